What follows belongs to an exercise in optimizing a design on an open flow for small area, a short achievable clock period and few clock cycles per item; a production flow would make more cautious choices.
At most, simulation tests tie the RTL to the original design; equivalence was not proved.
Runs are listed by start time; runs that overlapped did not see each other's results, and the first one shown may already differ from the original design.
Some runs may be left out. An edit can pass the tests and still lose a function that they never use.
No functional check of the RTL was part of runs 1 to 3 and 6.

[design/flow/config.mk]
export PLATFORM = sky130hd
export DESIGN_NAME = lehmer_random_generator
export DESIGN_NICKNAME = lehmer_random_generator
export VERILOG_FILES = /design/flow/design.v
export SDC_FILE = /design/flow/constraint.sdc
export NUM_CORES = 4
export LEC_CHECK = 0
export CAP_MARGIN = 20
export CORE_MARGIN = 2
export CORE_UTILIZATION = 40
export SLEW_MARGIN = 20
[design/flow/run.sh]
#!/bin/bash
# synth_recipe.tcl (not shown) runs the flow's synth.tcl, then flattens the netlist and writes it again
# the make line also repeats each setting of config.mk as NAME=value (left out here)
make -C /OpenROAD-flow-scripts/flow DESIGN_CONFIG=/design/flow/config.mk WORK_HOME=/design/flow/orfs CLKGATE_MAP_FILE= SYNTH_SCRIPT=/design/flow/synth_recipe.tcl finish
[design/flow/constraint.sdc]
create_clock -name core_clock -period 10.0 [get_ports {clk}]
set_input_delay 2.0000 -clock core_clock [delete_from_list [all_inputs] [get_ports {clk}]]
set_output_delay 2.0000 -clock core_clock [all_outputs]
set_load 0.01 [all_outputs]
[design/flow/design.v]
package lrg_pkg;
  localparam logic [30:0] LRG_MOD  = 31'h7FFF_FFFF;
  localparam logic [16:0] LRG_MULT = 17'd48271;
  localparam logic [30:0] LRG_INIT = 31'd123456789;
  localparam logic [1:0] OP_SEED  = 2'd0;
  localparam logic [1:0] OP_DRAW  = 2'd1;
  localparam logic [1:0] OP_BERN  = 2'd2;
  localparam logic [1:0] OP_RANGE = 2'd3;
  typedef struct packed {
    logic [30:0] a;
    logic [16:0] b;
  } lrg_mul_req_t;
endpackage
module lrg_mul (
  input  logic [30:0] a,
  input  logic [16:0] neg,
  input  logic [16:0] one,
  input  logic [16:0] two,
  output logic [62:0] ca,
  output logic [62:0] cb
);
  logic pp0_0, pp0_1, pp0_2, pp0_3, pp0_4, pp0_5, pp0_6, pp0_7, pp0_8, pp0_9, pp0_10, pp0_11;
  logic pp0_12, pp0_13, pp0_14, pp0_15, pp0_16, pp0_17, pp0_18, pp0_19, pp0_20, pp0_21, pp0_22, pp0_23;
  logic pp0_24, pp0_25, pp0_26, pp0_27, pp0_28, pp0_29, pp0_30, pp0_31, ns0, pp1_0, pp1_1, pp1_2;
  logic pp1_3, pp1_4, pp1_5, pp1_6, pp1_7, pp1_8, pp1_9, pp1_10, pp1_11, pp1_12, pp1_13, pp1_14;
  logic pp1_15, pp1_16, pp1_17, pp1_18, pp1_19, pp1_20, pp1_21, pp1_22, pp1_23, pp1_24, pp1_25, pp1_26;
  logic pp1_27, pp1_28, pp1_29, pp1_30, pp1_31, ns1, pp2_0, pp2_1, pp2_2, pp2_3, pp2_4, pp2_5;
  logic pp2_6, pp2_7, pp2_8, pp2_9, pp2_10, pp2_11, pp2_12, pp2_13, pp2_14, pp2_15, pp2_16, pp2_17;
  logic pp2_18, pp2_19, pp2_20, pp2_21, pp2_22, pp2_23, pp2_24, pp2_25, pp2_26, pp2_27, pp2_28, pp2_29;
  logic pp2_30, pp2_31, ns2, pp3_0, pp3_1, pp3_2, pp3_3, pp3_4, pp3_5, pp3_6, pp3_7, pp3_8;
  logic pp3_9, pp3_10, pp3_11, pp3_12, pp3_13, pp3_14, pp3_15, pp3_16, pp3_17, pp3_18, pp3_19, pp3_20;
  logic pp3_21, pp3_22, pp3_23, pp3_24, pp3_25, pp3_26, pp3_27, pp3_28, pp3_29, pp3_30, pp3_31, ns3;
  logic pp4_0, pp4_1, pp4_2, pp4_3, pp4_4, pp4_5, pp4_6, pp4_7, pp4_8, pp4_9, pp4_10, pp4_11;
  logic pp4_12, pp4_13, pp4_14, pp4_15, pp4_16, pp4_17, pp4_18, pp4_19, pp4_20, pp4_21, pp4_22, pp4_23;
  logic pp4_24, pp4_25, pp4_26, pp4_27, pp4_28, pp4_29, pp4_30, pp4_31, ns4, pp5_0, pp5_1, pp5_2;
  logic pp5_3, pp5_4, pp5_5, pp5_6, pp5_7, pp5_8, pp5_9, pp5_10, pp5_11, pp5_12, pp5_13, pp5_14;
  logic pp5_15, pp5_16, pp5_17, pp5_18, pp5_19, pp5_20, pp5_21, pp5_22, pp5_23, pp5_24, pp5_25, pp5_26;
  logic pp5_27, pp5_28, pp5_29, pp5_30, pp5_31, ns5, pp6_0, pp6_1, pp6_2, pp6_3, pp6_4, pp6_5;
  logic pp6_6, pp6_7, pp6_8, pp6_9, pp6_10, pp6_11, pp6_12, pp6_13, pp6_14, pp6_15, pp6_16, pp6_17;
  logic pp6_18, pp6_19, pp6_20, pp6_21, pp6_22, pp6_23, pp6_24, pp6_25, pp6_26, pp6_27, pp6_28, pp6_29;
  logic pp6_30, pp6_31, ns6, pp7_0, pp7_1, pp7_2, pp7_3, pp7_4, pp7_5, pp7_6, pp7_7, pp7_8;
  logic pp7_9, pp7_10, pp7_11, pp7_12, pp7_13, pp7_14, pp7_15, pp7_16, pp7_17, pp7_18, pp7_19, pp7_20;
  logic pp7_21, pp7_22, pp7_23, pp7_24, pp7_25, pp7_26, pp7_27, pp7_28, pp7_29, pp7_30, pp7_31, ns7;
  logic pp8_0, pp8_1, pp8_2, pp8_3, pp8_4, pp8_5, pp8_6, pp8_7, pp8_8, pp8_9, pp8_10, pp8_11;
  logic pp8_12, pp8_13, pp8_14, pp8_15, pp8_16, pp8_17, pp8_18, pp8_19, pp8_20, pp8_21, pp8_22, pp8_23;
  logic pp8_24, pp8_25, pp8_26, pp8_27, pp8_28, pp8_29, pp8_30, pp8_31, ns8, pp9_0, pp9_1, pp9_2;
  logic pp9_3, pp9_4, pp9_5, pp9_6, pp9_7, pp9_8, pp9_9, pp9_10, pp9_11, pp9_12, pp9_13, pp9_14;
  logic pp9_15, pp9_16, pp9_17, pp9_18, pp9_19, pp9_20, pp9_21, pp9_22, pp9_23, pp9_24, pp9_25, pp9_26;
  logic pp9_27, pp9_28, pp9_29, pp9_30, pp9_31, ns9, pp10_0, pp10_1, pp10_2, pp10_3, pp10_4, pp10_5;
  logic pp10_6, pp10_7, pp10_8, pp10_9, pp10_10, pp10_11, pp10_12, pp10_13, pp10_14, pp10_15, pp10_16, pp10_17;
  logic pp10_18, pp10_19, pp10_20, pp10_21, pp10_22, pp10_23, pp10_24, pp10_25, pp10_26, pp10_27, pp10_28, pp10_29;
  logic pp10_30, pp10_31, ns10, pp11_0, pp11_1, pp11_2, pp11_3, pp11_4, pp11_5, pp11_6, pp11_7, pp11_8;
  logic pp11_9, pp11_10, pp11_11, pp11_12, pp11_13, pp11_14, pp11_15, pp11_16, pp11_17, pp11_18, pp11_19, pp11_20;
  logic pp11_21, pp11_22, pp11_23, pp11_24, pp11_25, pp11_26, pp11_27, pp11_28, pp11_29, pp11_30, pp11_31, ns11;
  logic pp12_0, pp12_1, pp12_2, pp12_3, pp12_4, pp12_5, pp12_6, pp12_7, pp12_8, pp12_9, pp12_10, pp12_11;
  logic pp12_12, pp12_13, pp12_14, pp12_15, pp12_16, pp12_17, pp12_18, pp12_19, pp12_20, pp12_21, pp12_22, pp12_23;
  logic pp12_24, pp12_25, pp12_26, pp12_27, pp12_28, pp12_29, pp12_30, pp12_31, ns12, pp13_0, pp13_1, pp13_2;
  logic pp13_3, pp13_4, pp13_5, pp13_6, pp13_7, pp13_8, pp13_9, pp13_10, pp13_11, pp13_12, pp13_13, pp13_14;
  logic pp13_15, pp13_16, pp13_17, pp13_18, pp13_19, pp13_20, pp13_21, pp13_22, pp13_23, pp13_24, pp13_25, pp13_26;
  logic pp13_27, pp13_28, pp13_29, pp13_30, pp13_31, ns13, pp14_0, pp14_1, pp14_2, pp14_3, pp14_4, pp14_5;
  logic pp14_6, pp14_7, pp14_8, pp14_9, pp14_10, pp14_11, pp14_12, pp14_13, pp14_14, pp14_15, pp14_16, pp14_17;
  logic pp14_18, pp14_19, pp14_20, pp14_21, pp14_22, pp14_23, pp14_24, pp14_25, pp14_26, pp14_27, pp14_28, pp14_29;
  logic pp14_30, pp14_31, ns14, pp15_0, pp15_1, pp15_2, pp15_3, pp15_4, pp15_5, pp15_6, pp15_7, pp15_8;
  logic pp15_9, pp15_10, pp15_11, pp15_12, pp15_13, pp15_14, pp15_15, pp15_16, pp15_17, pp15_18, pp15_19, pp15_20;
  logic pp15_21, pp15_22, pp15_23, pp15_24, pp15_25, pp15_26, pp15_27, pp15_28, pp15_29, pp15_30, pp15_31, ns15;
  logic pp16_0, pp16_1, pp16_2, pp16_3, pp16_4, pp16_5, pp16_6, pp16_7, pp16_8, pp16_9, pp16_10, pp16_11;
  logic pp16_12, pp16_13, pp16_14, pp16_15, pp16_16, pp16_17, pp16_18, pp16_19, pp16_20, pp16_21, pp16_22, pp16_23;
  logic pp16_24, pp16_25, pp16_26, pp16_27, pp16_28, pp16_29, pp16_30, hs0, hc0, hs1, hc1, fs2;
  logic fc2, hs3, hc3, fs4, fc4, hs5, hc5, fs6, fc6, fs7, fc7, hs8;
  logic hc8, fs9, fc9, fs10, fc10, hs11, hc11, fs12, fc12, fs13, fc13, fs14;
  logic fc14, hs15, hc15, fs16, fc16, fs17, fc17, fs18, fc18, hs19, hc19, fs20;
  logic fc20, fs21, fc21, fs22, fc22, fs23, fc23, hs24, hc24, fs25, fc25, fs26;
  logic fc26, fs27, fc27, fs28, fc28, hs29, hc29, fs30, fc30, fs31, fc31, fs32;
  logic fc32, fs33, fc33, fs34, fc34, fs35, fc35, fs36, fc36, hs37, hc37, fs38;
  logic fc38, fs39, fc39, fs40, fc40, fs41, fc41, fs42, fc42, hs43, hc43, fs44;
  logic fc44, fs45, fc45, fs46, fc46, hs47, hc47, fs48, fc48, hs49, hc49, hs50;
  logic hc50, hs51, hc51, fs52, fc52, hs53, hc53, fs54, fc54, hs55, hc55, fs56;
  logic fc56, fs57, fc57, hs58, hc58, fs59, fc59, fs60, fc60, hs61, hc61, fs62;
  logic fc62, fs63, fc63, fs64, fc64, hs65, hc65, fs66, fc66, fs67, fc67, fs68;
  logic fc68, hs69, hc69, fs70, fc70, fs71, fc71, fs72, fc72, fs73, fc73, fs74;
  logic fc74, fs75, fc75, fs76, fc76, fs77, fc77, fs78, fc78, fs79, fc79, fs80;
  logic fc80, fs81, fc81, fs82, fc82, fs83, fc83, fs84, fc84, fs85, fc85, fs86;
  logic fc86, fs87, fc87, fs88, fc88, fs89, fc89, fs90, fc90, fs91, fc91, fs92;
  logic fc92, fs93, fc93, fs94, fc94, fs95, fc95, fs96, fc96, fs97, fc97, fs98;
  logic fc98, fs99, fc99, fs100, fc100, fs101, fc101, fs102, fc102, fs103, fc103, fs104;
  logic fc104, fs105, fc105, fs106, fc106, fs107, fc107, fs108, fc108, fs109, fc109, fs110;
  logic fc110, fs111, fc111, fs112, fc112, fs113, fc113, fs114, fc114, fs115, fc115, fs116;
  logic fc116, fs117, fc117, fs118, fc118, fs119, fc119, fs120, fc120, fs121, fc121, fs122;
  logic fc122, fs123, fc123, fs124, fc124, fs125, fc125, fs126, fc126, fs127, fc127, fs128;
  logic fc128, fs129, fc129, fs130, fc130, fs131, fc131, fs132, fc132, fs133, fc133, fs134;
  logic fc134, fs135, fc135, fs136, fc136, fs137, fc137, fs138, fc138, fs139, fc139, fs140;
  logic fc140, fs141, fc141, fs142, fc142, fs143, fc143, fs144, fc144, fs145, fc145, fs146;
  logic fc146, fs147, fc147, fs148, fc148, hs149, hc149, fs150, fc150, fs151, fc151, fs152;
  logic fc152, fs153, fc153, fs154, fc154, hs155, hc155, fs156, fc156, fs157, fc157, fs158;
  logic fc158, hs159, hc159, fs160, fc160, hs161, hc161, hs162, hc162, hs163, hc163, fs164;
  logic fc164, hs165, hc165, fs166, fc166, hs167, hc167, fs168, fc168, fs169, fc169, hs170;
  logic hc170, fs171, fc171, fs172, fc172, hs173, hc173, fs174, fc174, fs175, fc175, fs176;
  logic fc176, fs177, fc177, fs178, fc178, fs179, fc179, fs180, fc180, fs181, fc181, fs182;
  logic fc182, fs183, fc183, fs184, fc184, fs185, fc185, fs186, fc186, fs187, fc187, fs188;
  logic fc188, fs189, fc189, fs190, fc190, fs191, fc191, fs192, fc192, fs193, fc193, fs194;
  logic fc194, fs195, fc195, fs196, fc196, fs197, fc197, fs198, fc198, fs199, fc199, fs200;
  logic fc200, fs201, fc201, fs202, fc202, fs203, fc203, fs204, fc204, fs205, fc205, fs206;
  logic fc206, fs207, fc207, fs208, fc208, fs209, fc209, fs210, fc210, fs211, fc211, fs212;
  logic fc212, fs213, fc213, fs214, fc214, fs215, fc215, fs216, fc216, fs217, fc217, fs218;
  logic fc218, fs219, fc219, fs220, fc220, fs221, fc221, fs222, fc222, fs223, fc223, fs224;
  logic fc224, fs225, fc225, fs226, fc226, fs227, fc227, fs228, fc228, fs229, fc229, fs230;
  logic fc230, fs231, fc231, fs232, fc232, fs233, fc233, fs234, fc234, fs235, fc235, fs236;
  logic fc236, fs237, fc237, fs238, fc238, fs239, fc239, fs240, fc240, fs241, fc241, fs242;
  logic fc242, fs243, fc243, fs244, fc244, fs245, fc245, fs246, fc246, fs247, fc247, fs248;
  logic fc248, fs249, fc249, fs250, fc250, fs251, fc251, fs252, fc252, fs253, fc253, fs254;
  logic fc254, fs255, fc255, fs256, fc256, fs257, fc257, fs258, fc258, fs259, fc259, fs260;
  logic fc260, fs261, fc261, fs262, fc262, fs263, fc263, fs264, fc264, fs265, fc265, fs266;
  logic fc266, fs267, fc267, fs268, fc268, fs269, fc269, fs270, fc270, fs271, fc271, fs272;
  logic fc272, fs273, fc273, fs274, fc274, fs275, fc275, fs276, fc276, fs277, fc277, fs278;
  logic fc278, fs279, fc279, fs280, fc280, hs281, hc281, fs282, fc282, fs283, fc283, fs284;
  logic fc284, hs285, hc285, fs286, fc286, hs287, hc287, hs288, hc288, hs289, hc289, fs290;
  logic fc290, hs291, hc291, fs292, fc292, hs293, hc293, fs294, fc294, fs295, fc295, fs296;
  logic fc296, fs297, fc297, fs298, fc298, fs299, fc299, fs300, fc300, fs301, fc301, fs302;
  logic fc302, fs303, fc303, fs304, fc304, fs305, fc305, fs306, fc306, fs307, fc307, fs308;
  logic fc308, fs309, fc309, fs310, fc310, fs311, fc311, fs312, fc312, fs313, fc313, fs314;
  logic fc314, fs315, fc315, fs316, fc316, fs317, fc317, fs318, fc318, fs319, fc319, fs320;
  logic fc320, fs321, fc321, fs322, fc322, fs323, fc323, fs324, fc324, fs325, fc325, fs326;
  logic fc326, fs327, fc327, fs328, fc328, fs329, fc329, fs330, fc330, fs331, fc331, fs332;
  logic fc332, fs333, fc333, fs334, fc334, fs335, fc335, fs336, fc336, fs337, fc337, fs338;
  logic fc338, fs339, fc339, fs340, fc340, fs341, fc341, fs342, fc342, fs343, fc343, fs344;
  logic fc344, fs345, fc345, fs346, fc346, fs347, fc347, fs348, fc348, fs349, fc349, fs350;
  logic fc350, fs351, fc351, fs352, fc352, fs353, fc353, fs354, fc354, fs355, fc355, fs356;
  logic fc356, fs357, fc357, fs358, fc358, fs359, fc359, fs360, fc360, fs361, fc361, fs362;
  logic fc362, fs363, fc363, fs364, fc364, fs365, fc365, fs366, fc366, fs367, fc367, fs368;
  logic fc368, fs369, fc369, fs370, fc370, fs371, fc371, fs372, fc372, fs373, fc373, fs374;
  logic fc374, fs375, fc375, fs376, fc376, fs377, fc377, fs378, fc378, fs379, fc379, fs380;
  logic fc380, fs381, fc381, fs382, fc382, fs383, fc383, fs384, fc384, fs385, fc385, fs386;
  logic fc386, fs387, fc387, fs388, fc388, hs389, hc389, fs390, fc390, hs391, hc391, hs392;
  logic hc392, hs393, hc393, fs394, fc394, fs395, fc395, fs396, fc396, fs397, fc397, fs398;
  logic fc398, fs399, fc399, fs400, fc400, fs401, fc401, fs402, fc402, fs403, fc403, fs404;
  logic fc404, fs405, fc405, fs406, fc406, fs407, fc407, fs408, fc408, fs409, fc409, fs410;
  logic fc410, fs411, fc411, fs412, fc412, fs413, fc413, fs414, fc414, fs415, fc415, fs416;
  logic fc416, fs417, fc417, fs418, fc418, fs419, fc419, fs420, fc420, fs421, fc421, fs422;
  logic fc422, fs423, fc423, fs424, fc424, fs425, fc425, fs426, fc426, fs427, fc427, fs428;
  logic fc428, fs429, fc429, fs430, fc430, fs431, fc431, fs432, fc432, fs433, fc433, fs434;
  logic fc434, fs435, fc435, fs436, fc436, fs437, fc437, fs438, fc438, fs439, fc439, fs440;
  logic fc440, fs441, fc441, fs442, fc442, fs443, fc443, fs444, fc444, fs445, fc445, fs446;
  logic fc446, fs447, fc447, fs448, fc448, hs449, hc449, hs450, hc450, hs451, hc451, fs452;
  logic fc452, fs453, fc453, fs454, fc454, fs455, fc455, fs456, fc456, fs457, fc457, fs458;
  logic fc458, fs459, fc459, fs460, fc460, fs461, fc461, fs462, fc462, fs463, fc463, fs464;
  logic fc464, fs465, fc465, fs466, fc466, fs467, fc467, fs468, fc468, fs469, fc469, fs470;
  logic fc470, fs471, fc471, fs472, fc472, fs473, fc473, fs474, fc474, fs475, fc475, fs476;
  logic fc476, fs477, fc477, fs478, fc478, fs479, fc479, fs480, fc480, fs481, fc481, fs482;
  logic fc482, fs483, fc483, fs484, fc484, fs485, fc485, fs486, fc486, fs487, fc487, fs488;
  logic fc488, fs489, fc489, fs490, fc490, fs491, fc491, fs492, fc492, fs493, fc493, fs494;
  logic fc494, fs495, fc495, fs496, fc496, fs497, fc497, fs498, fc498, fs499, fc499, fs500;
  logic fc500, fs501, fc501, fs502, fc502, fs503, fc503, fs504, fc504, fs505, fc505, fs506;
  logic fc506, fs507, fc507, fs508, fc508, fs509, fc509, fs510, fc510;
  assign pp0_0 = ((a[0] & one[0])) ^ neg[0];
  assign pp0_1 = ((a[1] & one[0]) | (a[0] & two[0])) ^ neg[0];
  assign pp0_2 = ((a[2] & one[0]) | (a[1] & two[0])) ^ neg[0];
  assign pp0_3 = ((a[3] & one[0]) | (a[2] & two[0])) ^ neg[0];
  assign pp0_4 = ((a[4] & one[0]) | (a[3] & two[0])) ^ neg[0];
  assign pp0_5 = ((a[5] & one[0]) | (a[4] & two[0])) ^ neg[0];
  assign pp0_6 = ((a[6] & one[0]) | (a[5] & two[0])) ^ neg[0];
  assign pp0_7 = ((a[7] & one[0]) | (a[6] & two[0])) ^ neg[0];
  assign pp0_8 = ((a[8] & one[0]) | (a[7] & two[0])) ^ neg[0];
  assign pp0_9 = ((a[9] & one[0]) | (a[8] & two[0])) ^ neg[0];
  assign pp0_10 = ((a[10] & one[0]) | (a[9] & two[0])) ^ neg[0];
  assign pp0_11 = ((a[11] & one[0]) | (a[10] & two[0])) ^ neg[0];
  assign pp0_12 = ((a[12] & one[0]) | (a[11] & two[0])) ^ neg[0];
  assign pp0_13 = ((a[13] & one[0]) | (a[12] & two[0])) ^ neg[0];
  assign pp0_14 = ((a[14] & one[0]) | (a[13] & two[0])) ^ neg[0];
  assign pp0_15 = ((a[15] & one[0]) | (a[14] & two[0])) ^ neg[0];
  assign pp0_16 = ((a[16] & one[0]) | (a[15] & two[0])) ^ neg[0];
  assign pp0_17 = ((a[17] & one[0]) | (a[16] & two[0])) ^ neg[0];
  assign pp0_18 = ((a[18] & one[0]) | (a[17] & two[0])) ^ neg[0];
  assign pp0_19 = ((a[19] & one[0]) | (a[18] & two[0])) ^ neg[0];
  assign pp0_20 = ((a[20] & one[0]) | (a[19] & two[0])) ^ neg[0];
  assign pp0_21 = ((a[21] & one[0]) | (a[20] & two[0])) ^ neg[0];
  assign pp0_22 = ((a[22] & one[0]) | (a[21] & two[0])) ^ neg[0];
  assign pp0_23 = ((a[23] & one[0]) | (a[22] & two[0])) ^ neg[0];
  assign pp0_24 = ((a[24] & one[0]) | (a[23] & two[0])) ^ neg[0];
  assign pp0_25 = ((a[25] & one[0]) | (a[24] & two[0])) ^ neg[0];
  assign pp0_26 = ((a[26] & one[0]) | (a[25] & two[0])) ^ neg[0];
  assign pp0_27 = ((a[27] & one[0]) | (a[26] & two[0])) ^ neg[0];
  assign pp0_28 = ((a[28] & one[0]) | (a[27] & two[0])) ^ neg[0];
  assign pp0_29 = ((a[29] & one[0]) | (a[28] & two[0])) ^ neg[0];
  assign pp0_30 = ((a[30] & one[0]) | (a[29] & two[0])) ^ neg[0];
  assign pp0_31 = ((a[30] & two[0])) ^ neg[0];
  assign ns0 = ~neg[0];
  assign pp1_0 = ((a[0] & one[1])) ^ neg[1];
  assign pp1_1 = ((a[1] & one[1]) | (a[0] & two[1])) ^ neg[1];
  assign pp1_2 = ((a[2] & one[1]) | (a[1] & two[1])) ^ neg[1];
  assign pp1_3 = ((a[3] & one[1]) | (a[2] & two[1])) ^ neg[1];
  assign pp1_4 = ((a[4] & one[1]) | (a[3] & two[1])) ^ neg[1];
  assign pp1_5 = ((a[5] & one[1]) | (a[4] & two[1])) ^ neg[1];
  assign pp1_6 = ((a[6] & one[1]) | (a[5] & two[1])) ^ neg[1];
  assign pp1_7 = ((a[7] & one[1]) | (a[6] & two[1])) ^ neg[1];
  assign pp1_8 = ((a[8] & one[1]) | (a[7] & two[1])) ^ neg[1];
  assign pp1_9 = ((a[9] & one[1]) | (a[8] & two[1])) ^ neg[1];
  assign pp1_10 = ((a[10] & one[1]) | (a[9] & two[1])) ^ neg[1];
  assign pp1_11 = ((a[11] & one[1]) | (a[10] & two[1])) ^ neg[1];
  assign pp1_12 = ((a[12] & one[1]) | (a[11] & two[1])) ^ neg[1];
  assign pp1_13 = ((a[13] & one[1]) | (a[12] & two[1])) ^ neg[1];
  assign pp1_14 = ((a[14] & one[1]) | (a[13] & two[1])) ^ neg[1];
  assign pp1_15 = ((a[15] & one[1]) | (a[14] & two[1])) ^ neg[1];
  assign pp1_16 = ((a[16] & one[1]) | (a[15] & two[1])) ^ neg[1];
  assign pp1_17 = ((a[17] & one[1]) | (a[16] & two[1])) ^ neg[1];
  assign pp1_18 = ((a[18] & one[1]) | (a[17] & two[1])) ^ neg[1];
  assign pp1_19 = ((a[19] & one[1]) | (a[18] & two[1])) ^ neg[1];
  assign pp1_20 = ((a[20] & one[1]) | (a[19] & two[1])) ^ neg[1];
  assign pp1_21 = ((a[21] & one[1]) | (a[20] & two[1])) ^ neg[1];
  assign pp1_22 = ((a[22] & one[1]) | (a[21] & two[1])) ^ neg[1];
  assign pp1_23 = ((a[23] & one[1]) | (a[22] & two[1])) ^ neg[1];
  assign pp1_24 = ((a[24] & one[1]) | (a[23] & two[1])) ^ neg[1];
  assign pp1_25 = ((a[25] & one[1]) | (a[24] & two[1])) ^ neg[1];
  assign pp1_26 = ((a[26] & one[1]) | (a[25] & two[1])) ^ neg[1];
  assign pp1_27 = ((a[27] & one[1]) | (a[26] & two[1])) ^ neg[1];
  assign pp1_28 = ((a[28] & one[1]) | (a[27] & two[1])) ^ neg[1];
  assign pp1_29 = ((a[29] & one[1]) | (a[28] & two[1])) ^ neg[1];
  assign pp1_30 = ((a[30] & one[1]) | (a[29] & two[1])) ^ neg[1];
  assign pp1_31 = ((a[30] & two[1])) ^ neg[1];
  assign ns1 = ~neg[1];
  assign pp2_0 = ((a[0] & one[2])) ^ neg[2];
  assign pp2_1 = ((a[1] & one[2]) | (a[0] & two[2])) ^ neg[2];
  assign pp2_2 = ((a[2] & one[2]) | (a[1] & two[2])) ^ neg[2];
  assign pp2_3 = ((a[3] & one[2]) | (a[2] & two[2])) ^ neg[2];
  assign pp2_4 = ((a[4] & one[2]) | (a[3] & two[2])) ^ neg[2];
  assign pp2_5 = ((a[5] & one[2]) | (a[4] & two[2])) ^ neg[2];
  assign pp2_6 = ((a[6] & one[2]) | (a[5] & two[2])) ^ neg[2];
  assign pp2_7 = ((a[7] & one[2]) | (a[6] & two[2])) ^ neg[2];
  assign pp2_8 = ((a[8] & one[2]) | (a[7] & two[2])) ^ neg[2];
  assign pp2_9 = ((a[9] & one[2]) | (a[8] & two[2])) ^ neg[2];
  assign pp2_10 = ((a[10] & one[2]) | (a[9] & two[2])) ^ neg[2];
  assign pp2_11 = ((a[11] & one[2]) | (a[10] & two[2])) ^ neg[2];
  assign pp2_12 = ((a[12] & one[2]) | (a[11] & two[2])) ^ neg[2];
  assign pp2_13 = ((a[13] & one[2]) | (a[12] & two[2])) ^ neg[2];
  assign pp2_14 = ((a[14] & one[2]) | (a[13] & two[2])) ^ neg[2];
  assign pp2_15 = ((a[15] & one[2]) | (a[14] & two[2])) ^ neg[2];
  assign pp2_16 = ((a[16] & one[2]) | (a[15] & two[2])) ^ neg[2];
  assign pp2_17 = ((a[17] & one[2]) | (a[16] & two[2])) ^ neg[2];
  assign pp2_18 = ((a[18] & one[2]) | (a[17] & two[2])) ^ neg[2];
  assign pp2_19 = ((a[19] & one[2]) | (a[18] & two[2])) ^ neg[2];
  assign pp2_20 = ((a[20] & one[2]) | (a[19] & two[2])) ^ neg[2];
  assign pp2_21 = ((a[21] & one[2]) | (a[20] & two[2])) ^ neg[2];
  assign pp2_22 = ((a[22] & one[2]) | (a[21] & two[2])) ^ neg[2];
  assign pp2_23 = ((a[23] & one[2]) | (a[22] & two[2])) ^ neg[2];
  assign pp2_24 = ((a[24] & one[2]) | (a[23] & two[2])) ^ neg[2];
  assign pp2_25 = ((a[25] & one[2]) | (a[24] & two[2])) ^ neg[2];
  assign pp2_26 = ((a[26] & one[2]) | (a[25] & two[2])) ^ neg[2];
  assign pp2_27 = ((a[27] & one[2]) | (a[26] & two[2])) ^ neg[2];
  assign pp2_28 = ((a[28] & one[2]) | (a[27] & two[2])) ^ neg[2];
  assign pp2_29 = ((a[29] & one[2]) | (a[28] & two[2])) ^ neg[2];
  assign pp2_30 = ((a[30] & one[2]) | (a[29] & two[2])) ^ neg[2];
  assign pp2_31 = ((a[30] & two[2])) ^ neg[2];
  assign ns2 = ~neg[2];
  assign pp3_0 = ((a[0] & one[3])) ^ neg[3];
  assign pp3_1 = ((a[1] & one[3]) | (a[0] & two[3])) ^ neg[3];
  assign pp3_2 = ((a[2] & one[3]) | (a[1] & two[3])) ^ neg[3];
  assign pp3_3 = ((a[3] & one[3]) | (a[2] & two[3])) ^ neg[3];
  assign pp3_4 = ((a[4] & one[3]) | (a[3] & two[3])) ^ neg[3];
  assign pp3_5 = ((a[5] & one[3]) | (a[4] & two[3])) ^ neg[3];
  assign pp3_6 = ((a[6] & one[3]) | (a[5] & two[3])) ^ neg[3];
  assign pp3_7 = ((a[7] & one[3]) | (a[6] & two[3])) ^ neg[3];
  assign pp3_8 = ((a[8] & one[3]) | (a[7] & two[3])) ^ neg[3];
  assign pp3_9 = ((a[9] & one[3]) | (a[8] & two[3])) ^ neg[3];
  assign pp3_10 = ((a[10] & one[3]) | (a[9] & two[3])) ^ neg[3];
  assign pp3_11 = ((a[11] & one[3]) | (a[10] & two[3])) ^ neg[3];
  assign pp3_12 = ((a[12] & one[3]) | (a[11] & two[3])) ^ neg[3];
  assign pp3_13 = ((a[13] & one[3]) | (a[12] & two[3])) ^ neg[3];
  assign pp3_14 = ((a[14] & one[3]) | (a[13] & two[3])) ^ neg[3];
  assign pp3_15 = ((a[15] & one[3]) | (a[14] & two[3])) ^ neg[3];
  assign pp3_16 = ((a[16] & one[3]) | (a[15] & two[3])) ^ neg[3];
  assign pp3_17 = ((a[17] & one[3]) | (a[16] & two[3])) ^ neg[3];
  assign pp3_18 = ((a[18] & one[3]) | (a[17] & two[3])) ^ neg[3];
  assign pp3_19 = ((a[19] & one[3]) | (a[18] & two[3])) ^ neg[3];
  assign pp3_20 = ((a[20] & one[3]) | (a[19] & two[3])) ^ neg[3];
  assign pp3_21 = ((a[21] & one[3]) | (a[20] & two[3])) ^ neg[3];
  assign pp3_22 = ((a[22] & one[3]) | (a[21] & two[3])) ^ neg[3];
  assign pp3_23 = ((a[23] & one[3]) | (a[22] & two[3])) ^ neg[3];
  assign pp3_24 = ((a[24] & one[3]) | (a[23] & two[3])) ^ neg[3];
  assign pp3_25 = ((a[25] & one[3]) | (a[24] & two[3])) ^ neg[3];
  assign pp3_26 = ((a[26] & one[3]) | (a[25] & two[3])) ^ neg[3];
  assign pp3_27 = ((a[27] & one[3]) | (a[26] & two[3])) ^ neg[3];
  assign pp3_28 = ((a[28] & one[3]) | (a[27] & two[3])) ^ neg[3];
  assign pp3_29 = ((a[29] & one[3]) | (a[28] & two[3])) ^ neg[3];
  assign pp3_30 = ((a[30] & one[3]) | (a[29] & two[3])) ^ neg[3];
  assign pp3_31 = ((a[30] & two[3])) ^ neg[3];
  assign ns3 = ~neg[3];
  assign pp4_0 = ((a[0] & one[4])) ^ neg[4];
  assign pp4_1 = ((a[1] & one[4]) | (a[0] & two[4])) ^ neg[4];
  assign pp4_2 = ((a[2] & one[4]) | (a[1] & two[4])) ^ neg[4];
  assign pp4_3 = ((a[3] & one[4]) | (a[2] & two[4])) ^ neg[4];
  assign pp4_4 = ((a[4] & one[4]) | (a[3] & two[4])) ^ neg[4];
  assign pp4_5 = ((a[5] & one[4]) | (a[4] & two[4])) ^ neg[4];
  assign pp4_6 = ((a[6] & one[4]) | (a[5] & two[4])) ^ neg[4];
  assign pp4_7 = ((a[7] & one[4]) | (a[6] & two[4])) ^ neg[4];
  assign pp4_8 = ((a[8] & one[4]) | (a[7] & two[4])) ^ neg[4];
  assign pp4_9 = ((a[9] & one[4]) | (a[8] & two[4])) ^ neg[4];
  assign pp4_10 = ((a[10] & one[4]) | (a[9] & two[4])) ^ neg[4];
  assign pp4_11 = ((a[11] & one[4]) | (a[10] & two[4])) ^ neg[4];
  assign pp4_12 = ((a[12] & one[4]) | (a[11] & two[4])) ^ neg[4];
  assign pp4_13 = ((a[13] & one[4]) | (a[12] & two[4])) ^ neg[4];
  assign pp4_14 = ((a[14] & one[4]) | (a[13] & two[4])) ^ neg[4];
  assign pp4_15 = ((a[15] & one[4]) | (a[14] & two[4])) ^ neg[4];
  assign pp4_16 = ((a[16] & one[4]) | (a[15] & two[4])) ^ neg[4];
  assign pp4_17 = ((a[17] & one[4]) | (a[16] & two[4])) ^ neg[4];
  assign pp4_18 = ((a[18] & one[4]) | (a[17] & two[4])) ^ neg[4];
  assign pp4_19 = ((a[19] & one[4]) | (a[18] & two[4])) ^ neg[4];
  assign pp4_20 = ((a[20] & one[4]) | (a[19] & two[4])) ^ neg[4];
  assign pp4_21 = ((a[21] & one[4]) | (a[20] & two[4])) ^ neg[4];
  assign pp4_22 = ((a[22] & one[4]) | (a[21] & two[4])) ^ neg[4];
  assign pp4_23 = ((a[23] & one[4]) | (a[22] & two[4])) ^ neg[4];
  assign pp4_24 = ((a[24] & one[4]) | (a[23] & two[4])) ^ neg[4];
  assign pp4_25 = ((a[25] & one[4]) | (a[24] & two[4])) ^ neg[4];
  assign pp4_26 = ((a[26] & one[4]) | (a[25] & two[4])) ^ neg[4];
  assign pp4_27 = ((a[27] & one[4]) | (a[26] & two[4])) ^ neg[4];
  assign pp4_28 = ((a[28] & one[4]) | (a[27] & two[4])) ^ neg[4];
  assign pp4_29 = ((a[29] & one[4]) | (a[28] & two[4])) ^ neg[4];
  assign pp4_30 = ((a[30] & one[4]) | (a[29] & two[4])) ^ neg[4];
  assign pp4_31 = ((a[30] & two[4])) ^ neg[4];
  assign ns4 = ~neg[4];
  assign pp5_0 = ((a[0] & one[5])) ^ neg[5];
  assign pp5_1 = ((a[1] & one[5]) | (a[0] & two[5])) ^ neg[5];
  assign pp5_2 = ((a[2] & one[5]) | (a[1] & two[5])) ^ neg[5];
  assign pp5_3 = ((a[3] & one[5]) | (a[2] & two[5])) ^ neg[5];
  assign pp5_4 = ((a[4] & one[5]) | (a[3] & two[5])) ^ neg[5];
  assign pp5_5 = ((a[5] & one[5]) | (a[4] & two[5])) ^ neg[5];
  assign pp5_6 = ((a[6] & one[5]) | (a[5] & two[5])) ^ neg[5];
  assign pp5_7 = ((a[7] & one[5]) | (a[6] & two[5])) ^ neg[5];
  assign pp5_8 = ((a[8] & one[5]) | (a[7] & two[5])) ^ neg[5];
  assign pp5_9 = ((a[9] & one[5]) | (a[8] & two[5])) ^ neg[5];
  assign pp5_10 = ((a[10] & one[5]) | (a[9] & two[5])) ^ neg[5];
  assign pp5_11 = ((a[11] & one[5]) | (a[10] & two[5])) ^ neg[5];
  assign pp5_12 = ((a[12] & one[5]) | (a[11] & two[5])) ^ neg[5];
  assign pp5_13 = ((a[13] & one[5]) | (a[12] & two[5])) ^ neg[5];
  assign pp5_14 = ((a[14] & one[5]) | (a[13] & two[5])) ^ neg[5];
  assign pp5_15 = ((a[15] & one[5]) | (a[14] & two[5])) ^ neg[5];
  assign pp5_16 = ((a[16] & one[5]) | (a[15] & two[5])) ^ neg[5];
  assign pp5_17 = ((a[17] & one[5]) | (a[16] & two[5])) ^ neg[5];
  assign pp5_18 = ((a[18] & one[5]) | (a[17] & two[5])) ^ neg[5];
  assign pp5_19 = ((a[19] & one[5]) | (a[18] & two[5])) ^ neg[5];
  assign pp5_20 = ((a[20] & one[5]) | (a[19] & two[5])) ^ neg[5];
  assign pp5_21 = ((a[21] & one[5]) | (a[20] & two[5])) ^ neg[5];
  assign pp5_22 = ((a[22] & one[5]) | (a[21] & two[5])) ^ neg[5];
  assign pp5_23 = ((a[23] & one[5]) | (a[22] & two[5])) ^ neg[5];
  assign pp5_24 = ((a[24] & one[5]) | (a[23] & two[5])) ^ neg[5];
  assign pp5_25 = ((a[25] & one[5]) | (a[24] & two[5])) ^ neg[5];
  assign pp5_26 = ((a[26] & one[5]) | (a[25] & two[5])) ^ neg[5];
  assign pp5_27 = ((a[27] & one[5]) | (a[26] & two[5])) ^ neg[5];
  assign pp5_28 = ((a[28] & one[5]) | (a[27] & two[5])) ^ neg[5];
  assign pp5_29 = ((a[29] & one[5]) | (a[28] & two[5])) ^ neg[5];
  assign pp5_30 = ((a[30] & one[5]) | (a[29] & two[5])) ^ neg[5];
  assign pp5_31 = ((a[30] & two[5])) ^ neg[5];
  assign ns5 = ~neg[5];
  assign pp6_0 = ((a[0] & one[6])) ^ neg[6];
  assign pp6_1 = ((a[1] & one[6]) | (a[0] & two[6])) ^ neg[6];
  assign pp6_2 = ((a[2] & one[6]) | (a[1] & two[6])) ^ neg[6];
  assign pp6_3 = ((a[3] & one[6]) | (a[2] & two[6])) ^ neg[6];
  assign pp6_4 = ((a[4] & one[6]) | (a[3] & two[6])) ^ neg[6];
  assign pp6_5 = ((a[5] & one[6]) | (a[4] & two[6])) ^ neg[6];
  assign pp6_6 = ((a[6] & one[6]) | (a[5] & two[6])) ^ neg[6];
  assign pp6_7 = ((a[7] & one[6]) | (a[6] & two[6])) ^ neg[6];
  assign pp6_8 = ((a[8] & one[6]) | (a[7] & two[6])) ^ neg[6];
  assign pp6_9 = ((a[9] & one[6]) | (a[8] & two[6])) ^ neg[6];
  assign pp6_10 = ((a[10] & one[6]) | (a[9] & two[6])) ^ neg[6];
  assign pp6_11 = ((a[11] & one[6]) | (a[10] & two[6])) ^ neg[6];
  assign pp6_12 = ((a[12] & one[6]) | (a[11] & two[6])) ^ neg[6];
  assign pp6_13 = ((a[13] & one[6]) | (a[12] & two[6])) ^ neg[6];
  assign pp6_14 = ((a[14] & one[6]) | (a[13] & two[6])) ^ neg[6];
  assign pp6_15 = ((a[15] & one[6]) | (a[14] & two[6])) ^ neg[6];
  assign pp6_16 = ((a[16] & one[6]) | (a[15] & two[6])) ^ neg[6];
  assign pp6_17 = ((a[17] & one[6]) | (a[16] & two[6])) ^ neg[6];
  assign pp6_18 = ((a[18] & one[6]) | (a[17] & two[6])) ^ neg[6];
  assign pp6_19 = ((a[19] & one[6]) | (a[18] & two[6])) ^ neg[6];
  assign pp6_20 = ((a[20] & one[6]) | (a[19] & two[6])) ^ neg[6];
  assign pp6_21 = ((a[21] & one[6]) | (a[20] & two[6])) ^ neg[6];
  assign pp6_22 = ((a[22] & one[6]) | (a[21] & two[6])) ^ neg[6];
  assign pp6_23 = ((a[23] & one[6]) | (a[22] & two[6])) ^ neg[6];
  assign pp6_24 = ((a[24] & one[6]) | (a[23] & two[6])) ^ neg[6];
  assign pp6_25 = ((a[25] & one[6]) | (a[24] & two[6])) ^ neg[6];
  assign pp6_26 = ((a[26] & one[6]) | (a[25] & two[6])) ^ neg[6];
  assign pp6_27 = ((a[27] & one[6]) | (a[26] & two[6])) ^ neg[6];
  assign pp6_28 = ((a[28] & one[6]) | (a[27] & two[6])) ^ neg[6];
  assign pp6_29 = ((a[29] & one[6]) | (a[28] & two[6])) ^ neg[6];
  assign pp6_30 = ((a[30] & one[6]) | (a[29] & two[6])) ^ neg[6];
  assign pp6_31 = ((a[30] & two[6])) ^ neg[6];
  assign ns6 = ~neg[6];
  assign pp7_0 = ((a[0] & one[7])) ^ neg[7];
  assign pp7_1 = ((a[1] & one[7]) | (a[0] & two[7])) ^ neg[7];
  assign pp7_2 = ((a[2] & one[7]) | (a[1] & two[7])) ^ neg[7];
  assign pp7_3 = ((a[3] & one[7]) | (a[2] & two[7])) ^ neg[7];
  assign pp7_4 = ((a[4] & one[7]) | (a[3] & two[7])) ^ neg[7];
  assign pp7_5 = ((a[5] & one[7]) | (a[4] & two[7])) ^ neg[7];
  assign pp7_6 = ((a[6] & one[7]) | (a[5] & two[7])) ^ neg[7];
  assign pp7_7 = ((a[7] & one[7]) | (a[6] & two[7])) ^ neg[7];
  assign pp7_8 = ((a[8] & one[7]) | (a[7] & two[7])) ^ neg[7];
  assign pp7_9 = ((a[9] & one[7]) | (a[8] & two[7])) ^ neg[7];
  assign pp7_10 = ((a[10] & one[7]) | (a[9] & two[7])) ^ neg[7];
  assign pp7_11 = ((a[11] & one[7]) | (a[10] & two[7])) ^ neg[7];
  assign pp7_12 = ((a[12] & one[7]) | (a[11] & two[7])) ^ neg[7];
  assign pp7_13 = ((a[13] & one[7]) | (a[12] & two[7])) ^ neg[7];
  assign pp7_14 = ((a[14] & one[7]) | (a[13] & two[7])) ^ neg[7];
  assign pp7_15 = ((a[15] & one[7]) | (a[14] & two[7])) ^ neg[7];
  assign pp7_16 = ((a[16] & one[7]) | (a[15] & two[7])) ^ neg[7];
  assign pp7_17 = ((a[17] & one[7]) | (a[16] & two[7])) ^ neg[7];
  assign pp7_18 = ((a[18] & one[7]) | (a[17] & two[7])) ^ neg[7];
  assign pp7_19 = ((a[19] & one[7]) | (a[18] & two[7])) ^ neg[7];
  assign pp7_20 = ((a[20] & one[7]) | (a[19] & two[7])) ^ neg[7];
  assign pp7_21 = ((a[21] & one[7]) | (a[20] & two[7])) ^ neg[7];
  assign pp7_22 = ((a[22] & one[7]) | (a[21] & two[7])) ^ neg[7];
  assign pp7_23 = ((a[23] & one[7]) | (a[22] & two[7])) ^ neg[7];
  assign pp7_24 = ((a[24] & one[7]) | (a[23] & two[7])) ^ neg[7];
  assign pp7_25 = ((a[25] & one[7]) | (a[24] & two[7])) ^ neg[7];
  assign pp7_26 = ((a[26] & one[7]) | (a[25] & two[7])) ^ neg[7];
  assign pp7_27 = ((a[27] & one[7]) | (a[26] & two[7])) ^ neg[7];
  assign pp7_28 = ((a[28] & one[7]) | (a[27] & two[7])) ^ neg[7];
  assign pp7_29 = ((a[29] & one[7]) | (a[28] & two[7])) ^ neg[7];
  assign pp7_30 = ((a[30] & one[7]) | (a[29] & two[7])) ^ neg[7];
  assign pp7_31 = ((a[30] & two[7])) ^ neg[7];
  assign ns7 = ~neg[7];
  assign pp8_0 = ((a[0] & one[8])) ^ neg[8];
  assign pp8_1 = ((a[1] & one[8]) | (a[0] & two[8])) ^ neg[8];
  assign pp8_2 = ((a[2] & one[8]) | (a[1] & two[8])) ^ neg[8];
  assign pp8_3 = ((a[3] & one[8]) | (a[2] & two[8])) ^ neg[8];
  assign pp8_4 = ((a[4] & one[8]) | (a[3] & two[8])) ^ neg[8];
  assign pp8_5 = ((a[5] & one[8]) | (a[4] & two[8])) ^ neg[8];
  assign pp8_6 = ((a[6] & one[8]) | (a[5] & two[8])) ^ neg[8];
  assign pp8_7 = ((a[7] & one[8]) | (a[6] & two[8])) ^ neg[8];
  assign pp8_8 = ((a[8] & one[8]) | (a[7] & two[8])) ^ neg[8];
  assign pp8_9 = ((a[9] & one[8]) | (a[8] & two[8])) ^ neg[8];
  assign pp8_10 = ((a[10] & one[8]) | (a[9] & two[8])) ^ neg[8];
  assign pp8_11 = ((a[11] & one[8]) | (a[10] & two[8])) ^ neg[8];
  assign pp8_12 = ((a[12] & one[8]) | (a[11] & two[8])) ^ neg[8];
  assign pp8_13 = ((a[13] & one[8]) | (a[12] & two[8])) ^ neg[8];
  assign pp8_14 = ((a[14] & one[8]) | (a[13] & two[8])) ^ neg[8];
  assign pp8_15 = ((a[15] & one[8]) | (a[14] & two[8])) ^ neg[8];
  assign pp8_16 = ((a[16] & one[8]) | (a[15] & two[8])) ^ neg[8];
  assign pp8_17 = ((a[17] & one[8]) | (a[16] & two[8])) ^ neg[8];
  assign pp8_18 = ((a[18] & one[8]) | (a[17] & two[8])) ^ neg[8];
  assign pp8_19 = ((a[19] & one[8]) | (a[18] & two[8])) ^ neg[8];
  assign pp8_20 = ((a[20] & one[8]) | (a[19] & two[8])) ^ neg[8];
  assign pp8_21 = ((a[21] & one[8]) | (a[20] & two[8])) ^ neg[8];
  assign pp8_22 = ((a[22] & one[8]) | (a[21] & two[8])) ^ neg[8];
  assign pp8_23 = ((a[23] & one[8]) | (a[22] & two[8])) ^ neg[8];
  assign pp8_24 = ((a[24] & one[8]) | (a[23] & two[8])) ^ neg[8];
  assign pp8_25 = ((a[25] & one[8]) | (a[24] & two[8])) ^ neg[8];
  assign pp8_26 = ((a[26] & one[8]) | (a[25] & two[8])) ^ neg[8];
  assign pp8_27 = ((a[27] & one[8]) | (a[26] & two[8])) ^ neg[8];
  assign pp8_28 = ((a[28] & one[8]) | (a[27] & two[8])) ^ neg[8];
  assign pp8_29 = ((a[29] & one[8]) | (a[28] & two[8])) ^ neg[8];
  assign pp8_30 = ((a[30] & one[8]) | (a[29] & two[8])) ^ neg[8];
  assign pp8_31 = ((a[30] & two[8])) ^ neg[8];
  assign ns8 = ~neg[8];
  assign pp9_0 = ((a[0] & one[9])) ^ neg[9];
  assign pp9_1 = ((a[1] & one[9]) | (a[0] & two[9])) ^ neg[9];
  assign pp9_2 = ((a[2] & one[9]) | (a[1] & two[9])) ^ neg[9];
  assign pp9_3 = ((a[3] & one[9]) | (a[2] & two[9])) ^ neg[9];
  assign pp9_4 = ((a[4] & one[9]) | (a[3] & two[9])) ^ neg[9];
  assign pp9_5 = ((a[5] & one[9]) | (a[4] & two[9])) ^ neg[9];
  assign pp9_6 = ((a[6] & one[9]) | (a[5] & two[9])) ^ neg[9];
  assign pp9_7 = ((a[7] & one[9]) | (a[6] & two[9])) ^ neg[9];
  assign pp9_8 = ((a[8] & one[9]) | (a[7] & two[9])) ^ neg[9];
  assign pp9_9 = ((a[9] & one[9]) | (a[8] & two[9])) ^ neg[9];
  assign pp9_10 = ((a[10] & one[9]) | (a[9] & two[9])) ^ neg[9];
  assign pp9_11 = ((a[11] & one[9]) | (a[10] & two[9])) ^ neg[9];
  assign pp9_12 = ((a[12] & one[9]) | (a[11] & two[9])) ^ neg[9];
  assign pp9_13 = ((a[13] & one[9]) | (a[12] & two[9])) ^ neg[9];
  assign pp9_14 = ((a[14] & one[9]) | (a[13] & two[9])) ^ neg[9];
  assign pp9_15 = ((a[15] & one[9]) | (a[14] & two[9])) ^ neg[9];
  assign pp9_16 = ((a[16] & one[9]) | (a[15] & two[9])) ^ neg[9];
  assign pp9_17 = ((a[17] & one[9]) | (a[16] & two[9])) ^ neg[9];
  assign pp9_18 = ((a[18] & one[9]) | (a[17] & two[9])) ^ neg[9];
  assign pp9_19 = ((a[19] & one[9]) | (a[18] & two[9])) ^ neg[9];
  assign pp9_20 = ((a[20] & one[9]) | (a[19] & two[9])) ^ neg[9];
  assign pp9_21 = ((a[21] & one[9]) | (a[20] & two[9])) ^ neg[9];
  assign pp9_22 = ((a[22] & one[9]) | (a[21] & two[9])) ^ neg[9];
  assign pp9_23 = ((a[23] & one[9]) | (a[22] & two[9])) ^ neg[9];
  assign pp9_24 = ((a[24] & one[9]) | (a[23] & two[9])) ^ neg[9];
  assign pp9_25 = ((a[25] & one[9]) | (a[24] & two[9])) ^ neg[9];
  assign pp9_26 = ((a[26] & one[9]) | (a[25] & two[9])) ^ neg[9];
  assign pp9_27 = ((a[27] & one[9]) | (a[26] & two[9])) ^ neg[9];
  assign pp9_28 = ((a[28] & one[9]) | (a[27] & two[9])) ^ neg[9];
  assign pp9_29 = ((a[29] & one[9]) | (a[28] & two[9])) ^ neg[9];
  assign pp9_30 = ((a[30] & one[9]) | (a[29] & two[9])) ^ neg[9];
  assign pp9_31 = ((a[30] & two[9])) ^ neg[9];
  assign ns9 = ~neg[9];
  assign pp10_0 = ((a[0] & one[10])) ^ neg[10];
  assign pp10_1 = ((a[1] & one[10]) | (a[0] & two[10])) ^ neg[10];
  assign pp10_2 = ((a[2] & one[10]) | (a[1] & two[10])) ^ neg[10];
  assign pp10_3 = ((a[3] & one[10]) | (a[2] & two[10])) ^ neg[10];
  assign pp10_4 = ((a[4] & one[10]) | (a[3] & two[10])) ^ neg[10];
  assign pp10_5 = ((a[5] & one[10]) | (a[4] & two[10])) ^ neg[10];
  assign pp10_6 = ((a[6] & one[10]) | (a[5] & two[10])) ^ neg[10];
  assign pp10_7 = ((a[7] & one[10]) | (a[6] & two[10])) ^ neg[10];
  assign pp10_8 = ((a[8] & one[10]) | (a[7] & two[10])) ^ neg[10];
  assign pp10_9 = ((a[9] & one[10]) | (a[8] & two[10])) ^ neg[10];
  assign pp10_10 = ((a[10] & one[10]) | (a[9] & two[10])) ^ neg[10];
  assign pp10_11 = ((a[11] & one[10]) | (a[10] & two[10])) ^ neg[10];
  assign pp10_12 = ((a[12] & one[10]) | (a[11] & two[10])) ^ neg[10];
  assign pp10_13 = ((a[13] & one[10]) | (a[12] & two[10])) ^ neg[10];
  assign pp10_14 = ((a[14] & one[10]) | (a[13] & two[10])) ^ neg[10];
  assign pp10_15 = ((a[15] & one[10]) | (a[14] & two[10])) ^ neg[10];
  assign pp10_16 = ((a[16] & one[10]) | (a[15] & two[10])) ^ neg[10];
  assign pp10_17 = ((a[17] & one[10]) | (a[16] & two[10])) ^ neg[10];
  assign pp10_18 = ((a[18] & one[10]) | (a[17] & two[10])) ^ neg[10];
  assign pp10_19 = ((a[19] & one[10]) | (a[18] & two[10])) ^ neg[10];
  assign pp10_20 = ((a[20] & one[10]) | (a[19] & two[10])) ^ neg[10];
  assign pp10_21 = ((a[21] & one[10]) | (a[20] & two[10])) ^ neg[10];
  assign pp10_22 = ((a[22] & one[10]) | (a[21] & two[10])) ^ neg[10];
  assign pp10_23 = ((a[23] & one[10]) | (a[22] & two[10])) ^ neg[10];
  assign pp10_24 = ((a[24] & one[10]) | (a[23] & two[10])) ^ neg[10];
  assign pp10_25 = ((a[25] & one[10]) | (a[24] & two[10])) ^ neg[10];
  assign pp10_26 = ((a[26] & one[10]) | (a[25] & two[10])) ^ neg[10];
  assign pp10_27 = ((a[27] & one[10]) | (a[26] & two[10])) ^ neg[10];
  assign pp10_28 = ((a[28] & one[10]) | (a[27] & two[10])) ^ neg[10];
  assign pp10_29 = ((a[29] & one[10]) | (a[28] & two[10])) ^ neg[10];
  assign pp10_30 = ((a[30] & one[10]) | (a[29] & two[10])) ^ neg[10];
  assign pp10_31 = ((a[30] & two[10])) ^ neg[10];
  assign ns10 = ~neg[10];
  assign pp11_0 = ((a[0] & one[11])) ^ neg[11];
  assign pp11_1 = ((a[1] & one[11]) | (a[0] & two[11])) ^ neg[11];
  assign pp11_2 = ((a[2] & one[11]) | (a[1] & two[11])) ^ neg[11];
  assign pp11_3 = ((a[3] & one[11]) | (a[2] & two[11])) ^ neg[11];
  assign pp11_4 = ((a[4] & one[11]) | (a[3] & two[11])) ^ neg[11];
  assign pp11_5 = ((a[5] & one[11]) | (a[4] & two[11])) ^ neg[11];
  assign pp11_6 = ((a[6] & one[11]) | (a[5] & two[11])) ^ neg[11];
  assign pp11_7 = ((a[7] & one[11]) | (a[6] & two[11])) ^ neg[11];
  assign pp11_8 = ((a[8] & one[11]) | (a[7] & two[11])) ^ neg[11];
  assign pp11_9 = ((a[9] & one[11]) | (a[8] & two[11])) ^ neg[11];
  assign pp11_10 = ((a[10] & one[11]) | (a[9] & two[11])) ^ neg[11];
  assign pp11_11 = ((a[11] & one[11]) | (a[10] & two[11])) ^ neg[11];
  assign pp11_12 = ((a[12] & one[11]) | (a[11] & two[11])) ^ neg[11];
  assign pp11_13 = ((a[13] & one[11]) | (a[12] & two[11])) ^ neg[11];
  assign pp11_14 = ((a[14] & one[11]) | (a[13] & two[11])) ^ neg[11];
  assign pp11_15 = ((a[15] & one[11]) | (a[14] & two[11])) ^ neg[11];
  assign pp11_16 = ((a[16] & one[11]) | (a[15] & two[11])) ^ neg[11];
  assign pp11_17 = ((a[17] & one[11]) | (a[16] & two[11])) ^ neg[11];
  assign pp11_18 = ((a[18] & one[11]) | (a[17] & two[11])) ^ neg[11];
  assign pp11_19 = ((a[19] & one[11]) | (a[18] & two[11])) ^ neg[11];
  assign pp11_20 = ((a[20] & one[11]) | (a[19] & two[11])) ^ neg[11];
  assign pp11_21 = ((a[21] & one[11]) | (a[20] & two[11])) ^ neg[11];
  assign pp11_22 = ((a[22] & one[11]) | (a[21] & two[11])) ^ neg[11];
  assign pp11_23 = ((a[23] & one[11]) | (a[22] & two[11])) ^ neg[11];
  assign pp11_24 = ((a[24] & one[11]) | (a[23] & two[11])) ^ neg[11];
  assign pp11_25 = ((a[25] & one[11]) | (a[24] & two[11])) ^ neg[11];
  assign pp11_26 = ((a[26] & one[11]) | (a[25] & two[11])) ^ neg[11];
  assign pp11_27 = ((a[27] & one[11]) | (a[26] & two[11])) ^ neg[11];
  assign pp11_28 = ((a[28] & one[11]) | (a[27] & two[11])) ^ neg[11];
  assign pp11_29 = ((a[29] & one[11]) | (a[28] & two[11])) ^ neg[11];
  assign pp11_30 = ((a[30] & one[11]) | (a[29] & two[11])) ^ neg[11];
  assign pp11_31 = ((a[30] & two[11])) ^ neg[11];
  assign ns11 = ~neg[11];
  assign pp12_0 = ((a[0] & one[12])) ^ neg[12];
  assign pp12_1 = ((a[1] & one[12]) | (a[0] & two[12])) ^ neg[12];
  assign pp12_2 = ((a[2] & one[12]) | (a[1] & two[12])) ^ neg[12];
  assign pp12_3 = ((a[3] & one[12]) | (a[2] & two[12])) ^ neg[12];
  assign pp12_4 = ((a[4] & one[12]) | (a[3] & two[12])) ^ neg[12];
  assign pp12_5 = ((a[5] & one[12]) | (a[4] & two[12])) ^ neg[12];
  assign pp12_6 = ((a[6] & one[12]) | (a[5] & two[12])) ^ neg[12];
  assign pp12_7 = ((a[7] & one[12]) | (a[6] & two[12])) ^ neg[12];
  assign pp12_8 = ((a[8] & one[12]) | (a[7] & two[12])) ^ neg[12];
  assign pp12_9 = ((a[9] & one[12]) | (a[8] & two[12])) ^ neg[12];
  assign pp12_10 = ((a[10] & one[12]) | (a[9] & two[12])) ^ neg[12];
  assign pp12_11 = ((a[11] & one[12]) | (a[10] & two[12])) ^ neg[12];
  assign pp12_12 = ((a[12] & one[12]) | (a[11] & two[12])) ^ neg[12];
  assign pp12_13 = ((a[13] & one[12]) | (a[12] & two[12])) ^ neg[12];
  assign pp12_14 = ((a[14] & one[12]) | (a[13] & two[12])) ^ neg[12];
  assign pp12_15 = ((a[15] & one[12]) | (a[14] & two[12])) ^ neg[12];
  assign pp12_16 = ((a[16] & one[12]) | (a[15] & two[12])) ^ neg[12];
  assign pp12_17 = ((a[17] & one[12]) | (a[16] & two[12])) ^ neg[12];
  assign pp12_18 = ((a[18] & one[12]) | (a[17] & two[12])) ^ neg[12];
  assign pp12_19 = ((a[19] & one[12]) | (a[18] & two[12])) ^ neg[12];
  assign pp12_20 = ((a[20] & one[12]) | (a[19] & two[12])) ^ neg[12];
  assign pp12_21 = ((a[21] & one[12]) | (a[20] & two[12])) ^ neg[12];
  assign pp12_22 = ((a[22] & one[12]) | (a[21] & two[12])) ^ neg[12];
  assign pp12_23 = ((a[23] & one[12]) | (a[22] & two[12])) ^ neg[12];
  assign pp12_24 = ((a[24] & one[12]) | (a[23] & two[12])) ^ neg[12];
  assign pp12_25 = ((a[25] & one[12]) | (a[24] & two[12])) ^ neg[12];
  assign pp12_26 = ((a[26] & one[12]) | (a[25] & two[12])) ^ neg[12];
  assign pp12_27 = ((a[27] & one[12]) | (a[26] & two[12])) ^ neg[12];
  assign pp12_28 = ((a[28] & one[12]) | (a[27] & two[12])) ^ neg[12];
  assign pp12_29 = ((a[29] & one[12]) | (a[28] & two[12])) ^ neg[12];
  assign pp12_30 = ((a[30] & one[12]) | (a[29] & two[12])) ^ neg[12];
  assign pp12_31 = ((a[30] & two[12])) ^ neg[12];
  assign ns12 = ~neg[12];
  assign pp13_0 = ((a[0] & one[13])) ^ neg[13];
  assign pp13_1 = ((a[1] & one[13]) | (a[0] & two[13])) ^ neg[13];
  assign pp13_2 = ((a[2] & one[13]) | (a[1] & two[13])) ^ neg[13];
  assign pp13_3 = ((a[3] & one[13]) | (a[2] & two[13])) ^ neg[13];
  assign pp13_4 = ((a[4] & one[13]) | (a[3] & two[13])) ^ neg[13];
  assign pp13_5 = ((a[5] & one[13]) | (a[4] & two[13])) ^ neg[13];
  assign pp13_6 = ((a[6] & one[13]) | (a[5] & two[13])) ^ neg[13];
  assign pp13_7 = ((a[7] & one[13]) | (a[6] & two[13])) ^ neg[13];
  assign pp13_8 = ((a[8] & one[13]) | (a[7] & two[13])) ^ neg[13];
  assign pp13_9 = ((a[9] & one[13]) | (a[8] & two[13])) ^ neg[13];
  assign pp13_10 = ((a[10] & one[13]) | (a[9] & two[13])) ^ neg[13];
  assign pp13_11 = ((a[11] & one[13]) | (a[10] & two[13])) ^ neg[13];
  assign pp13_12 = ((a[12] & one[13]) | (a[11] & two[13])) ^ neg[13];
  assign pp13_13 = ((a[13] & one[13]) | (a[12] & two[13])) ^ neg[13];
  assign pp13_14 = ((a[14] & one[13]) | (a[13] & two[13])) ^ neg[13];
  assign pp13_15 = ((a[15] & one[13]) | (a[14] & two[13])) ^ neg[13];
  assign pp13_16 = ((a[16] & one[13]) | (a[15] & two[13])) ^ neg[13];
  assign pp13_17 = ((a[17] & one[13]) | (a[16] & two[13])) ^ neg[13];
  assign pp13_18 = ((a[18] & one[13]) | (a[17] & two[13])) ^ neg[13];
  assign pp13_19 = ((a[19] & one[13]) | (a[18] & two[13])) ^ neg[13];
  assign pp13_20 = ((a[20] & one[13]) | (a[19] & two[13])) ^ neg[13];
  assign pp13_21 = ((a[21] & one[13]) | (a[20] & two[13])) ^ neg[13];
  assign pp13_22 = ((a[22] & one[13]) | (a[21] & two[13])) ^ neg[13];
  assign pp13_23 = ((a[23] & one[13]) | (a[22] & two[13])) ^ neg[13];
  assign pp13_24 = ((a[24] & one[13]) | (a[23] & two[13])) ^ neg[13];
  assign pp13_25 = ((a[25] & one[13]) | (a[24] & two[13])) ^ neg[13];
  assign pp13_26 = ((a[26] & one[13]) | (a[25] & two[13])) ^ neg[13];
  assign pp13_27 = ((a[27] & one[13]) | (a[26] & two[13])) ^ neg[13];
  assign pp13_28 = ((a[28] & one[13]) | (a[27] & two[13])) ^ neg[13];
  assign pp13_29 = ((a[29] & one[13]) | (a[28] & two[13])) ^ neg[13];
  assign pp13_30 = ((a[30] & one[13]) | (a[29] & two[13])) ^ neg[13];
  assign pp13_31 = ((a[30] & two[13])) ^ neg[13];
  assign ns13 = ~neg[13];
  assign pp14_0 = ((a[0] & one[14])) ^ neg[14];
  assign pp14_1 = ((a[1] & one[14]) | (a[0] & two[14])) ^ neg[14];
  assign pp14_2 = ((a[2] & one[14]) | (a[1] & two[14])) ^ neg[14];
  assign pp14_3 = ((a[3] & one[14]) | (a[2] & two[14])) ^ neg[14];
  assign pp14_4 = ((a[4] & one[14]) | (a[3] & two[14])) ^ neg[14];
  assign pp14_5 = ((a[5] & one[14]) | (a[4] & two[14])) ^ neg[14];
  assign pp14_6 = ((a[6] & one[14]) | (a[5] & two[14])) ^ neg[14];
  assign pp14_7 = ((a[7] & one[14]) | (a[6] & two[14])) ^ neg[14];
  assign pp14_8 = ((a[8] & one[14]) | (a[7] & two[14])) ^ neg[14];
  assign pp14_9 = ((a[9] & one[14]) | (a[8] & two[14])) ^ neg[14];
  assign pp14_10 = ((a[10] & one[14]) | (a[9] & two[14])) ^ neg[14];
  assign pp14_11 = ((a[11] & one[14]) | (a[10] & two[14])) ^ neg[14];
  assign pp14_12 = ((a[12] & one[14]) | (a[11] & two[14])) ^ neg[14];
  assign pp14_13 = ((a[13] & one[14]) | (a[12] & two[14])) ^ neg[14];
  assign pp14_14 = ((a[14] & one[14]) | (a[13] & two[14])) ^ neg[14];
  assign pp14_15 = ((a[15] & one[14]) | (a[14] & two[14])) ^ neg[14];
  assign pp14_16 = ((a[16] & one[14]) | (a[15] & two[14])) ^ neg[14];
  assign pp14_17 = ((a[17] & one[14]) | (a[16] & two[14])) ^ neg[14];
  assign pp14_18 = ((a[18] & one[14]) | (a[17] & two[14])) ^ neg[14];
  assign pp14_19 = ((a[19] & one[14]) | (a[18] & two[14])) ^ neg[14];
  assign pp14_20 = ((a[20] & one[14]) | (a[19] & two[14])) ^ neg[14];
  assign pp14_21 = ((a[21] & one[14]) | (a[20] & two[14])) ^ neg[14];
  assign pp14_22 = ((a[22] & one[14]) | (a[21] & two[14])) ^ neg[14];
  assign pp14_23 = ((a[23] & one[14]) | (a[22] & two[14])) ^ neg[14];
  assign pp14_24 = ((a[24] & one[14]) | (a[23] & two[14])) ^ neg[14];
  assign pp14_25 = ((a[25] & one[14]) | (a[24] & two[14])) ^ neg[14];
  assign pp14_26 = ((a[26] & one[14]) | (a[25] & two[14])) ^ neg[14];
  assign pp14_27 = ((a[27] & one[14]) | (a[26] & two[14])) ^ neg[14];
  assign pp14_28 = ((a[28] & one[14]) | (a[27] & two[14])) ^ neg[14];
  assign pp14_29 = ((a[29] & one[14]) | (a[28] & two[14])) ^ neg[14];
  assign pp14_30 = ((a[30] & one[14]) | (a[29] & two[14])) ^ neg[14];
  assign pp14_31 = ((a[30] & two[14])) ^ neg[14];
  assign ns14 = ~neg[14];
  assign pp15_0 = ((a[0] & one[15])) ^ neg[15];
  assign pp15_1 = ((a[1] & one[15]) | (a[0] & two[15])) ^ neg[15];
  assign pp15_2 = ((a[2] & one[15]) | (a[1] & two[15])) ^ neg[15];
  assign pp15_3 = ((a[3] & one[15]) | (a[2] & two[15])) ^ neg[15];
  assign pp15_4 = ((a[4] & one[15]) | (a[3] & two[15])) ^ neg[15];
  assign pp15_5 = ((a[5] & one[15]) | (a[4] & two[15])) ^ neg[15];
  assign pp15_6 = ((a[6] & one[15]) | (a[5] & two[15])) ^ neg[15];
  assign pp15_7 = ((a[7] & one[15]) | (a[6] & two[15])) ^ neg[15];
  assign pp15_8 = ((a[8] & one[15]) | (a[7] & two[15])) ^ neg[15];
  assign pp15_9 = ((a[9] & one[15]) | (a[8] & two[15])) ^ neg[15];
  assign pp15_10 = ((a[10] & one[15]) | (a[9] & two[15])) ^ neg[15];
  assign pp15_11 = ((a[11] & one[15]) | (a[10] & two[15])) ^ neg[15];
  assign pp15_12 = ((a[12] & one[15]) | (a[11] & two[15])) ^ neg[15];
  assign pp15_13 = ((a[13] & one[15]) | (a[12] & two[15])) ^ neg[15];
  assign pp15_14 = ((a[14] & one[15]) | (a[13] & two[15])) ^ neg[15];
  assign pp15_15 = ((a[15] & one[15]) | (a[14] & two[15])) ^ neg[15];
  assign pp15_16 = ((a[16] & one[15]) | (a[15] & two[15])) ^ neg[15];
  assign pp15_17 = ((a[17] & one[15]) | (a[16] & two[15])) ^ neg[15];
  assign pp15_18 = ((a[18] & one[15]) | (a[17] & two[15])) ^ neg[15];
  assign pp15_19 = ((a[19] & one[15]) | (a[18] & two[15])) ^ neg[15];
  assign pp15_20 = ((a[20] & one[15]) | (a[19] & two[15])) ^ neg[15];
  assign pp15_21 = ((a[21] & one[15]) | (a[20] & two[15])) ^ neg[15];
  assign pp15_22 = ((a[22] & one[15]) | (a[21] & two[15])) ^ neg[15];
  assign pp15_23 = ((a[23] & one[15]) | (a[22] & two[15])) ^ neg[15];
  assign pp15_24 = ((a[24] & one[15]) | (a[23] & two[15])) ^ neg[15];
  assign pp15_25 = ((a[25] & one[15]) | (a[24] & two[15])) ^ neg[15];
  assign pp15_26 = ((a[26] & one[15]) | (a[25] & two[15])) ^ neg[15];
  assign pp15_27 = ((a[27] & one[15]) | (a[26] & two[15])) ^ neg[15];
  assign pp15_28 = ((a[28] & one[15]) | (a[27] & two[15])) ^ neg[15];
  assign pp15_29 = ((a[29] & one[15]) | (a[28] & two[15])) ^ neg[15];
  assign pp15_30 = ((a[30] & one[15]) | (a[29] & two[15])) ^ neg[15];
  assign pp15_31 = ((a[30] & two[15])) ^ neg[15];
  assign ns15 = ~neg[15];
  assign pp16_0 = (a[0] & one[16]);
  assign pp16_1 = (a[1] & one[16]) | (a[0] & two[16]);
  assign pp16_2 = (a[2] & one[16]) | (a[1] & two[16]);
  assign pp16_3 = (a[3] & one[16]) | (a[2] & two[16]);
  assign pp16_4 = (a[4] & one[16]) | (a[3] & two[16]);
  assign pp16_5 = (a[5] & one[16]) | (a[4] & two[16]);
  assign pp16_6 = (a[6] & one[16]) | (a[5] & two[16]);
  assign pp16_7 = (a[7] & one[16]) | (a[6] & two[16]);
  assign pp16_8 = (a[8] & one[16]) | (a[7] & two[16]);
  assign pp16_9 = (a[9] & one[16]) | (a[8] & two[16]);
  assign pp16_10 = (a[10] & one[16]) | (a[9] & two[16]);
  assign pp16_11 = (a[11] & one[16]) | (a[10] & two[16]);
  assign pp16_12 = (a[12] & one[16]) | (a[11] & two[16]);
  assign pp16_13 = (a[13] & one[16]) | (a[12] & two[16]);
  assign pp16_14 = (a[14] & one[16]) | (a[13] & two[16]);
  assign pp16_15 = (a[15] & one[16]) | (a[14] & two[16]);
  assign pp16_16 = (a[16] & one[16]) | (a[15] & two[16]);
  assign pp16_17 = (a[17] & one[16]) | (a[16] & two[16]);
  assign pp16_18 = (a[18] & one[16]) | (a[17] & two[16]);
  assign pp16_19 = (a[19] & one[16]) | (a[18] & two[16]);
  assign pp16_20 = (a[20] & one[16]) | (a[19] & two[16]);
  assign pp16_21 = (a[21] & one[16]) | (a[20] & two[16]);
  assign pp16_22 = (a[22] & one[16]) | (a[21] & two[16]);
  assign pp16_23 = (a[23] & one[16]) | (a[22] & two[16]);
  assign pp16_24 = (a[24] & one[16]) | (a[23] & two[16]);
  assign pp16_25 = (a[25] & one[16]) | (a[24] & two[16]);
  assign pp16_26 = (a[26] & one[16]) | (a[25] & two[16]);
  assign pp16_27 = (a[27] & one[16]) | (a[26] & two[16]);
  assign pp16_28 = (a[28] & one[16]) | (a[27] & two[16]);
  assign pp16_29 = (a[29] & one[16]) | (a[28] & two[16]);
  assign pp16_30 = (a[30] & one[16]) | (a[29] & two[16]);
  assign hs0 = pp0_24 ^ pp1_22;
  assign hc0 = pp0_24 & pp1_22;
  assign hs1 = pp0_25 ^ pp1_23;
  assign hc1 = pp0_25 & pp1_23;
  assign fs2 = pp0_26 ^ pp1_24 ^ pp2_22;
  assign fc2 = (pp0_26 & pp1_24) | (pp0_26 & pp2_22) | (pp1_24 & pp2_22);
  assign hs3 = pp3_20 ^ pp4_18;
  assign hc3 = pp3_20 & pp4_18;
  assign fs4 = pp0_27 ^ pp1_25 ^ pp2_23;
  assign fc4 = (pp0_27 & pp1_25) | (pp0_27 & pp2_23) | (pp1_25 & pp2_23);
  assign hs5 = pp3_21 ^ pp4_19;
  assign hc5 = pp3_21 & pp4_19;
  assign fs6 = pp0_28 ^ pp1_26 ^ pp2_24;
  assign fc6 = (pp0_28 & pp1_26) | (pp0_28 & pp2_24) | (pp1_26 & pp2_24);
  assign fs7 = pp3_22 ^ pp4_20 ^ pp5_18;
  assign fc7 = (pp3_22 & pp4_20) | (pp3_22 & pp5_18) | (pp4_20 & pp5_18);
  assign hs8 = pp6_16 ^ pp7_14;
  assign hc8 = pp6_16 & pp7_14;
  assign fs9 = pp0_29 ^ pp1_27 ^ pp2_25;
  assign fc9 = (pp0_29 & pp1_27) | (pp0_29 & pp2_25) | (pp1_27 & pp2_25);
  assign fs10 = pp3_23 ^ pp4_21 ^ pp5_19;
  assign fc10 = (pp3_23 & pp4_21) | (pp3_23 & pp5_19) | (pp4_21 & pp5_19);
  assign hs11 = pp6_17 ^ pp7_15;
  assign hc11 = pp6_17 & pp7_15;
  assign fs12 = pp0_30 ^ pp1_28 ^ pp2_26;
  assign fc12 = (pp0_30 & pp1_28) | (pp0_30 & pp2_26) | (pp1_28 & pp2_26);
  assign fs13 = pp3_24 ^ pp4_22 ^ pp5_20;
  assign fc13 = (pp3_24 & pp4_22) | (pp3_24 & pp5_20) | (pp4_22 & pp5_20);
  assign fs14 = pp6_18 ^ pp7_16 ^ pp8_14;
  assign fc14 = (pp6_18 & pp7_16) | (pp6_18 & pp8_14) | (pp7_16 & pp8_14);
  assign hs15 = pp9_12 ^ pp10_10;
  assign hc15 = pp9_12 & pp10_10;
  assign fs16 = pp0_31 ^ pp1_29 ^ pp2_27;
  assign fc16 = (pp0_31 & pp1_29) | (pp0_31 & pp2_27) | (pp1_29 & pp2_27);
  assign fs17 = pp3_25 ^ pp4_23 ^ pp5_21;
  assign fc17 = (pp3_25 & pp4_23) | (pp3_25 & pp5_21) | (pp4_23 & pp5_21);
  assign fs18 = pp6_19 ^ pp7_17 ^ pp8_15;
  assign fc18 = (pp6_19 & pp7_17) | (pp6_19 & pp8_15) | (pp7_17 & pp8_15);
  assign hs19 = pp9_13 ^ pp10_11;
  assign hc19 = pp9_13 & pp10_11;
  assign fs20 = ns0 ^ pp1_30 ^ pp2_28;
  assign fc20 = (ns0 & pp1_30) | (ns0 & pp2_28) | (pp1_30 & pp2_28);
  assign fs21 = pp3_26 ^ pp4_24 ^ pp5_22;
  assign fc21 = (pp3_26 & pp4_24) | (pp3_26 & pp5_22) | (pp4_24 & pp5_22);
  assign fs22 = pp6_20 ^ pp7_18 ^ pp8_16;
  assign fc22 = (pp6_20 & pp7_18) | (pp6_20 & pp8_16) | (pp7_18 & pp8_16);
  assign fs23 = pp9_14 ^ pp10_12 ^ pp11_10;
  assign fc23 = (pp9_14 & pp10_12) | (pp9_14 & pp11_10) | (pp10_12 & pp11_10);
  assign hs24 = pp12_8 ^ pp13_6;
  assign hc24 = pp12_8 & pp13_6;
  assign fs25 = pp1_31 ^ pp2_29 ^ pp3_27;
  assign fc25 = (pp1_31 & pp2_29) | (pp1_31 & pp3_27) | (pp2_29 & pp3_27);
  assign fs26 = pp4_25 ^ pp5_23 ^ pp6_21;
  assign fc26 = (pp4_25 & pp5_23) | (pp4_25 & pp6_21) | (pp5_23 & pp6_21);
  assign fs27 = pp7_19 ^ pp8_17 ^ pp9_15;
  assign fc27 = (pp7_19 & pp8_17) | (pp7_19 & pp9_15) | (pp8_17 & pp9_15);
  assign fs28 = pp10_13 ^ pp11_11 ^ pp12_9;
  assign fc28 = (pp10_13 & pp11_11) | (pp10_13 & pp12_9) | (pp11_11 & pp12_9);
  assign hs29 = pp13_7 ^ pp14_5;
  assign hc29 = pp13_7 & pp14_5;
  assign fs30 = ns1 ^ pp2_30 ^ pp3_28;
  assign fc30 = (ns1 & pp2_30) | (ns1 & pp3_28) | (pp2_30 & pp3_28);
  assign fs31 = pp4_26 ^ pp5_24 ^ pp6_22;
  assign fc31 = (pp4_26 & pp5_24) | (pp4_26 & pp6_22) | (pp5_24 & pp6_22);
  assign fs32 = pp7_20 ^ pp8_18 ^ pp9_16;
  assign fc32 = (pp7_20 & pp8_18) | (pp7_20 & pp9_16) | (pp8_18 & pp9_16);
  assign fs33 = pp10_14 ^ pp11_12 ^ pp12_10;
  assign fc33 = (pp10_14 & pp11_12) | (pp10_14 & pp12_10) | (pp11_12 & pp12_10);
  assign fs34 = pp2_31 ^ pp3_29 ^ pp4_27;
  assign fc34 = (pp2_31 & pp3_29) | (pp2_31 & pp4_27) | (pp3_29 & pp4_27);
  assign fs35 = pp5_25 ^ pp6_23 ^ pp7_21;
  assign fc35 = (pp5_25 & pp6_23) | (pp5_25 & pp7_21) | (pp6_23 & pp7_21);
  assign fs36 = pp8_19 ^ pp9_17 ^ pp10_15;
  assign fc36 = (pp8_19 & pp9_17) | (pp8_19 & pp10_15) | (pp9_17 & pp10_15);
  assign hs37 = pp11_13 ^ pp12_11;
  assign hc37 = pp11_13 & pp12_11;
  assign fs38 = ns2 ^ pp3_30 ^ pp4_28;
  assign fc38 = (ns2 & pp3_30) | (ns2 & pp4_28) | (pp3_30 & pp4_28);
  assign fs39 = pp5_26 ^ pp6_24 ^ pp7_22;
  assign fc39 = (pp5_26 & pp6_24) | (pp5_26 & pp7_22) | (pp6_24 & pp7_22);
  assign fs40 = pp8_20 ^ pp9_18 ^ pp10_16;
  assign fc40 = (pp8_20 & pp9_18) | (pp8_20 & pp10_16) | (pp9_18 & pp10_16);
  assign fs41 = pp3_31 ^ pp4_29 ^ pp5_27;
  assign fc41 = (pp3_31 & pp4_29) | (pp3_31 & pp5_27) | (pp4_29 & pp5_27);
  assign fs42 = pp6_25 ^ pp7_23 ^ pp8_21;
  assign fc42 = (pp6_25 & pp7_23) | (pp6_25 & pp8_21) | (pp7_23 & pp8_21);
  assign hs43 = pp9_19 ^ pp10_17;
  assign hc43 = pp9_19 & pp10_17;
  assign fs44 = ns3 ^ pp4_30 ^ pp5_28;
  assign fc44 = (ns3 & pp4_30) | (ns3 & pp5_28) | (pp4_30 & pp5_28);
  assign fs45 = pp6_26 ^ pp7_24 ^ pp8_22;
  assign fc45 = (pp6_26 & pp7_24) | (pp6_26 & pp8_22) | (pp7_24 & pp8_22);
  assign fs46 = pp4_31 ^ pp5_29 ^ pp6_27;
  assign fc46 = (pp4_31 & pp5_29) | (pp4_31 & pp6_27) | (pp5_29 & pp6_27);
  assign hs47 = pp7_25 ^ pp8_23;
  assign hc47 = pp7_25 & pp8_23;
  assign fs48 = ns4 ^ pp5_30 ^ pp6_28;
  assign fc48 = (ns4 & pp5_30) | (ns4 & pp6_28) | (pp5_30 & pp6_28);
  assign hs49 = pp5_31 ^ pp6_29;
  assign hc49 = pp5_31 & pp6_29;
  assign hs50 = pp0_16 ^ pp1_14;
  assign hc50 = pp0_16 & pp1_14;
  assign hs51 = pp0_17 ^ pp1_15;
  assign hc51 = pp0_17 & pp1_15;
  assign fs52 = pp0_18 ^ pp1_16 ^ pp2_14;
  assign fc52 = (pp0_18 & pp1_16) | (pp0_18 & pp2_14) | (pp1_16 & pp2_14);
  assign hs53 = pp3_12 ^ pp4_10;
  assign hc53 = pp3_12 & pp4_10;
  assign fs54 = pp0_19 ^ pp1_17 ^ pp2_15;
  assign fc54 = (pp0_19 & pp1_17) | (pp0_19 & pp2_15) | (pp1_17 & pp2_15);
  assign hs55 = pp3_13 ^ pp4_11;
  assign hc55 = pp3_13 & pp4_11;
  assign fs56 = pp0_20 ^ pp1_18 ^ pp2_16;
  assign fc56 = (pp0_20 & pp1_18) | (pp0_20 & pp2_16) | (pp1_18 & pp2_16);
  assign fs57 = pp3_14 ^ pp4_12 ^ pp5_10;
  assign fc57 = (pp3_14 & pp4_12) | (pp3_14 & pp5_10) | (pp4_12 & pp5_10);
  assign hs58 = pp6_8 ^ pp7_6;
  assign hc58 = pp6_8 & pp7_6;
  assign fs59 = pp0_21 ^ pp1_19 ^ pp2_17;
  assign fc59 = (pp0_21 & pp1_19) | (pp0_21 & pp2_17) | (pp1_19 & pp2_17);
  assign fs60 = pp3_15 ^ pp4_13 ^ pp5_11;
  assign fc60 = (pp3_15 & pp4_13) | (pp3_15 & pp5_11) | (pp4_13 & pp5_11);
  assign hs61 = pp6_9 ^ pp7_7;
  assign hc61 = pp6_9 & pp7_7;
  assign fs62 = pp0_22 ^ pp1_20 ^ pp2_18;
  assign fc62 = (pp0_22 & pp1_20) | (pp0_22 & pp2_18) | (pp1_20 & pp2_18);
  assign fs63 = pp3_16 ^ pp4_14 ^ pp5_12;
  assign fc63 = (pp3_16 & pp4_14) | (pp3_16 & pp5_12) | (pp4_14 & pp5_12);
  assign fs64 = pp6_10 ^ pp7_8 ^ pp8_6;
  assign fc64 = (pp6_10 & pp7_8) | (pp6_10 & pp8_6) | (pp7_8 & pp8_6);
  assign hs65 = pp9_4 ^ pp10_2;
  assign hc65 = pp9_4 & pp10_2;
  assign fs66 = pp0_23 ^ pp1_21 ^ pp2_19;
  assign fc66 = (pp0_23 & pp1_21) | (pp0_23 & pp2_19) | (pp1_21 & pp2_19);
  assign fs67 = pp3_17 ^ pp4_15 ^ pp5_13;
  assign fc67 = (pp3_17 & pp4_15) | (pp3_17 & pp5_13) | (pp4_15 & pp5_13);
  assign fs68 = pp6_11 ^ pp7_9 ^ pp8_7;
  assign fc68 = (pp6_11 & pp7_9) | (pp6_11 & pp8_7) | (pp7_9 & pp8_7);
  assign hs69 = pp9_5 ^ pp10_3;
  assign hc69 = pp9_5 & pp10_3;
  assign fs70 = hs0 ^ pp2_20 ^ pp3_18;
  assign fc70 = (hs0 & pp2_20) | (hs0 & pp3_18) | (pp2_20 & pp3_18);
  assign fs71 = pp4_16 ^ pp5_14 ^ pp6_12;
  assign fc71 = (pp4_16 & pp5_14) | (pp4_16 & pp6_12) | (pp5_14 & pp6_12);
  assign fs72 = pp7_10 ^ pp8_8 ^ pp9_6;
  assign fc72 = (pp7_10 & pp8_8) | (pp7_10 & pp9_6) | (pp8_8 & pp9_6);
  assign fs73 = pp10_4 ^ pp11_2 ^ pp12_0;
  assign fc73 = (pp10_4 & pp11_2) | (pp10_4 & pp12_0) | (pp11_2 & pp12_0);
  assign fs74 = hs1 ^ pp2_21 ^ pp3_19;
  assign fc74 = (hs1 & pp2_21) | (hs1 & pp3_19) | (pp2_21 & pp3_19);
  assign fs75 = pp4_17 ^ pp5_15 ^ pp6_13;
  assign fc75 = (pp4_17 & pp5_15) | (pp4_17 & pp6_13) | (pp5_15 & pp6_13);
  assign fs76 = pp7_11 ^ pp8_9 ^ pp9_7;
  assign fc76 = (pp7_11 & pp8_9) | (pp7_11 & pp9_7) | (pp8_9 & pp9_7);
  assign fs77 = pp10_5 ^ pp11_3 ^ pp12_1;
  assign fc77 = (pp10_5 & pp11_3) | (pp10_5 & pp12_1) | (pp11_3 & pp12_1);
  assign fs78 = fs2 ^ hs3 ^ pp5_16;
  assign fc78 = (fs2 & hs3) | (fs2 & pp5_16) | (hs3 & pp5_16);
  assign fs79 = pp6_14 ^ pp7_12 ^ pp8_10;
  assign fc79 = (pp6_14 & pp7_12) | (pp6_14 & pp8_10) | (pp7_12 & pp8_10);
  assign fs80 = pp9_8 ^ pp10_6 ^ pp11_4;
  assign fc80 = (pp9_8 & pp10_6) | (pp9_8 & pp11_4) | (pp10_6 & pp11_4);
  assign fs81 = pp12_2 ^ pp13_0 ^ neg[13];
  assign fc81 = (pp12_2 & pp13_0) | (pp12_2 & neg[13]) | (pp13_0 & neg[13]);
  assign fs82 = fs4 ^ hs5 ^ pp5_17;
  assign fc82 = (fs4 & hs5) | (fs4 & pp5_17) | (hs5 & pp5_17);
  assign fs83 = pp6_15 ^ pp7_13 ^ pp8_11;
  assign fc83 = (pp6_15 & pp7_13) | (pp6_15 & pp8_11) | (pp7_13 & pp8_11);
  assign fs84 = pp9_9 ^ pp10_7 ^ pp11_5;
  assign fc84 = (pp9_9 & pp10_7) | (pp9_9 & pp11_5) | (pp10_7 & pp11_5);
  assign fs85 = pp12_3 ^ pp13_1 ^ fc2;
  assign fc85 = (pp12_3 & pp13_1) | (pp12_3 & fc2) | (pp13_1 & fc2);
  assign fs86 = fs6 ^ fs7 ^ hs8;
  assign fc86 = (fs6 & fs7) | (fs6 & hs8) | (fs7 & hs8);
  assign fs87 = pp8_12 ^ pp9_10 ^ pp10_8;
  assign fc87 = (pp8_12 & pp9_10) | (pp8_12 & pp10_8) | (pp9_10 & pp10_8);
  assign fs88 = pp11_6 ^ pp12_4 ^ pp13_2;
  assign fc88 = (pp11_6 & pp12_4) | (pp11_6 & pp13_2) | (pp12_4 & pp13_2);
  assign fs89 = pp14_0 ^ neg[14] ^ fc4;
  assign fc89 = (pp14_0 & neg[14]) | (pp14_0 & fc4) | (neg[14] & fc4);
  assign fs90 = fs9 ^ fs10 ^ hs11;
  assign fc90 = (fs9 & fs10) | (fs9 & hs11) | (fs10 & hs11);
  assign fs91 = pp8_13 ^ pp9_11 ^ pp10_9;
  assign fc91 = (pp8_13 & pp9_11) | (pp8_13 & pp10_9) | (pp9_11 & pp10_9);
  assign fs92 = pp11_7 ^ pp12_5 ^ pp13_3;
  assign fc92 = (pp11_7 & pp12_5) | (pp11_7 & pp13_3) | (pp12_5 & pp13_3);
  assign fs93 = pp14_1 ^ fc6 ^ fc7;
  assign fc93 = (pp14_1 & fc6) | (pp14_1 & fc7) | (fc6 & fc7);
  assign fs94 = fs12 ^ fs13 ^ fs14;
  assign fc94 = (fs12 & fs13) | (fs12 & fs14) | (fs13 & fs14);
  assign fs95 = hs15 ^ pp11_8 ^ pp12_6;
  assign fc95 = (hs15 & pp11_8) | (hs15 & pp12_6) | (pp11_8 & pp12_6);
  assign fs96 = pp13_4 ^ pp14_2 ^ pp15_0;
  assign fc96 = (pp13_4 & pp14_2) | (pp13_4 & pp15_0) | (pp14_2 & pp15_0);
  assign fs97 = neg[15] ^ fc9 ^ fc10;
  assign fc97 = (neg[15] & fc9) | (neg[15] & fc10) | (fc9 & fc10);
  assign fs98 = fs16 ^ fs17 ^ fs18;
  assign fc98 = (fs16 & fs17) | (fs16 & fs18) | (fs17 & fs18);
  assign fs99 = hs19 ^ pp11_9 ^ pp12_7;
  assign fc99 = (hs19 & pp11_9) | (hs19 & pp12_7) | (pp11_9 & pp12_7);
  assign fs100 = pp13_5 ^ pp14_3 ^ pp15_1;
  assign fc100 = (pp13_5 & pp14_3) | (pp13_5 & pp15_1) | (pp14_3 & pp15_1);
  assign fs101 = fc12 ^ fc13 ^ fc14;
  assign fc101 = (fc12 & fc13) | (fc12 & fc14) | (fc13 & fc14);
  assign fs102 = fs20 ^ fs21 ^ fs22;
  assign fc102 = (fs20 & fs21) | (fs20 & fs22) | (fs21 & fs22);
  assign fs103 = fs23 ^ hs24 ^ pp14_4;
  assign fc103 = (fs23 & hs24) | (fs23 & pp14_4) | (hs24 & pp14_4);
  assign fs104 = pp15_2 ^ pp16_0 ^ fc16;
  assign fc104 = (pp15_2 & pp16_0) | (pp15_2 & fc16) | (pp16_0 & fc16);
  assign fs105 = fc17 ^ fc18 ^ hc19;
  assign fc105 = (fc17 & fc18) | (fc17 & hc19) | (fc18 & hc19);
  assign fs106 = fs25 ^ fs26 ^ fs27;
  assign fc106 = (fs25 & fs26) | (fs25 & fs27) | (fs26 & fs27);
  assign fs107 = fs28 ^ hs29 ^ pp15_3;
  assign fc107 = (fs28 & hs29) | (fs28 & pp15_3) | (hs29 & pp15_3);
  assign fs108 = pp16_1 ^ fc20 ^ fc21;
  assign fc108 = (pp16_1 & fc20) | (pp16_1 & fc21) | (fc20 & fc21);
  assign fs109 = fc22 ^ fc23 ^ hc24;
  assign fc109 = (fc22 & fc23) | (fc22 & hc24) | (fc23 & hc24);
  assign fs110 = fs30 ^ fs31 ^ fs32;
  assign fc110 = (fs30 & fs31) | (fs30 & fs32) | (fs31 & fs32);
  assign fs111 = fs33 ^ pp13_8 ^ pp14_6;
  assign fc111 = (fs33 & pp13_8) | (fs33 & pp14_6) | (pp13_8 & pp14_6);
  assign fs112 = pp15_4 ^ pp16_2 ^ fc25;
  assign fc112 = (pp15_4 & pp16_2) | (pp15_4 & fc25) | (pp16_2 & fc25);
  assign fs113 = fc26 ^ fc27 ^ fc28;
  assign fc113 = (fc26 & fc27) | (fc26 & fc28) | (fc27 & fc28);
  assign fs114 = fs34 ^ fs35 ^ fs36;
  assign fc114 = (fs34 & fs35) | (fs34 & fs36) | (fs35 & fs36);
  assign fs115 = hs37 ^ pp13_9 ^ pp14_7;
  assign fc115 = (hs37 & pp13_9) | (hs37 & pp14_7) | (pp13_9 & pp14_7);
  assign fs116 = pp15_5 ^ pp16_3 ^ fc30;
  assign fc116 = (pp15_5 & pp16_3) | (pp15_5 & fc30) | (pp16_3 & fc30);
  assign fs117 = fc31 ^ fc32 ^ fc33;
  assign fc117 = (fc31 & fc32) | (fc31 & fc33) | (fc32 & fc33);
  assign fs118 = fs38 ^ fs39 ^ fs40;
  assign fc118 = (fs38 & fs39) | (fs38 & fs40) | (fs39 & fs40);
  assign fs119 = pp11_14 ^ pp12_12 ^ pp13_10;
  assign fc119 = (pp11_14 & pp12_12) | (pp11_14 & pp13_10) | (pp12_12 & pp13_10);
  assign fs120 = pp14_8 ^ pp15_6 ^ pp16_4;
  assign fc120 = (pp14_8 & pp15_6) | (pp14_8 & pp16_4) | (pp15_6 & pp16_4);
  assign fs121 = fc34 ^ fc35 ^ fc36;
  assign fc121 = (fc34 & fc35) | (fc34 & fc36) | (fc35 & fc36);
  assign fs122 = fs41 ^ fs42 ^ hs43;
  assign fc122 = (fs41 & fs42) | (fs41 & hs43) | (fs42 & hs43);
  assign fs123 = pp11_15 ^ pp12_13 ^ pp13_11;
  assign fc123 = (pp11_15 & pp12_13) | (pp11_15 & pp13_11) | (pp12_13 & pp13_11);
  assign fs124 = pp14_9 ^ pp15_7 ^ pp16_5;
  assign fc124 = (pp14_9 & pp15_7) | (pp14_9 & pp16_5) | (pp15_7 & pp16_5);
  assign fs125 = fc38 ^ fc39 ^ fc40;
  assign fc125 = (fc38 & fc39) | (fc38 & fc40) | (fc39 & fc40);
  assign fs126 = fs44 ^ fs45 ^ pp9_20;
  assign fc126 = (fs44 & fs45) | (fs44 & pp9_20) | (fs45 & pp9_20);
  assign fs127 = pp10_18 ^ pp11_16 ^ pp12_14;
  assign fc127 = (pp10_18 & pp11_16) | (pp10_18 & pp12_14) | (pp11_16 & pp12_14);
  assign fs128 = pp13_12 ^ pp14_10 ^ pp15_8;
  assign fc128 = (pp13_12 & pp14_10) | (pp13_12 & pp15_8) | (pp14_10 & pp15_8);
  assign fs129 = pp16_6 ^ fc41 ^ fc42;
  assign fc129 = (pp16_6 & fc41) | (pp16_6 & fc42) | (fc41 & fc42);
  assign fs130 = fs46 ^ hs47 ^ pp9_21;
  assign fc130 = (fs46 & hs47) | (fs46 & pp9_21) | (hs47 & pp9_21);
  assign fs131 = pp10_19 ^ pp11_17 ^ pp12_15;
  assign fc131 = (pp10_19 & pp11_17) | (pp10_19 & pp12_15) | (pp11_17 & pp12_15);
  assign fs132 = pp13_13 ^ pp14_11 ^ pp15_9;
  assign fc132 = (pp13_13 & pp14_11) | (pp13_13 & pp15_9) | (pp14_11 & pp15_9);
  assign fs133 = pp16_7 ^ fc44 ^ fc45;
  assign fc133 = (pp16_7 & fc44) | (pp16_7 & fc45) | (fc44 & fc45);
  assign fs134 = fs48 ^ pp7_26 ^ pp8_24;
  assign fc134 = (fs48 & pp7_26) | (fs48 & pp8_24) | (pp7_26 & pp8_24);
  assign fs135 = pp9_22 ^ pp10_20 ^ pp11_18;
  assign fc135 = (pp9_22 & pp10_20) | (pp9_22 & pp11_18) | (pp10_20 & pp11_18);
  assign fs136 = pp12_16 ^ pp13_14 ^ pp14_12;
  assign fc136 = (pp12_16 & pp13_14) | (pp12_16 & pp14_12) | (pp13_14 & pp14_12);
  assign fs137 = pp15_10 ^ pp16_8 ^ fc46;
  assign fc137 = (pp15_10 & pp16_8) | (pp15_10 & fc46) | (pp16_8 & fc46);
  assign fs138 = hs49 ^ pp7_27 ^ pp8_25;
  assign fc138 = (hs49 & pp7_27) | (hs49 & pp8_25) | (pp7_27 & pp8_25);
  assign fs139 = pp9_23 ^ pp10_21 ^ pp11_19;
  assign fc139 = (pp9_23 & pp10_21) | (pp9_23 & pp11_19) | (pp10_21 & pp11_19);
  assign fs140 = pp12_17 ^ pp13_15 ^ pp14_13;
  assign fc140 = (pp12_17 & pp13_15) | (pp12_17 & pp14_13) | (pp13_15 & pp14_13);
  assign fs141 = pp15_11 ^ pp16_9 ^ fc48;
  assign fc141 = (pp15_11 & pp16_9) | (pp15_11 & fc48) | (pp16_9 & fc48);
  assign fs142 = ns5 ^ pp6_30 ^ pp7_28;
  assign fc142 = (ns5 & pp6_30) | (ns5 & pp7_28) | (pp6_30 & pp7_28);
  assign fs143 = pp8_26 ^ pp9_24 ^ pp10_22;
  assign fc143 = (pp8_26 & pp9_24) | (pp8_26 & pp10_22) | (pp9_24 & pp10_22);
  assign fs144 = pp11_20 ^ pp12_18 ^ pp13_16;
  assign fc144 = (pp11_20 & pp12_18) | (pp11_20 & pp13_16) | (pp12_18 & pp13_16);
  assign fs145 = pp14_14 ^ pp15_12 ^ pp16_10;
  assign fc145 = (pp14_14 & pp15_12) | (pp14_14 & pp16_10) | (pp15_12 & pp16_10);
  assign fs146 = pp6_31 ^ pp7_29 ^ pp8_27;
  assign fc146 = (pp6_31 & pp7_29) | (pp6_31 & pp8_27) | (pp7_29 & pp8_27);
  assign fs147 = pp9_25 ^ pp10_23 ^ pp11_21;
  assign fc147 = (pp9_25 & pp10_23) | (pp9_25 & pp11_21) | (pp10_23 & pp11_21);
  assign fs148 = pp12_19 ^ pp13_17 ^ pp14_15;
  assign fc148 = (pp12_19 & pp13_17) | (pp12_19 & pp14_15) | (pp13_17 & pp14_15);
  assign hs149 = pp15_13 ^ pp16_11;
  assign hc149 = pp15_13 & pp16_11;
  assign fs150 = ns6 ^ pp7_30 ^ pp8_28;
  assign fc150 = (ns6 & pp7_30) | (ns6 & pp8_28) | (pp7_30 & pp8_28);
  assign fs151 = pp9_26 ^ pp10_24 ^ pp11_22;
  assign fc151 = (pp9_26 & pp10_24) | (pp9_26 & pp11_22) | (pp10_24 & pp11_22);
  assign fs152 = pp12_20 ^ pp13_18 ^ pp14_16;
  assign fc152 = (pp12_20 & pp13_18) | (pp12_20 & pp14_16) | (pp13_18 & pp14_16);
  assign fs153 = pp7_31 ^ pp8_29 ^ pp9_27;
  assign fc153 = (pp7_31 & pp8_29) | (pp7_31 & pp9_27) | (pp8_29 & pp9_27);
  assign fs154 = pp10_25 ^ pp11_23 ^ pp12_21;
  assign fc154 = (pp10_25 & pp11_23) | (pp10_25 & pp12_21) | (pp11_23 & pp12_21);
  assign hs155 = pp13_19 ^ pp14_17;
  assign hc155 = pp13_19 & pp14_17;
  assign fs156 = ns7 ^ pp8_30 ^ pp9_28;
  assign fc156 = (ns7 & pp8_30) | (ns7 & pp9_28) | (pp8_30 & pp9_28);
  assign fs157 = pp10_26 ^ pp11_24 ^ pp12_22;
  assign fc157 = (pp10_26 & pp11_24) | (pp10_26 & pp12_22) | (pp11_24 & pp12_22);
  assign fs158 = pp8_31 ^ pp9_29 ^ pp10_27;
  assign fc158 = (pp8_31 & pp9_29) | (pp8_31 & pp10_27) | (pp9_29 & pp10_27);
  assign hs159 = pp11_25 ^ pp12_23;
  assign hc159 = pp11_25 & pp12_23;
  assign fs160 = ns8 ^ pp9_30 ^ pp10_28;
  assign fc160 = (ns8 & pp9_30) | (ns8 & pp10_28) | (pp9_30 & pp10_28);
  assign hs161 = pp9_31 ^ pp10_29;
  assign hc161 = pp9_31 & pp10_29;
  assign hs162 = pp0_10 ^ pp1_8;
  assign hc162 = pp0_10 & pp1_8;
  assign hs163 = pp0_11 ^ pp1_9;
  assign hc163 = pp0_11 & pp1_9;
  assign fs164 = pp0_12 ^ pp1_10 ^ pp2_8;
  assign fc164 = (pp0_12 & pp1_10) | (pp0_12 & pp2_8) | (pp1_10 & pp2_8);
  assign hs165 = pp3_6 ^ pp4_4;
  assign hc165 = pp3_6 & pp4_4;
  assign fs166 = pp0_13 ^ pp1_11 ^ pp2_9;
  assign fc166 = (pp0_13 & pp1_11) | (pp0_13 & pp2_9) | (pp1_11 & pp2_9);
  assign hs167 = pp3_7 ^ pp4_5;
  assign hc167 = pp3_7 & pp4_5;
  assign fs168 = pp0_14 ^ pp1_12 ^ pp2_10;
  assign fc168 = (pp0_14 & pp1_12) | (pp0_14 & pp2_10) | (pp1_12 & pp2_10);
  assign fs169 = pp3_8 ^ pp4_6 ^ pp5_4;
  assign fc169 = (pp3_8 & pp4_6) | (pp3_8 & pp5_4) | (pp4_6 & pp5_4);
  assign hs170 = pp6_2 ^ pp7_0;
  assign hc170 = pp6_2 & pp7_0;
  assign fs171 = pp0_15 ^ pp1_13 ^ pp2_11;
  assign fc171 = (pp0_15 & pp1_13) | (pp0_15 & pp2_11) | (pp1_13 & pp2_11);
  assign fs172 = pp3_9 ^ pp4_7 ^ pp5_5;
  assign fc172 = (pp3_9 & pp4_7) | (pp3_9 & pp5_5) | (pp4_7 & pp5_5);
  assign hs173 = pp6_3 ^ pp7_1;
  assign hc173 = pp6_3 & pp7_1;
  assign fs174 = hs50 ^ pp2_12 ^ pp3_10;
  assign fc174 = (hs50 & pp2_12) | (hs50 & pp3_10) | (pp2_12 & pp3_10);
  assign fs175 = pp4_8 ^ pp5_6 ^ pp6_4;
  assign fc175 = (pp4_8 & pp5_6) | (pp4_8 & pp6_4) | (pp5_6 & pp6_4);
  assign fs176 = pp7_2 ^ pp8_0 ^ neg[8];
  assign fc176 = (pp7_2 & pp8_0) | (pp7_2 & neg[8]) | (pp8_0 & neg[8]);
  assign fs177 = hs51 ^ pp2_13 ^ pp3_11;
  assign fc177 = (hs51 & pp2_13) | (hs51 & pp3_11) | (pp2_13 & pp3_11);
  assign fs178 = pp4_9 ^ pp5_7 ^ pp6_5;
  assign fc178 = (pp4_9 & pp5_7) | (pp4_9 & pp6_5) | (pp5_7 & pp6_5);
  assign fs179 = pp7_3 ^ pp8_1 ^ hc50;
  assign fc179 = (pp7_3 & pp8_1) | (pp7_3 & hc50) | (pp8_1 & hc50);
  assign fs180 = fs52 ^ hs53 ^ pp5_8;
  assign fc180 = (fs52 & hs53) | (fs52 & pp5_8) | (hs53 & pp5_8);
  assign fs181 = pp6_6 ^ pp7_4 ^ pp8_2;
  assign fc181 = (pp6_6 & pp7_4) | (pp6_6 & pp8_2) | (pp7_4 & pp8_2);
  assign fs182 = pp9_0 ^ neg[9] ^ hc51;
  assign fc182 = (pp9_0 & neg[9]) | (pp9_0 & hc51) | (neg[9] & hc51);
  assign fs183 = fs54 ^ hs55 ^ pp5_9;
  assign fc183 = (fs54 & hs55) | (fs54 & pp5_9) | (hs55 & pp5_9);
  assign fs184 = pp6_7 ^ pp7_5 ^ pp8_3;
  assign fc184 = (pp6_7 & pp7_5) | (pp6_7 & pp8_3) | (pp7_5 & pp8_3);
  assign fs185 = pp9_1 ^ fc52 ^ hc53;
  assign fc185 = (pp9_1 & fc52) | (pp9_1 & hc53) | (fc52 & hc53);
  assign fs186 = fs56 ^ fs57 ^ hs58;
  assign fc186 = (fs56 & fs57) | (fs56 & hs58) | (fs57 & hs58);
  assign fs187 = pp8_4 ^ pp9_2 ^ pp10_0;
  assign fc187 = (pp8_4 & pp9_2) | (pp8_4 & pp10_0) | (pp9_2 & pp10_0);
  assign fs188 = neg[10] ^ fc54 ^ hc55;
  assign fc188 = (neg[10] & fc54) | (neg[10] & hc55) | (fc54 & hc55);
  assign fs189 = fs59 ^ fs60 ^ hs61;
  assign fc189 = (fs59 & fs60) | (fs59 & hs61) | (fs60 & hs61);
  assign fs190 = pp8_5 ^ pp9_3 ^ pp10_1;
  assign fc190 = (pp8_5 & pp9_3) | (pp8_5 & pp10_1) | (pp9_3 & pp10_1);
  assign fs191 = fc56 ^ fc57 ^ hc58;
  assign fc191 = (fc56 & fc57) | (fc56 & hc58) | (fc57 & hc58);
  assign fs192 = fs62 ^ fs63 ^ fs64;
  assign fc192 = (fs62 & fs63) | (fs62 & fs64) | (fs63 & fs64);
  assign fs193 = hs65 ^ pp11_0 ^ neg[11];
  assign fc193 = (hs65 & pp11_0) | (hs65 & neg[11]) | (pp11_0 & neg[11]);
  assign fs194 = fc59 ^ fc60 ^ hc61;
  assign fc194 = (fc59 & fc60) | (fc59 & hc61) | (fc60 & hc61);
  assign fs195 = fs66 ^ fs67 ^ fs68;
  assign fc195 = (fs66 & fs67) | (fs66 & fs68) | (fs67 & fs68);
  assign fs196 = hs69 ^ pp11_1 ^ fc62;
  assign fc196 = (hs69 & pp11_1) | (hs69 & fc62) | (pp11_1 & fc62);
  assign fs197 = fc63 ^ fc64 ^ hc65;
  assign fc197 = (fc63 & fc64) | (fc63 & hc65) | (fc64 & hc65);
  assign fs198 = fs70 ^ fs71 ^ fs72;
  assign fc198 = (fs70 & fs71) | (fs70 & fs72) | (fs71 & fs72);
  assign fs199 = fs73 ^ neg[12] ^ fc66;
  assign fc199 = (fs73 & neg[12]) | (fs73 & fc66) | (neg[12] & fc66);
  assign fs200 = fc67 ^ fc68 ^ hc69;
  assign fc200 = (fc67 & fc68) | (fc67 & hc69) | (fc68 & hc69);
  assign fs201 = fs74 ^ fs75 ^ fs76;
  assign fc201 = (fs74 & fs75) | (fs74 & fs76) | (fs75 & fs76);
  assign fs202 = fs77 ^ hc0 ^ fc70;
  assign fc202 = (fs77 & hc0) | (fs77 & fc70) | (hc0 & fc70);
  assign fs203 = fc71 ^ fc72 ^ fc73;
  assign fc203 = (fc71 & fc72) | (fc71 & fc73) | (fc72 & fc73);
  assign fs204 = fs78 ^ fs79 ^ fs80;
  assign fc204 = (fs78 & fs79) | (fs78 & fs80) | (fs79 & fs80);
  assign fs205 = fs81 ^ hc1 ^ fc74;
  assign fc205 = (fs81 & hc1) | (fs81 & fc74) | (hc1 & fc74);
  assign fs206 = fc75 ^ fc76 ^ fc77;
  assign fc206 = (fc75 & fc76) | (fc75 & fc77) | (fc76 & fc77);
  assign fs207 = fs82 ^ fs83 ^ fs84;
  assign fc207 = (fs82 & fs83) | (fs82 & fs84) | (fs83 & fs84);
  assign fs208 = fs85 ^ hc3 ^ fc78;
  assign fc208 = (fs85 & hc3) | (fs85 & fc78) | (hc3 & fc78);
  assign fs209 = fc79 ^ fc80 ^ fc81;
  assign fc209 = (fc79 & fc80) | (fc79 & fc81) | (fc80 & fc81);
  assign fs210 = fs86 ^ fs87 ^ fs88;
  assign fc210 = (fs86 & fs87) | (fs86 & fs88) | (fs87 & fs88);
  assign fs211 = fs89 ^ hc5 ^ fc82;
  assign fc211 = (fs89 & hc5) | (fs89 & fc82) | (hc5 & fc82);
  assign fs212 = fc83 ^ fc84 ^ fc85;
  assign fc212 = (fc83 & fc84) | (fc83 & fc85) | (fc84 & fc85);
  assign fs213 = fs90 ^ fs91 ^ fs92;
  assign fc213 = (fs90 & fs91) | (fs90 & fs92) | (fs91 & fs92);
  assign fs214 = fs93 ^ hc8 ^ fc86;
  assign fc214 = (fs93 & hc8) | (fs93 & fc86) | (hc8 & fc86);
  assign fs215 = fc87 ^ fc88 ^ fc89;
  assign fc215 = (fc87 & fc88) | (fc87 & fc89) | (fc88 & fc89);
  assign fs216 = fs94 ^ fs95 ^ fs96;
  assign fc216 = (fs94 & fs95) | (fs94 & fs96) | (fs95 & fs96);
  assign fs217 = fs97 ^ hc11 ^ fc90;
  assign fc217 = (fs97 & hc11) | (fs97 & fc90) | (hc11 & fc90);
  assign fs218 = fc91 ^ fc92 ^ fc93;
  assign fc218 = (fc91 & fc92) | (fc91 & fc93) | (fc92 & fc93);
  assign fs219 = fs98 ^ fs99 ^ fs100;
  assign fc219 = (fs98 & fs99) | (fs98 & fs100) | (fs99 & fs100);
  assign fs220 = fs101 ^ hc15 ^ fc94;
  assign fc220 = (fs101 & hc15) | (fs101 & fc94) | (hc15 & fc94);
  assign fs221 = fc95 ^ fc96 ^ fc97;
  assign fc221 = (fc95 & fc96) | (fc95 & fc97) | (fc96 & fc97);
  assign fs222 = fs102 ^ fs103 ^ fs104;
  assign fc222 = (fs102 & fs103) | (fs102 & fs104) | (fs103 & fs104);
  assign fs223 = fs105 ^ fc98 ^ fc99;
  assign fc223 = (fs105 & fc98) | (fs105 & fc99) | (fc98 & fc99);
  assign fs224 = fc100 ^ fc101 ^ 1'b1;
  assign fc224 = (fc100 & fc101) | (fc100 & 1'b1) | (fc101 & 1'b1);
  assign fs225 = fs106 ^ fs107 ^ fs108;
  assign fc225 = (fs106 & fs107) | (fs106 & fs108) | (fs107 & fs108);
  assign fs226 = fs109 ^ fc102 ^ fc103;
  assign fc226 = (fs109 & fc102) | (fs109 & fc103) | (fc102 & fc103);
  assign fs227 = fc104 ^ fc105 ^ 1'b1;
  assign fc227 = (fc104 & fc105) | (fc104 & 1'b1) | (fc105 & 1'b1);
  assign fs228 = fs110 ^ fs111 ^ fs112;
  assign fc228 = (fs110 & fs111) | (fs110 & fs112) | (fs111 & fs112);
  assign fs229 = fs113 ^ hc29 ^ fc106;
  assign fc229 = (fs113 & hc29) | (fs113 & fc106) | (hc29 & fc106);
  assign fs230 = fc107 ^ fc108 ^ fc109;
  assign fc230 = (fc107 & fc108) | (fc107 & fc109) | (fc108 & fc109);
  assign fs231 = fs114 ^ fs115 ^ fs116;
  assign fc231 = (fs114 & fs115) | (fs114 & fs116) | (fs115 & fs116);
  assign fs232 = fs117 ^ fc110 ^ fc111;
  assign fc232 = (fs117 & fc110) | (fs117 & fc111) | (fc110 & fc111);
  assign fs233 = fc112 ^ fc113 ^ 1'b1;
  assign fc233 = (fc112 & fc113) | (fc112 & 1'b1) | (fc113 & 1'b1);
  assign fs234 = fs118 ^ fs119 ^ fs120;
  assign fc234 = (fs118 & fs119) | (fs118 & fs120) | (fs119 & fs120);
  assign fs235 = fs121 ^ hc37 ^ fc114;
  assign fc235 = (fs121 & hc37) | (fs121 & fc114) | (hc37 & fc114);
  assign fs236 = fc115 ^ fc116 ^ fc117;
  assign fc236 = (fc115 & fc116) | (fc115 & fc117) | (fc116 & fc117);
  assign fs237 = fs122 ^ fs123 ^ fs124;
  assign fc237 = (fs122 & fs123) | (fs122 & fs124) | (fs123 & fs124);
  assign fs238 = fs125 ^ fc118 ^ fc119;
  assign fc238 = (fs125 & fc118) | (fs125 & fc119) | (fc118 & fc119);
  assign fs239 = fc120 ^ fc121 ^ 1'b1;
  assign fc239 = (fc120 & fc121) | (fc120 & 1'b1) | (fc121 & 1'b1);
  assign fs240 = fs126 ^ fs127 ^ fs128;
  assign fc240 = (fs126 & fs127) | (fs126 & fs128) | (fs127 & fs128);
  assign fs241 = fs129 ^ hc43 ^ fc122;
  assign fc241 = (fs129 & hc43) | (fs129 & fc122) | (hc43 & fc122);
  assign fs242 = fc123 ^ fc124 ^ fc125;
  assign fc242 = (fc123 & fc124) | (fc123 & fc125) | (fc124 & fc125);
  assign fs243 = fs130 ^ fs131 ^ fs132;
  assign fc243 = (fs130 & fs131) | (fs130 & fs132) | (fs131 & fs132);
  assign fs244 = fs133 ^ fc126 ^ fc127;
  assign fc244 = (fs133 & fc126) | (fs133 & fc127) | (fc126 & fc127);
  assign fs245 = fc128 ^ fc129 ^ 1'b1;
  assign fc245 = (fc128 & fc129) | (fc128 & 1'b1) | (fc129 & 1'b1);
  assign fs246 = fs134 ^ fs135 ^ fs136;
  assign fc246 = (fs134 & fs135) | (fs134 & fs136) | (fs135 & fs136);
  assign fs247 = fs137 ^ hc47 ^ fc130;
  assign fc247 = (fs137 & hc47) | (fs137 & fc130) | (hc47 & fc130);
  assign fs248 = fc131 ^ fc132 ^ fc133;
  assign fc248 = (fc131 & fc132) | (fc131 & fc133) | (fc132 & fc133);
  assign fs249 = fs138 ^ fs139 ^ fs140;
  assign fc249 = (fs138 & fs139) | (fs138 & fs140) | (fs139 & fs140);
  assign fs250 = fs141 ^ fc134 ^ fc135;
  assign fc250 = (fs141 & fc134) | (fs141 & fc135) | (fc134 & fc135);
  assign fs251 = fc136 ^ fc137 ^ 1'b1;
  assign fc251 = (fc136 & fc137) | (fc136 & 1'b1) | (fc137 & 1'b1);
  assign fs252 = fs142 ^ fs143 ^ fs144;
  assign fc252 = (fs142 & fs143) | (fs142 & fs144) | (fs143 & fs144);
  assign fs253 = fs145 ^ hc49 ^ fc138;
  assign fc253 = (fs145 & hc49) | (fs145 & fc138) | (hc49 & fc138);
  assign fs254 = fc139 ^ fc140 ^ fc141;
  assign fc254 = (fc139 & fc140) | (fc139 & fc141) | (fc140 & fc141);
  assign fs255 = fs146 ^ fs147 ^ fs148;
  assign fc255 = (fs146 & fs147) | (fs146 & fs148) | (fs147 & fs148);
  assign fs256 = hs149 ^ fc142 ^ fc143;
  assign fc256 = (hs149 & fc142) | (hs149 & fc143) | (fc142 & fc143);
  assign fs257 = fc144 ^ fc145 ^ 1'b1;
  assign fc257 = (fc144 & fc145) | (fc144 & 1'b1) | (fc145 & 1'b1);
  assign fs258 = fs150 ^ fs151 ^ fs152;
  assign fc258 = (fs150 & fs151) | (fs150 & fs152) | (fs151 & fs152);
  assign fs259 = pp15_14 ^ pp16_12 ^ fc146;
  assign fc259 = (pp15_14 & pp16_12) | (pp15_14 & fc146) | (pp16_12 & fc146);
  assign fs260 = fc147 ^ fc148 ^ hc149;
  assign fc260 = (fc147 & fc148) | (fc147 & hc149) | (fc148 & hc149);
  assign fs261 = fs153 ^ fs154 ^ hs155;
  assign fc261 = (fs153 & fs154) | (fs153 & hs155) | (fs154 & hs155);
  assign fs262 = pp15_15 ^ pp16_13 ^ fc150;
  assign fc262 = (pp15_15 & pp16_13) | (pp15_15 & fc150) | (pp16_13 & fc150);
  assign fs263 = fc151 ^ fc152 ^ 1'b1;
  assign fc263 = (fc151 & fc152) | (fc151 & 1'b1) | (fc152 & 1'b1);
  assign fs264 = fs156 ^ fs157 ^ pp13_20;
  assign fc264 = (fs156 & fs157) | (fs156 & pp13_20) | (fs157 & pp13_20);
  assign fs265 = pp14_18 ^ pp15_16 ^ pp16_14;
  assign fc265 = (pp14_18 & pp15_16) | (pp14_18 & pp16_14) | (pp15_16 & pp16_14);
  assign fs266 = fc153 ^ fc154 ^ hc155;
  assign fc266 = (fc153 & fc154) | (fc153 & hc155) | (fc154 & hc155);
  assign fs267 = fs158 ^ hs159 ^ pp13_21;
  assign fc267 = (fs158 & hs159) | (fs158 & pp13_21) | (hs159 & pp13_21);
  assign fs268 = pp14_19 ^ pp15_17 ^ pp16_15;
  assign fc268 = (pp14_19 & pp15_17) | (pp14_19 & pp16_15) | (pp15_17 & pp16_15);
  assign fs269 = fc156 ^ fc157 ^ 1'b1;
  assign fc269 = (fc156 & fc157) | (fc156 & 1'b1) | (fc157 & 1'b1);
  assign fs270 = fs160 ^ pp11_26 ^ pp12_24;
  assign fc270 = (fs160 & pp11_26) | (fs160 & pp12_24) | (pp11_26 & pp12_24);
  assign fs271 = pp13_22 ^ pp14_20 ^ pp15_18;
  assign fc271 = (pp13_22 & pp14_20) | (pp13_22 & pp15_18) | (pp14_20 & pp15_18);
  assign fs272 = pp16_16 ^ fc158 ^ hc159;
  assign fc272 = (pp16_16 & fc158) | (pp16_16 & hc159) | (fc158 & hc159);
  assign fs273 = hs161 ^ pp11_27 ^ pp12_25;
  assign fc273 = (hs161 & pp11_27) | (hs161 & pp12_25) | (pp11_27 & pp12_25);
  assign fs274 = pp13_23 ^ pp14_21 ^ pp15_19;
  assign fc274 = (pp13_23 & pp14_21) | (pp13_23 & pp15_19) | (pp14_21 & pp15_19);
  assign fs275 = pp16_17 ^ fc160 ^ 1'b1;
  assign fc275 = (pp16_17 & fc160) | (pp16_17 & 1'b1) | (fc160 & 1'b1);
  assign fs276 = ns9 ^ pp10_30 ^ pp11_28;
  assign fc276 = (ns9 & pp10_30) | (ns9 & pp11_28) | (pp10_30 & pp11_28);
  assign fs277 = pp12_26 ^ pp13_24 ^ pp14_22;
  assign fc277 = (pp12_26 & pp13_24) | (pp12_26 & pp14_22) | (pp13_24 & pp14_22);
  assign fs278 = pp15_20 ^ pp16_18 ^ hc161;
  assign fc278 = (pp15_20 & pp16_18) | (pp15_20 & hc161) | (pp16_18 & hc161);
  assign fs279 = pp10_31 ^ pp11_29 ^ pp12_27;
  assign fc279 = (pp10_31 & pp11_29) | (pp10_31 & pp12_27) | (pp11_29 & pp12_27);
  assign fs280 = pp13_25 ^ pp14_23 ^ pp15_21;
  assign fc280 = (pp13_25 & pp14_23) | (pp13_25 & pp15_21) | (pp14_23 & pp15_21);
  assign hs281 = pp16_19 ^ 1'b1;
  assign hc281 = pp16_19 & 1'b1;
  assign fs282 = ns10 ^ pp11_30 ^ pp12_28;
  assign fc282 = (ns10 & pp11_30) | (ns10 & pp12_28) | (pp11_30 & pp12_28);
  assign fs283 = pp13_26 ^ pp14_24 ^ pp15_22;
  assign fc283 = (pp13_26 & pp14_24) | (pp13_26 & pp15_22) | (pp14_24 & pp15_22);
  assign fs284 = pp11_31 ^ pp12_29 ^ pp13_27;
  assign fc284 = (pp11_31 & pp12_29) | (pp11_31 & pp13_27) | (pp12_29 & pp13_27);
  assign hs285 = pp14_25 ^ pp15_23;
  assign hc285 = pp14_25 & pp15_23;
  assign fs286 = ns11 ^ pp12_30 ^ pp13_28;
  assign fc286 = (ns11 & pp12_30) | (ns11 & pp13_28) | (pp12_30 & pp13_28);
  assign hs287 = pp12_31 ^ pp13_29;
  assign hc287 = pp12_31 & pp13_29;
  assign hs288 = pp0_6 ^ pp1_4;
  assign hc288 = pp0_6 & pp1_4;
  assign hs289 = pp0_7 ^ pp1_5;
  assign hc289 = pp0_7 & pp1_5;
  assign fs290 = pp0_8 ^ pp1_6 ^ pp2_4;
  assign fc290 = (pp0_8 & pp1_6) | (pp0_8 & pp2_4) | (pp1_6 & pp2_4);
  assign hs291 = pp3_2 ^ pp4_0;
  assign hc291 = pp3_2 & pp4_0;
  assign fs292 = pp0_9 ^ pp1_7 ^ pp2_5;
  assign fc292 = (pp0_9 & pp1_7) | (pp0_9 & pp2_5) | (pp1_7 & pp2_5);
  assign hs293 = pp3_3 ^ pp4_1;
  assign hc293 = pp3_3 & pp4_1;
  assign fs294 = hs162 ^ pp2_6 ^ pp3_4;
  assign fc294 = (hs162 & pp2_6) | (hs162 & pp3_4) | (pp2_6 & pp3_4);
  assign fs295 = pp4_2 ^ pp5_0 ^ neg[5];
  assign fc295 = (pp4_2 & pp5_0) | (pp4_2 & neg[5]) | (pp5_0 & neg[5]);
  assign fs296 = hs163 ^ pp2_7 ^ pp3_5;
  assign fc296 = (hs163 & pp2_7) | (hs163 & pp3_5) | (pp2_7 & pp3_5);
  assign fs297 = pp4_3 ^ pp5_1 ^ hc162;
  assign fc297 = (pp4_3 & pp5_1) | (pp4_3 & hc162) | (pp5_1 & hc162);
  assign fs298 = fs164 ^ hs165 ^ pp5_2;
  assign fc298 = (fs164 & hs165) | (fs164 & pp5_2) | (hs165 & pp5_2);
  assign fs299 = pp6_0 ^ neg[6] ^ hc163;
  assign fc299 = (pp6_0 & neg[6]) | (pp6_0 & hc163) | (neg[6] & hc163);
  assign fs300 = fs166 ^ hs167 ^ pp5_3;
  assign fc300 = (fs166 & hs167) | (fs166 & pp5_3) | (hs167 & pp5_3);
  assign fs301 = pp6_1 ^ fc164 ^ hc165;
  assign fc301 = (pp6_1 & fc164) | (pp6_1 & hc165) | (fc164 & hc165);
  assign fs302 = fs168 ^ fs169 ^ hs170;
  assign fc302 = (fs168 & fs169) | (fs168 & hs170) | (fs169 & hs170);
  assign fs303 = neg[7] ^ fc166 ^ hc167;
  assign fc303 = (neg[7] & fc166) | (neg[7] & hc167) | (fc166 & hc167);
  assign fs304 = fs171 ^ fs172 ^ hs173;
  assign fc304 = (fs171 & fs172) | (fs171 & hs173) | (fs172 & hs173);
  assign fs305 = fc168 ^ fc169 ^ hc170;
  assign fc305 = (fc168 & fc169) | (fc168 & hc170) | (fc169 & hc170);
  assign fs306 = fs174 ^ fs175 ^ fs176;
  assign fc306 = (fs174 & fs175) | (fs174 & fs176) | (fs175 & fs176);
  assign fs307 = fc171 ^ fc172 ^ hc173;
  assign fc307 = (fc171 & fc172) | (fc171 & hc173) | (fc172 & hc173);
  assign fs308 = fs177 ^ fs178 ^ fs179;
  assign fc308 = (fs177 & fs178) | (fs177 & fs179) | (fs178 & fs179);
  assign fs309 = fc174 ^ fc175 ^ fc176;
  assign fc309 = (fc174 & fc175) | (fc174 & fc176) | (fc175 & fc176);
  assign fs310 = fs180 ^ fs181 ^ fs182;
  assign fc310 = (fs180 & fs181) | (fs180 & fs182) | (fs181 & fs182);
  assign fs311 = fc177 ^ fc178 ^ fc179;
  assign fc311 = (fc177 & fc178) | (fc177 & fc179) | (fc178 & fc179);
  assign fs312 = fs183 ^ fs184 ^ fs185;
  assign fc312 = (fs183 & fs184) | (fs183 & fs185) | (fs184 & fs185);
  assign fs313 = fc180 ^ fc181 ^ fc182;
  assign fc313 = (fc180 & fc181) | (fc180 & fc182) | (fc181 & fc182);
  assign fs314 = fs186 ^ fs187 ^ fs188;
  assign fc314 = (fs186 & fs187) | (fs186 & fs188) | (fs187 & fs188);
  assign fs315 = fc183 ^ fc184 ^ fc185;
  assign fc315 = (fc183 & fc184) | (fc183 & fc185) | (fc184 & fc185);
  assign fs316 = fs189 ^ fs190 ^ fs191;
  assign fc316 = (fs189 & fs190) | (fs189 & fs191) | (fs190 & fs191);
  assign fs317 = fc186 ^ fc187 ^ fc188;
  assign fc317 = (fc186 & fc187) | (fc186 & fc188) | (fc187 & fc188);
  assign fs318 = fs192 ^ fs193 ^ fs194;
  assign fc318 = (fs192 & fs193) | (fs192 & fs194) | (fs193 & fs194);
  assign fs319 = fc189 ^ fc190 ^ fc191;
  assign fc319 = (fc189 & fc190) | (fc189 & fc191) | (fc190 & fc191);
  assign fs320 = fs195 ^ fs196 ^ fs197;
  assign fc320 = (fs195 & fs196) | (fs195 & fs197) | (fs196 & fs197);
  assign fs321 = fc192 ^ fc193 ^ fc194;
  assign fc321 = (fc192 & fc193) | (fc192 & fc194) | (fc193 & fc194);
  assign fs322 = fs198 ^ fs199 ^ fs200;
  assign fc322 = (fs198 & fs199) | (fs198 & fs200) | (fs199 & fs200);
  assign fs323 = fc195 ^ fc196 ^ fc197;
  assign fc323 = (fc195 & fc196) | (fc195 & fc197) | (fc196 & fc197);
  assign fs324 = fs201 ^ fs202 ^ fs203;
  assign fc324 = (fs201 & fs202) | (fs201 & fs203) | (fs202 & fs203);
  assign fs325 = fc198 ^ fc199 ^ fc200;
  assign fc325 = (fc198 & fc199) | (fc198 & fc200) | (fc199 & fc200);
  assign fs326 = fs204 ^ fs205 ^ fs206;
  assign fc326 = (fs204 & fs205) | (fs204 & fs206) | (fs205 & fs206);
  assign fs327 = fc201 ^ fc202 ^ fc203;
  assign fc327 = (fc201 & fc202) | (fc201 & fc203) | (fc202 & fc203);
  assign fs328 = fs207 ^ fs208 ^ fs209;
  assign fc328 = (fs207 & fs208) | (fs207 & fs209) | (fs208 & fs209);
  assign fs329 = fc204 ^ fc205 ^ fc206;
  assign fc329 = (fc204 & fc205) | (fc204 & fc206) | (fc205 & fc206);
  assign fs330 = fs210 ^ fs211 ^ fs212;
  assign fc330 = (fs210 & fs211) | (fs210 & fs212) | (fs211 & fs212);
  assign fs331 = fc207 ^ fc208 ^ fc209;
  assign fc331 = (fc207 & fc208) | (fc207 & fc209) | (fc208 & fc209);
  assign fs332 = fs213 ^ fs214 ^ fs215;
  assign fc332 = (fs213 & fs214) | (fs213 & fs215) | (fs214 & fs215);
  assign fs333 = fc210 ^ fc211 ^ fc212;
  assign fc333 = (fc210 & fc211) | (fc210 & fc212) | (fc211 & fc212);
  assign fs334 = fs216 ^ fs217 ^ fs218;
  assign fc334 = (fs216 & fs217) | (fs216 & fs218) | (fs217 & fs218);
  assign fs335 = fc213 ^ fc214 ^ fc215;
  assign fc335 = (fc213 & fc214) | (fc213 & fc215) | (fc214 & fc215);
  assign fs336 = fs219 ^ fs220 ^ fs221;
  assign fc336 = (fs219 & fs220) | (fs219 & fs221) | (fs220 & fs221);
  assign fs337 = fc216 ^ fc217 ^ fc218;
  assign fc337 = (fc216 & fc217) | (fc216 & fc218) | (fc217 & fc218);
  assign fs338 = fs222 ^ fs223 ^ fs224;
  assign fc338 = (fs222 & fs223) | (fs222 & fs224) | (fs223 & fs224);
  assign fs339 = fc219 ^ fc220 ^ fc221;
  assign fc339 = (fc219 & fc220) | (fc219 & fc221) | (fc220 & fc221);
  assign fs340 = fs225 ^ fs226 ^ fs227;
  assign fc340 = (fs225 & fs226) | (fs225 & fs227) | (fs226 & fs227);
  assign fs341 = fc222 ^ fc223 ^ fc224;
  assign fc341 = (fc222 & fc223) | (fc222 & fc224) | (fc223 & fc224);
  assign fs342 = fs228 ^ fs229 ^ fs230;
  assign fc342 = (fs228 & fs229) | (fs228 & fs230) | (fs229 & fs230);
  assign fs343 = fc225 ^ fc226 ^ fc227;
  assign fc343 = (fc225 & fc226) | (fc225 & fc227) | (fc226 & fc227);
  assign fs344 = fs231 ^ fs232 ^ fs233;
  assign fc344 = (fs231 & fs232) | (fs231 & fs233) | (fs232 & fs233);
  assign fs345 = fc228 ^ fc229 ^ fc230;
  assign fc345 = (fc228 & fc229) | (fc228 & fc230) | (fc229 & fc230);
  assign fs346 = fs234 ^ fs235 ^ fs236;
  assign fc346 = (fs234 & fs235) | (fs234 & fs236) | (fs235 & fs236);
  assign fs347 = fc231 ^ fc232 ^ fc233;
  assign fc347 = (fc231 & fc232) | (fc231 & fc233) | (fc232 & fc233);
  assign fs348 = fs237 ^ fs238 ^ fs239;
  assign fc348 = (fs237 & fs238) | (fs237 & fs239) | (fs238 & fs239);
  assign fs349 = fc234 ^ fc235 ^ fc236;
  assign fc349 = (fc234 & fc235) | (fc234 & fc236) | (fc235 & fc236);
  assign fs350 = fs240 ^ fs241 ^ fs242;
  assign fc350 = (fs240 & fs241) | (fs240 & fs242) | (fs241 & fs242);
  assign fs351 = fc237 ^ fc238 ^ fc239;
  assign fc351 = (fc237 & fc238) | (fc237 & fc239) | (fc238 & fc239);
  assign fs352 = fs243 ^ fs244 ^ fs245;
  assign fc352 = (fs243 & fs244) | (fs243 & fs245) | (fs244 & fs245);
  assign fs353 = fc240 ^ fc241 ^ fc242;
  assign fc353 = (fc240 & fc241) | (fc240 & fc242) | (fc241 & fc242);
  assign fs354 = fs246 ^ fs247 ^ fs248;
  assign fc354 = (fs246 & fs247) | (fs246 & fs248) | (fs247 & fs248);
  assign fs355 = fc243 ^ fc244 ^ fc245;
  assign fc355 = (fc243 & fc244) | (fc243 & fc245) | (fc244 & fc245);
  assign fs356 = fs249 ^ fs250 ^ fs251;
  assign fc356 = (fs249 & fs250) | (fs249 & fs251) | (fs250 & fs251);
  assign fs357 = fc246 ^ fc247 ^ fc248;
  assign fc357 = (fc246 & fc247) | (fc246 & fc248) | (fc247 & fc248);
  assign fs358 = fs252 ^ fs253 ^ fs254;
  assign fc358 = (fs252 & fs253) | (fs252 & fs254) | (fs253 & fs254);
  assign fs359 = fc249 ^ fc250 ^ fc251;
  assign fc359 = (fc249 & fc250) | (fc249 & fc251) | (fc250 & fc251);
  assign fs360 = fs255 ^ fs256 ^ fs257;
  assign fc360 = (fs255 & fs256) | (fs255 & fs257) | (fs256 & fs257);
  assign fs361 = fc252 ^ fc253 ^ fc254;
  assign fc361 = (fc252 & fc253) | (fc252 & fc254) | (fc253 & fc254);
  assign fs362 = fs258 ^ fs259 ^ fs260;
  assign fc362 = (fs258 & fs259) | (fs258 & fs260) | (fs259 & fs260);
  assign fs363 = fc255 ^ fc256 ^ fc257;
  assign fc363 = (fc255 & fc256) | (fc255 & fc257) | (fc256 & fc257);
  assign fs364 = fs261 ^ fs262 ^ fs263;
  assign fc364 = (fs261 & fs262) | (fs261 & fs263) | (fs262 & fs263);
  assign fs365 = fc258 ^ fc259 ^ fc260;
  assign fc365 = (fc258 & fc259) | (fc258 & fc260) | (fc259 & fc260);
  assign fs366 = fs264 ^ fs265 ^ fs266;
  assign fc366 = (fs264 & fs265) | (fs264 & fs266) | (fs265 & fs266);
  assign fs367 = fc261 ^ fc262 ^ fc263;
  assign fc367 = (fc261 & fc262) | (fc261 & fc263) | (fc262 & fc263);
  assign fs368 = fs267 ^ fs268 ^ fs269;
  assign fc368 = (fs267 & fs268) | (fs267 & fs269) | (fs268 & fs269);
  assign fs369 = fc264 ^ fc265 ^ fc266;
  assign fc369 = (fc264 & fc265) | (fc264 & fc266) | (fc265 & fc266);
  assign fs370 = fs270 ^ fs271 ^ fs272;
  assign fc370 = (fs270 & fs271) | (fs270 & fs272) | (fs271 & fs272);
  assign fs371 = fc267 ^ fc268 ^ fc269;
  assign fc371 = (fc267 & fc268) | (fc267 & fc269) | (fc268 & fc269);
  assign fs372 = fs273 ^ fs274 ^ fs275;
  assign fc372 = (fs273 & fs274) | (fs273 & fs275) | (fs274 & fs275);
  assign fs373 = fc270 ^ fc271 ^ fc272;
  assign fc373 = (fc270 & fc271) | (fc270 & fc272) | (fc271 & fc272);
  assign fs374 = fs276 ^ fs277 ^ fs278;
  assign fc374 = (fs276 & fs277) | (fs276 & fs278) | (fs277 & fs278);
  assign fs375 = fc273 ^ fc274 ^ fc275;
  assign fc375 = (fc273 & fc274) | (fc273 & fc275) | (fc274 & fc275);
  assign fs376 = fs279 ^ fs280 ^ hs281;
  assign fc376 = (fs279 & fs280) | (fs279 & hs281) | (fs280 & hs281);
  assign fs377 = fc276 ^ fc277 ^ fc278;
  assign fc377 = (fc276 & fc277) | (fc276 & fc278) | (fc277 & fc278);
  assign fs378 = fs282 ^ fs283 ^ pp16_20;
  assign fc378 = (fs282 & fs283) | (fs282 & pp16_20) | (fs283 & pp16_20);
  assign fs379 = fc279 ^ fc280 ^ hc281;
  assign fc379 = (fc279 & fc280) | (fc279 & hc281) | (fc280 & hc281);
  assign fs380 = fs284 ^ hs285 ^ pp16_21;
  assign fc380 = (fs284 & hs285) | (fs284 & pp16_21) | (hs285 & pp16_21);
  assign fs381 = fc282 ^ fc283 ^ 1'b1;
  assign fc381 = (fc282 & fc283) | (fc282 & 1'b1) | (fc283 & 1'b1);
  assign fs382 = fs286 ^ pp14_26 ^ pp15_24;
  assign fc382 = (fs286 & pp14_26) | (fs286 & pp15_24) | (pp14_26 & pp15_24);
  assign fs383 = pp16_22 ^ fc284 ^ hc285;
  assign fc383 = (pp16_22 & fc284) | (pp16_22 & hc285) | (fc284 & hc285);
  assign fs384 = hs287 ^ pp14_27 ^ pp15_25;
  assign fc384 = (hs287 & pp14_27) | (hs287 & pp15_25) | (pp14_27 & pp15_25);
  assign fs385 = pp16_23 ^ fc286 ^ 1'b1;
  assign fc385 = (pp16_23 & fc286) | (pp16_23 & 1'b1) | (fc286 & 1'b1);
  assign fs386 = ns12 ^ pp13_30 ^ pp14_28;
  assign fc386 = (ns12 & pp13_30) | (ns12 & pp14_28) | (pp13_30 & pp14_28);
  assign fs387 = pp15_26 ^ pp16_24 ^ hc287;
  assign fc387 = (pp15_26 & pp16_24) | (pp15_26 & hc287) | (pp16_24 & hc287);
  assign fs388 = pp13_31 ^ pp14_29 ^ pp15_27;
  assign fc388 = (pp13_31 & pp14_29) | (pp13_31 & pp15_27) | (pp14_29 & pp15_27);
  assign hs389 = pp16_25 ^ 1'b1;
  assign hc389 = pp16_25 & 1'b1;
  assign fs390 = ns13 ^ pp14_30 ^ pp15_28;
  assign fc390 = (ns13 & pp14_30) | (ns13 & pp15_28) | (pp14_30 & pp15_28);
  assign hs391 = pp14_31 ^ pp15_29;
  assign hc391 = pp14_31 & pp15_29;
  assign hs392 = pp0_4 ^ pp1_2;
  assign hc392 = pp0_4 & pp1_2;
  assign hs393 = pp0_5 ^ pp1_3;
  assign hc393 = pp0_5 & pp1_3;
  assign fs394 = hs288 ^ pp2_2 ^ pp3_0;
  assign fc394 = (hs288 & pp2_2) | (hs288 & pp3_0) | (pp2_2 & pp3_0);
  assign fs395 = hs289 ^ pp2_3 ^ pp3_1;
  assign fc395 = (hs289 & pp2_3) | (hs289 & pp3_1) | (pp2_3 & pp3_1);
  assign fs396 = fs290 ^ hs291 ^ neg[4];
  assign fc396 = (fs290 & hs291) | (fs290 & neg[4]) | (hs291 & neg[4]);
  assign fs397 = fs292 ^ hs293 ^ fc290;
  assign fc397 = (fs292 & hs293) | (fs292 & fc290) | (hs293 & fc290);
  assign fs398 = fs294 ^ fs295 ^ fc292;
  assign fc398 = (fs294 & fs295) | (fs294 & fc292) | (fs295 & fc292);
  assign fs399 = fs296 ^ fs297 ^ fc294;
  assign fc399 = (fs296 & fs297) | (fs296 & fc294) | (fs297 & fc294);
  assign fs400 = fs298 ^ fs299 ^ fc296;
  assign fc400 = (fs298 & fs299) | (fs298 & fc296) | (fs299 & fc296);
  assign fs401 = fs300 ^ fs301 ^ fc298;
  assign fc401 = (fs300 & fs301) | (fs300 & fc298) | (fs301 & fc298);
  assign fs402 = fs302 ^ fs303 ^ fc300;
  assign fc402 = (fs302 & fs303) | (fs302 & fc300) | (fs303 & fc300);
  assign fs403 = fs304 ^ fs305 ^ fc302;
  assign fc403 = (fs304 & fs305) | (fs304 & fc302) | (fs305 & fc302);
  assign fs404 = fs306 ^ fs307 ^ fc304;
  assign fc404 = (fs306 & fs307) | (fs306 & fc304) | (fs307 & fc304);
  assign fs405 = fs308 ^ fs309 ^ fc306;
  assign fc405 = (fs308 & fs309) | (fs308 & fc306) | (fs309 & fc306);
  assign fs406 = fs310 ^ fs311 ^ fc308;
  assign fc406 = (fs310 & fs311) | (fs310 & fc308) | (fs311 & fc308);
  assign fs407 = fs312 ^ fs313 ^ fc310;
  assign fc407 = (fs312 & fs313) | (fs312 & fc310) | (fs313 & fc310);
  assign fs408 = fs314 ^ fs315 ^ fc312;
  assign fc408 = (fs314 & fs315) | (fs314 & fc312) | (fs315 & fc312);
  assign fs409 = fs316 ^ fs317 ^ fc314;
  assign fc409 = (fs316 & fs317) | (fs316 & fc314) | (fs317 & fc314);
  assign fs410 = fs318 ^ fs319 ^ fc316;
  assign fc410 = (fs318 & fs319) | (fs318 & fc316) | (fs319 & fc316);
  assign fs411 = fs320 ^ fs321 ^ fc318;
  assign fc411 = (fs320 & fs321) | (fs320 & fc318) | (fs321 & fc318);
  assign fs412 = fs322 ^ fs323 ^ fc320;
  assign fc412 = (fs322 & fs323) | (fs322 & fc320) | (fs323 & fc320);
  assign fs413 = fs324 ^ fs325 ^ fc322;
  assign fc413 = (fs324 & fs325) | (fs324 & fc322) | (fs325 & fc322);
  assign fs414 = fs326 ^ fs327 ^ fc324;
  assign fc414 = (fs326 & fs327) | (fs326 & fc324) | (fs327 & fc324);
  assign fs415 = fs328 ^ fs329 ^ fc326;
  assign fc415 = (fs328 & fs329) | (fs328 & fc326) | (fs329 & fc326);
  assign fs416 = fs330 ^ fs331 ^ fc328;
  assign fc416 = (fs330 & fs331) | (fs330 & fc328) | (fs331 & fc328);
  assign fs417 = fs332 ^ fs333 ^ fc330;
  assign fc417 = (fs332 & fs333) | (fs332 & fc330) | (fs333 & fc330);
  assign fs418 = fs334 ^ fs335 ^ fc332;
  assign fc418 = (fs334 & fs335) | (fs334 & fc332) | (fs335 & fc332);
  assign fs419 = fs336 ^ fs337 ^ fc334;
  assign fc419 = (fs336 & fs337) | (fs336 & fc334) | (fs337 & fc334);
  assign fs420 = fs338 ^ fs339 ^ fc336;
  assign fc420 = (fs338 & fs339) | (fs338 & fc336) | (fs339 & fc336);
  assign fs421 = fs340 ^ fs341 ^ fc338;
  assign fc421 = (fs340 & fs341) | (fs340 & fc338) | (fs341 & fc338);
  assign fs422 = fs342 ^ fs343 ^ fc340;
  assign fc422 = (fs342 & fs343) | (fs342 & fc340) | (fs343 & fc340);
  assign fs423 = fs344 ^ fs345 ^ fc342;
  assign fc423 = (fs344 & fs345) | (fs344 & fc342) | (fs345 & fc342);
  assign fs424 = fs346 ^ fs347 ^ fc344;
  assign fc424 = (fs346 & fs347) | (fs346 & fc344) | (fs347 & fc344);
  assign fs425 = fs348 ^ fs349 ^ fc346;
  assign fc425 = (fs348 & fs349) | (fs348 & fc346) | (fs349 & fc346);
  assign fs426 = fs350 ^ fs351 ^ fc348;
  assign fc426 = (fs350 & fs351) | (fs350 & fc348) | (fs351 & fc348);
  assign fs427 = fs352 ^ fs353 ^ fc350;
  assign fc427 = (fs352 & fs353) | (fs352 & fc350) | (fs353 & fc350);
  assign fs428 = fs354 ^ fs355 ^ fc352;
  assign fc428 = (fs354 & fs355) | (fs354 & fc352) | (fs355 & fc352);
  assign fs429 = fs356 ^ fs357 ^ fc354;
  assign fc429 = (fs356 & fs357) | (fs356 & fc354) | (fs357 & fc354);
  assign fs430 = fs358 ^ fs359 ^ fc356;
  assign fc430 = (fs358 & fs359) | (fs358 & fc356) | (fs359 & fc356);
  assign fs431 = fs360 ^ fs361 ^ fc358;
  assign fc431 = (fs360 & fs361) | (fs360 & fc358) | (fs361 & fc358);
  assign fs432 = fs362 ^ fs363 ^ fc360;
  assign fc432 = (fs362 & fs363) | (fs362 & fc360) | (fs363 & fc360);
  assign fs433 = fs364 ^ fs365 ^ fc362;
  assign fc433 = (fs364 & fs365) | (fs364 & fc362) | (fs365 & fc362);
  assign fs434 = fs366 ^ fs367 ^ fc364;
  assign fc434 = (fs366 & fs367) | (fs366 & fc364) | (fs367 & fc364);
  assign fs435 = fs368 ^ fs369 ^ fc366;
  assign fc435 = (fs368 & fs369) | (fs368 & fc366) | (fs369 & fc366);
  assign fs436 = fs370 ^ fs371 ^ fc368;
  assign fc436 = (fs370 & fs371) | (fs370 & fc368) | (fs371 & fc368);
  assign fs437 = fs372 ^ fs373 ^ fc370;
  assign fc437 = (fs372 & fs373) | (fs372 & fc370) | (fs373 & fc370);
  assign fs438 = fs374 ^ fs375 ^ fc372;
  assign fc438 = (fs374 & fs375) | (fs374 & fc372) | (fs375 & fc372);
  assign fs439 = fs376 ^ fs377 ^ fc374;
  assign fc439 = (fs376 & fs377) | (fs376 & fc374) | (fs377 & fc374);
  assign fs440 = fs378 ^ fs379 ^ fc376;
  assign fc440 = (fs378 & fs379) | (fs378 & fc376) | (fs379 & fc376);
  assign fs441 = fs380 ^ fs381 ^ fc378;
  assign fc441 = (fs380 & fs381) | (fs380 & fc378) | (fs381 & fc378);
  assign fs442 = fs382 ^ fs383 ^ fc380;
  assign fc442 = (fs382 & fs383) | (fs382 & fc380) | (fs383 & fc380);
  assign fs443 = fs384 ^ fs385 ^ fc382;
  assign fc443 = (fs384 & fs385) | (fs384 & fc382) | (fs385 & fc382);
  assign fs444 = fs386 ^ fs387 ^ fc384;
  assign fc444 = (fs386 & fs387) | (fs386 & fc384) | (fs387 & fc384);
  assign fs445 = fs388 ^ hs389 ^ fc386;
  assign fc445 = (fs388 & hs389) | (fs388 & fc386) | (hs389 & fc386);
  assign fs446 = fs390 ^ pp16_26 ^ fc388;
  assign fc446 = (fs390 & pp16_26) | (fs390 & fc388) | (pp16_26 & fc388);
  assign fs447 = hs391 ^ pp16_27 ^ fc390;
  assign fc447 = (hs391 & pp16_27) | (hs391 & fc390) | (pp16_27 & fc390);
  assign fs448 = ns14 ^ pp15_30 ^ pp16_28;
  assign fc448 = (ns14 & pp15_30) | (ns14 & pp16_28) | (pp15_30 & pp16_28);
  assign hs449 = pp15_31 ^ pp16_29;
  assign hc449 = pp15_31 & pp16_29;
  assign hs450 = pp0_2 ^ pp1_0;
  assign hc450 = pp0_2 & pp1_0;
  assign hs451 = pp0_3 ^ pp1_1;
  assign hc451 = pp0_3 & pp1_1;
  assign fs452 = hs392 ^ pp2_0 ^ neg[2];
  assign fc452 = (hs392 & pp2_0) | (hs392 & neg[2]) | (pp2_0 & neg[2]);
  assign fs453 = hs393 ^ pp2_1 ^ hc392;
  assign fc453 = (hs393 & pp2_1) | (hs393 & hc392) | (pp2_1 & hc392);
  assign fs454 = fs394 ^ neg[3] ^ hc393;
  assign fc454 = (fs394 & neg[3]) | (fs394 & hc393) | (neg[3] & hc393);
  assign fs455 = fs395 ^ hc288 ^ fc394;
  assign fc455 = (fs395 & hc288) | (fs395 & fc394) | (hc288 & fc394);
  assign fs456 = fs396 ^ hc289 ^ fc395;
  assign fc456 = (fs396 & hc289) | (fs396 & fc395) | (hc289 & fc395);
  assign fs457 = fs397 ^ hc291 ^ fc396;
  assign fc457 = (fs397 & hc291) | (fs397 & fc396) | (hc291 & fc396);
  assign fs458 = fs398 ^ hc293 ^ fc397;
  assign fc458 = (fs398 & hc293) | (fs398 & fc397) | (hc293 & fc397);
  assign fs459 = fs399 ^ fc295 ^ fc398;
  assign fc459 = (fs399 & fc295) | (fs399 & fc398) | (fc295 & fc398);
  assign fs460 = fs400 ^ fc297 ^ fc399;
  assign fc460 = (fs400 & fc297) | (fs400 & fc399) | (fc297 & fc399);
  assign fs461 = fs401 ^ fc299 ^ fc400;
  assign fc461 = (fs401 & fc299) | (fs401 & fc400) | (fc299 & fc400);
  assign fs462 = fs402 ^ fc301 ^ fc401;
  assign fc462 = (fs402 & fc301) | (fs402 & fc401) | (fc301 & fc401);
  assign fs463 = fs403 ^ fc303 ^ fc402;
  assign fc463 = (fs403 & fc303) | (fs403 & fc402) | (fc303 & fc402);
  assign fs464 = fs404 ^ fc305 ^ fc403;
  assign fc464 = (fs404 & fc305) | (fs404 & fc403) | (fc305 & fc403);
  assign fs465 = fs405 ^ fc307 ^ fc404;
  assign fc465 = (fs405 & fc307) | (fs405 & fc404) | (fc307 & fc404);
  assign fs466 = fs406 ^ fc309 ^ fc405;
  assign fc466 = (fs406 & fc309) | (fs406 & fc405) | (fc309 & fc405);
  assign fs467 = fs407 ^ fc311 ^ fc406;
  assign fc467 = (fs407 & fc311) | (fs407 & fc406) | (fc311 & fc406);
  assign fs468 = fs408 ^ fc313 ^ fc407;
  assign fc468 = (fs408 & fc313) | (fs408 & fc407) | (fc313 & fc407);
  assign fs469 = fs409 ^ fc315 ^ fc408;
  assign fc469 = (fs409 & fc315) | (fs409 & fc408) | (fc315 & fc408);
  assign fs470 = fs410 ^ fc317 ^ fc409;
  assign fc470 = (fs410 & fc317) | (fs410 & fc409) | (fc317 & fc409);
  assign fs471 = fs411 ^ fc319 ^ fc410;
  assign fc471 = (fs411 & fc319) | (fs411 & fc410) | (fc319 & fc410);
  assign fs472 = fs412 ^ fc321 ^ fc411;
  assign fc472 = (fs412 & fc321) | (fs412 & fc411) | (fc321 & fc411);
  assign fs473 = fs413 ^ fc323 ^ fc412;
  assign fc473 = (fs413 & fc323) | (fs413 & fc412) | (fc323 & fc412);
  assign fs474 = fs414 ^ fc325 ^ fc413;
  assign fc474 = (fs414 & fc325) | (fs414 & fc413) | (fc325 & fc413);
  assign fs475 = fs415 ^ fc327 ^ fc414;
  assign fc475 = (fs415 & fc327) | (fs415 & fc414) | (fc327 & fc414);
  assign fs476 = fs416 ^ fc329 ^ fc415;
  assign fc476 = (fs416 & fc329) | (fs416 & fc415) | (fc329 & fc415);
  assign fs477 = fs417 ^ fc331 ^ fc416;
  assign fc477 = (fs417 & fc331) | (fs417 & fc416) | (fc331 & fc416);
  assign fs478 = fs418 ^ fc333 ^ fc417;
  assign fc478 = (fs418 & fc333) | (fs418 & fc417) | (fc333 & fc417);
  assign fs479 = fs419 ^ fc335 ^ fc418;
  assign fc479 = (fs419 & fc335) | (fs419 & fc418) | (fc335 & fc418);
  assign fs480 = fs420 ^ fc337 ^ fc419;
  assign fc480 = (fs420 & fc337) | (fs420 & fc419) | (fc337 & fc419);
  assign fs481 = fs421 ^ fc339 ^ fc420;
  assign fc481 = (fs421 & fc339) | (fs421 & fc420) | (fc339 & fc420);
  assign fs482 = fs422 ^ fc341 ^ fc421;
  assign fc482 = (fs422 & fc341) | (fs422 & fc421) | (fc341 & fc421);
  assign fs483 = fs423 ^ fc343 ^ fc422;
  assign fc483 = (fs423 & fc343) | (fs423 & fc422) | (fc343 & fc422);
  assign fs484 = fs424 ^ fc345 ^ fc423;
  assign fc484 = (fs424 & fc345) | (fs424 & fc423) | (fc345 & fc423);
  assign fs485 = fs425 ^ fc347 ^ fc424;
  assign fc485 = (fs425 & fc347) | (fs425 & fc424) | (fc347 & fc424);
  assign fs486 = fs426 ^ fc349 ^ fc425;
  assign fc486 = (fs426 & fc349) | (fs426 & fc425) | (fc349 & fc425);
  assign fs487 = fs427 ^ fc351 ^ fc426;
  assign fc487 = (fs427 & fc351) | (fs427 & fc426) | (fc351 & fc426);
  assign fs488 = fs428 ^ fc353 ^ fc427;
  assign fc488 = (fs428 & fc353) | (fs428 & fc427) | (fc353 & fc427);
  assign fs489 = fs429 ^ fc355 ^ fc428;
  assign fc489 = (fs429 & fc355) | (fs429 & fc428) | (fc355 & fc428);
  assign fs490 = fs430 ^ fc357 ^ fc429;
  assign fc490 = (fs430 & fc357) | (fs430 & fc429) | (fc357 & fc429);
  assign fs491 = fs431 ^ fc359 ^ fc430;
  assign fc491 = (fs431 & fc359) | (fs431 & fc430) | (fc359 & fc430);
  assign fs492 = fs432 ^ fc361 ^ fc431;
  assign fc492 = (fs432 & fc361) | (fs432 & fc431) | (fc361 & fc431);
  assign fs493 = fs433 ^ fc363 ^ fc432;
  assign fc493 = (fs433 & fc363) | (fs433 & fc432) | (fc363 & fc432);
  assign fs494 = fs434 ^ fc365 ^ fc433;
  assign fc494 = (fs434 & fc365) | (fs434 & fc433) | (fc365 & fc433);
  assign fs495 = fs435 ^ fc367 ^ fc434;
  assign fc495 = (fs435 & fc367) | (fs435 & fc434) | (fc367 & fc434);
  assign fs496 = fs436 ^ fc369 ^ fc435;
  assign fc496 = (fs436 & fc369) | (fs436 & fc435) | (fc369 & fc435);
  assign fs497 = fs437 ^ fc371 ^ fc436;
  assign fc497 = (fs437 & fc371) | (fs437 & fc436) | (fc371 & fc436);
  assign fs498 = fs438 ^ fc373 ^ fc437;
  assign fc498 = (fs438 & fc373) | (fs438 & fc437) | (fc373 & fc437);
  assign fs499 = fs439 ^ fc375 ^ fc438;
  assign fc499 = (fs439 & fc375) | (fs439 & fc438) | (fc375 & fc438);
  assign fs500 = fs440 ^ fc377 ^ fc439;
  assign fc500 = (fs440 & fc377) | (fs440 & fc439) | (fc377 & fc439);
  assign fs501 = fs441 ^ fc379 ^ fc440;
  assign fc501 = (fs441 & fc379) | (fs441 & fc440) | (fc379 & fc440);
  assign fs502 = fs442 ^ fc381 ^ fc441;
  assign fc502 = (fs442 & fc381) | (fs442 & fc441) | (fc381 & fc441);
  assign fs503 = fs443 ^ fc383 ^ fc442;
  assign fc503 = (fs443 & fc383) | (fs443 & fc442) | (fc383 & fc442);
  assign fs504 = fs444 ^ fc385 ^ fc443;
  assign fc504 = (fs444 & fc385) | (fs444 & fc443) | (fc385 & fc443);
  assign fs505 = fs445 ^ fc387 ^ fc444;
  assign fc505 = (fs445 & fc387) | (fs445 & fc444) | (fc387 & fc444);
  assign fs506 = fs446 ^ hc389 ^ fc445;
  assign fc506 = (fs446 & hc389) | (fs446 & fc445) | (hc389 & fc445);
  assign fs507 = fs447 ^ fc446 ^ 1'b1;
  assign fc507 = (fs447 & fc446) | (fs447 & 1'b1) | (fc446 & 1'b1);
  assign fs508 = fs448 ^ hc391 ^ fc447;
  assign fc508 = (fs448 & hc391) | (fs448 & fc447) | (hc391 & fc447);
  assign fs509 = hs449 ^ fc448 ^ 1'b1;
  assign fc509 = (hs449 & fc448) | (hs449 & 1'b1) | (fc448 & 1'b1);
  assign fs510 = ns15 ^ pp16_30 ^ hc449;
  assign fc510 = (ns15 & pp16_30) | (ns15 & hc449) | (pp16_30 & hc449);
  assign ca = {fs510, fs509, fs508, fs507, fs506, fs505, fs504, fs503, fs502, fs501, fs500, fs499, fs498, fs497, fs496, fs495, fs494, fs493, fs492, fs491, fs490, fs489, fs488, fs487, fs486, fs485, fs484, fs483, fs482, fs481, fs480, fs479, fs478, fs477, fs476, fs475, fs474, fs473, fs472, fs471, fs470, fs469, fs468, fs467, fs466, fs465, fs464, fs463, fs462, fs461, fs460, fs459, fs458, fs457, fs456, fs455, fs454, fs453, fs452, hs451, hs450, pp0_1, pp0_0};
  assign cb = {fc509, fc508, fc507, fc506, fc505, fc504, fc503, fc502, fc501, fc500, fc499, fc498, fc497, fc496, fc495, fc494, fc493, fc492, fc491, fc490, fc489, fc488, fc487, fc486, fc485, fc484, fc483, fc482, fc481, fc480, fc479, fc478, fc477, fc476, fc475, fc474, fc473, fc472, fc471, fc470, fc469, fc468, fc467, fc466, fc465, fc464, fc463, fc462, fc461, fc460, fc459, fc458, fc457, fc456, fc455, fc454, fc453, fc452, hc451, hc450, neg[1], 1'b0, neg[0]};
endmodule
module lehmer_random_generator (
  input  logic         clk,
  input  logic         rst_n,
  input  logic         in_tvalid,
  output logic         in_tready,
  input  logic [127:0] in_tdata,
  input  logic [1:0]   in_tuser,
  output logic         out_tvalid,
  input  logic         out_tready,
  output logic [63:0]  out_tdata,
  output logic         out_tuser
);
  localparam logic [30:0] MOD = lrg_pkg::LRG_MOD;
  logic vo;
  logic adv;
  assign adv = !vo || out_tready;
  assign in_tready = adv;
  logic        v1;
  logic [1:0]  op1;
  logic [31:0] x1;    
  logic [31:0] y1;    
  always_ff @(posedge clk) begin
    if (!rst_n) v1 <= 1'b0;
    else if (adv) v1 <= in_tvalid;
    if (adv) begin
      op1 <= in_tuser;
      x1  <= in_tuser[0] ? in_tdata[94:63] : (in_tuser[1] ? {1'b0, in_tdata[62:32]} : in_tdata[31:0]);
      y1  <= in_tdata[126:95];
    end
  end
  logic [30:0] st;
  logic        bad1, adv_st;
  logic [31:0] mag;
  logic [30:0] seedv;
  logic [30:0] nx;
  assign bad1   = $signed(x1) > $signed(y1);
  assign adv_st = (op1 != lrg_pkg::OP_SEED) && !((op1 == lrg_pkg::OP_RANGE) && bad1);
  assign mag    = x1[31] ? (32'd0 - x1) : x1;
  assign seedv  = (mag >= {1'b0, MOD}) ? 31'(mag - {1'b0, MOD}) : mag[30:0];
  lrg_next u_next (.s(st), .n(nx));
  logic        v2;
  logic [1:0]  op2;
  logic        err2;
  logic [32:0] span1;
  logic [34:0] bx;
  logic [16:0] neg1, one1, two1;
  logic [16:0] neg2, one2, two2;
  assign span1 = {y1[31], y1} - {x1[31], x1} + 33'd1;
  assign bx = {1'b0, span1, 1'b0};
  always_comb begin
    for (int i = 0; i < 17; i++) begin
      neg1[i] = bx[2*i+2];
      one1[i] = bx[2*i+1] ^ bx[2*i];
      two1[i] = (bx[2*i+2] & ~bx[2*i+1] & ~bx[2*i]) | (~bx[2*i+2] & bx[2*i+1] & bx[2*i]);
    end
  end
  logic [31:0] low2;
  always_ff @(posedge clk) begin
    if (!rst_n) begin
      st <= lrg_pkg::LRG_INIT;
      v2 <= 1'b0;
    end else if (adv) begin
      v2 <= v1;
      if (v1) begin
        if (op1 == lrg_pkg::OP_SEED) st <= seedv;
        else if (adv_st) st <= nx;
      end
    end
    if (adv) begin
      op2   <= op1;
      err2  <= (op1 == lrg_pkg::OP_RANGE) && bad1;
      neg2  <= neg1;
      one2  <= one1;
      two2  <= two1;
      low2  <= x1;
    end
  end
  logic [62:0] pa, pb;
  lrg_mul u_mul (.a(st), .neg(neg2), .one(one2), .two(two2), .ca(pa), .cb(pb));
  logic        v3;
  logic        rng3, err3, coin3;
  logic [30:0] st3;
  logic [31:0] low3;
  logic [62:0] pa3, pb3;
  always_ff @(posedge clk) begin
    if (!rst_n) v3 <= 1'b0;
    else if (adv) v3 <= v2;
    if (adv) begin
      rng3  <= (op2 == lrg_pkg::OP_RANGE) && !err2;
      err3  <= err2;
      coin3 <= (op2 == lrg_pkg::OP_BERN) && (st < low2[30:0]);
      st3   <= st;
      low3  <= low2;
      pa3   <= pa;
      pb3   <= pb;
    end
  end
  logic [62:0] x3;
  logic        t3, c3;
  logic [31:0] hl3;
  logic [31:0] rv3;
  assign x3  = pa3 + pb3;
  assign t3  = x3[62] | (&x3[61:0]);
  logic [31:0] lsum;
  assign lsum = {1'b0, x3[30:0]} + {1'b0, x3[61:31]} + 32'd1 + {31'd0, t3};
  assign c3  = lsum[31];
  assign hl3 = x3[62:31] + low3 + {31'd0, t3};
  assign rv3 = c3 ? (hl3 + 32'd1) : hl3;
  logic [64:0] res;
  assign res = {err3, rng3 ? rv3 : 32'd0, coin3, st3};
  logic [64:0] od;
  always_ff @(posedge clk) begin
    if (!rst_n) vo <= 1'b0;
    else if (adv) vo <= v3;
    if (adv) od <= res;
  end
  assign out_tvalid = vo;
  assign out_tdata  = od[63:0];
  assign out_tuser  = od[64];
endmodule
module lrg_next (
  input  logic [30:0] s,
  output logic [30:0] n
);
  logic [30:0] t0, t1, t2, t3, t4, t5;
  assign t0 = {s[14:0], s[30:15]};
  assign t1 = ~{s[16:0], s[30:17]};
  assign t2 = ~{s[20:0], s[30:21]};
  assign t3 = {s[23:0], s[30:24]};
  assign t4 = {s[26:0], s[30:27]};
  assign t5 = ~s;
  logic [30:0] s1, c1, s2, c2, s3, c3, s4, c4, m1, m2, m3, m4;
  always_comb begin
    s1 = t0 ^ t1 ^ t2;
    m1 = (t0 & t1) | (t0 & t2) | (t1 & t2);
    c1 = {m1[29:0], m1[30]};
    s2 = t3 ^ t4 ^ t5;
    m2 = (t3 & t4) | (t3 & t5) | (t4 & t5);
    c2 = {m2[29:0], m2[30]};
    s3 = s1 ^ c1 ^ s2;
    m3 = (s1 & c1) | (s1 & s2) | (c1 & s2);
    c3 = {m3[29:0], m3[30]};
    s4 = s3 ^ c3 ^ c2;
    m4 = (s3 & c3) | (s3 & c2) | (c3 & c2);
    c4 = {m4[29:0], m4[30]};
  end
  logic [31:0] sum0, sum1;
  logic [30:0] r;
  assign sum0 = {1'b0, s4} + {1'b0, c4};
  assign sum1 = {1'b0, s4} + {1'b0, c4} + 32'd1;
  assign r    = sum0[31] ? sum1[30:0] : sum0[30:0];
  localparam logic [30:0] MODV = 31'h7FFF_FFFF;
  logic zero;
  assign zero = (s == 31'd0) || (s == MODV);
  assign n = zero ? MODV : r;
endmodule
==> metrics.md, run 1 <==
| Metric | Value |
|---|---|
| Gr usage total | `27.53%` |
| Initial drt markers | `5049` |
| Worst slack, placed | `1.292 ns` |
| Fin crit share | `87.01%` |
| Top_reg_cell synth | `edfxtp_1` |
| FFs w/ async S/R, synth | `0%` |
| Worst hold slack | `0.4128 ns` |
| Nature of the critical path startpoint | `flip-flop` |
| Critical Path Sink Type | `flip-flop` |
| Post-DP HPWL | `129.0 mm` |
| CP Buf/Inv Count | `0` |
| Die height | `369.5 um` |
| Post-synth EDFFs | `407` |
| IO Port Bufs | `199` |
| CTS root buffer | `clkbuf_16` |
| Total core area | `133000 um2` |
| Fmax | `114.9 MHz` |
| CP max stage cell | `nor3_1` |
| Post-synthesis net count | `6424` |
| Drt total wl | `190.2 mm` |
| Row cnt | `134` |
| Clock skew | `0.04299 ns` |
| Most frequent cells in the layout | `inv_1, fa_1, a22oi_1` |
| Register bit total from synthesis | `442` |
| Final cell count without fillers | `7132` |
| Largest net degree at the start of global routing | `158` |
| Total number of vias | `43041` |
| Cts hold-fix bufs | `0` |
| RSZ-0062 raised after global routing | `false` |
| Slew Viols, Final | `0` |
| Initial antenna violation count | `16` |
| Cells after synthesis | `5349` |
| Clock slew at reported path FFs | `0.06 ns` |
| Hold Fails Final Rpt | `0` |
| Clk buf depth | `3` |
| First-pass GRT wire length | `280.9 mm` |
| Placed cell count | `7039` |
| Final worst slack | `1.299 ns` |
| Share of cells above drive strength 1 | `5.017%` |
| DR WL/cell | `26.67 um` |
| H-tree levels | `2` |
| Vias in the first global route | `43866` |
| Final net count | `6397` |
| Syn. warnings | `2` |
| Number of setup buffers added after CTS | `0` |
| Post-Syn Area | `53430 um2` |
| CTS buffer count | `49` |
| Setup TNS Final | `0 ns` |
| Initial Util | `40.19%` |
| Minimum clock period | `8.701 ns` |
| Most common cell after layout, fill and taps aside | `inv_1` |
| CTS tree | `done` |
| Least-Margin Pin Slew | `1.125 ns` |
| Worst-path fanout max | `6` |
| # clock sinks | `442` |
| Seq/Total Area, Yosys | `24.19%` |
| GR Overflow Total | `0` |
| Mean number of vias per cell | `6.035` |
| Worst path required time | `10.49 ns` |
| Routed Antenna Nets | `0` |
| Synth unique cells | `99` |
| Final-layout fill cell count | `12582` |
| Area of the multi-input gates | `36610 um2` |
| Final-report setup violation count | `0` |
| Max-Cap Viols | `0` |
| Post-CTS Resized | `0` |
| Die span in x | `369.5 um` |
| Synth-to-Final Area Change | `9.880%` |
| Setup CP Type | `reg -> reg` |
| Routability cong. | `0.9343` |
| Status | `no timing/DRC/antenna violations` |
| CP Data Arrival Time | `9.19 ns` |
| Hold/Removal Path Class | `reg -> reg` |
| Die ar. | `136500 um2` |
| Later-pin clock latency in the skew report | `0.64 ns` |
| Crit-path leading delay family | `compound AO/OA/AOI/OAI gates` |
| Register area | `12990 um2` |
| Worst relative slew slack | `24.92%` |
| Residual DRC | `0` |
| IO Pins | `201` |
| CP max stage delay | `0.72 ns` |
| 1st-pass router iterations | `6` |
| Syn_area_per_cell | `9.989 um2` |
[synthesized netlist by cell type, drive strengths merged (23+ instances only)]
| cell | count | area [um2] |
|---|---|---|
| edfxtp | 407 | 12220 |
| buf | 144 | 550.5 |
| a21o | 120 | 900.9 |
| nor4 | 33 | 255.2 |
| mux2i | 42 | 420.4 |
| xnor2 | 375 | 3284 |
| clkbuf | 225 | 844.6 |
| a211oi | 27 | 237.7 |
| inv | 672 | 2522 |
| and3 | 39 | 244.0 |
| dfxtp | 35 | 700.7 |
| ha | 370 | 4629 |
| o211ai | 33 | 247.7 |
| o21ai | 163 | 838.3 |
| o21a | 31 | 232.7 |
| a31oi | 33 | 206.5 |
| and2 | 47 | 294.0 |
| fa | 571 | 11430 |
| nor2b | 32 | 200.2 |
| o31ai | 23 | 177.7 |
| a22oi | 498 | 3739 |
| xor2 | 369 | 3232 |
| nor2 | 134 | 515.5 |
| nor3 | 52 | 276.5 |
| nand2 | 240 | 903.4 |
| nand4 | 81 | 513.0 |
| nand3 | 77 | 395.4 |
| o21bai | 29 | 225.2 |
| a21oi | 176 | 880.8 |
| nand2b | 29 | 181.4 |
[registers in the layout, summed over array words and instances, names as in the netlist, 16 cells and up]
signal / flops
low2: 32
low3: 32
neg2: 16
od: 65
one2: 17
pa3: 63
pb3: 62
st: 31
st3: 31
two2: 17
x1: 32
y1: 32
[cells by family (layout without fill, tap and decap cells)]
family	count (synthesis)	count (layout)	share of synthesized area [%]
compound gates	1278	1278	16.83
buf+inv	1042	1055	7.339
flops	442	442	24.19
other cells	0	2	0
mux	49	49	0.9414
fa+ha+maj	941	941	30.06
xor+xnor	745	745	12.24
simple gates	852	852	8.409
[final cells by class]
| class | instances | area share (%) |
|---|---|---|
| Multi-Input combinational cell | 3865 | 62.35 |
| Antenna cell | 2 | 0.008525 |
| Timing Repair Buffer | 291 | 4.580 |
| Inverter | 673 | 4.309 |
| Tap cell | 1768 | 3.768 |
| Clock inverter | 36 | 0.7331 |
| Sequential cell | 442 | 22.12 |
| Clock buffer | 55 | 2.127 |
[path summary, 6_finish.rpt]
check              start      to  slack, ns  cells past startpoint
setup / recovery  pa3[7]  od[63]       1.30                     27
hold / removal    st3[8]   od[8]       0.41                      0
setup reg to reg  pa3[7]  od[63]       1.30                     27
hold reg to reg   st3[8]   od[8]       0.41                      0
[per-stage QoR]
step | utilization, % | area (um2)
floorplan | - | 53430
global placement | 42.88 | 57010
detailed placement | 42.88 | 57010
CTS | 44.14 | 58690
global route | 44.15 | 58710
finish | 44.16 | 58710
[routing by layer]
| metal | vias up | part of all wire, % | global-route usage, % |
|---|---|---|---|
| met4 | 10 | 6.1 | 15.11 |
| li1 | 18511 | - | - |
| met1 | 21326 | 39 | 35.44 |
| met5 | - | 0.035 | 0 |
| met3 | 630 | 11 | 6.744 |
| met2 | 2564 | 44 | 42.48 |
Power of run 1 is left out: the tool's default activity adds up to more than one toggle a clock period on the data nets, which glitch-free logic cannot reach.
==> run 2: changes to the inputs <==
--- a/design/flow/config.mk
+++ b/design/flow/config.mk
@@ -8,4 +8,5 @@
 export CAP_MARGIN = 20
 export CORE_MARGIN = 2
 export CORE_UTILIZATION = 40
+export SETUP_SLACK_MARGIN = 5
 export SLEW_MARGIN = 20
==> run 2 against run 1 <==
- global-route usage up 2.1 points
- critical path depth up 1
- non-clock buffer count up 233
- die area unchanged
- routed wire length up 8.1%
- final cell count up 3.4%
- maximum frequency up 27%
==> metrics.md, run 2 <==
| Metric | Value |
|---|---|
| CP max stage delay | `0.44 ns (-0.28 ns)` |
| Mean number of vias per cell | `6.098 (+1.0%)` |
| # clock sinks | `442 (unchanged)` |
| Largest registers | `od x65, pa3 x63, pb3 x62` |
| Later-pin clock latency in the skew report | `0.65 ns (about the same)` |
| Crit-path leading delay family | `compound AO/OA/AOI/OAI gates` |
| Routed Antenna Nets | `0 (unchanged)` |
| Max FFs per register | `65 (unchanged)` |
| Slew Viols, Final | `0 (unchanged)` |
| RSZ-0062 raised after global routing | `true` |
| H-tree levels | `2 (unchanged)` |
| Leading area contributor after synthesis | `edfxtp_1` |
| Hold/Removal Path Class | `reg -> reg` |
| Synth unique cells | `99 (unchanged)` |
| CTS buffer count | `49 (unchanged)` |
| CP Data Arrival Time | `7.24 ns (-1.95 ns)` |
| Share of cells above drive strength 1 | `14.99% (+10 points)` |
| Drt total wl | `205.6 mm (+8.1%)` |
| Placed cell count | `7035 (-0.057%)` |
| Worst relative slew slack | `34.04% (+9.1 points)` |
| Minimum clock period | `6.834 ns (-1.867 ns)` |
| Status | `no timing/DRC/antenna violations` |
| Most common cell after layout, fill and taps aside | `inv_1` |
| IO Port Bufs | `199 (unchanged)` |
| Nature of the critical path startpoint | `flip-flop` |
| Fin crit share | `68.34% (-19 points)` |
| Initial drt markers | `4903 (-2.9%)` |
| Total core area | `133000 um2 (unchanged)` |
| 1st-pass router iterations | `7 (+1)` |
| Most frequent cell after synthesis | `inv_1` |
| FFs w/ async S/R, synth | `0% (unchanged)` |
| CP max stage cell | `a211o_4` |
| CTS root buffer | `clkbuf_16` |
| Most frequent cells in the layout | `inv_1, fa_1, a22oi_1` |
| Initial Util | `40.19% (unchanged)` |
| Post-synth top cells | `inv_1, fa_1, a22oi_1` |
| Final worst slack | `3.166 ns (+1.867 ns)` |
| Final-layout fill cell count | `12024 (-4.4%)` |
| IO Pins | `201 (unchanged)` |
| First-pass GRT wire length | `299.2 mm (+6.5%)` |
| Finished Core Util | `48.16% (+4.0 points)` |
| Worst slack, placed | `1.944 ns (+0.6520 ns)` |
| Post-synthesis net count | `6424 (unchanged)` |
| Setup TNS Final | `0 ns (unchanged)` |
| Clock skew | `0.04015 ns (-0.002838 ns)` |
| Register bit total from synthesis | `442 (unchanged)` |
| Cts hold-fix bufs | `0 (unchanged)` |
| Hold Fails Final Rpt | `0 (unchanged)` |
| Seq/Total Area, Yosys | `24.19% (unchanged)` |
| Largest net degree at the start of global routing | `81 (-49%)` |
| DR WL/cell | `27.89 um (+4.6%)` |
| Total number of vias | `44952 (+4.4%)` |
| CTS tree | `done` |
| Synth top area share | `22.87% (unchanged)` |
| Residual DRC | `0 (unchanged)` |
| CP Buf/Inv Count | `1 (+1)` |
| Cells after synthesis | `5349 (unchanged)` |
| Synth area leaders | `edfxtp_1, fa_1, ha_1, a22oi_1, xnor2_1` |
| Final cell count without fillers | `7372 (+3.4%)` |
| Syn. warnings | `2 (unchanged)` |
| Worst path required time | `10.40 ns (-0.09 ns)` |
| Fmax | `146.3 MHz (+27%)` |
| Post-DP HPWL | `129.1 mm (about the same)` |
| Die ar. | `136500 um2 (unchanged)` |
| Routability cong. | `0.9205 (-1.5%)` |
| Gr usage total | `29.68% (+2.1 points)` |
| Vias in the first global route | `45203 (+3.0%)` |
| Most flops, register | `od` |
| Post-Syn Area | `53430 um2 (unchanged)` |
| Die height | `369.5 um (unchanged)` |
| Setup CP Type | `reg -> reg` |
| Clock slew at reported path FFs | `0.06 ns (about the same)` |
| Row cnt | `134 (unchanged)` |
| Clk buf depth | `3 (unchanged)` |
| Final net count | `6630 (+3.6%)` |
| Die span in x | `369.5 um (unchanged)` |
| Max-Cap Viols | `0 (unchanged)` |
| Final-report setup violation count | `0 (unchanged)` |
| GR Overflow Total | `0 (unchanged)` |
| Post-synth EDFFs | `407 (unchanged)` |
| Syn_area_per_cell | `9.989 um2 (unchanged)` |
| Least-Margin Pin Slew | `0.9894 ns (-0.1351 ns)` |
| Synth-to-Final Area Change | `19.84%` |
| Initial antenna violation count | `26 (+10)` |
| Critical Path Sink Type | `flip-flop` |
| Top_reg_cell synth | `edfxtp_1` |
| Worst-path fanout max | `7 (+1)` |
[run 2: area by class of cell]
class                      instances  area, um2  share of cell area (%)
antenna                            8      20.02                 0.03127
timing repair buffer             524       5334                   8.330
sequential                       442      13020                   20.33
tap                             1768       2212                   3.455
clock inverter                    31      405.4                  0.6331
multi-input combinational       3865      39130                   61.12
clock buffer                      61       1301                   2.032
inverter                         673       2606                   4.070
[run 2: path summary, 6_finish.rpt]
check               start  endpoint  slack, ns  cells after the start
setup / recovery  pb3[16]    od[61]       3.17                     28
hold / removal     st3[4]     od[4]       0.41                      0
setup reg to reg  pb3[16]    od[61]       3.17                     28
hold reg to reg    st3[4]     od[4]       0.41                      0
[run 2: stage by stage]
step	area (um2)	hold slack [ns]
2_1_floorplan	53900	0.4003
3_3_place_gp	57320	0.4031
3_5_place_dp	57320	0.4052
4_1_cts	62770	0.4001
5_1_grt	64020	0.4219
6_report	64030	0.4063
[run 2: logic make-up after synthesis]
kind of cell	synth area share, %
AOI/OAI and AO/OA	16.83
DFF	24.19
muxes	0.9414
xor gates and xnor gates	12.24
and+or+nand+nor	8.409
adders and majority gates	30.06
buffers and inverters	7.339
[run 2: layer usage]
metal,track usage [%],up-vias,share of wire (%)
li1,-,18999,-
met1,36.71,22239,37
met5,0,-,0.076
met4,16.60,16,6.9
met2,45.31,2876,43
met3,10.00,822,13
[run 2: repair_timing]
| item | CTS | global route |
|---|---|---|
| pin swaps | 155 | 95 |
| setup buffers | 175 | 56 |
| cloned | 6 | 0 |
| setup endpoints to repair | 108 | 85 |
| resized for setup | 385 | 161 |
Power of run 2 is left out for the same reason.
==> run 3: changes to the inputs <==
--- a/design/flow/design.v
+++ b/design/flow/design.v
@@ -1765,23 +1765,27 @@
       y1  <= in_tdata[126:95];
     end
   end
-  logic [30:0] st;
-  logic        bad1, adv_st;
+  logic [30:0] st;      
+  logic [30:0] stm;     
+  logic        bad1, ld_seed, ld_next;
   logic [31:0] mag;
   logic [30:0] seedv;
   logic [30:0] nx;
-  assign bad1   = $signed(x1) > $signed(y1);
-  assign adv_st = (op1 != lrg_pkg::OP_SEED) && !((op1 == lrg_pkg::OP_RANGE) && bad1);
-  assign mag    = x1[31] ? (32'd0 - x1) : x1;
-  assign seedv  = (mag >= {1'b0, MOD}) ? 31'(mag - {1'b0, MOD}) : mag[30:0];
+  logic [30:0] st_nxt;
+  assign bad1    = $signed(x1) > $signed(y1);
+  assign ld_seed = v1 && (op1 == lrg_pkg::OP_SEED);
+  assign ld_next = v1 && (op1 != lrg_pkg::OP_SEED) && !((op1 == lrg_pkg::OP_RANGE) && bad1);
+  assign mag     = x1[31] ? (32'd0 - x1) : x1;
+  assign seedv   = (mag >= {1'b0, MOD}) ? 31'(mag - {1'b0, MOD}) : mag[30:0];
   lrg_next u_next (.s(st), .n(nx));
-  logic        v2;
-  logic [1:0]  op2;
-  logic        err2;
+  always_comb begin
+    if (ld_seed)      st_nxt = seedv;
+    else if (ld_next) st_nxt = nx;
+    else              st_nxt = st;
+  end
   logic [32:0] span1;
   logic [34:0] bx;
   logic [16:0] neg1, one1, two1;
-  logic [16:0] neg2, one2, two2;
   assign span1 = {y1[31], y1} - {x1[31], x1} + 33'd1;
   assign bx = {1'b0, span1, 1'b0};
   always_comb begin
@@ -1791,29 +1795,31 @@
       two1[i] = (bx[2*i+2] & ~bx[2*i+1] & ~bx[2*i]) | (~bx[2*i+2] & bx[2*i+1] & bx[2*i]);
     end
   end
+  logic        v2;
+  logic [1:0]  op2;
+  logic        err2;
+  logic [16:0] neg2, one2, two2;
   logic [31:0] low2;
   always_ff @(posedge clk) begin
     if (!rst_n) begin
-      st <= lrg_pkg::LRG_INIT;
-      v2 <= 1'b0;
+      st  <= lrg_pkg::LRG_INIT;
+      v2  <= 1'b0;
     end else if (adv) begin
-      v2 <= v1;
-      if (v1) begin
-        if (op1 == lrg_pkg::OP_SEED) st <= seedv;
-        else if (adv_st) st <= nx;
-      end
+      st  <= st_nxt;
+      v2  <= v1;
     end
     if (adv) begin
-      op2   <= op1;
-      err2  <= (op1 == lrg_pkg::OP_RANGE) && bad1;
-      neg2  <= neg1;
-      one2  <= one1;
-      two2  <= two1;
-      low2  <= x1;
+      stm  <= st_nxt;
+      op2  <= op1;
+      err2 <= (op1 == lrg_pkg::OP_RANGE) && bad1;
+      neg2 <= neg1;
+      one2 <= one1;
+      two2 <= two1;
+      low2 <= x1;
     end
   end
   logic [62:0] pa, pb;
-  lrg_mul u_mul (.a(st), .neg(neg2), .one(one2), .two(two2), .ca(pa), .cb(pb));
+  lrg_mul u_mul (.a(stm), .neg(neg2), .one(one2), .two(two2), .ca(pa), .cb(pb));
   logic        v3;
   logic        rng3, err3, coin3;
   logic [30:0] st3;
@@ -1825,30 +1831,60 @@
     if (adv) begin
       rng3  <= (op2 == lrg_pkg::OP_RANGE) && !err2;
       err3  <= err2;
-      coin3 <= (op2 == lrg_pkg::OP_BERN) && (st < low2[30:0]);
-      st3   <= st;
+      coin3 <= (op2 == lrg_pkg::OP_BERN) && (stm < low2[30:0]);
+      st3   <= stm;
       low3  <= low2;
       pa3   <= pa;
       pb3   <= pb;
     end
   end
   logic [62:0] x3;
-  logic        t3, c3;
-  logic [31:0] hl3;
-  logic [31:0] rv3;
-  assign x3  = pa3 + pb3;
-  assign t3  = x3[62] | (&x3[61:0]);
-  logic [31:0] lsum;
-  assign lsum = {1'b0, x3[30:0]} + {1'b0, x3[61:31]} + 32'd1 + {31'd0, t3};
-  assign c3  = lsum[31];
-  assign hl3 = x3[62:31] + low3 + {31'd0, t3};
-  assign rv3 = c3 ? (hl3 + 32'd1) : hl3;
+  logic [30:0] lo_sum;
+  logic        lo_cy;
+  logic [31:0] hu0, hu1;
+  assign x3 = pa3 + pb3;
+  assign {lo_cy, lo_sum} = {1'b0, pa3[30:0]} + {1'b0, pb3[30:0]};
+  assign hu0 = pa3[62:31] + pb3[62:31] + low3;
+  assign hu1 = hu0 + 32'd1;
+  logic        v4;
+  logic        rng4, err4, coin4;
+  logic [30:0] st4;
+  logic [62:0] x4;
+  logic [31:0] hl4;
+  always_ff @(posedge clk) begin
+    if (!rst_n) v4 <= 1'b0;
+    else if (adv) v4 <= v3;
+    if (adv) begin
+      rng4  <= rng3;
+      err4  <= err3;
+      coin4 <= coin3;
+      st4   <= st3;
+      x4    <= x3;
+      hl4   <= lo_cy ? hu1 : hu0;
+    end
+  end
+  logic        t4, ca4, cb4, c4;
+  logic [31:0] sa4, sb4;
+  logic [31:0] rv4;
+  assign t4  = x4[62] | (&x4[61:0]);
+  assign sa4 = {1'b0, x4[30:0]} + {1'b0, x4[61:31]} + 32'd1;
+  assign sb4 = {1'b0, x4[30:0]} + {1'b0, x4[61:31]} + 32'd2;
+  assign ca4 = sa4[31];
+  assign cb4 = sb4[31];
+  assign c4  = t4 ? cb4 : ca4;
+  always_comb begin
+    case ({t4, c4})
+      2'b00:   rv4 = hl4;
+      2'b11:   rv4 = hl4 + 32'd2;
+      default: rv4 = hl4 + 32'd1;
+    endcase
+  end
   logic [64:0] res;
-  assign res = {err3, rng3 ? rv3 : 32'd0, coin3, st3};
+  assign res = {err4, rng4 ? rv4 : 32'd0, coin4, st4};
   logic [64:0] od;
   always_ff @(posedge clk) begin
     if (!rst_n) vo <= 1'b0;
-    else if (adv) vo <= v3;
+    else if (adv) vo <= v4;
     if (adv) od <= res;
   end
   assign out_tvalid = vo;
@@ -1859,6 +1895,7 @@
   input  logic [30:0] s,
   output logic [30:0] n
 );
+  localparam logic [30:0] MODV = 31'h7FFF_FFFF;
   logic [30:0] t0, t1, t2, t3, t4, t5;
   assign t0 = {s[14:0], s[30:15]};
   assign t1 = ~{s[16:0], s[30:17]};
@@ -1881,13 +1918,27 @@
     m4 = (s3 & c3) | (s3 & c2) | (c3 & c2);
     c4 = {m4[29:0], m4[30]};
   end
-  logic [31:0] sum0, sum1;
-  logic [30:0] r;
-  assign sum0 = {1'b0, s4} + {1'b0, c4};
-  assign sum1 = {1'b0, s4} + {1'b0, c4} + 32'd1;
-  assign r    = sum0[31] ? sum1[30:0] : sum0[30:0];
-  localparam logic [30:0] MODV = 31'h7FFF_FFFF;
+  logic [30:0] g, p, gg, pp, gn, pn, ci, r;
+  always_comb begin
+    g  = s4 & c4;
+    p  = s4 ^ c4;
+    gg = g;
+    pp = p;
+    for (int d = 1; d < 31; d = d * 2) begin
+      gn = gg;
+      pn = pp;
+      for (int i = d; i < 31; i++) begin
+        gn[i] = gg[i] | (pp[i] & gg[i-d]);
+        pn[i] = pp[i] & pp[i-d];
+      end
+      gg = gn;
+      pp = pn;
+    end
+    ci[0] = gg[30];
+    for (int i = 1; i < 31; i++) ci[i] = gg[i-1] | (pp[i-1] & gg[30]);
+    r = p ^ ci;
+  end
   logic zero;
   assign zero = (s == 31'd0) || (s == MODV);
-  assign n = zero ? MODV : r;
+  assign n = r | {31{zero}};
 endmodule
--- a/design/flow/config.mk
+++ b/design/flow/config.mk
@@ -8,5 +8,4 @@
 export CAP_MARGIN = 20
 export CORE_MARGIN = 2
 export CORE_UTILIZATION = 40
-export SETUP_SLACK_MARGIN = 5
 export SLEW_MARGIN = 20
==> run 3 against run 2 <==
- global-route usage shrank 3.3 points
- still clean
- worst setup slack lost 0.63 ns
- worst hold slack gained 0.0060 ns
- design area grew 4.1%
- maximum frequency shrank 8.5%
- highest routed layer unchanged
- register-to-register slack lost 0.63 ns
==> metrics.md, run 3 <==
| Metric | Value |
|---|---|
| Routed Antenna Nets | `0 (unchanged)` |
| Synth area leaders | `edfxtp_1, fa_1, ha_1, a22oi_1, xor2_1` |
| DR WL/cell | `25.49 um (-8.6%)` |
| Post-synth top cells | `inv_1, fa_1, edfxtp_1` |
| Die span in x | `392.8 um (+6.3%)` |
| Worst path required time | `10.44 ns (+0.04 ns)` |
| Fin crit share | `74.69% (+6.3 points)` |
| Post-CTS Resized | `0 (-100%)` |
| Mean number of vias per cell | `5.902 (-3.2%)` |
| Routability cong. | `0.9401 (+2.1%)` |
| RSZ-0062 raised after global routing | `false` |
| Gr usage total | `26.33% (-3.3 points)` |
| CP max stage cell | `a221oi_1` |
| Most common cell after layout, fill and taps aside | `inv_1` |
| Share of cells above drive strength 1 | `4.383% (-11 points)` |
| Critical Path Sink Type | `flip-flop` |
| Largest registers | `od x65, pa3 x63, x4 x63` |
| Hold path cells | `0 (unchanged)` |
| Status | `no timing/DRC/antenna violations` |
| CTS tree | `done` |
| Max-Cap Viols | `0 (unchanged)` |
| First-pass GRT wire length | `304.3 mm (+1.7%)` |
| Endpoint, Worst Hold | `err4` |
| Top_reg_cell synth | `edfxtp_1` |
| Number of setup buffers added after CTS | `0 (-100%)` |
| Max FFs per register | `65 (unchanged)` |
| Fin area | `66660 um2 (+4.1%)` |
| Post-DP HPWL | `140.5 mm (+8.8%)` |
| Cts hold-fix bufs | `0 (unchanged)` |
| Syn. warnings | `2 (unchanged)` |
| Fmax | `133.9 MHz (-8.5%)` |
| Slew Viols, Final | `0 (unchanged)` |
| Most frequent cell after synthesis | `inv_1` |
| Synth unique cells | `85 (-14%)` |
| Worst-path fanout max | `7 (unchanged)` |
| CTS root buffer | `clkbuf_16` |
| Row cnt | `142 (+6.0%)` |
| Final-report setup violation count | `0 (unchanged)` |
| HP Start | `err3` |
| Nature of the critical path startpoint | `flip-flop` |
| Most frequent cells in the layout | `inv_1, fa_1, edfxtp_1` |
| CP max stage delay | `0.86 ns (+0.42 ns)` |
| Internal reg-to-reg setup slack | `2.53 ns (-0.63 ns)` |
| IO Port Bufs | `199 (unchanged)` |
| Minimum clock period | `7.469 ns (+0.6349 ns)` |
| CP Cell Sequence | `inv_1, fa_1, inv_1, fa_1, inv_1, fa_1, ha_1, a21oi_1, o21ai_0, a221oi_1, o21a_1, o221ai_1, o21ai_0, nand2_1, a31o_2, o41ai_1, xnor2_1, o22ai_1, nand2_1` |
| Leading area contributor after synthesis | `edfxtp_1` |
| Placed cell count | `7865 (+12%)` |
| Least-Margin Pin Slew | `1.163 ns (+0.1739 ns)` |
| Total core area | `150000 um2 (+13%)` |
| Drt total wl | `203.9 mm (-0.80%)` |
| Final cell count without fillers | `8000 (+8.5%)` |
| Worst relative slew slack | `21.46% (-13 points)` |
| Initial drt markers | `4992 (+1.8%)` |
| Final net count | `6999 (+5.6%)` |
| Register bit total from synthesis | `603 (+36%)` |
| Hold/Removal Path Class | `reg -> reg` |
| Synth-to-Final Area Change | `10.22%` |
| Initial antenna violation count | `7 (-73%)` |
| Most flops, register | `od` |
| CTS buffer count | `71 (+45%)` |
| Vias in the first global route | `48109 (+6.4%)` |
| CP Data Arrival Time | `7.91 ns (+0.67 ns)` |
| Worst reg2reg path endpoint | `stm[18]` |
| Largest net degree at the start of global routing | `82 (+1.2%)` |
| Reg2Reg Depth | `19 (-32%)` |
| FFs w/ async S/R, synth | `0% (unchanged)` |
| Critical Path Start | `st[24]` |
| Post-synth EDFFs | `567 (+39%)` |
| Placed Area | `64300 um2 (+12%)` |
| Syn_area_per_cell | `10.18 um2 (+2.0%)` |
| Setup CP Type | `reg -> reg` |
| Worst hold slack | `0.4123 ns (+0.005993 ns)` |
| Die height | `392.8 um (+6.3%)` |
| Total number of vias | `47218 (+5.0%)` |
| IO Pins | `201 (unchanged)` |
| Post-Syn Area | `60480 um2 (+13%)` |
| Setup TNS Final | `0 ns (unchanged)` |
| # clock sinks | `603 (+36%)` |
| Later-pin clock latency in the skew report | `0.71 ns (+0.06 ns)` |
| Clock slew at reported path FFs | `0.06 ns (about the same)` |
| Synth top area share | `28.15% (+5.3 points)` |
| Initial Util | `40.33% (+0.14 points)` |
| 1st-pass router iterations | `8 (+1)` |
| Post-synthesis net count | `7015 (+9.2%)` |
| Cells after synthesis | `5938 (+11%)` |
| Hold Fails Final Rpt | `0 (unchanged)` |
| Clock skew | `0.04220 ns (+0.002051 ns)` |
| Die ar. | `154300 um2 (+13%)` |
| GR Overflow Total | `0 (unchanged)` |
| H-tree levels | `3 (+1)` |
| Residual DRC | `0 (unchanged)` |
| Seq/Total Area, Yosys | `29.35% (+5.2 points)` |
| R2r startpoint | `st[24]` |
| Clk buf depth | `3 (unchanged)` |
run 3: changes by cell type after synthesis, sizes merged, moves of 24 or more:
cell	delta
fa	+31
edfxtp	+160
nor3	+28
ha	-29
nor2	+91
inv	+71
clkbuf	+93
buf	-67
nand2	+43
o21ai	+40
and2	-24
a21oi	+28
run 3: worst max-delay path by stage:
stage	endpoint	slack [ns]	cells past startpoint
floorplan	in_tready	1.63	4
global placement	stm[18]	2.64	19
detailed placement	stm[18]	2.63	19
CTS	stm[18]	2.59	19
global route	stm[18]	2.31	19
finish	stm[18]	2.53	19
run 3: routing by layer:
layer / global-route usage (%) / wire length (um) / up-vias
met5: 0.2233 / 67 / -
met4: 12.60 / 11180 / 4
met3: 8.694 / 22800 / 706
met2: 41.17 / 91210 / 2730
met1: 32.71 / 78700 / 23125
li1: - / - / 20653
run 3: cell families after synthesis:
kind of cell             count (synthesis)  synth area share [%]
XOR/XNOR                               749                 10.88
AND/OR/NAND/NOR                       1005                 8.183
AO/OA/AOI/OAI                         1434                 16.41
flip-flops                             603                 29.35
adder cells (fa/ha/maj)                943                 26.98
multiplexers                            65                 1.101
buffers and inverters                 1139                 7.092
run 3: layout make-up:
type | instances | area, um2
Antenna cell | 6 | 15.01
Clock buffer | 93 | 1954
Clock inverter | 36 | 382.9
Fill cell | 14282 | 83300
Inverter | 744 | 2800
Multi-Input combinational cell | 4196 | 38450
Sequential cell | 603 | 17750
Tap cell | 2016 | 2522
Timing Repair Buffer | 306 | 2785
run 3: metrics by stage:
step | util, % | setup slack (ns)
2_1_floorplan | - | 1.628
3_3_place_gp | 42.88 | 2.636
3_5_place_dp | 42.88 | 2.632
4_1_cts | 44.44 | 2.588
5_1_grt | 44.44 | 2.306
6_report | 44.45 | 2.531
run 3: worst max-delay path, delay by kind of cell (launching register included):
| family | cells | cell delay, ns |
|---|---|---|
| adder cells (fa/ha/maj) | 4 | 1.88 |
| buffers and inverters | 3 | 0.43 |
| AO/OA/AOI/OAI | 9 | 3.58 |
| AND/OR/NAND/NOR | 2 | 0.43 |
| XOR/XNOR | 1 | 0.13 |
| flip-flops | 1 | 0.74 |
Power of run 3 is left out for the same reason.
==> run 4: changes to the inputs <==
--- a/design/flow/design.v
+++ b/design/flow/design.v
@@ -1748,34 +1748,29 @@
   output logic         out_tuser
 );
   localparam logic [30:0] MOD = lrg_pkg::LRG_MOD;
-  logic vo;
+  logic v4;
   logic adv;
-  assign adv = !vo || out_tready;
+  assign adv = !v4 || out_tready;
   assign in_tready = adv;
-  logic        v1;
-  logic [1:0]  op1;
-  logic [31:0] x1;    
-  logic [31:0] y1;    
-  always_ff @(posedge clk) begin
-    if (!rst_n) v1 <= 1'b0;
-    else if (adv) v1 <= in_tvalid;
-    if (adv) begin
-      op1 <= in_tuser;
-      x1  <= in_tuser[0] ? in_tdata[94:63] : (in_tuser[1] ? {1'b0, in_tdata[62:32]} : in_tdata[31:0]);
-      y1  <= in_tdata[126:95];
-    end
-  end
+  logic [1:0]  op;
+  logic [31:0] seed_in, lo_in, hi_in;
+  logic [30:0] thr_in;
+  assign op      = in_tuser;
+  assign seed_in = in_tdata[31:0];
+  assign thr_in  = in_tdata[62:32];
+  assign lo_in   = in_tdata[94:63];
+  assign hi_in   = in_tdata[126:95];
   logic [30:0] st;      
   logic [30:0] stm;     
-  logic        bad1, ld_seed, ld_next;
+  logic        bad, ld_seed, ld_next;
   logic [31:0] mag;
   logic [30:0] seedv;
   logic [30:0] nx;
   logic [30:0] st_nxt;
-  assign bad1    = $signed(x1) > $signed(y1);
-  assign ld_seed = v1 && (op1 == lrg_pkg::OP_SEED);
-  assign ld_next = v1 && (op1 != lrg_pkg::OP_SEED) && !((op1 == lrg_pkg::OP_RANGE) && bad1);
-  assign mag     = x1[31] ? (32'd0 - x1) : x1;
+  assign bad     = $signed(lo_in) > $signed(hi_in);
+  assign ld_seed = in_tvalid && (op == lrg_pkg::OP_SEED);
+  assign ld_next = in_tvalid && (op != lrg_pkg::OP_SEED) && !((op == lrg_pkg::OP_RANGE) && bad);
+  assign mag     = seed_in[31] ? (32'd0 - seed_in) : seed_in;
   assign seedv   = (mag >= {1'b0, MOD}) ? 31'(mag - {1'b0, MOD}) : mag[30:0];
   lrg_next u_next (.s(st), .n(nx));
   always_comb begin
@@ -1783,11 +1778,11 @@
     else if (ld_next) st_nxt = nx;
     else              st_nxt = st;
   end
-  logic [32:0] span1;
+  logic [32:0] span;
   logic [34:0] bx;
   logic [16:0] neg1, one1, two1;
-  assign span1 = {y1[31], y1} - {x1[31], x1} + 33'd1;
-  assign bx = {1'b0, span1, 1'b0};
+  assign span = {hi_in[31], hi_in} - {lo_in[31], lo_in} + 33'd1;
+  assign bx = {1'b0, span, 1'b0};
   always_comb begin
     for (int i = 0; i < 17; i++) begin
       neg1[i] = bx[2*i+2];
@@ -1799,23 +1794,23 @@
   logic [1:0]  op2;
   logic        err2;
   logic [16:0] neg2, one2, two2;
-  logic [31:0] low2;
+  logic [31:0] low2;    
   always_ff @(posedge clk) begin
     if (!rst_n) begin
       st  <= lrg_pkg::LRG_INIT;
       v2  <= 1'b0;
     end else if (adv) begin
       st  <= st_nxt;
-      v2  <= v1;
+      v2  <= in_tvalid;
     end
     if (adv) begin
       stm  <= st_nxt;
-      op2  <= op1;
-      err2 <= (op1 == lrg_pkg::OP_RANGE) && bad1;
+      op2  <= op;
+      err2 <= (op == lrg_pkg::OP_RANGE) && bad;
       neg2 <= neg1;
       one2 <= one1;
       two2 <= two1;
-      low2 <= x1;
+      low2 <= op[0] ? lo_in : {1'b0, thr_in};
     end
   end
   logic [62:0] pa, pb;
@@ -1838,58 +1833,48 @@
       pb3   <= pb;
     end
   end
-  logic [62:0] x3;
-  logic [30:0] lo_sum;
-  logic        lo_cy;
-  logic [31:0] hu0, hu1;
-  assign x3 = pa3 + pb3;
-  assign {lo_cy, lo_sum} = {1'b0, pa3[30:0]} + {1'b0, pb3[30:0]};
+  logic [30:0] lsum;
+  logic [61:0] msum;
+  logic        cl, ch, x62, ones, t3;
+  logic [32:0] r3;
+  logic        d1, d2, d3, dd;
+  logic [1:0]  j3;
+  logic [2:0]  k3;
+  logic [31:0] hu0;
+  assign {cl, lsum} = {1'b0, pa3[30:0]} + {1'b0, pb3[30:0]};
+  assign {ch, msum} = {1'b0, pa3[61:0]} + {1'b0, pb3[61:0]};
+  assign x62  = pa3[62] ^ pb3[62] ^ ch;
+  assign ones = &(pa3[61:0] ^ pb3[61:0]);
+  assign t3   = x62 | ones;
+  assign r3   = {2'b0, pa3[30:0]} + {2'b0, pb3[30:0]} + {2'b0, pa3[61:31]} + {2'b0, pb3[61:31]};
+  assign d1 = &r3[30:0];
+  assign d2 = &r3[30:1];
+  assign d3 = (&r3[30:2]) & (r3[1] | r3[0]);
+  assign j3 = {1'b0, cl} + {1'b0, t3};
+  assign dd = (j3 == 2'd0) ? d1 : ((j3 == 2'd1) ? d2 : d3);
+  assign k3 = {2'b0, x62} + {1'b0, r3[32:31]} + {2'b0, dd} - {2'b0, ch};
   assign hu0 = pa3[62:31] + pb3[62:31] + low3;
-  assign hu1 = hu0 + 32'd1;
-  logic        v4;
-  logic        rng4, err4, coin4;
+  logic        err4, coin4, rng4;
   logic [30:0] st4;
-  logic [62:0] x4;
-  logic [31:0] hl4;
+  logic [31:0] hu4;
+  logic [1:0]  k4;
   always_ff @(posedge clk) begin
     if (!rst_n) v4 <= 1'b0;
     else if (adv) v4 <= v3;
     if (adv) begin
-      rng4  <= rng3;
       err4  <= err3;
       coin4 <= coin3;
+      rng4  <= rng3;
       st4   <= st3;
-      x4    <= x3;
-      hl4   <= lo_cy ? hu1 : hu0;
+      hu4   <= hu0;
+      k4    <= k3[1:0];
     end
   end
-  logic        t4, ca4, cb4, c4;
-  logic [31:0] sa4, sb4;
-  logic [31:0] rv4;
-  assign t4  = x4[62] | (&x4[61:0]);
-  assign sa4 = {1'b0, x4[30:0]} + {1'b0, x4[61:31]} + 32'd1;
-  assign sb4 = {1'b0, x4[30:0]} + {1'b0, x4[61:31]} + 32'd2;
-  assign ca4 = sa4[31];
-  assign cb4 = sb4[31];
-  assign c4  = t4 ? cb4 : ca4;
-  always_comb begin
-    case ({t4, c4})
-      2'b00:   rv4 = hl4;
-      2'b11:   rv4 = hl4 + 32'd2;
-      default: rv4 = hl4 + 32'd1;
-    endcase
-  end
-  logic [64:0] res;
-  assign res = {err4, rng4 ? rv4 : 32'd0, coin4, st4};
-  logic [64:0] od;
-  always_ff @(posedge clk) begin
-    if (!rst_n) vo <= 1'b0;
-    else if (adv) vo <= v4;
-    if (adv) od <= res;
-  end
-  assign out_tvalid = vo;
-  assign out_tdata  = od[63:0];
-  assign out_tuser  = od[64];
+  logic [31:0] rv;
+  assign rv = hu4 + {30'd0, k4};
+  assign out_tvalid = v4;
+  assign out_tdata  = {rng4 ? rv : 32'd0, coin4, st4};
+  assign out_tuser  = err4;
 endmodule
 module lrg_next (
   input  logic [30:0] s,
--- a/design/flow/config.mk
+++ b/design/flow/config.mk
@@ -7,5 +7,6 @@
 export LEC_CHECK = 0
 export CAP_MARGIN = 20
 export CORE_MARGIN = 2
-export CORE_UTILIZATION = 40
+export CORE_UTILIZATION = 60
+export SETUP_SLACK_MARGIN = 5
 export SLEW_MARGIN = 20
==> run 4 against run 3 <==
- synthesized area decreased by 13%
- routed wire length decreased by 6.3%
- design area down 9.0%
- utilization is 25 points higher
- die area fell by 42%
- non-clock buffer count rose by 171
- worst hold slack better by 0.0016 ns
- clock skew down 0.0093 ns
- critical path type unchanged
- critical endpoint is now k4[0]
- largest cell class unchanged
==> metrics.md, run 4 <==
| Metric | Value |
|---|---|
| Status | `no timing/DRC/antenna violations` |
| Post-synthesis net count | `6394 (-8.9%)` |
| Clock slew at reported path FFs | `0.06 ns (about the same)` |
| Final-report setup violation count | `0 (unchanged)` |
| Seq/Total Area, Yosys | `22.69% (-6.7 points)` |
| Most common cell after layout, fill and taps aside | `inv_1` |
| Initial drt markers | `4798 (-3.9%)` |
| Fmax | `175.2 MHz (+31%)` |
| Met1 WL | `67.76 mm (-14%)` |
| IO Pins | `201 (unchanged)` |
| Met2 wire len | `84.17 mm (-7.7%)` |
| First-pass GRT wire length | `277.6 mm (-8.8%)` |
| Register bit total from synthesis | `409 (-32%)` |
| Critical Path Sink Type | `flip-flop` |
| Leading area contributor after synthesis | `fa_1` |
| Total core area | `86890 um2 (-42%)` |
| Die span in x | `300.2 um (-24%)` |
| Post-DP HPWL | `129.1 mm (-8.1%)` |
| IO Port Bufs | `199 (unchanged)` |
| Final-layout fill cell count | `6642 (-53%)` |
| Mean number of vias per cell | `6.518 (+10%)` |
| Setup CP Type | `reg -> reg` |
| DR WL/cell | `28.81 um (+13%)` |
| Synth unique cells | `92 (+8.2%)` |
| CP Data Arrival Time | `6.07 ns (-1.84 ns)` |
| Synth-to-Final Area Change | `15.22%` |
| Clock skew | `0.03289 ns (-0.009311 ns)` |
| Minimum clock period | `5.709 ns (-1.760 ns)` |
| CTS tree | `done` |
| Vias in the first global route | `43175 (-10%)` |
| Residual DRC | `0 (unchanged)` |
| Post-synth top cells | `inv_1, fa_1, a22oi_1` |
| Largest net degree at the start of global routing | `196 (+140%)` |
| Max Used Layer | `met5` |
| H-tree levels | `2 (-1)` |
| Setup TNS Final | `0 ns (unchanged)` |
| Post-Syn Area | `52630 um2 (-13%)` |
| Syn. warnings | `2 (unchanged)` |
| Least-Margin Pin Slew | `1.083 ns (-0.08083 ns)` |
| Die ar. | `90100 um2 (-42%)` |
| GR Overflow Total | `0 (unchanged)` |
| WL met3 | `24.34 mm (+6.8%)` |
| Most frequent cell after synthesis | `inv_1` |
| Total number of vias | `43246 (-8.4%)` |
| Synth area leaders | `fa_1, edfxtp_1, ha_1, a22oi_1, inv_1` |
| RSZ-0062 raised after global routing | `true` |
| Initial antenna violation count | `4 (-3)` |
| FFs w/ async S/R, synth | `0% (unchanged)` |
| Drt total wl | `191.1 mm (-6.3%)` |
| Routed Antenna Nets | `0 (unchanged)` |
| Fin crit share | `57.09% (-18 points)` |
| Routability cong. | `1.030 (+9.6%)` |
| # clock sinks | `409 (-32%)` |
| Final worst slack | `4.291 ns (+1.760 ns)` |
| CTS root buffer | `clkbuf_16` |
| Most flops, register | `pa3` |
| Largest registers | `pa3 x63, pb3 x62` |
| 1st-pass router iterations | `9 (+1)` |
| Clk buf depth | `3 (unchanged)` |
| CTS buffer count | `49 (-31%)` |
| Worst slack, placed | `3.711 ns (+1.079 ns)` |
| Hold Fails Final Rpt | `0 (unchanged)` |
| Worst path required time | `10.36 ns (-0.08 ns)` |
| Most frequent cells in the layout | `inv_1, fa_1, a22oi_1` |
| Nature of the critical path startpoint | `flip-flop` |
| Max FFs per register | `63 (-3.1%)` |
| Cts hold-fix bufs | `0 (unchanged)` |
| Worst-path fanout max | `2 (-5)` |
| Later-pin clock latency in the skew report | `0.64 ns (-0.07 ns)` |
| Initial Util | `60.57% (+20 points)` |
| Top_reg_cell synth | `edfxtp_1` |
| Slew Viols, Final | `0 (unchanged)` |
| Worst hold slack | `0.4139 ns (+0.001559 ns)` |
| Die height | `300.2 um (-24%)` |
| Final net count | `6578 (-6.0%)` |
| Gr usage total | `42.08% (+16 points)` |
| Hold/Removal Path Class | `reg -> reg` |
| Worst relative slew slack | `27.83% (+6.4 points)` |
| Post-synth EDFFs | `375 (-34%)` |
| Cells after synthesis | `5253 (-12%)` |
| Max-Cap Viols | `0 (unchanged)` |
| Syn_area_per_cell | `10.02 um2 (-1.6%)` |
| Share of cells above drive strength 1 | `13.60% (+9.2 points)` |
| Synth top area share | `25.26% (-2.9 points)` |
| Row cnt | `108 (-24%)` |
==> run 4: changes by cell type after synthesis, moves of 42 or more <==
cell | before | now
a21oi_1 | 204 | 156
nand2_1 | 283 | 179
xnor2_1 | 366 | 316
inv_1 | 740 | 880
nor3_1 | 79 | 37
clkbuf_1 | 318 | 272
nor2_1 | 225 | 127
fa_1 | 602 | 664
o21ai_0 | 198 | 135
edfxtp_1 | 567 | 375
==> run 4: final timing paths <==
path | start | end | slack (ns) | depth (start not counted)
max | pa3[15] | k4[0] | 4.29 | 23
max reg2reg | pa3[15] | k4[0] | 4.29 | 23
min | low2[31] | low3[31] | 0.41 | 0
min reg2reg | low2[31] | low3[31] | 0.41 | 0
==> run 4: routing by layer <==
layer / GRT usage, % / vias to the layer above
li1: - / 18173
met1: 52.46 / 21273
met4: 24.93 / 6
met5: 0 / -
met3: 13.66 / 835
met2: 64.21 / 2959
==> run 4: stage by stage <==
stage	instances	area, um2	util (%)
detailed placement	6358	55630	64.03
CTS	6584	59420	68.38
global route	6633	60640	69.79
global placement	6358	55630	64.03
finish	6635	60640	69.79
floorplan	5253	52770	-
==> run 4: critical path, stage by stage (launching register included) <==
cell	delay, ns
edfxtp_1	0.42
ha_1	0.33
a21o_1	0.17
a21o_1	0.17
a21o_1	0.16
a21oi_1	0.15
o21ai_0	0.15
a31oi_2	0.40
o21ai_0	0.25
nand2b_1	0.14
nand3_2	0.11
mux2_4	0.33
ha_4	0.21
nor2b_1	0.11
o21bai_1	0.10
a211oi_2	0.19
nand4_1	0.14
nor4_2	0.30
nand4_1	0.15
a211oi_2	0.20
o2111a_1	0.20
nand4_1	0.12
nor4_4	0.39
fa_2	0.55
==> run 4: cell type report <==
class | count | area, um2 | area share, %
clock inverter | 34 | 309.0 | 0.5096
inverter | 885 | 3451 | 5.691
sequential | 409 | 12050 | 19.87
multi-input combinational | 3612 | 37770 | 62.29
antenna | 3 | 7.507 | 0.01238
timing repair buffer | 477 | 4294 | 7.081
tap | 1155 | 1445 | 2.383
timing repair inverter | 3 | 48.80 | 0.08047
clock buffer | 57 | 1266 | 2.088
==> run 4: cells by family (layout without fill, tap and decap cells) <==
family	Yosys count	after routing	share of synthesized area (%)
buf+inv	1233	1456	8.827
compound gates	1175	1176	15.77
fa+ha+maj	1007	1007	33.41
simple gates	703	703	6.997
xor+xnor	671	671	11.17
flops	409	409	22.69
mux	55	55	1.139
other cells	0	3	0
==> run 4: timing repair <==
action                                  in CTS  in global routing
cloned                                       5                  0
resized for setup                          336                235
endpoints found under the setup margin     128                109
setup buffers                              130                 48
pin swaps                                   88                107
Testbench counts for the RTL of run 4, summed over its fixed seeds: cycles 8,024, items 8,000.
Power of run 4 is left out for the same reason.
==> run 5: changes to the inputs <==
--- a/design/flow/config.mk
+++ b/design/flow/config.mk
@@ -7,6 +7,6 @@
 export LEC_CHECK = 0
 export CAP_MARGIN = 20
 export CORE_MARGIN = 2
-export CORE_UTILIZATION = 60
+export CORE_UTILIZATION = 40
 export SETUP_SLACK_MARGIN = 5
 export SLEW_MARGIN = 20
==> run 5 against run 4 <==
- design area is 3.5% higher
- largest cell class unchanged
- sequential cell count unchanged
- still clean
- first-iteration DRC count rose by 0.69%
- via count increased by 1.6%
==> metrics.md, run 5 <==
| Metric | Value |
|---|---|
| Status | `no timing/DRC/antenna violations` |
| Register bit total from synthesis | `409 (unchanged)` |
| Placed Area | `56420 um2 (+1.4%)` |
| Nature of the critical path startpoint | `flip-flop` |
| Total core area | `131000 um2 (+51%)` |
| Share of cells above drive strength 1 | `15.71% (+2.1 points)` |
| Post-synthesis adder-cell area fraction | `33.41% (unchanged)` |
| Met3 Usage GRT | `8.893% (-4.8 points)` |
| Most frequent cell after synthesis | `inv_1` |
| Max FFs per register | `63 (unchanged)` |
| CP Data Arrival Time | `6.13 ns (+0.06 ns)` |
| Routed Antenna Nets | `0 (unchanged)` |
| Synth top area share | `25.26% (unchanged)` |
| Least-Margin Pin Slew | `1.049 ns (-0.03397 ns)` |
| CP max stage cell | `fa_2` |
| Initial Util | `40.19% (-20 points)` |
| CP Buf/Inv Count | `0 (unchanged)` |
| Slew Viols, Final | `0 (unchanged)` |
| 1st-pass router iterations | `9 (unchanged)` |
| # clock sinks | `409 (unchanged)` |
| Drt total wl | `206.4 mm (+8.0%)` |
| H-tree levels | `2 (unchanged)` |
| Post-synthesis xor/xnor area fraction | `11.17% (unchanged)` |
| Fmax | `173.8 MHz (-0.81%)` |
| Routability cong. | `0.9822 (-4.7%)` |
| Post-synth top cells | `inv_1, fa_1, a22oi_1` |
| Grt met2 use | `45.56% (-19 points)` |
| Synth-to-Final Area Change | `19.27%` |
| CP max stage delay | `0.55 ns (about the same)` |
| Simple logic cell fraction of the synthesized area | `6.997% (unchanged)` |
| Syn_area_per_cell | `10.02 um2 (unchanged)` |
| Critical Path Sink Type | `flip-flop` |
| FFs w/ async S/R, synth | `0% (unchanged)` |
| GR Overflow Total | `0 (unchanged)` |
| Final-report setup violation count | `0 (unchanged)` |
| Minimum clock period | `5.755 ns (+0.04638 ns)` |
| Setup TNS Final | `0 ns (unchanged)` |
| Worst path required time | `10.38 ns (+0.02 ns)` |
| Final worst slack | `4.245 ns (-0.04638 ns)` |
| Initial drt markers | `4831 (+0.69%)` |
| RSZ-0062 raised after global routing | `true` |
| Synth unique cells | `92 (unchanged)` |
| CTS root buffer | `clkbuf_16` |
| Seq/Total Area, Yosys | `22.69% (unchanged)` |
| First-pass GRT wire length | `298.5 mm (+7.5%)` |
| Die span in x | `366.7 um (+22%)` |
| IO Pins | `201 (unchanged)` |
| Setup CP Type | `reg -> reg` |
| IO Port Bufs | `199 (unchanged)` |
| Fin area | `62770 um2 (+3.5%)` |
| DR WL/cell | `28.29 um (-1.8%)` |
| Hold Fails Final Rpt | `0 (unchanged)` |
| Vias in the first global route | `44531 (+3.1%)` |
| Row cnt | `133 (+23%)` |
| Crit-path leading delay family | `compound AO/OA/AOI/OAI gates` |
| Gr busiest metal | `met2` |
| Post-Syn Area | `52630 um2 (unchanged)` |
| Final-layout fill cell count | `12079 (+82%)` |
| Clk buf depth | `3 (unchanged)` |
| CTS buffer count | `50 (+2.0%)` |
| Later-pin clock latency in the skew report | `0.68 ns (+0.04 ns)` |
| Max-Cap Viols | `0 (unchanged)` |
| CP dominant cell by count | `a21o_1` |
| Residual DRC | `0 (unchanged)` |
| Complex-gate fraction of the synthesized area | `15.77% (unchanged)` |
| Most flops, register | `pa3` |
| Syn. warnings | `2 (unchanged)` |
| Met1 Use GR | `37.88% (-15 points)` |
| Fin crit share | `57.55% (+0.46 points)` |
| Hold/Removal Path Class | `reg -> reg` |
| Largest net degree at the start of global routing | `120 (-39%)` |
| Total number of vias | `43942 (+1.6%)` |
| Leading area contributor after synthesis | `fa_1` |
| CP Cell Sequence | `ha_4, a21o_1, a21o_1, a21o_1, a21o_1, a21o_1, a21o_1, a221o_1, a221oi_2, nand3_2, mux2_4, ha_4, nor2b_4, o21bai_4, a211oi_2, nand4_1, nor4_2, nand4_1, a211oi_2, o2111a_1, nand4_1, nor4_4, fa_2` |
| Most frequent cells in the layout | `inv_1, fa_1, a22oi_1` |
| Most common cell after layout, fill and taps aside | `inv_1` |
| Multiplexer share of the synthesized area | `1.139% (unchanged)` |
| Cells after synthesis | `5253 (unchanged)` |
| CTS tree | `done` |
| Initial antenna violation count | `9 (+5)` |
| Final net count | `6639 (+0.93%)` |
| Largest registers | `pa3 x63, pb3 x62` |
| Worst relative slew slack | `29.36% (+1.5 points)` |
| Post-synth EDFFs | `375 (unchanged)` |
| Clock slew at reported path FFs | `0.06 ns (about the same)` |
| Die height | `366.7 um (+22%)` |
| Clock skew | `0.04744 ns (+0.01455 ns)` |
| Largest family of logic cells by synthesized area | `adder cells` |
| Post-DP HPWL | `135.6 mm (+5.0%)` |
| Die ar. | `134500 um2 (+49%)` |
| Worst slack, placed | `3.312 ns (-0.3994 ns)` |
| Worst-path fanout max | `2 (unchanged)` |
| Top_reg_cell synth | `edfxtp_1` |
| Gr usage total | `29.95% (-12 points)` |
| Synth area leaders | `fa_1, edfxtp_1, ha_1, a22oi_1, inv_1` |
| Mean number of vias per cell | `6.021 (-7.6%)` |
| Post-synthesis net count | `6394 (unchanged)` |
run 5: cell counts after synthesis:
Identical to the previous run, type by type.
run 5: what timing repair did:
item / 4_1_cts / 5_1_grt
resized for setup: 378 / 341
setup endpoints to repair: 147 / 103
pin swaps: 96 / 124
cloned: 4 / 2
setup buffers: 169 / 64
hold buffers: 0 / 0
run 5: through the flow:
stage / hold slack (ns) / instances / utilization, %
floorplan: 0.4003 / 5253 / -
global placement: 0.4027 / 6962 / 43.08
detailed placement: 0.4052 / 6962 / 43.08
CTS: 0.4195 / 7228 / 46.50
global route: 0.4210 / 7295 / 47.92
finish: 0.4187 / 7298 / 47.93
run 5: metal layers:
metal  wire [um]  vias to the layer above
li1            -                    18285
met5          61                        -
met4       15080                        8
met3       24600                      819
met2       89740                     2918
met1       76960                    21912
run 5: final timing paths:
| check | startpoint | end | slack (ns) | cells past startpoint |
|---|---|---|---|---|
| max | pb3[39] | k4[0] | 4.24 | 23 |
| min | st3[15] | st4[15] | 0.42 | 0 |
| max reg2reg | pb3[39] | k4[0] | 4.24 | 23 |
| min reg2reg | st3[15] | st4[15] | 0.42 | 0 |
run 5: logic make-up (layout without fill, tap and decap cells):
kind of cell | after synthesis | count (layout)
adder cells (fa/ha/maj) | 1007 | 1007
AO/OA/AOI/OAI | 1175 | 1176
buffers and inverters | 1233 | 1518
other | 0 | 4
XOR/XNOR | 671 | 671
AND/OR/NAND/NOR | 703 | 703
flip-flops | 409 | 409
multiplexers | 55 | 55
run 5: final cells by class:
type | instances | area, um2 | share of cell area, %
inverters | 885 | 3456 | 5.506
clock buffers | 59 | 1345 | 2.143
diodes | 4 | 10.01 | 0.01595
clock inverters | 34 | 505.5 | 0.8053
well taps | 1755 | 2196 | 3.498
multi-input cells | 3612 | 38110 | 60.71
repair inverters | 2 | 32.53 | 0.05183
repair buffers | 538 | 5084 | 8.099
flip-flops and latches | 409 | 12030 | 19.17
Power of run 5 is left out for the same reason.
==> run 6: changes to the inputs <==
--- a/design/flow/design.v
+++ b/design/flow/design.v
@@ -1835,26 +1835,44 @@
   end
   logic [30:0] lsum;
   logic [61:0] msum;
-  logic        cl, ch, x62, ones, t3;
+  logic        cl, ch, ones;
   logic [32:0] r3;
-  logic        d1, d2, d3, dd;
-  logic [1:0]  j3;
+  logic        d1, d2, d3;
   logic [2:0]  k3;
   logic [31:0] hu0;
   assign {cl, lsum} = {1'b0, pa3[30:0]} + {1'b0, pb3[30:0]};
   assign {ch, msum} = {1'b0, pa3[61:0]} + {1'b0, pb3[61:0]};
-  assign x62  = pa3[62] ^ pb3[62] ^ ch;
   assign ones = &(pa3[61:0] ^ pb3[61:0]);
-  assign t3   = x62 | ones;
-  assign r3   = {2'b0, pa3[30:0]} + {2'b0, pb3[30:0]} + {2'b0, pa3[61:31]} + {2'b0, pb3[61:31]};
+  logic [32:0] ra, rb, rc, rd, rs1, rc1, rs2, rc2;
+  always_comb begin
+    ra  = {2'b0, pa3[30:0]};
+    rb  = {2'b0, pb3[30:0]};
+    rc  = {2'b0, pa3[61:31]};
+    rd  = {2'b0, pb3[61:31]};
+    rs1 = ra ^ rb ^ rc;
+    rc1 = {(ra[31:0] & rb[31:0]) | (ra[31:0] & rc[31:0]) | (rb[31:0] & rc[31:0]), 1'b0};
+    rs2 = rs1 ^ rc1 ^ rd;
+    rc2 = {(rs1[31:0] & rc1[31:0]) | (rs1[31:0] & rd[31:0]) | (rc1[31:0] & rd[31:0]), 1'b0};
+  end
+  assign r3   = rs2 + rc2;
   assign d1 = &r3[30:0];
   assign d2 = &r3[30:1];
   assign d3 = (&r3[30:2]) & (r3[1] | r3[0]);
-  assign j3 = {1'b0, cl} + {1'b0, t3};
-  assign dd = (j3 == 2'd0) ? d1 : ((j3 == 2'd1) ? d2 : d3);
-  assign k3 = {2'b0, x62} + {1'b0, r3[32:31]} + {2'b0, dd} - {2'b0, ch};
-  assign hu0 = pa3[62:31] + pb3[62:31] + low3;
-  logic        err4, coin4, rng4;
+  logic        xp, t0, t1, dd0, dd1;
+  logic [2:0]  k0, k1;
+  assign xp  = pa3[62] ^ pb3[62];
+  assign t0  = xp | ones;
+  assign t1  = ~xp | ones;
+  assign dd0 = t0 ? (cl ? d3 : d2) : (cl ? d2 : d1);
+  assign dd1 = t1 ? (cl ? d3 : d2) : (cl ? d2 : d1);
+  assign k0  = {2'b0, xp} + {1'b0, r3[32:31]} + {2'b0, dd0};
+  assign k1  = {2'b0, ~xp} + {1'b0, r3[32:31]} + {2'b0, dd1} - 3'd1;
+  assign k3  = ch ? k1 : k0;
+  logic [31:0] hs, hc;
+  assign hs  = pa3[62:31] ^ pb3[62:31] ^ low3;
+  assign hc  = {(pa3[61:31] & pb3[61:31]) | (pa3[61:31] & low3[30:0]) | (pb3[61:31] & low3[30:0]), 1'b0};
+  assign hu0 = hs + hc;
+  logic        err4, coin4;
   logic [30:0] st4;
   logic [31:0] hu4;
   logic [1:0]  k4;
@@ -1864,16 +1882,15 @@
     if (adv) begin
       err4  <= err3;
       coin4 <= coin3;
-      rng4  <= rng3;
       st4   <= st3;
-      hu4   <= hu0;
-      k4    <= k3[1:0];
+      hu4   <= rng3 ? hu0 : 32'd0;
+      k4    <= rng3 ? k3[1:0] : 2'd0;
     end
   end
   logic [31:0] rv;
   assign rv = hu4 + {30'd0, k4};
   assign out_tvalid = v4;
-  assign out_tdata  = {rng4 ? rv : 32'd0, coin4, st4};
+  assign out_tdata  = {rv, coin4, st4};
   assign out_tuser  = err4;
 endmodule
 module lrg_next (
--- a/design/flow/config.mk
+++ b/design/flow/config.mk
@@ -5,8 +5,9 @@
 export SDC_FILE = /design/flow/constraint.sdc
 export NUM_CORES = 4
 export LEC_CHECK = 0
+export ABC_AREA = 1
 export CAP_MARGIN = 20
 export CORE_MARGIN = 2
-export CORE_UTILIZATION = 40
+export CORE_UTILIZATION = 60
 export SETUP_SLACK_MARGIN = 5
 export SLEW_MARGIN = 20
==> run 6 against run 5 <==
- still clean on timing, DRC and antenna
- first-iteration DRC count up 31%
- synthesized area up 2.7%
- sequential cell count down 1
- clock skew up 0.0074 ns
- maximum frequency up 7.1%
- routed wire length down 0.62%
- utilization up 22 points
- worst setup slack better by 0.38 ns
- synthesized cell count up 19%
- critical endpoint is now out_tdata[60]
- largest cell class unchanged
==> metrics.md, run 6 <==
| Metric | Value |
|---|---|
| Internal reg-to-reg setup slack | `4.95 ns (+0.71 ns)` |
| Nature of the critical path startpoint | `flip-flop` |
| Residual DRC | `0 (unchanged)` |
| Complex-gate fraction of the synthesized area | `11.91% (-3.9 points)` |
| Mean number of vias per cell | `6.257 (+3.9%)` |
| First-pass GRT wire length | `295.5 mm (-1.0%)` |
| Register bit total from synthesis | `408 (-0.24%)` |
| Post-synth top cells | `inv_1, nand2_1, fa_1` |
| CTS buffer count | `45 (-10%)` |
| Status | `no timing/DRC/antenna violations` |
| Post-synthesis net count | `7389 (+16%)` |
| WL met3 | `27.34 mm (+11%)` |
| H-tree levels | `2 (unchanged)` |
| CP max stage cell | `edfxtp_1` |
| RSZ-0062 raised after global routing | `true` |
| Vias in the first global route | `47629 (+7.0%)` |
| CTS tree | `done` |
| CP Data Arrival Time | `3.37 ns (-2.76 ns)` |
| Syn. warnings | `2 (unchanged)` |
| Worst-path fanout max | `2 (unchanged)` |
| Max Used Layer | `met5` |
| DR WL/cell | `26.39 um (-6.7%)` |
| R2r startpoint | `one2[6]` |
| Synth area leaders | `fa_1, edfxtp_1, xor2_1, ha_1, inv_1` |
| Most flops, register | `pa3` |
| Slew Viols, Final | `0 (unchanged)` |
| Hold path cells | `0 (unchanged)` |
| Cells after synthesis | `6247 (+19%)` |
| Row cnt | `110 (-17%)` |
| Post-synthesis adder-cell area fraction | `32.55% (-0.86 points)` |
| Initial antenna violation count | `7 (-2)` |
| # clock sinks | `408 (-0.24%)` |
| Synth top area share | `24.59% (-0.67 points)` |
| Syn_area_per_cell | `8.654 um2 (-14%)` |
| Synth unique cells | `62 (-33%)` |
| CP Buf/Inv Count | `2 (+2)` |
| Minimum clock period | `5.373 ns (-0.3819 ns)` |
| Initial drt markers | `6326 (+31%)` |
| Fin crit share | `53.73% (-3.8 points)` |
| IO Port Bufs | `199 (unchanged)` |
| Endpoint, Worst Hold | `st4[20]` |
| Largest family of logic cells by synthesized area | `adder cells` |
| Setup CP Type | `reg -> out` |
| Most common cell after layout, fill and taps aside | `inv_1` |
| Worst relative slew slack | `26.40% (-3.0 points)` |
| Later-pin clock latency in the skew report | `0.65 ns (-0.03 ns)` |
| GR Overflow Total | `0 (unchanged)` |
| Drt total wl | `205.2 mm (-0.62%)` |
| CP Cell Sequence | `ha_2, inv_2, fa_2, nor2_2, nand2_2, nor2_4, nand3_4, nor2_4, nand2_2, nor2_4, nand2_2, nor2_4, nand3_4, nor3_4, nand3_2, nor2_4, nand2_2, xnor2_1, buf_2` |
| Fmax | `186.1 MHz (+7.1%)` |
| Worst reg2reg path endpoint | `pa3[36]` |
| Post-synthesis xor/xnor area fraction | `9.848% (-1.3 points)` |
| Gr usage total | `43.18% (+13 points)` |
| Synth-to-Final Area Change | `15.41%` |
| HP Start | `st3[20]` |
| Leading area contributor after synthesis | `fa_1` |
| Most frequent cell after synthesis | `inv_1` |
| Critical Path Sink Type | `output pin` |
| CP dominant cell by count | `nor2_4` |
| Reg2Reg Depth | `14 (-39%)` |
| Hold/Removal Path Class | `reg -> reg` |
| Largest registers | `pa3 x63, pb3 x62` |
| Multiplexer share of the synthesized area | `0.09721% (-1.0 points)` |
| CTS root buffer | `clkbuf_16` |
| Hold Fails Final Rpt | `0 (unchanged)` |
| Final-report setup violation count | `0 (unchanged)` |
| Least-Margin Pin Slew | `1.104 ns (+0.05535 ns)` |
| 1st-pass router iterations | `9 (unchanged)` |
| Routability cong. | `1.057 (+7.6%)` |
| Setup TNS Final | `0 ns (unchanged)` |
| Top_reg_cell synth | `edfxtp_1` |
| CP max stage delay | `0.36 ns (-0.19 ns)` |
| Final net count | `7702 (+16%)` |
| Post-synth EDFFs | `374 (-0.27%)` |
| Seq/Total Area, Yosys | `22.03% (-0.66 points)` |
| Initial Util | `60.34% (+20 points)` |
| Crit-path leading delay family | `simple AND/OR/NAND/NOR gates` |
| Max FFs per register | `63 (unchanged)` |
| FFs w/ async S/R, synth | `0% (unchanged)` |
| Simple logic cell fraction of the synthesized area | `13.32% (+6.3 points)` |
| Die height | `304.2 um (-17%)` |
| Post-DP HPWL | `147.7 mm (+8.9%)` |
| Share of cells above drive strength 1 | `11.75% (-4.0 points)` |
| Routed Antenna Nets | `0 (unchanged)` |
| Post-Syn Area | `54060 um2 (+2.7%)` |
| Most frequent cells in the layout | `inv_1, nand2_1, fa_1` |
| Largest net degree at the start of global routing | `194 (+62%)` |
| Die span in x | `304.2 um (-17%)` |
| Clk buf depth | `3 (unchanged)` |
| IO Pins | `201 (unchanged)` |
| Total core area | `89600 um2 (-32%)` |
| Total number of vias | `48641 (+11%)` |
| Clock skew | `0.05480 ns (+0.007369 ns)` |
| Clock slew at reported path FFs | `0.06 ns (about the same)` |
| Die ar. | `92520 um2 (-31%)` |
| Met2 wire len | `89.58 mm (-0.17%)` |
| Met1 WL | `70.30 mm (-8.7%)` |
| Worst path required time | `8.00 ns (-2.38 ns)` |
| Max-Cap Viols | `0 (unchanged)` |
[run 6: metrics by stage]
step | instance area (um2) | util (%) | cells | setup WS [ns] | hold WS, ns
after detailed placement | 57150 | 63.78 | 7431 | 4.164 | 0.4045
after global placement | 57150 | 63.78 | 7431 | 4.182 | 0.4040
after global routing | 62380 | 69.63 | 7773 | 4.461 | 0.4226
final | 62390 | 69.63 | 7774 | 4.627 | 0.4174
after floorplan | 54100 | - | 6247 | 4.787 | 0.4003
after CTS | 60230 | 67.22 | 7629 | 4.590 | 0.4186
[run 6: area by class of cell]
cell class / instances / area (um2)
multi-input cells: 4375 / 37510
fillers: 7128 / 27210
flip-flops and latches: 408 / 12020
repair buffers: 549 / 5219
inverters: 1178 / 4646
well taps: 1176 / 1471
clock buffers: 57 / 1222
clock inverters: 27 / 272.8
repair inverters: 3 / 22.52
diodes: 1 / 2.502
[run 6: logic make-up (layout without fill, tap and decap cells)]
family / Yosys count / after routing
multiplexers: 5 / 5
AND/OR/NAND/NOR: 1653 / 1653
AO/OA/AOI/OAI: 1102 / 1102
buffers and inverters: 1464 / 1814
XOR/XNOR: 607 / 607
flip-flops: 408 / 408
other: 0 / 1
adder cells (fa/ha/maj): 1008 / 1008
[run 6: repair_timing]
item	CTS	global route
setup buffers	111	138
gates cloned	3	6
endpoints found under the setup margin	132	125
resized for setup	258	256
pin swaps	19	85
hold buffers	0	0
[run 6: worst max-delay path by stage]
| stage | to | start | cells past startpoint | slack (ns) |
|---|---|---|---|---|
| 6_report | out_tdata[60] | hu4[0] | 19 | 4.63 |
| 5_1_grt | out_tdata[60] | hu4[0] | 19 | 4.46 |
| 4_1_cts | out_tdata[60] | hu4[0] | 19 | 4.59 |
| 3_5_place_dp | stm[1] | st[4] | 20 | 4.16 |
| 3_3_place_gp | stm[1] | st[4] | 20 | 4.18 |
| 2_1_floorplan | in_tready | out_tready | 4 | 4.79 |
[run 6: worst register-to-register path, cell delays in order (launching register included)]
cell	delay (ns)
edfxtp_1	0.58
clkinvlp_4	0.18
buf_4	0.16
buf_6	0.17
o22ai_2	0.23
xor2_2	0.18
fa_1	0.47
fa_1	0.54
inv_1	0.07
fa_1	0.54
inv_1	0.06
fa_1	0.52
inv_1	0.06
fa_1	0.58
fa_2	0.47
[run 6: routing by layer]
| metal | GRT usage (%) | up-vias |
|---|---|---|
| li1 | - | 20931 |
| met1 | 52.79 | 23096 |
| met2 | 66.10 | 3501 |
| met4 | 27.81 | 4 |
| met3 | 13.89 | 1109 |
| met5 | 0 | - |
Power of run 6 is left out for the same reason.
==> run 7: changes to the inputs <==
--- a/design/flow/design.v
+++ b/design/flow/design.v
@@ -1872,7 +1872,7 @@
   assign hs  = pa3[62:31] ^ pb3[62:31] ^ low3;
   assign hc  = {(pa3[61:31] & pb3[61:31]) | (pa3[61:31] & low3[30:0]) | (pb3[61:31] & low3[30:0]), 1'b0};
   assign hu0 = hs + hc;
-  logic        err4, coin4;
+  logic        err4, coin4, rng4;
   logic [30:0] st4;
   logic [31:0] hu4;
   logic [1:0]  k4;
@@ -1882,15 +1882,16 @@
     if (adv) begin
       err4  <= err3;
       coin4 <= coin3;
+      rng4  <= rng3;
       st4   <= st3;
-      hu4   <= rng3 ? hu0 : 32'd0;
-      k4    <= rng3 ? k3[1:0] : 2'd0;
+      hu4   <= hu0;
+      k4    <= k3[1:0];
     end
   end
   logic [31:0] rv;
   assign rv = hu4 + {30'd0, k4};
   assign out_tvalid = v4;
-  assign out_tdata  = {rv, coin4, st4};
+  assign out_tdata  = {rng4 ? rv : 32'd0, coin4, st4};
   assign out_tuser  = err4;
 endmodule
 module lrg_next (
==> run 7 against run 6 <==
- still clean
- worst setup slack better by 0.18 ns
- register-to-register slack better by 0.07 ns
- synthesized area is 0.91% lower
- clock-buffer cell count is 1 higher
- die area is 0.90% lower
- critical path depth is 2 lower
- non-clock buffer count is 60 lower
==> metrics.md, run 7 <==
| Metric | Value |
|---|---|
| Status | `no timing/DRC/antenna violations` |
| Worst path required time | `8.00 ns (about the same)` |
| Post-Syn Area | `53570 um2 (-0.91%)` |
| Routability cong. | `1.041 (-1.5%)` |
| Clock slew at reported path FFs | `0.06 ns (about the same)` |
| Worst reg2reg path endpoint | `pa3[34]` |
| Row cnt | `109 (-0.91%)` |
| FFs w/ async S/R, synth | `0% (unchanged)` |
| Hold/Removal Path Class | `reg -> reg` |
| Setup TNS Final | `0 ns (unchanged)` |
| Internal reg-to-reg setup slack | `5.02 ns (+0.07 ns)` |
| Slew Viols, Final | `0 (unchanged)` |
| Max FFs per register | `63 (unchanged)` |
| CTS root buffer | `clkbuf_16` |
| Vias in the first global route | `46450 (-2.5%)` |
| Synth-to-Final Area Change | `14.64%` |
| GR Overflow Total | `0 (unchanged)` |
| 1st-pass router iterations | `10 (+1)` |
| Most flops, register | `pa3` |
| Max-Cap Viols | `0 (unchanged)` |
| Post-DP HPWL | `145.3 mm (-1.6%)` |
| Critical Path Sink Type | `output pin` |
| Synth top area share | `24.81% (+0.23 points)` |
| Cts hold-fix bufs | `0 (unchanged)` |
| Clock skew | `0.05001 ns (-0.004792 ns)` |
| Drt total wl | `202.6 mm (-1.2%)` |
| Syn. warnings | `2 (unchanged)` |
| Seq/Total Area, Yosys | `22.29% (+0.26 points)` |
| DR WL/cell | `26.66 um (+1.0%)` |
| Top_reg_cell synth | `edfxtp_1` |
| Syn_area_per_cell | `8.726 um2 (+0.84%)` |
| Largest registers | `pa3 x63, pb3 x62` |
| Worst-path fanout max | `3 (+1)` |
| Total number of vias | `48106 (-1.1%)` |
| Post-synth EDFFs | `375 (+0.27%)` |
| Initial drt markers | `6020 (-4.8%)` |
| Final-report setup violation count | `0 (unchanged)` |
| Hold Fails Final Rpt | `0 (unchanged)` |
| Fmax | `192.7 MHz (+3.6%)` |
| IO Pins | `201 (unchanged)` |
| Setup CP Type | `reg -> out` |
| CP Data Arrival Time | `3.19 ns (-0.18 ns)` |
| Synth area leaders | `fa_1, edfxtp_1, xor2_1, ha_1, inv_1` |
| CP Cell Sequence | `ha_4, nand2_1, nand2_1, nand2_2, nor3b_4, nand2_2, nor2_4, nand2_1, nor2_2, nand2_2, nor4_4, buf_4, buf_6, buf_6, buf_6, nor3_2, buf_2` |
| Largest net degree at the start of global routing | `89 (-54%)` |
| CTS buffer count | `47 (+4.4%)` |
| Share of cells above drive strength 1 | `10.26% (-1.5 points)` |
| Critical Path Start | `k4[1]` |
| Total core area | `88370 um2 (-1.4%)` |
| CP max stage delay | `0.43 ns (+0.07 ns)` |
| H-tree levels | `2 (unchanged)` |
| Final net count | `7538 (-2.1%)` |
| Synth unique cells | `57 (-8.1%)` |
| Die height | `302.8 um (-0.45%)` |
| Least-Margin Pin Slew | `1.075 ns (-0.02877 ns)` |
| Routed Antenna Nets | `0 (unchanged)` |
| Post-synthesis net count | `7281 (-1.5%)` |
| Clk buf depth | `3 (unchanged)` |
| Most frequent cells in the layout | `inv_1, nand2_1, fa_1` |
| First-pass GRT wire length | `290.9 mm (-1.6%)` |
| Later-pin clock latency in the skew report | `0.63 ns (-0.02 ns)` |
| IO Port Bufs | `199 (unchanged)` |
| Gr usage total | `43.34% (+0.16 points)` |
| CTS tree | `done` |
| Reg2Reg Depth | `14 (unchanged)` |
| Residual DRC | `0 (unchanged)` |
| Die span in x | `302.8 um (-0.45%)` |
| Crit path capture | `out_tdata[47]` |
| CP max stage cell | `edfxtp_1` |
| Mean number of vias per cell | `6.329 (+1.2%)` |
| Most frequent cell after synthesis | `inv_1` |
| RSZ-0062 raised after global routing | `true` |
| Die ar. | `91690 um2 (-0.90%)` |
| Nature of the critical path startpoint | `flip-flop` |
| # clock sinks | `409 (+0.25%)` |
| Register bit total from synthesis | `409 (+0.25%)` |
| Leading area contributor after synthesis | `fa_1` |
| Worst relative slew slack | `28.32% (+1.9 points)` |
| Initial antenna violation count | `6 (-1)` |
| R2r startpoint | `one2[5]` |
| Most common cell after layout, fill and taps aside | `inv_1` |
| Fin crit share | `51.89% (-1.8 points)` |
| Minimum clock period | `5.189 ns (-0.1847 ns)` |
| Cells after synthesis | `6139 (-1.7%)` |
| Post-synth top cells | `inv_1, nand2_1, fa_1` |
| Initial Util | `60.62% (+0.28 points)` |
[run 7: what timing repair did]
action,in CTS,in global routing
endpoints found under the setup margin,138,104
gates resized for setup,243,257
gates cloned,3,5
pin swaps,22,75
setup buffers,81,108
hold endpoints to repair,0,0
[run 7: per-layer routing]
metal	vias up	wire length [um]	track usage, %
li1	20588	-	-
met1	22733	69750	54.22
met2	3679	87400	64.69
met3	1096	27430	14.38
met4	10	17870	27.63
met5	-	162	0.6729
[run 7: worst max-delay path: cells and delay by family, from the launching register on]
| family | cells | cell delay, ns |
|---|---|---|
| simple gates | 11 | 1.30 |
| flops | 1 | 0.43 |
| buf+inv | 5 | 0.57 |
| fa+ha+maj | 1 | 0.29 |
[run 7: layout make-up]
type                       instances  area [um2]
multi-input combinational       4314       37180
fill                            7082       26960
sequential                       409       12060
timing repair buffer             489        4691
inverter                        1132        4461
tap                             1165        1458
clock buffer                      58        1249
clock inverter                    29       262.8
timing repair inverter             3       48.80
antenna                            2       5.005
[run 7: worst min path at each step]
stage	start	end	depth (start not counted)
floorplan	coin3	coin4	0
global placement	st3[18]	st4[18]	0
detailed placement	st3[6]	st4[6]	0
CTS	st3[6]	st4[6]	0
global route	st3[4]	st4[4]	0
finish	st3[4]	st4[4]	0
[run 7: stage by stage]
| stage | instances | setup WS, ns | hold WS [ns] | utilization [%] | instance area, um2 |
|---|---|---|---|---|---|
| after floorplan | 6139 | 4.916 | 0.4003 | - | 53600 |
| after detailed placement | 7315 | 3.981 | 0.4045 | 64.12 | 56670 |
| after CTS | 7486 | 4.809 | 0.4191 | 67.28 | 59460 |
| after global placement | 7315 | 3.962 | 0.4018 | 64.12 | 56670 |
| final | 7601 | 4.811 | 0.4174 | 69.49 | 61410 |
| after global routing | 7599 | 4.656 | 0.4246 | 69.48 | 61410 |
[run 7: cell families after synthesis]
family | share of synthesized area, %
muxes | 0.03971
AOI/OAI and AO/OA | 11.94
xor gates and xnor gates | 10.04
adders and majority gates | 32.85
DFF | 22.29
buffers and inverters | 9.999
and+or+nand+nor | 12.84
Testbench counts for the RTL of run 7, summed over its fixed seeds: cycles 8,024, items 8,000.
Power of run 7 is left out for the same reason.
==> run 8: changes to the inputs <==
--- a/design/flow/design.v
+++ b/design/flow/design.v
@@ -1761,7 +1761,6 @@
   assign lo_in   = in_tdata[94:63];
   assign hi_in   = in_tdata[126:95];
   logic [30:0] st;      
-  logic [30:0] stm;     
   logic        bad, ld_seed, ld_next;
   logic [31:0] mag;
   logic [30:0] seedv;
@@ -1804,7 +1803,6 @@
       v2  <= in_tvalid;
     end
     if (adv) begin
-      stm  <= st_nxt;
       op2  <= op;
       err2 <= (op == lrg_pkg::OP_RANGE) && bad;
       neg2 <= neg1;
@@ -1814,7 +1812,7 @@
     end
   end
   logic [62:0] pa, pb;
-  lrg_mul u_mul (.a(stm), .neg(neg2), .one(one2), .two(two2), .ca(pa), .cb(pb));
+  lrg_mul u_mul (.a(st), .neg(neg2), .one(one2), .two(two2), .ca(pa), .cb(pb));
   logic        v3;
   logic        rng3, err3, coin3;
   logic [30:0] st3;
@@ -1826,8 +1824,8 @@
     if (adv) begin
       rng3  <= (op2 == lrg_pkg::OP_RANGE) && !err2;
       err3  <= err2;
-      coin3 <= (op2 == lrg_pkg::OP_BERN) && (stm < low2[30:0]);
-      st3   <= stm;
+      coin3 <= (op2 == lrg_pkg::OP_BERN) && (st < low2[30:0]);
+      st3   <= st;
       low3  <= low2;
       pa3   <= pa;
       pb3   <= pb;
@@ -1872,7 +1870,7 @@
   assign hs  = pa3[62:31] ^ pb3[62:31] ^ low3;
   assign hc  = {(pa3[61:31] & pb3[61:31]) | (pa3[61:31] & low3[30:0]) | (pb3[61:31] & low3[30:0]), 1'b0};
   assign hu0 = hs + hc;
-  logic        err4, coin4, rng4;
+  logic        err4, coin4;
   logic [30:0] st4;
   logic [31:0] hu4;
   logic [1:0]  k4;
@@ -1882,16 +1880,15 @@
     if (adv) begin
       err4  <= err3;
       coin4 <= coin3;
-      rng4  <= rng3;
       st4   <= st3;
-      hu4   <= hu0;
-      k4    <= k3[1:0];
+      hu4   <= rng3 ? hu0 : 32'd0;
+      k4    <= rng3 ? k3[1:0] : 2'd0;
     end
   end
   logic [31:0] rv;
   assign rv = hu4 + {30'd0, k4};
   assign out_tvalid = v4;
-  assign out_tdata  = {rng4 ? rv : 32'd0, coin4, st4};
+  assign out_tdata  = {rv, coin4, st4};
   assign out_tuser  = err4;
 endmodule
 module lrg_next (
--- a/design/flow/config.mk
+++ b/design/flow/config.mk
@@ -8,6 +8,6 @@
 export ABC_AREA = 1
 export CAP_MARGIN = 20
 export CORE_MARGIN = 2
-export CORE_UTILIZATION = 60
+export CORE_UTILIZATION = 55
 export SETUP_SLACK_MARGIN = 5
 export SLEW_MARGIN = 20
==> run 8 against run 7 <==
- final cell count fell by 1.9%
- still clean on timing, DRC and antenna
- clock-buffer cell count fell by 5
- routed wire length fell by 2.1%
- clock skew rose by 0.021 ns
- die area rose by 5.8%
- critical path depth rose by 1
- worst hold slack got worse by 0.00067 ns
==> metrics.md, run 8 <==
| Metric | Value |
|---|---|
| Vias in the first global route | `44781 (-3.6%)` |
| Die span in x | `311.4 um (+2.8%)` |
| Most frequent cells in the layout | `inv_1, nand2_1, fa_1` |
| Most flops, register | `pa3` |
| Initial antenna violation count | `12 (+6)` |
| CP max stage delay | `0.34 ns (-0.09 ns)` |
| Post-synth EDFFs | `343 (-8.5%)` |
| Largest net degree at the start of global routing | `83 (-6.7%)` |
| Final net count | `7301 (-3.1%)` |
| Top_reg_cell synth | `edfxtp_1` |
| Die ar. | `96970 um2 (+5.8%)` |
| Endpoint, Worst Hold | `st4[14]` |
| DR WL/cell | `26.61 um (-0.17%)` |
| Gr usage total | `39.74% (-3.6 points)` |
| Synth top area share | `25.58% (+0.76 points)` |
| Slew Viols, Final | `0 (unchanged)` |
| Clock skew | `0.07066 ns (+0.02064 ns)` |
| RSZ-0062 raised after global routing | `true` |
| Cts hold-fix bufs | `0 (unchanged)` |
| Clock slew at reported path FFs | `0.06 ns (about the same)` |
| Residual DRC | `0 (unchanged)` |
| Worst relative slew slack | `18.61% (-9.7 points)` |
| Area of the multi-input gates | `36620 um2 (-1.5%)` |
| Most frequent cell after synthesis | `inv_1` |
| Final cell count without fillers | `7456 (-1.9%)` |
| Nature of the critical path startpoint | `flip-flop` |
| First-pass GRT wire length | `282.9 mm (-2.8%)` |
| CP dominant cell by count | `nor2_4` |
| Worst path required time | `8.00 ns (about the same)` |
| Share of cells above drive strength 1 | `9.771% (-0.49 points)` |
| Register bit total from synthesis | `377 (-7.8%)` |
| Status | `no timing/DRC/antenna violations` |
| Register area | `11050 um2 (-8.4%)` |
| Clk buf depth | `3 (unchanged)` |
| Synth unique cells | `62 (+8.8%)` |
| Largest registers | `pa3 x63, pb3 x62` |
| Mean number of vias per cell | `6.124 (-3.2%)` |
| IO Port Bufs | `199 (unchanged)` |
| CTS buffer count | `44 (-6.4%)` |
| Row cnt | `112 (+2.8%)` |
| Critical Path Sink Type | `output pin` |
| Final-layout fill cell count | `8105 (+14%)` |
| Internal reg-to-reg setup slack | `4.94 ns (-0.08 ns)` |
| Final-report setup violation count | `0 (unchanged)` |
| 1st-pass router iterations | `7 (-3)` |
| Routability cong. | `0.9851 (-5.3%)` |
| Cells after synthesis | `5955 (-3.0%)` |
| R2r startpoint | `st[25]` |
| Finished Core Util | `63.53% (-6.0 points)` |
| Syn. warnings | `2 (unchanged)` |
| Hold Fails Final Rpt | `0 (unchanged)` |
| Leading area contributor after synthesis | `fa_1` |
| Drt total wl | `198.4 mm (-2.1%)` |
| FFs w/ async S/R, synth | `0% (unchanged)` |
| Placed cell count | `7243 (-0.98%)` |
| Die height | `311.4 um (+2.8%)` |
| Initial drt markers | `5609 (-6.8%)` |
| Placed Area | `55310 um2 (-2.4%)` |
| HP Start | `st3[14]` |
| Least-Margin Pin Slew | `1.210 ns (+0.1346 ns)` |
| Routed Antenna Nets | `0 (unchanged)` |
| Setup TNS Final | `0 ns (unchanged)` |
| Hold path cells | `0 (unchanged)` |
| H-tree levels | `2 (unchanged)` |
| # clock sinks | `377 (-7.8%)` |
| Minimum clock period | `5.211 ns (+0.02212 ns)` |
| CTS tree | `done` |
| IO Pins | `201 (unchanged)` |
| Syn_area_per_cell | `8.727 um2 (about the same)` |
| Initial Util | `55.60% (-5.0 points)` |
| Seq/Total Area, Yosys | `21.13% (-1.2 points)` |
| Most common cell after layout, fill and taps aside | `inv_1` |
| CP Cell Sequence | `ha_2, inv_2, fa_2, nand3b_4, nor2_4, nand3_4, nor2_4, nand2_2, nor2_4, nand2_4, nor2_4, nand3_4, nor3_4, nand3_2, nor2_4, nand2_2, xnor2_2, buf_2` |
| Max FFs per register | `63 (unchanged)` |
| Synth-to-Final Area Change | `14.26%` |
| Post-DP HPWL | `143.6 mm (-1.2%)` |
| Post-synthesis net count | `7097 (-2.5%)` |
| Hold/Removal Path Class | `reg -> reg` |
| Total number of vias | `45657 (-5.1%)` |
| Fin crit share | `52.11% (+0.22 points)` |
| Post-Syn Area | `51970 um2 (-3.0%)` |
| Worst-path fanout max | `2 (-1)` |
| CP max stage cell | `edfxtp_1` |
| Later-pin clock latency in the skew report | `0.66 ns (+0.03 ns)` |
| GR Overflow Total | `0 (unchanged)` |
| Worst reg2reg path endpoint | `pa3[27]` |
| CTS root buffer | `clkbuf_16` |
| CP Data Arrival Time | `3.21 ns (+0.02 ns)` |
| Fmax | `191.9 MHz (-0.42%)` |
| Fin area | `59380 um2 (-3.3%)` |
| Synth area leaders | `fa_1, edfxtp_1, xor2_1, ha_1, inv_1` |
| Total core area | `93470 um2 (+5.8%)` |
| Max-Cap Viols | `0 (unchanged)` |
| Post-synth top cells | `inv_1, nand2_1, fa_1` |
| Setup CP Type | `reg -> out` |
| Reg2Reg Depth | `16 (+2)` |
run 8: changes by cell type in the layout (fill, tap and decap cells not counted), sizes merged, moves of 9 or more:
cell      delta
buf         -65
nand2       -61
edfxtp      -32
clkinv      -28
clkinvlp    -28
nor3        -26
inv         +22
a21oi       +17
nand3       -14
nand3b      -14
nor4        -13
nor2        +12
a31oi        -9
run 8: layer usage:
metal	GRT usage (%)	wire, um	up-vias
met3	16.90	29890	802
met1	49.70	71760	21765
met2	57.38	81780	3244
li1	-	-	19838
met4	23.12	14690	8
met5	0	287	-
run 8: area by class of cell:
type | instances | area share, %
Tap cell | 1254 | 2.642
Antenna cell | 10 | 0.04214
Sequential cell | 377 | 18.60
Timing Repair Buffer | 432 | 7.335
Clock inverter | 26 | 0.5563
Inverter | 1106 | 7.168
Multi-Input combinational cell | 4198 | 61.67
Clock buffer | 53 | 1.983
run 8: metrics by stage:
| step | hold WS (ns) | setup WS (ns) |
|---|---|---|
| 6_report | 0.4167 | 4.789 |
| 5_1_grt | 0.4254 | 4.540 |
| 4_1_cts | 0.4176 | 4.542 |
| 3_5_place_dp | 0.4045 | 3.903 |
| 3_3_place_gp | 0.4019 | 3.882 |
| 2_1_floorplan | 0.4003 | 2.087 |
run 8: cell families (layout without fill, tap and decap cells):
kind of cell / after synthesis / count (layout) / synth area share (%)
buf+inv: 1380 / 1617 / 10.02
fa+ha+maj: 1008 / 1008 / 33.86
flops: 377 / 377 / 21.13
other cells: 0 / 10 / 0
mux: 5 / 5 / 0.1059
compound gates: 1106 / 1106 / 12.40
simple gates: 1467 / 1467 / 12.12
xor+xnor: 612 / 612 / 10.37
run 8: how the worst max path moves through the flow:
stage,startpoint,end,slack (ns),depth (start not counted)
after floorplan,out_tready,in_tready,2.09,2
after global placement,in_tdata[126],st[10],3.88,19
after detailed placement,in_tdata[126],st[10],3.90,19
after CTS,hu4[0],out_tdata[60],4.54,18
after global routing,k4[0],out_tdata[60],4.54,18
final,hu4[0],out_tdata[60],4.79,18
run 8: worst max-delay path: cells and delay by family, from the launching register on:
family | cells | cell delay (ns)
adders and majority gates | 2 | 0.53
DFF | 1 | 0.34
buffers and inverters | 2 | 0.18
xor gates and xnor gates | 1 | 0.12
and+or+nand+nor | 13 | 1.43
run 8: repair_timing:
| action | CTS | global route |
|---|---|---|
| setup buffers | 37 | 77 |
| cloned | 1 | 9 |
| endpoints found under the setup margin | 92 | 96 |
| resized for setup | 206 | 242 |
| pin swaps | 25 | 71 |
Testbench counts for the RTL of run 8, summed over its fixed seeds: cycles 8,024, items 8,000.
Power of run 8 is left out for the same reason.
==> run 9: changes to the inputs <==
--- a/design/flow/config.mk
+++ b/design/flow/config.mk
@@ -9,5 +9,5 @@
 export CAP_MARGIN = 20
 export CORE_MARGIN = 2
 export CORE_UTILIZATION = 55
-export SETUP_SLACK_MARGIN = 5
+export SETUP_SLACK_MARGIN = 4.5
 export SLEW_MARGIN = 20
==> run 9 against run 8 <==
- still clean
- sequential cell count unchanged
- utilization is 2.4 points lower
- sequential share of layout area is 0.64 points higher
- first-iteration DRC count fell by 12%
- non-clock buffer count down 109
- largest cell class unchanged
- highest routed layer unchanged
==> metrics.md, run 9 <==
| Metric | Value |
|---|---|
| Clk buf depth | `3 (unchanged)` |
| Setup CP Type | `reg -> reg` |
| Synth top area share | `25.58% (unchanged)` |
| RSZ-0062 raised after global routing | `true` |
| Synth area leaders | `fa_1, edfxtp_1, xor2_1, ha_1, inv_1` |
| IO Port Bufs | `199 (unchanged)` |
| H-tree levels | `2 (unchanged)` |
| Die span in x | `311.4 um (unchanged)` |
| CP max stage delay | `0.63 ns (+0.29 ns)` |
| DR WL/cell | `26.41 um (-0.76%)` |
| Later-pin clock latency in the skew report | `0.65 ns (about the same)` |
| Cells after synthesis | `5955 (unchanged)` |
| Largest registers | `pa3 x63, pb3 x62` |
| Max FFs per register | `63 (unchanged)` |
| Synth-to-Final Area Change | `10.02%` |
| 1st-pass router iterations | `7 (unchanged)` |
| # clock sinks | `377 (unchanged)` |
| Most flops, register | `pa3` |
| Mean number of vias per cell | `6.112 (-0.19%)` |
| CTS tree | `done` |
| Top_reg_cell synth | `edfxtp_1` |
| Syn. warnings | `2 (unchanged)` |
| IO Pins | `201 (unchanged)` |
| Status | `no timing/DRC/antenna violations` |
| Final net count | `7194 (-1.5%)` |
| Nature of the critical path startpoint | `flip-flop` |
| Post-synthesis net count | `7097 (unchanged)` |
| Post-synth top cells | `inv_1, nand2_1, fa_1` |
| Critical Path Sink Type | `flip-flop` |
| Most frequent cells in the layout | `inv_1, nand2_1, fa_1` |
| Die height | `311.4 um (unchanged)` |
| Fmax | `182.2 MHz (-5.1%)` |
| Slew Viols, Final | `0 (unchanged)` |
| Worst path required time | `10.30 ns (+2.30 ns)` |
| CP max stage cell | `fa_1` |
| Worst-path fanout max | `24 (+22)` |
| Hold/Removal Path Class | `reg -> reg` |
| Most common cell after layout, fill and taps aside | `inv_1` |
| Met1 Use GR | `47.62% (-2.1 points)` |
| Die ar. | `96970 um2 (unchanged)` |
| Synth unique cells | `62 (unchanged)` |
| CTS root buffer | `clkbuf_16` |
| Fin crit share | `54.90% (+2.8 points)` |
| CP dominant cell by count | `fa_1` |
| Post-synth EDFFs | `343 (unchanged)` |
| Worst relative slew slack | `19.26% (+0.66 points)` |
| Cts hold-fix bufs | `0 (unchanged)` |
| Leading area contributor after synthesis | `fa_1` |
| CP Data Arrival Time | `5.79 ns (+2.58 ns)` |
| Residual DRC | `0 (unchanged)` |
| Setup TNS Final | `0 ns (unchanged)` |
| CTS buffer count | `45 (+2.3%)` |
| Share of cells above drive strength 1 | `5.421% (-4.3 points)` |
| Syn_area_per_cell | `8.727 um2 (unchanged)` |
| Clock skew | `0.06849 ns (-0.002164 ns)` |
| Routability cong. | `0.9825 (-0.26%)` |
| Post-Syn Area | `51970 um2 (unchanged)` |
| Worst hold slack | `0.4160 ns (-0.0006920 ns)` |
| Post-DP HPWL | `144.2 mm (+0.42%)` |
| Most frequent cell after synthesis | `inv_1` |
| Row cnt | `112 (unchanged)` |
| Crit-path leading delay family | `adder cells` |
| Max-Cap Viols | `0 (unchanged)` |
| Least-Margin Pin Slew | `1.211 ns (+0.001319 ns)` |
| Routed Antenna Nets | `0 (unchanged)` |
| Initial Util | `55.60% (unchanged)` |
| CP Cell Sequence | `inv_1, buf_4, o22ai_1, xor2_1, fa_1, fa_1, inv_1, fa_1, inv_1, fa_1, inv_1, fa_1, fa_1` |
| Internal reg-to-reg setup slack | `4.51 ns (-0.43 ns)` |
| Met3 Usage GRT | `18.62% (+1.7 points)` |
| Total number of vias | `44917 (-1.6%)` |
| CP Buf/Inv Count | `5 (+3)` |
| Drt total wl | `194.1 mm (-2.2%)` |
| Initial drt markers | `4917 (-12%)` |
| Total core area | `93470 um2 (unchanged)` |
| Gr usage total | `39.60% (-0.13 points)` |
| Vias in the first global route | `45283 (+1.1%)` |
| Final-report setup violation count | `0 (unchanged)` |
| Minimum clock period | `5.490 ns (+0.2786 ns)` |
| Grt met2 use | `57.83% (+0.45 points)` |
| FFs w/ async S/R, synth | `0% (unchanged)` |
| Largest net degree at the start of global routing | `196 (+140%)` |
| First-pass GRT wire length | `283.0 mm (about the same)` |
| Register bit total from synthesis | `377 (unchanged)` |
| Hold Fails Final Rpt | `0 (unchanged)` |
| Clock slew at reported path FFs | `0.06 ns (about the same)` |
| Seq/Total Area, Yosys | `21.13% (unchanged)` |
| Initial antenna violation count | `12 (unchanged)` |
| Gr busiest metal | `met2` |
| GR Overflow Total | `0 (unchanged)` |
[run 9: cell counts after synthesis]
No cell type changed its count.
[run 9: metrics by stage]
step	setup WS, ns	util (%)	instances	cell area [um2]
final	4.510	61.18	7349	57180
after global routing	4.424	61.16	7342	57160
after CTS	4.362	60.93	7331	56950
after detailed placement	3.938	59.17	7241	55310
after global placement	3.878	59.17	7241	55310
after floorplan	2.087	-	5955	51980
[run 9: final cells by class]
cell class,count,area [um2]
fillers,8330,36290
multi-input cells,4198,35880
flip-flops and latches,377,11000
inverters,1106,4183
repair buffers,323,2994
well taps,1254,1569
clock buffers,53,1209
clock inverters,29,319.1
diodes,8,20.02
repair inverters,1,5.005
[run 9: layer usage]
layer  share of wire [%]  wire length [um]
met1                  36             69580
met5                0.20               396
met3                  15             29460
met4                 7.0             13570
met2                  42             81080
[run 9: cell families after synthesis]
logic type	after synthesis	share of synthesized area (%)
and+or+nand+nor	1467	12.12
adders and majority gates	1008	33.86
DFF	377	21.13
AOI/OAI and AO/OA	1106	12.40
muxes	5	0.1059
buffers and inverters	1380	10.02
xor gates and xnor gates	612	10.37
[run 9: repair_timing]
| item | 4_1_cts | 5_1_grt |
|---|---|---|
| setup buffers | 7 | 10 |
| endpoints found under the setup margin | 54 | 55 |
| gates cloned | 1 | 0 |
| pin swaps | 8 | 13 |
| gates resized for setup | 36 | 43 |
[run 9: path summary, 6_finish.rpt]
path / from / end / depth (start not counted)
worst max-delay path: one2[2] / pa3[29] / 13
worst min-delay path: st3[30] / st4[30] / 0
worst max register to register: one2[2] / pa3[29] / 13
worst min register to register: st3[30] / st4[30] / 0
Power of run 9 is left out for the same reason.

[re-timing with driven ports]
No port has a modelled driver above. Below, the same layouts with a new extraction and two added sets of constraints. Step 1 assumes that a clkbuf_16 drives the clock port and a buf_2 every other input. Step 2, shift: input delay + t, output delay - t, t = (earliest + latest rising clock arrival at the registers) / 2. This alone moves slack from input paths to output paths. a / b / c = no drivers / after step 1 / after step 2; a / b = the first two.
| run | t, ns | slack for setup (ns) | latest minus earliest clock arrival (ns) | worst register clock-pin slew, ns | pins driven straight from the clock port |
|---|---|---|---|---|---|
| run 1 | 0.701 | 1.299 / 1.299 / 1.299 | 0.044 / 0.043 | 0.07 / 0.07 | 1 |
| run 2 | 0.714 | 3.166 / 3.166 / 3.166 | 0.041 / 0.040 | 0.07 / 0.07 | 1 |
| run 3 | 0.780 | 2.531 / 2.531 / 2.531 | 0.043 / 0.042 | 0.06 / 0.06 | 1 |
| run 4 | 0.698 | 4.291 / 4.291 / 4.291 | 0.035 / 0.034 | 0.07 / 0.07 | 1 |
| run 5 | 0.742 | 4.245 / 4.245 / 4.245 | 0.051 / 0.051 | 0.07 / 0.07 | 1 |
| run 6 | 0.694 | 4.627 / 4.550 / 4.411 | 0.057 / 0.056 | 0.07 / 0.07 | 1 |
| run 7 | 0.675 | 4.811 / 4.740 / 4.483 | 0.050 / 0.050 | 0.10 / 0.10 | 1 |
| run 8 | 0.692 | 4.789 / 4.720 / 4.546 | 0.071 / 0.071 | 0.08 / 0.08 | 1 |
| run 9 | 0.689 | 4.510 / 4.510 / 4.225 | 0.069 / 0.069 | 0.07 / 0.07 | 1 |
After both steps setup and hold are still met in every run listed. For run 7, which loses most, drivers alone change the setup slack by -0.071 ns; drivers and shift together by -0.328 ns.
